Context: an optimization exercise on an open-source flow, tuned for a short achievable clock period and few clock cycles per item. The choices shown serve that exercise and are no tape-out recipe.
In this exercise RTL edits were held to simulation tests only and were not proved equivalent to the original.
Order is by start time. A run may have started before the one above it ended, and the first run may already hold edits.
Not every run is shown, and edits may drop behaviour that the tests do not exercise.
Power and IR drop assume default switching activity.

==> flow/design.v <==
package aap_pkg;
   typedef logic [16-1:0]   data_t;
   typedef logic [24-1:0]     pc_t;
   typedef logic [3-1:0] regnum_t;
   typedef logic [16-1:0]  instr_t;
   typedef enum logic [1:0] {
      class_alu,
      class_ldst,
      class_flow,
      class_misc
   } instr_class_e;
   typedef enum logic [3:0] {
      op_nop,
      op_add,
      op_sub,
      op_and,
      op_or,
      op_xor,
      op_asr,
      op_lsl,
      op_lsr,
      op_mov,
      op_addi,
      op_subi,
      op_asri,
      op_lsli,
      op_lsri,
      op_movi
   } alu_op_e;
   typedef enum logic [3:0] {
      op_bra,
      op_bal,
      op_beq,
      op_bne,
      op_blts,
      op_bles,
      op_bltu,
      op_bleu,
      op_jmp,
      op_jal,
      op_jeq,
      op_jne,
      op_jlts,
      op_jles,
      op_jltu,
      op_jleu
   } flow_op_e;
endpackage
module instr_decode (
   input  aap_pkg::instr_t       instr,
   output logic                  is_16bit,
   output aap_pkg::instr_class_e op_class,
   output aap_pkg::alu_op_e      alu_op,
   output aap_pkg::flow_op_e     flow_op,
   output aap_pkg::regnum_t      rd,
   output aap_pkg::regnum_t      ra,
   output aap_pkg::regnum_t      rb,
   output logic [2:0]            imm3,
   output logic [5:0]            imm6,
   output aap_pkg::pc_t          simm3,
   output aap_pkg::pc_t          simm6,
   output aap_pkg::pc_t          simm9
);
   assign is_16bit = ~instr[15];
   assign op_class = aap_pkg::instr_class_e'(instr[14:13]);
   assign alu_op  = aap_pkg::alu_op_e'(instr[12:9]);
   assign flow_op = aap_pkg::flow_op_e'(instr[12:9]);
   assign rd = instr[8:6];
   assign ra = instr[5:3];
   assign rb = instr[2:0];
   assign imm3 = instr[2:0];
   assign imm6 = instr[5:0];
   assign simm3 = {{(24-3){instr[8]}}, instr[8:6]};
   assign simm6 = {{(24-6){instr[8]}}, instr[8:3]};
   assign simm9 = {{(24-9){instr[8]}}, instr[8:0]};
endmodule
module reg_file (
   input  logic             clk,
   input  logic             rst,
   input  aap_pkg::regnum_t ra_num,
   input  aap_pkg::regnum_t rb_num,
   input  aap_pkg::regnum_t rd_num,
   output aap_pkg::data_t   ra_data,
   output aap_pkg::data_t   rb_data,
   output aap_pkg::data_t   rd_data,
   input  logic             we,
   input  aap_pkg::regnum_t wnum,
   input  aap_pkg::data_t   wdata
);
   aap_pkg::data_t regs [8];
   assign ra_data = regs[ra_num];
   assign rb_data = regs[rb_num];
   assign rd_data = regs[rd_num];
   always_ff @(posedge clk) begin
      if (rst) begin
         for (int i = 0; i < 8; i++) begin
            regs[i] <= '0;
         end
      end else if (we) begin
         regs[wnum] <= wdata;
      end
   end
endmodule
module alu (
   input  aap_pkg::alu_op_e op,
   input  aap_pkg::data_t   a,
   input  aap_pkg::data_t   b,
   input  logic [2:0]       imm3,
   input  logic [5:0]       imm6,
   input  logic             carry_in,
   output aap_pkg::data_t   result,
   output logic             carry_out,
   output logic             writes_carry
);
   logic                  use_imm;
   logic                  is_sub;
   aap_pkg::data_t        opnd;
   logic [16:0]  sum;
   logic [16:0]  asr_full;
   assign use_imm = (op == aap_pkg::op_addi) || (op == aap_pkg::op_subi) ||
                    (op == aap_pkg::op_asri) || (op == aap_pkg::op_lsli) ||
                    (op == aap_pkg::op_lsri);
   assign opnd    = use_imm ? aap_pkg::data_t'(imm3) : b;
   assign is_sub = (op == aap_pkg::op_sub) || (op == aap_pkg::op_subi);
   assign sum    = is_sub ? {1'b0, a} - {1'b0, opnd}
                          : {1'b0, a} + {1'b0, opnd};
   assign asr_full = {carry_in, a} >> opnd;
   always_comb begin
      result       = '0;
      carry_out    = carry_in;
      writes_carry = 1'b0;
      case (op)
         aap_pkg::op_add, aap_pkg::op_sub,
         aap_pkg::op_addi, aap_pkg::op_subi: begin
            result       = sum[16-1:0];
            carry_out    = sum[16];
            writes_carry = 1'b1;
         end
         aap_pkg::op_and:  result = a & b;
         aap_pkg::op_or:   result = a | b;
         aap_pkg::op_xor:  result = a ^ b;
         aap_pkg::op_asr, aap_pkg::op_asri: result = asr_full[16-1:0];
         aap_pkg::op_lsl, aap_pkg::op_lsli: result = a << opnd;
         aap_pkg::op_lsr, aap_pkg::op_lsri: result = a >> opnd;
         aap_pkg::op_mov:  result = a;
         aap_pkg::op_movi: result = aap_pkg::data_t'(imm6);
         default:          result = '0;
      endcase
   end
endmodule
module branch_unit (
   input  aap_pkg::flow_op_e op,
   input  aap_pkg::pc_t      pc,
   input  aap_pkg::data_t    a,
   input  aap_pkg::data_t    b,
   input  aap_pkg::data_t    d,
   input  aap_pkg::pc_t      simm3,
   input  aap_pkg::pc_t      simm6,
   input  aap_pkg::pc_t      simm9,
   output aap_pkg::pc_t      next_pc,
   output logic              link_we,
   output aap_pkg::data_t    link_data
);
   logic           taken;
   aap_pkg::data_t pc_lo_inc;
   aap_pkg::pc_t   pc_inc;
   aap_pkg::pc_t   abs_target;
   aap_pkg::pc_t   abs_fall;
   assign pc_inc    = pc + aap_pkg::pc_t'(1);
   assign pc_lo_inc = pc[16-1:0] + aap_pkg::data_t'(1);
   assign abs_target = {pc[24-1:16], d};
   assign abs_fall   = {pc[24-1:16], pc_lo_inc};
   always_comb begin
      case (op)
         aap_pkg::op_beq,  aap_pkg::op_jeq:  taken = (a == b);
         aap_pkg::op_bne,  aap_pkg::op_jne:  taken = (a != b);
         aap_pkg::op_blts, aap_pkg::op_jlts: taken = ($signed(a) < $signed(b));
         aap_pkg::op_bles, aap_pkg::op_jles: taken = ($signed(a) <= $signed(b));
         aap_pkg::op_bltu, aap_pkg::op_jltu: taken = (a < b);
         aap_pkg::op_bleu, aap_pkg::op_jleu: taken = (a <= b);
         default:                            taken = 1'b1;
      endcase
   end
   always_comb begin
      case (op)
         aap_pkg::op_bra: next_pc = pc + simm9;
         aap_pkg::op_bal: next_pc = pc + simm6;
         aap_pkg::op_jmp, aap_pkg::op_jal: next_pc = abs_target;
         aap_pkg::op_beq, aap_pkg::op_bne, aap_pkg::op_blts, aap_pkg::op_bles,
         aap_pkg::op_bltu, aap_pkg::op_bleu: begin
            next_pc = taken ? pc + simm3 : pc_inc;
         end
         default: next_pc = taken ? abs_target : abs_fall;
      endcase
   end
   assign link_we   = (op == aap_pkg::op_bal) || (op == aap_pkg::op_jal);
   assign link_data = pc_lo_inc;
endmodule
module exec_control (
   input  logic                  clk,
   input  logic                  rst,
   input  logic                  instr_valid,
   output logic                  instr_ready,
   input  logic                  is_16bit,
   input  aap_pkg::instr_class_e op_class,
   input  aap_pkg::regnum_t      rb,
   input  aap_pkg::regnum_t      rd,
   input  aap_pkg::data_t        alu_result,
   input  logic                  alu_carry,
   input  logic                  alu_writes_carry,
   input  aap_pkg::alu_op_e      alu_op,
   input  aap_pkg::pc_t          next_pc,
   input  logic                  link_we,
   input  aap_pkg::data_t        link_data,
   output logic                  rf_we,
   output aap_pkg::regnum_t      rf_wnum,
   output aap_pkg::data_t        rf_wdata,
   output aap_pkg::pc_t          pc,
   output logic                  carry,
   output logic                  exec_done,
   output logic                  wb_we,
   output aap_pkg::regnum_t      wb_regnum,
   output aap_pkg::data_t        wb_data
);
   logic           accept;
   logic           commit_we;
   aap_pkg::pc_t   commit_pc;
   logic           commit_carry;
   assign instr_ready = ~exec_done;
   assign accept      = instr_valid & instr_ready;
   always_comb begin
      commit_we    = 1'b0;
      rf_wnum      = rd;
      rf_wdata     = alu_result;
      commit_pc    = pc + aap_pkg::pc_t'(1);
      commit_carry = carry;
      if (is_16bit && op_class == aap_pkg::class_alu) begin
         commit_we = (alu_op != aap_pkg::op_nop);
         if (alu_writes_carry) begin
            commit_carry = alu_carry;
         end
      end else if (is_16bit && op_class == aap_pkg::class_flow) begin
         commit_we = link_we;
         rf_wnum   = rb;
         rf_wdata  = link_data;
         commit_pc = next_pc;
      end
   end
   assign rf_we = accept & commit_we;
   always_ff @(posedge clk) begin
      if (rst) begin
         pc        <= '0;
         carry     <= 1'b0;
         exec_done <= 1'b0;
         wb_we     <= 1'b0;
      end else begin
         exec_done <= accept;
         wb_we     <= rf_we;
         if (accept) begin
            pc    <= commit_pc;
            carry <= commit_carry;
         end
      end
   end
   always_ff @(posedge clk) begin
      if (accept) begin
         wb_regnum <= rf_wnum;
         wb_data   <= rf_wdata;
      end
   end
endmodule
module aap_exec_top (
   input  logic             clk,
   input  logic             rst,
   input  aap_pkg::instr_t  instr,
   input  logic             instr_valid,
   output logic             instr_ready,
   output logic             exec_done,
   output aap_pkg::pc_t     pc,
   output logic             carry,
   output logic             wb_we,
   output aap_pkg::regnum_t wb_regnum,
   output aap_pkg::data_t   wb_data
);
   assign instr_ready = 1'b1;
   logic        f_v;
   logic [15:0] f_w;
   always_ff @(posedge clk) begin
      f_v <= ~rst & instr_valid;
      f_w <= instr;
   end
   logic [15:0] regs [8];
   logic [23:0] pc_q;
   logic        carry_q;
   logic        e_v;
   logic [15:0] e_a, e_b, e_d;
   logic        e_we;
   logic [2:0]  e_wnum;
   logic [7:0]  e_wen;
   logic        e_s_add, e_s_sub, e_s_and, e_s_or, e_s_xor;
   logic        e_s_asr, e_s_lsl, e_s_lsr, e_s_a, e_s_b, e_s_link;
   logic        e_abs;
   logic        e_c_al, e_c_eq, e_c_ne, e_c_lts, e_c_les, e_c_ltu, e_c_leu;
   logic [23:0] e_off;
   logic [15:0] res;
   logic [23:0] pc_next;
   logic        carry_next;
   logic       d_short, d_alu, d_flow;
   logic [3:0] d_op;
   logic [2:0] d_rd, d_ra, d_rb;
   logic       d_we;
   logic [2:0] d_wnum;
   logic       d_use_imm, d_movi;
   assign d_short = ~f_w[15];
   assign d_alu   = d_short & (f_w[14:13] == 2'd0);
   assign d_flow  = d_short & (f_w[14:13] == 2'd2);
   assign d_op    = f_w[12:9];
   assign d_rd    = f_w[8:6];
   assign d_ra    = f_w[5:3];
   assign d_rb    = f_w[2:0];
   assign d_we      = (d_alu & (d_op != 4'd0)) | (d_flow & (d_op[2:0] == 3'd1));
   assign d_wnum    = d_flow ? d_rb : d_rd;
   assign d_use_imm = d_alu & (d_op >= 4'd10) & (d_op <= 4'd14);
   assign d_movi    = d_alu & (d_op == 4'd15);
   logic        fwd_a, fwd_b, fwd_d;
   logic [15:0] rd_a, rd_b, rd_d;
   logic [15:0] b_early;
   logic        b_fwd;
   assign fwd_a = e_v & e_we & (e_wnum == d_ra);
   assign fwd_b = e_v & e_we & (e_wnum == d_rb);
   assign fwd_d = e_v & e_we & (e_wnum == d_rd);
   assign rd_a = regs[d_ra];
   assign rd_b = regs[d_rb];
   assign rd_d = regs[d_rd];
   assign b_early = d_movi    ? {10'b0, f_w[5:0]} :
                    d_use_imm ? {13'b0, f_w[2:0]} : rd_b;
   assign b_fwd   = fwd_b & ~d_movi & ~d_use_imm;
   logic [23:0] d_off;
   always_comb begin
      d_off = 24'd1;
      if (d_flow && !d_op[3]) begin
         case (d_op[2:0])
            3'd0:    d_off = {{15{f_w[8]}}, f_w[8:0]};
            3'd1:    d_off = {{18{f_w[8]}}, f_w[8:3]};
            default: d_off = {{21{f_w[8]}}, f_w[8:6]};
         endcase
      end
   end
   always_ff @(posedge clk) begin
      e_v <= ~rst & f_v;
      e_a <= fwd_a ? res : rd_a;
      e_b <= b_fwd ? res : b_early;
      e_d <= fwd_d ? res : rd_d;
      e_we   <= d_we;
      e_wnum <= d_wnum;
      for (int i = 0; i < 8; i++) begin
         e_wen[i] <= ~rst & f_v & d_we & (d_wnum == 3'(i));
      end
      e_s_add  <= d_alu & ((d_op == 4'd1) | (d_op == 4'd10));
      e_s_sub  <= d_alu & ((d_op == 4'd2) | (d_op == 4'd11));
      e_s_and  <= d_alu & (d_op == 4'd3);
      e_s_or   <= d_alu & (d_op == 4'd4);
      e_s_xor  <= d_alu & (d_op == 4'd5);
      e_s_asr  <= d_alu & ((d_op == 4'd6) | (d_op == 4'd12));
      e_s_lsl  <= d_alu & ((d_op == 4'd7) | (d_op == 4'd13));
      e_s_lsr  <= d_alu & ((d_op == 4'd8) | (d_op == 4'd14));
      e_s_a    <= d_alu & (d_op == 4'd9);
      e_s_b    <= d_movi;
      e_s_link <= d_flow & (d_op[2:0] == 3'd1);
      e_abs    <= d_flow & d_op[3];
      e_c_al   <= ~d_flow | (d_op[2:1] == 2'd0);
      e_c_eq   <= d_flow & (d_op[2:0] == 3'd2);
      e_c_ne   <= d_flow & (d_op[2:0] == 3'd3);
      e_c_lts  <= d_flow & (d_op[2:0] == 3'd4);
      e_c_les  <= d_flow & (d_op[2:0] == 3'd5);
      e_c_ltu  <= d_flow & (d_op[2:0] == 3'd6);
      e_c_leu  <= d_flow & (d_op[2:0] == 3'd7);
      e_off    <= d_off;
   end
   logic [16:0] add_r, sub_r;
   logic        eq, ltu, lts, taken;
   logic        big16, big17;
   logic [15:0] sh_l, sh_r, sh_a;
   logic [16:0] asr_full;
   logic [23:0] pc_inc, pc_rel;
   assign add_r = {1'b0, e_a} + {1'b0, e_b};
   assign sub_r = {1'b0, e_a} - {1'b0, e_b};
   assign eq    = (e_a == e_b);
   assign ltu   = sub_r[16];
   assign lts   = sub_r[16] ^ e_a[15] ^ e_b[15];
   assign taken = e_c_al | (e_c_eq & eq) | (e_c_ne & ~eq) |
                  (e_c_lts & lts) | (e_c_les & (lts | eq)) |
                  (e_c_ltu & ltu) | (e_c_leu & (ltu | eq));
   assign big16    = |e_b[15:4];
   assign big17    = (|e_b[15:5]) | (e_b[4] & (|e_b[3:0]));
   assign sh_l     = big16 ? 16'd0 : (e_a << e_b[3:0]);
   assign sh_r     = big16 ? 16'd0 : (e_a >> e_b[3:0]);
   assign asr_full = {carry_q, e_a} >> e_b[3:0];
   assign sh_a     = big17  ? 16'd0 :
                     e_b[4] ? {15'd0, carry_q} : asr_full[15:0];
   assign pc_inc = pc_q + 24'd1;
   assign pc_rel = pc_q + e_off;
   always_comb begin
      if (e_abs) begin
         pc_next = {pc_q[23:16], taken ? e_d : pc_inc[15:0]};
      end else begin
         pc_next = taken ? pc_rel : pc_inc;
      end
   end
   assign res = ({16{e_s_add}}  & add_r[15:0]) |
                ({16{e_s_sub}}  & sub_r[15:0]) |
                ({16{e_s_and}}  & (e_a & e_b)) |
                ({16{e_s_or}}   & (e_a | e_b)) |
                ({16{e_s_xor}}  & (e_a ^ e_b)) |
                ({16{e_s_asr}}  & sh_a) |
                ({16{e_s_lsl}}  & sh_l) |
                ({16{e_s_lsr}}  & sh_r) |
                ({16{e_s_a}}    & e_a) |
                ({16{e_s_b}}    & e_b) |
                ({16{e_s_link}} & pc_inc[15:0]);
   assign carry_next = e_s_add ? add_r[16] :
                       e_s_sub ? sub_r[16] : carry_q;
   always_ff @(posedge clk) begin
      for (int i = 0; i < 8; i++) begin
         if (rst) begin
            regs[i] <= '0;
         end else if (e_wen[i]) begin
            regs[i] <= res;
         end
      end
   end
   always_ff @(posedge clk) begin
      if (rst) begin
         pc_q    <= '0;
         carry_q <= 1'b0;
      end else if (e_v) begin
         pc_q    <= pc_next;
         carry_q <= carry_next;
      end
   end
   always_ff @(posedge clk) begin
      exec_done <= ~rst & e_v;
      pc        <= pc_next;
      carry     <= carry_next;
      wb_we     <= e_we;
      wb_regnum <= e_wnum;
      wb_data   <= res;
   end
endmodule
==> flow/run.sh <==
#!/bin/bash
# synth_recipe.tcl (not shown) runs the flow's synth.tcl, then flattens the netlist and writes it again
# the make line also repeats each setting of config.mk as NAME=value (left out here)
make -C /OpenROAD-flow-scripts/flow DESIGN_CONFIG=/design/flow/config.mk WORK_HOME=/design/flow/orfs CLKGATE_MAP_FILE= SYNTH_SCRIPT=/design/flow/synth_recipe.tcl finish
==> flow/config.mk <==
export PLATFORM = sky130hd
export DESIGN_NAME = aap_exec_top
export DESIGN_NICKNAME = aap_exec_top
export VERILOG_FILES = /design/flow/design.v
export SDC_FILE = /design/flow/constraint.sdc
export NUM_CORES = 4
export LEC_CHECK = 0
export ABC_CLOCK_PERIOD_IN_PS = 2000
export CAP_MARGIN = 20
export CORE_MARGIN = 2
export CORE_UTILIZATION = 40
export SETUP_SLACK_MARGIN = 5
export SLEW_MARGIN = 20
==> flow/constraint.sdc <==
create_clock -name core_clock -period 7.5 [get_ports {clk}]
set_input_delay 1.5000 -clock core_clock [delete_from_list [all_inputs] [get_ports {clk}]]
set_output_delay 1.5000 -clock core_clock [all_outputs]
set_load 0.01 [all_outputs]
==> impl_metrics.json, run 1 <==
{
  "syn-cell-area_um2": 19000,
  "fmax_ghz": 0.292,
  "power_density_nw_per_um2": 189,
  "reg2reg_from": "e_b[0]",
  "place_congestion": 0.960,
  "rr_worst_depth": 12,
  "cts-buffers-inserted": 37,
  "ff2ff_setup_slack_ns": 4.07,
  "slew_viol_final": 0,
  "chipWidth_um": 222,
  "synth_cells": 2307,
  "wl_per_cell_um": 25.1,
  "multiInputGateArea_um2": 13300,
  "fin_crit_sh": 0.457,
  "fillers": 4321,
  "layout_min_cycle_time_ns": 3.43,
  "total_leakage_power_uw": 0.00902,
  "grt_usage": 0.293,
  "worstPathRequired_ns": 7.98,
  "final.setup.worst_slack_ns": 4.07,
  "die_y_um": 222,
  "hold_class": "flip-flop to flip-flop",
  "placed_area_um2": 20100,
  "ys_types": 88,
  "io_buffer_count": 64,
  "drtIter0Drc": 2363,
  "hold_ws_ns": 0.362,
  "status": "timing/DRC/antenna clean",
  "r2r-end": "pc_q[4]",
  "cts_tree": "done",
  "ys_ff_latch": 305,
  "worstHoldStart": "e_we",
  "core_area_um2": 46800,
  "grt_overflow": 0,
  "cts_buffer_depth": 3,
  "synth-warning-count": 2,
  "fin_worst_skew_ns": 0.0308,
  "finalHoldViolations": 0,
  "rsz0062_at_grt": "true",
  "tightest_slew_ns": 1.21,
  "area_delta_synth_final_pct": 28.3,
  "drive_gt1_frac": 0.277,
  "holdPathStages": 0,
  "yosys.area.top_type_share": 0.321,
  "io_pins": 66,
  "yosys_most_used_dff": "dfxtp_1",
  "grt_pass1_vias": 17900,
  "synth.top_cells.by_count": "dfxtp_1, nor2_1, nand2_1, o21ai_0, a211oi_1",
  "tns_ns": 0,
  "async_flop_share": 0,
  "cp.arrival_ns": 3.91,
  "start_util": 0.407,
  "synth_largest_area_cell": "dfxtp_1",
  "grt_pass1_wl_mm": 112,
  "dr_total_vias": 19400,
  "nets": 2508,
  "cp-startpoint": "e_b[0]",
  "dp_slack_ns": 2.55,
  "ctsHoldBuffers": 0,
  "drc": 0,
  "synth-seq-area-share": 0.321,
  "critPathLaunchType": "flip-flop",
  "clkTransAtPathRegs_ns": 0.06,
  "cap_violations": 0,
  "avgSynthCellArea_um2": 8.26,
  "ff_latch_area_um2": 6220,
  "whs_endpoint": "wb_we",
  "cp-end-kind": "flip-flop",
  "core.rowCount": 79,
  "antenna_left": 0,
  "dp_hpwl_mm": 49.0,
  "grt_max_degree": 82,
  "cts_sinks": 305,
  "max_slew_margin": 0.186,
  "antenna_found_initial": 0,
  "final_area_um2": 24400,
  "ys_top_cells_by_area": "dfxtp_1, a211oi_1, mux4_2",
  "dieArea_um2": 49400,
  "cts-root-buf": "clkbuf_16",
  "ir_drop_uv": 259,
  "dr.pass1.iters": 6,
  "critPathKind": "flip-flop to flip-flop",
  "clock_latency_ns": 0.58,
  "n_antenna_cell": 0,
  "htree_levels": 2,
  "crit_fanout": 6,
  "wirelength_mm": 76.5,
  "via_per_inst": 6.38,
  "synth_edf_count": 0,
  "setup_viol": 0,
  "synth.most_common_cell": "dfxtp_1"
}
[through the flow]
stage / power, uW / util / instances
2_1_floorplan: 2190 / - / 2307
3_3_place_gp: 2410 / 0.430 / 2825
3_5_place_dp: 2420 / 0.430 / 2825
4_1_cts: 4460 / 0.481 / 2950
5_1_grt: 4760 / 0.523 / 3043
6_report: 4620 / 0.523 / 3043
[logic make-up (layout without fill, tap and decap cells)]
kind of cell	Yosys count	count (layout)	synth area share
AO/OA/AOI/OAI	757	759	0.273
XOR/XNOR	42	42	0.0193
adder cells (fa/ha/maj)	79	79	0.0531
buffers and inverters	298	422	0.0614
flip-flops	305	305	0.321
multiplexers	141	141	0.106
other	1	1	0.000197
AND/OR/NAND/NOR	684	687	0.166
[worst max-delay path by stage]
stage | to | slack, ns | cells after the start
finish | pc_q[4] | 4.07 | 12
global route | pc_q[4] | 4.03 | 12
CTS | pc_q[4] | 4.10 | 12
detailed placement | pc_q[20] | 2.55 | 12
global placement | pc_q[20] | 2.77 | 12
floorplan | pc_q[22] | 4.19 | 13
[registers in the layout, summed over array words and instances (netlist names), 3 cells and up]
| register | count |
|---|---|
| e_a | 16 |
| e_wnum | 3 |
| e_b | 16 |
| e_off | 9 |
| e_wen | 8 |
| wb_regnum | 3 |
| wb_data | 16 |
| pc_q | 24 |
| pc | 24 |
| f_w | 16 |
| e_d | 16 |
| regs | 128 |
[repair_timing]
item                                    4_1_cts  5_1_grt
endpoints found under the setup margin      288      287
resized for setup                           351      277
pin swaps                                    25       72
setup buffers                                55       87
cloned                                        5        6
[report_power, final]
part / internal (uW) / total, uW / leakage (uW) / switching (uW)
clock network: 1180 / 1940 / 0.000644 / 757
registers: 1680 / 1740 / 0.00251 / 66.1
logic: 399 / 932 / 0.00587 / 532
[critical path, stage by stage (launching register included)]
cell      delay (ns)
dfxtp_4         0.37
buf_12          0.11
ha_4            0.13
inv_2           0.04
fa_2            0.38
nor3b_4         0.17
o31a_1          0.30
o311ai_4        0.35
a31oi_4         0.20
or4_4           0.65
and3_4          0.21
or3_4           0.33
a21oi_2         0.12
[cells in the final DEF, fill, tap and decap left out, types with 15 or more instances in the layout]
cell             count
nand3_1             42
mux2_2              29
a21o_1              27
o22ai_1             23
and3_1              16
buf_12              21
inv_1               98
clkdlybuf4s50_1     17
a211oi_1            87
nand4_1             19
xnor2_1             29
nand2b_1            22
o21ai_0            118
ha_1                62
a22oi_1             15
o211ai_1            36
and2_1              19
a21oi_1            122
a211oi_2            62
o221ai_1            18
o21ai_1             18
nor3_1              23
o21ai_2             18
mux2i_1             60
nor2b_1             19
nor2_1             254
buf_4              119
buf_6               49
nand2_1            167
mux4_2              46
dfxtp_1            247
a221oi_1            20
dfxtp_4             17
clkbuf_16           41
dfxtp_2             41
buf_2               27
[final cells by class]
cell class              instances  area share
clock buffers                  52      0.0443
clock inverters                13     0.00901
inverters                     117      0.0197
multi-input cells            1709       0.546
flip-flops and latches        305       0.255
well taps                     607      0.0311
repair buffers                240      0.0958
[metal layers]
layer  up-vias  wire length [um]  track usage
li1       8734                 -            -
met1      9473             32000        0.395
met2      1023             34400        0.460
met3       194              6830       0.0499
met4         0              3320        0.129
met5         -                 0            0
Testbench counts, summed over its fixed seeds: cycles 24,024, items 24,000.
==> run 2: changes to the inputs <==
--- a/flow/config.mk
+++ b/flow/config.mk
@@ -5,9 +5,7 @@
 export SDC_FILE = /design/flow/constraint.sdc
 export NUM_CORES = 4
 export LEC_CHECK = 0
-export ABC_CLOCK_PERIOD_IN_PS = 2000
 export CAP_MARGIN = 20
 export CORE_MARGIN = 2
 export CORE_UTILIZATION = 40
-export SETUP_SLACK_MARGIN = 5
 export SLEW_MARGIN = 20
==> run 2 against run 1 <==
Critical path depth is the same. Count of clock-buffer cells in the layout shrank 5. Clock power fell by 4%. Die area stayed put. Final cell count fell by 4.6%. Critical endpoint is now pc_q[20]. Total power down 7.9%. Maximum frequency shrank 27%. Largest power group unchanged. Flip-flop and latch count is the same. Sequential power is essentially flat.
==> impl_metrics.json, run 2 <==
{
  "synth_cells": 2307,
  "tns_ns": 0,
  "ir_drop_uv": 138,
  "critPathLaunchType": "flip-flop",
  "synth.top_cells.by_count": "dfxtp_1, nor2_1, nand2_1, o21ai_0, a211oi_1",
  "antenna_found_initial": 3,
  "setup_viol": 0,
  "drc": 0,
  "max_slew_margin": 0.249,
  "clkTransAtPathRegs_ns": 0.06,
  "wl_per_cell_um": 24.5,
  "critPathSlowestCell": "nor4_1",
  "crit_top_cell": "buf_4",
  "cts_buffer_depth": 3,
  "largest_register_ffs": 128,
  "wirelength_mm": 71.1,
  "cp-end-kind": "flip-flop",
  "top_regs": "regs: 128 flops, pc: 24 flops, pc_q: 24 flops",
  "max_stage_delay_ns": 0.77,
  "synth_edf_count": 0,
  "final_area_um2": 21300,
  "placed_area_um2": 20000,
  "cts-root-buf": "clkbuf_16",
  "synth-warning-count": 2,
  "critPathKind": "flip-flop to flip-flop",
  "async_flop_share": 0,
  "cts_setup_buffers": 0,
  "area_delta_synth_final_pct": 11.7,
  "avgSynthCellArea_um2": 8.26,
  "dr.pass1.iters": 8,
  "power_density_nw_per_um2": 200,
  "dr_total_vias": 18400,
  "grt_pass1_wl_mm": 107,
  "synth-seq-area-share": 0.321,
  "nets": 2363,
  "htree_levels": 2,
  "status": "timing/DRC/antenna clean",
  "fmax_ghz": 0.214,
  "final_core_util": 0.455,
  "finalHoldViolations": 0,
  "tightest_slew_ns": 1.12,
  "cp.arrival_ns": 5.10,
  "p_clk_frac": 0.437,
  "ys_top_cells_by_area": "dfxtp_1, a211oi_1, mux4_2",
  "grt_pass1_vias": 17500,
  "multiInputGateArea_um2": 11800,
  "mostFrequentLayoutCell": "dfxtp_1",
  "yosys_most_used_dff": "dfxtp_1",
  "die_y_um": 222,
  "crit_chain": "buf_4 > inv_1 > fa_1 > nor3b_1 > o31a_1 > o311ai_4 > a31oi_2 > nor4_1 > nor2_1 > buf_4 > a311oi_1 > a221oi_1",
  "yosys.area.top_type_share": 0.321,
  "drtIter0Drc": 1982,
  "ctsHoldBuffers": 0,
  "share_comb_of_total_power": 0.154,
  "cap_violations": 0,
  "total_leakage_power_uw": 0.00765,
  "crit_family": "simple AND/OR/NAND/NOR gates",
  "p_switching_uw": 1240,
  "start_util": 0.407,
  "synth.most_common_cell": "dfxtp_1",
  "cts_resized": 0,
  "power.internal_uw": 3010,
  "path_buf_inv": 3,
  "largest_register": "regs",
  "grt_max_degree": 69,
  "antenna_left": 0,
  "swShare": 0.292,
  "dieArea_um2": 49400,
  "power_uw": 4250,
  "cts_tree": "done",
  "ys_ff_latch": 305,
  "synth_largest_area_cell": "dfxtp_1",
  "core.rowCount": 79,
  "core_area_um2": 46800,
  "hold_ws_ns": 0.376,
  "hold_class": "flip-flop to flip-flop",
  "worstPathRequired_ns": 7.92,
  "cts-buffers-inserted": 37,
  "dp_hpwl_mm": 49.6,
  "pwr-share-seq": 0.409,
  "syn-cell-area_um2": 19000,
  "ff_latch_area_um2": 6120,
  "fin_crit_sh": 0.623,
  "io_pins": 66,
  "chipWidth_um": 222,
  "drive_gt1_frac": 0.0959,
  "clock_latency_ns": 0.58,
  "io_buffer_count": 64,
  "ys_types": 88,
  "fillers": 4628,
  "grt_overflow": 0,
  "layout_common_cells": "dfxtp_1, nor2_1, nand2_1",
  "grt_usage": 0.281,
  "slew_viol_final": 0,
  "place_congestion": 0.985,
  "crit_fanout": 41,
  "layout_min_cycle_time_ns": 4.68,
  "rsz0062_at_grt": "false",
  "fin_worst_skew_ns": 0.0280,
  "cts_sinks": 305,
  "via_per_inst": 6.36
}
-- run 2: cell types whose count changed in the layout (fill, tap and decap cells not counted), sizes merged, moves of 2 or more --
| cell | before | now |
|---|---|---|
| inv | 110 | 115 |
| clkbuf | 55 | 48 |
| buf | 218 | 36 |
| bufinv | 5 | 3 |
| clkdlybuf4s50 | 17 | 63 |
| nand2 | 175 | 173 |
| clkinv | 10 | 15 |
| bufbuf | 2 | 0 |
-- run 2: worst paths after layout --
kind | depth (start not counted) | end | startpoint | slack (ns)
setup reg to reg | 12 | pc_q[20] | e_b[1] | 2.82
hold / removal | 0 | wb_we | e_we | 0.38
setup / recovery | 12 | pc_q[20] | e_b[1] | 2.82
hold reg to reg | 0 | wb_we | e_we | 0.38
-- run 2: kinds of logic (layout without fill, tap and decap cells) --
family / after synthesis / in the layout / synth area share
AO/OA/AOI/OAI: 757 / 757 / 0.273
AND/OR/NAND/NOR: 684 / 684 / 0.166
flip-flops: 305 / 305 / 0.321
XOR/XNOR: 42 / 42 / 0.0193
adder cells (fa/ha/maj): 79 / 79 / 0.0531
other: 1 / 2 / 0.000197
multiplexers: 141 / 141 / 0.106
buffers and inverters: 298 / 285 / 0.0614
-- run 2: stage by stage --
stage	cells	worst slack, ns
after floorplan	2307	4.03
after global placement	2831	2.89
after detailed placement	2832	2.73
after CTS	2900	2.66
after global routing	2901	2.46
final	2902	2.82
-- run 2: power by group through the flow --
stage               Sequential [uW]  Combinational [uW]  Clock [uW]
CTS                            1740                 638        1890
detailed placement             1770                 635           0
finish                         1740                 654        1860
global placement               1770                 631           0
floorplan                      1760                 409           0
global route                   1740                 698        1950
-- run 2: worst register-to-register path: stages, from the launching register on --
cell and delay, ns:
dfxtp_2 0.31, buf_4 0.44, inv_1 0.34, fa_1 0.53
nor3b_1 0.20, o31a_1 0.33, o311ai_4 0.31, a31oi_2 0.19
nor4_1 0.77, nor2_1 0.39, buf_4 0.30, a311oi_1 0.30
a221oi_1 0.14
-- run 2: area by class of cell --
class                           instances  area share
Antenna cell                            1    0.000118
Clock buffer                           47      0.0486
Clock inverter                         21      0.0105
Inverter                              117      0.0206
Multi-Input combinational cell       1704       0.554
Sequential cell                       305       0.288
Tap cell                              607      0.0357
Timing Repair Buffer                  100      0.0427
-- run 2: metal layers --
| layer | part of all wire | routed length, um | global-route usage |
|---|---|---|---|
| met5 | 0 | 0 | 0 |
| met4 | 0.052 | 3670 | 0.145 |
| met3 | 0.082 | 5830 | 0.0398 |
| met2 | 0.45 | 31800 | 0.441 |
| met1 | 0.42 | 29800 | 0.376 |
==> run 3: changes to the inputs <==
--- a/flow/design.v
+++ b/flow/design.v
@@ -283,34 +283,60 @@
    output aap_pkg::data_t   wb_data
 );
    assign instr_ready = 1'b1;
+   function automatic logic [16:0] ks_carry(input logic [15:0] g_in,
+                                            input logic [15:0] p_in,
+                                            input logic        cin);
+      logic [15:0] g, p, gn, pn;
+      g = g_in;
+      p = p_in;
+      g[0] = g[0] | (p[0] & cin);
+      for (int k = 1; k < 16; k = k * 2) begin
+         gn = g;
+         pn = p;
+         for (int i = k; i < 16; i++) begin
+            gn[i] = g[i] | (p[i] & g[i-k]);
+            pn[i] = p[i] & p[i-k];
+         end
+         g = gn;
+         p = pn;
+      end
+      ks_carry = {g, cin};
+   endfunction
+   logic        rst_q;
    logic        f_v;
    logic [15:0] f_w;
    always_ff @(posedge clk) begin
-      f_v <= ~rst & instr_valid;
-      f_w <= instr;
+      rst_q <= rst;
+      f_v   <= ~rst & instr_valid;
+      f_w   <= instr;
    end
    logic [15:0] regs [8];
    logic [23:0] pc_q;
    logic        carry_q;
    logic        e_v;
-   logic [15:0] e_a, e_b, e_d;
    logic        e_we;
    logic [2:0]  e_wnum;
-   logic [7:0]  e_wen;
-   logic        e_s_add, e_s_sub, e_s_and, e_s_or, e_s_xor;
-   logic        e_s_asr, e_s_lsl, e_s_lsr, e_s_a, e_s_b, e_s_link;
+   logic [15:0] e_a1, e_b1, e_a2, e_b2, e_a3, e_b3, e_d;
+   logic        e_u_add, e_u_sub, e_u_sh, e_u_lg;
+   logic        e_w_add, e_w_sub, e_w_sh, e_w_lg;
+   logic        e_l_and, e_l_or, e_l_xor, e_l_a, e_l_b, e_l_link;
+   logic        e_h_lsl, e_h_lsr, e_h_asr;
+   logic        e_cw_add, e_cw_sub;
    logic        e_abs;
-   logic        e_c_al, e_c_eq, e_c_ne, e_c_lts, e_c_les, e_c_ltu, e_c_leu;
+   logic        e_c_al, e_c_eq, e_c_ne, e_c_cmp, e_cmp_cin, e_cmp_sgn;
    logic [23:0] e_off;
-   logic [15:0] res;
-   logic [23:0] pc_next;
-   logic        carry_next;
+   logic        w_v;
+   logic [2:0]  w_wnum;
+   logic [15:0] w_res;
+   logic [15:0] add_r, sub_r, sh_r, lg_r;
    logic       d_short, d_alu, d_flow;
    logic [3:0] d_op;
    logic [2:0] d_rd, d_ra, d_rb;
    logic       d_we;
    logic [2:0] d_wnum;
    logic       d_use_imm, d_movi;
+   logic       d_add, d_sub, d_sh, d_lg;
+   logic       d_u1, d_u2, d_u3, d_ud;
    assign d_short = ~f_w[15];
    assign d_alu   = d_short & (f_w[14:13] == 2'd0);
    assign d_flow  = d_short & (f_w[14:13] == 2'd2);
@@ -320,21 +346,50 @@
    assign d_rb    = f_w[2:0];
    assign d_we      = (d_alu & (d_op != 4'd0)) | (d_flow & (d_op[2:0] == 3'd1));
    assign d_wnum    = d_flow ? d_rb : d_rd;
-   assign d_use_imm = d_alu & (d_op >= 4'd10) & (d_op <= 4'd14);
-   assign d_movi    = d_alu & (d_op == 4'd15);
-   logic        fwd_a, fwd_b, fwd_d;
-   logic [15:0] rd_a, rd_b, rd_d;
-   logic [15:0] b_early;
-   logic        b_fwd;
-   assign fwd_a = e_v & e_we & (e_wnum == d_ra);
-   assign fwd_b = e_v & e_we & (e_wnum == d_rb);
-   assign fwd_d = e_v & e_we & (e_wnum == d_rd);
-   assign rd_a = regs[d_ra];
-   assign rd_b = regs[d_rb];
-   assign rd_d = regs[d_rd];
-   assign b_early = d_movi    ? {10'b0, f_w[5:0]} :
-                    d_use_imm ? {13'b0, f_w[2:0]} : rd_b;
-   assign b_fwd   = fwd_b & ~d_movi & ~d_use_imm;
+   assign d_use_imm = (d_op >= 4'd10) & (d_op <= 4'd14);
+   assign d_movi    = d_op == 4'd15;
+   assign d_add = d_alu & ((d_op == 4'd1) | (d_op == 4'd10));
+   assign d_sub = d_alu & ((d_op == 4'd2) | (d_op == 4'd11));
+   assign d_sh  = d_alu & ((d_op == 4'd6) | (d_op == 4'd7) | (d_op == 4'd8) |
+                           (d_op == 4'd12) | (d_op == 4'd13) | (d_op == 4'd14));
+   assign d_lg  = (d_alu & ((d_op == 4'd3) | (d_op == 4'd4) | (d_op == 4'd5) |
+                            (d_op == 4'd9) | (d_op == 4'd15))) |
+                  (d_flow & (d_op[2:0] == 3'd1));
+   assign d_u1 = d_add | (d_lg & d_alu);
+   assign d_u2 = d_sub | (d_flow & (d_op[2:1] != 2'd0));
+   assign d_u3 = d_sh;
+   assign d_ud = d_flow & d_op[3];
+   logic [15:0] rd_a, rd_b, rd_d, b_early;
+   logic        wf_a, wf_b, wf_d;
+   assign wf_a = w_v & (w_wnum == d_ra);
+   assign wf_b = w_v & (w_wnum == d_rb);
+   assign wf_d = w_v & (w_wnum == d_rd);
+   assign rd_a = wf_a ? w_res : regs[d_ra];
+   assign rd_b = wf_b ? w_res : regs[d_rb];
+   assign rd_d = wf_d ? w_res : regs[d_rd];
+   assign b_early = (d_alu & d_movi)    ? {10'b0, f_w[5:0]} :
+                    (d_alu & d_use_imm) ? {13'b0, f_w[2:0]} : rd_b;
+   logic fe_a, fe_b, fe_d;
+   assign fe_a = e_v & e_we & (e_wnum == d_ra);
+   assign fe_b = e_v & e_we & (e_wnum == d_rb) & ~(d_alu & (d_movi | d_use_imm));
+   assign fe_d = e_v & e_we & (e_wnum == d_rd);
+   function automatic logic [15:0] opnd(input logic        use_it,
+                                        input logic        fwd,
+                                        input logic [15:0] early,
+                                        input logic        u_add,
+                                        input logic        u_sub,
+                                        input logic        u_sh,
+                                        input logic        u_lg,
+                                        input logic [15:0] v_add,
+                                        input logic [15:0] v_sub,
+                                        input logic [15:0] v_sh,
+                                        input logic [15:0] v_lg);
+      opnd = ({16{use_it & fwd & u_add}} & v_add) |
+             ({16{use_it & fwd & u_sub}} & v_sub) |
+             ({16{use_it & fwd & u_sh}}  & v_sh)  |
+             ({16{use_it & fwd & u_lg}}  & v_lg)  |
+             ({16{use_it & ~fwd}}        & early);
+   endfunction
    logic [23:0] d_off;
    always_comb begin
       d_off = 24'd1;
@@ -347,90 +402,92 @@
       end
    end
    always_ff @(posedge clk) begin
-      e_v <= ~rst & f_v;
-      e_a <= fwd_a ? res : rd_a;
-      e_b <= b_fwd ? res : b_early;
-      e_d <= fwd_d ? res : rd_d;
+      e_v    <= ~rst & f_v;
       e_we   <= d_we;
       e_wnum <= d_wnum;
-      for (int i = 0; i < 8; i++) begin
-         e_wen[i] <= ~rst & f_v & d_we & (d_wnum == 3'(i));
-      end
-      e_s_add  <= d_alu & ((d_op == 4'd1) | (d_op == 4'd10));
-      e_s_sub  <= d_alu & ((d_op == 4'd2) | (d_op == 4'd11));
-      e_s_and  <= d_alu & (d_op == 4'd3);
-      e_s_or   <= d_alu & (d_op == 4'd4);
-      e_s_xor  <= d_alu & (d_op == 4'd5);
-      e_s_asr  <= d_alu & ((d_op == 4'd6) | (d_op == 4'd12));
-      e_s_lsl  <= d_alu & ((d_op == 4'd7) | (d_op == 4'd13));
-      e_s_lsr  <= d_alu & ((d_op == 4'd8) | (d_op == 4'd14));
-      e_s_a    <= d_alu & (d_op == 4'd9);
-      e_s_b    <= d_movi;
-      e_s_link <= d_flow & (d_op[2:0] == 3'd1);
+      e_a1 <= opnd(d_u1, fe_a, rd_a,    e_u_add, e_u_sub, e_u_sh, e_u_lg, add_r, sub_r, sh_r, lg_r);
+      e_b1 <= opnd(d_u1, fe_b, b_early, e_u_add, e_u_sub, e_u_sh, e_u_lg, add_r, sub_r, sh_r, lg_r);
+      e_a2 <= opnd(d_u2, fe_a, rd_a,    e_u_add, e_u_sub, e_u_sh, e_u_lg, add_r, sub_r, sh_r, lg_r);
+      e_b2 <= opnd(d_u2, fe_b, b_early, e_u_add, e_u_sub, e_u_sh, e_u_lg, add_r, sub_r, sh_r, lg_r);
+      e_a3 <= opnd(d_u3, fe_a, rd_a,    e_u_add, e_u_sub, e_u_sh, e_u_lg, add_r, sub_r, sh_r, lg_r);
+      e_b3 <= opnd(d_u3, fe_b, b_early, e_u_add, e_u_sub, e_u_sh, e_u_lg, add_r, sub_r, sh_r, lg_r);
+      e_d  <= opnd(d_ud, fe_d, rd_d,    e_u_add, e_u_sub, e_u_sh, e_u_lg, add_r, sub_r, sh_r, lg_r);
+      e_u_add <= d_add;
+      e_u_sub <= d_sub;
+      e_u_sh  <= d_sh;
+      e_u_lg  <= d_lg;
+      e_w_add <= f_v & d_add;
+      e_w_sub <= f_v & d_sub;
+      e_w_sh  <= f_v & d_sh;
+      e_w_lg  <= f_v & d_lg;
+      e_l_and  <= d_op == 4'd3;
+      e_l_or   <= d_op == 4'd4;
+      e_l_xor  <= d_op == 4'd5;
+      e_l_a    <= d_alu & (d_op == 4'd9);
+      e_l_b    <= d_alu & (d_op == 4'd15);
+      e_l_link <= d_flow;
+      e_h_lsl  <= (d_op == 4'd7) | (d_op == 4'd13);
+      e_h_lsr  <= (d_op == 4'd8) | (d_op == 4'd14);
+      e_h_asr  <= (d_op == 4'd6) | (d_op == 4'd12);
+      e_cw_add <= d_add;
+      e_cw_sub <= d_sub;
       e_abs    <= d_flow & d_op[3];
       e_c_al   <= ~d_flow | (d_op[2:1] == 2'd0);
       e_c_eq   <= d_flow & (d_op[2:0] == 3'd2);
       e_c_ne   <= d_flow & (d_op[2:0] == 3'd3);
-      e_c_lts  <= d_flow & (d_op[2:0] == 3'd4);
-      e_c_les  <= d_flow & (d_op[2:0] == 3'd5);
-      e_c_ltu  <= d_flow & (d_op[2:0] == 3'd6);
-      e_c_leu  <= d_flow & (d_op[2:0] == 3'd7);
+      e_c_cmp  <= d_flow & d_op[2];
+      e_cmp_cin <= ~d_op[0];
+      e_cmp_sgn <= ~d_op[1];
       e_off    <= d_off;
    end
-   logic [16:0] add_r, sub_r;
-   logic        eq, ltu, lts, taken;
+   logic [16:0] add_cy;
+   logic        add_c;
+   assign add_cy = ks_carry(e_a1 & e_b1, e_a1 ^ e_b1, 1'b0);
+   assign add_r  = e_a1 ^ e_b1 ^ add_cy[15:0];
+   assign add_c  = add_cy[16];
+   logic [15:0] sub_g, sub_p;
+   logic [16:0] sub_cy;
+   logic        sub_c;
+   assign sub_g  = e_a2 & ~e_b2;
+   assign sub_p  = ~(e_a2 ^ e_b2);
+   assign sub_cy = ks_carry(sub_g, sub_p, 1'b1);
+   assign sub_r  = sub_p ^ sub_cy[15:0];
+   assign sub_c  = ~sub_cy[16];
+   logic [16:0] cmp_cy;
+   logic        eq, cmp, taken;
+   assign cmp_cy = ks_carry(sub_g, sub_p, e_cmp_cin);
+   assign eq     = &sub_p;
+   assign cmp    = ~cmp_cy[16] ^ (e_cmp_sgn & (e_a2[15] ^ e_b2[15]));
+   assign taken  = e_c_al | (e_c_eq & eq) | (e_c_ne & ~eq) | (e_c_cmp & cmp);
    logic        big16, big17;
-   logic [15:0] sh_l, sh_r, sh_a;
+   logic [15:0] sh_l, sh_rl;
    logic [16:0] asr_full;
-   logic [23:0] pc_inc, pc_rel;
-   assign add_r = {1'b0, e_a} + {1'b0, e_b};
-   assign sub_r = {1'b0, e_a} - {1'b0, e_b};
-   assign eq    = (e_a == e_b);
-   assign ltu   = sub_r[16];
-   assign lts   = sub_r[16] ^ e_a[15] ^ e_b[15];
-   assign taken = e_c_al | (e_c_eq & eq) | (e_c_ne & ~eq) |
-                  (e_c_lts & lts) | (e_c_les & (lts | eq)) |
-                  (e_c_ltu & ltu) | (e_c_leu & (ltu | eq));
-   assign big16    = |e_b[15:4];
-   assign big17    = (|e_b[15:5]) | (e_b[4] & (|e_b[3:0]));
-   assign sh_l     = big16 ? 16'd0 : (e_a << e_b[3:0]);
-   assign sh_r     = big16 ? 16'd0 : (e_a >> e_b[3:0]);
-   assign asr_full = {carry_q, e_a} >> e_b[3:0];
-   assign sh_a     = big17  ? 16'd0 :
-                     e_b[4] ? {15'd0, carry_q} : asr_full[15:0];
-   assign pc_inc = pc_q + 24'd1;
-   assign pc_rel = pc_q + e_off;
-   always_comb begin
-      if (e_abs) begin
-         pc_next = {pc_q[23:16], taken ? e_d : pc_inc[15:0]};
-      end else begin
-         pc_next = taken ? pc_rel : pc_inc;
-      end
-   end
-   assign res = ({16{e_s_add}}  & add_r[15:0]) |
-                ({16{e_s_sub}}  & sub_r[15:0]) |
-                ({16{e_s_and}}  & (e_a & e_b)) |
-                ({16{e_s_or}}   & (e_a | e_b)) |
-                ({16{e_s_xor}}  & (e_a ^ e_b)) |
-                ({16{e_s_asr}}  & sh_a) |
-                ({16{e_s_lsl}}  & sh_l) |
-                ({16{e_s_lsr}}  & sh_r) |
-                ({16{e_s_a}}    & e_a) |
-                ({16{e_s_b}}    & e_b) |
-                ({16{e_s_link}} & pc_inc[15:0]);
-   assign carry_next = e_s_add ? add_r[16] :
-                       e_s_sub ? sub_r[16] : carry_q;
+   assign big16    = |e_b3[15:4];
+   assign big17    = (|e_b3[15:5]) | (e_b3[4] & (|e_b3[3:0]));
+   assign sh_l     = e_a3 << e_b3[3:0];
+   assign sh_rl    = e_a3 >> e_b3[3:0];
+   assign asr_full = {carry_q, e_a3} >> e_b3[3:0];
+   assign sh_r     = ({16{e_h_lsl & ~big16}} & sh_l) |
+                     ({16{e_h_lsr & ~big16}} & sh_rl) |
+                     ({16{e_h_asr & ~big17 & ~e_b3[4]}} & asr_full[15:0]) |
+                     {15'd0, e_h_asr & ~big17 & e_b3[4] & carry_q};
+   logic [23:0] pc_inc, pc_rel, pc_t, pc_f, pc_next;
+   assign pc_inc  = pc_q + 24'd1;
+   assign pc_rel  = pc_q + e_off;
+   assign pc_t    = e_abs ? {pc_q[23:16], e_d} : pc_rel;
+   assign pc_f    = e_abs ? {pc_q[23:16], pc_inc[15:0]} : pc_inc;
+   assign pc_next = taken ? pc_t : pc_f;
+   assign lg_r = ({16{e_l_and}}  & (e_a1 & e_b1)) |
+                 ({16{e_l_or}}   & (e_a1 | e_b1)) |
+                 ({16{e_l_xor}}  & (e_a1 ^ e_b1)) |
+                 ({16{e_l_a}}    & e_a1) |
+                 ({16{e_l_b}}    & e_b1) |
+                 ({16{e_l_link}} & pc_inc[15:0]);
+   logic carry_next;
+   assign carry_next = e_cw_add ? add_c :
+                       e_cw_sub ? sub_c : carry_q;
    always_ff @(posedge clk) begin
-      for (int i = 0; i < 8; i++) begin
-         if (rst) begin
-            regs[i] <= '0;
-         end else if (e_wen[i]) begin
-            regs[i] <= res;
-         end
-      end
-   end
-   always_ff @(posedge clk) begin
-      if (rst) begin
+      if (rst_q) begin
          pc_q    <= '0;
          carry_q <= 1'b0;
       end else if (e_v) begin
@@ -439,11 +496,27 @@
       end
    end
    always_ff @(posedge clk) begin
+      w_v    <= ~rst & e_v & e_we;
+      w_wnum <= e_wnum;
+      w_res  <= ({16{e_w_add}} & add_r) | ({16{e_w_sub}} & sub_r) |
+                ({16{e_w_sh}}  & sh_r)  | ({16{e_w_lg}}  & lg_r);
+   end
+   always_ff @(posedge clk) begin
+      for (int i = 0; i < 8; i++) begin
+         if (rst_q) begin
+            regs[i] <= '0;
+         end else if (w_v && w_wnum == 3'(i)) begin
+            regs[i] <= w_res;
+         end
+      end
+   end
+   always_ff @(posedge clk) begin
       exec_done <= ~rst & e_v;
       pc        <= pc_next;
       carry     <= carry_next;
       wb_we     <= e_we;
       wb_regnum <= e_wnum;
-      wb_data   <= res;
+      wb_data   <= ({16{e_u_add}} & add_r) | ({16{e_u_sub}} & sub_r) |
+                   ({16{e_u_sh}}  & sh_r)  | ({16{e_u_lg}}  & lg_r);
    end
 endmodule
--- a/flow/config.mk
+++ b/flow/config.mk
@@ -5,7 +5,9 @@
 export SDC_FILE = /design/flow/constraint.sdc
 export NUM_CORES = 4
 export LEC_CHECK = 0
+export ABC_CLOCK_PERIOD_IN_PS = 2000
 export CAP_MARGIN = 20
 export CORE_MARGIN = 2
 export CORE_UTILIZATION = 40
+export SETUP_SLACK_MARGIN = 5
 export SLEW_MARGIN = 20
==> run 3 against run 2 <==
Still clean on timing, DRC and antenna. Critical path depth is 1 lower. Area after synthesis is 17% higher. Register-to-register slack better by 1.7 ns. Combinational power is 15% lower. Maximum frequency is 58% higher. Critical endpoint is now e_d[10]. Largest power group unchanged.
==> impl_metrics.json, run 3 <==
{
  "tightest_slew_ns": 1.22,
  "dp_hpwl_mm": 62.5,
  "antenna_found_initial": 1,
  "chipWidth_um": 240,
  "critPathKind": "flip-flop to flip-flop",
  "synth.most_common_cell": "nand2_1",
  "power.internal_uw": 3670,
  "top_regs": "regs: 128 flops, pc: 24 flops, pc_q: 24 flops",
  "cts_buffer_depth": 3,
  "dieArea_um2": 57800,
  "grt_pass1_vias": 21800,
  "synth-warning-count": 2,
  "hold_class": "flip-flop to flip-flop",
  "area_delta_synth_final_pct": 32.9,
  "power_uw": 4990,
  "grt_overflow": 0,
  "cts-buffers-inserted": 46,
  "synth_largest_area_cell": "dfxtp_1",
  "core_area_um2": 55200,
  "stdcell_count": 3703,
  "io_buffer_count": 64,
  "cp-end-kind": "flip-flop",
  "cap_violations": 0,
  "dr.pass1.iters": 7,
  "cts_sinks": 384,
  "placed_cells": 3409,
  "io_pins": 66,
  "grt_pass1_wl_mm": 142,
  "cts-root-buf": "clkbuf_16",
  "p_clk_frac": 0.463,
  "largest_register": "regs",
  "slew_viol_final": 0,
  "htree_levels": 2,
  "yosys_most_used_dff": "dfxtp_1",
  "layout_min_cycle_time_ns": 2.96,
  "drive_gt1_frac": 0.306,
  "synth.top_cells.by_count": "nand2_1, dfxtp_1, a21oi_1, nor2_1, clkbuf_1",
  "die_y_um": 240,
  "place_congestion": 0.979,
  "crit_chain": "ha_1 > nand3_1 > nor2_1 > and4_1 > xor2_1 > a21o_1 > a32o_1 > a221o_2 > buf_12 > nand2_1 > o21ai_2",
  "critPathLaunchType": "flip-flop",
  "pwr-share-seq": 0.425,
  "ys_ff_latch": 384,
  "drc": 0,
  "grt_max_degree": 76,
  "nets": 3017,
  "clkTransAtPathRegs_ns": 0.06,
  "start_util": 0.405,
  "layout_common_cells": "nand2_1, dfxtp_1, a21oi_1",
  "ys_top_cells_by_area": "dfxtp_1, nand2_1, a21oi_1",
  "clock_latency_ns": 0.60,
  "total_leakage_power_uw": 0.0111,
  "tns_ns": 0,
  "status": "timing/DRC/antenna clean",
  "rsz0062_at_grt": "true",
  "wirelength_mm": 97.1,
  "mostFrequentLayoutCell": "nand2_1",
  "antenna_left": 0,
  "async_flop_share": 0,
  "critPathSlowestCell": "xor2_1",
  "dr_total_vias": 23300,
  "ir_drop_uv": 136,
  "fin_crit_sh": 0.395,
  "largest_register_ffs": 128,
  "synth_cells": 2758,
  "crit_fanout": 6,
  "hold_ws_ns": 0.411,
  "synth-seq-area-share": 0.344,
  "drtIter0Drc": 2945,
  "core.rowCount": 86,
  "wl_per_cell_um": 26.2,
  "max_stage_delay_ns": 0.64,
  "swShare": 0.266,
  "cp.arrival_ns": 3.46,
  "syn-cell-area_um2": 22400,
  "fin_worst_skew_ns": 0.0267,
  "power_density_nw_per_um2": 168,
  "setup_viol": 0,
  "grt_usage": 0.327,
  "yosys.area.top_type_share": 0.344,
  "share_comb_of_total_power": 0.112,
  "worstPathRequired_ns": 8.00,
  "cts_tree": "done",
  "finalHoldViolations": 0,
  "ys_types": 102,
  "max_slew_margin": 0.184,
  "fmax_ghz": 0.337,
  "p_switching_uw": 1330,
  "avgSynthCellArea_um2": 8.11,
  "via_per_inst": 6.29,
  "synth_edf_count": 0
}
## run 3: cell count changes in the layout (fill, tap and decap cells not counted), moves of 42 or more
cell	change
clkdlybuf4s50_1	-45
nand2_1	+256
a211oi_1	-128
nor2_1	-58
buf_6	+81
a21oi_1	+79
o21ai_0	-74
dfxtp_2	+42
buf_4	+113
## run 3: routing by layer
layer  GRT usage  vias to the layer above  share of wire
li1            -                    10200              -
met1       0.426                    11300           0.39
met3      0.0595                      370          0.096
met4       0.193                        0          0.073
met2       0.504                     1412           0.44
met5           0                        -              0
## run 3: cells by family after synthesis
kind of cell    share of synthesized area
flops                               0.344
compound gates                      0.235
fa+ha+maj                          0.0435
other cells                      0.000168
simple gates                        0.188
xor+xnor                           0.0270
buf+inv                            0.0563
mux                                 0.107
## run 3: area by class of cell
class                   count  area (um2)
diodes                      1        2.50
clock buffers              62        1310
clock inverters            18         228
fillers                  4886       25500
inverters                 125         490
multi-input cells        2062       16000
flip-flops and latches    384        7840
well taps                 748         936
repair buffers            301        2920
repair inverters            2        15.0
## run 3: path summary, 6_finish.rpt
check | start | end | slack, ns | cells past startpoint
min | e_we | wb_we | 0.41 | 0
max | pc_q[1] | e_d[10] | 4.54 | 11
min reg2reg | e_we | wb_we | 0.41 | 0
max reg2reg | pc_q[1] | e_d[10] | 4.54 | 11
## run 3: worst max-delay path: cells and delay by family, from the launching register on
kind	cells	cell delay [ns]
flip-flops	1	0.41
XOR/XNOR	1	0.64
adder cells (fa/ha/maj)	1	0.23
AND/OR/NAND/NOR	4	0.75
AO/OA/AOI/OAI	4	0.71
buffers and inverters	1	0.14
## run 3: timing repair
item                                    CTS  global route
endpoints found under the setup margin  239           223
setup buffers                           141            59
hold buffers                              0             0
cloned                                   10             2
pin swaps                               163           156
resized for setup                       670           214
## run 3: power groups by stage
stage / logic [uW] / clock network, uW / registers [uW]
finish: 559 / 2310 / 2120
global route: 584 / 2410 / 2120
CTS: 495 / 2320 / 2120
detailed placement: 378 / 0 / 2170
global placement: 376 / 0 / 2170
floorplan: 260 / 0 / 2140
## run 3: through the flow
stage / setup slack (ns) / area, um2 / util
floorplan: 5.00 / 22500 / -
global route: 4.49 / 29700 / 0.538
detailed placement: 4.11 / 23600 / 0.428
CTS: 4.55 / 28300 / 0.512
finish: 4.54 / 29700 / 0.538
global placement: 4.12 / 23600 / 0.428
Testbench counts for the RTL of run 3, summed over its fixed seeds: cycles 24,024, items 24,000.
==> run 4: changes to the inputs <==
--- a/flow/design.v
+++ b/flow/design.v
@@ -283,214 +283,252 @@
    output aap_pkg::data_t   wb_data
 );
    assign instr_ready = 1'b1;
-   function automatic logic [16:0] ks_carry(input logic [15:0] g_in,
-                                            input logic [15:0] p_in,
-                                            input logic        cin);
-      logic [15:0] g, p, gn, pn;
-      g = g_in;
-      p = p_in;
-      g[0] = g[0] | (p[0] & cin);
-      for (int k = 1; k < 16; k = k * 2) begin
-         gn = g;
-         pn = p;
-         for (int i = k; i < 16; i++) begin
-            gn[i] = g[i] | (p[i] & g[i-k]);
-            pn[i] = p[i] & p[i-k];
-         end
-         g = gn;
-         p = pn;
-      end
-      ks_carry = {g, cin};
-   endfunction
+   localparam int NDST = 7;
+   localparam int NSRC = 5;
    logic        rst_q;
-   logic        f_v;
-   logic [15:0] f_w;
+   logic        p_v;
+   logic [15:0] p_w;
    always_ff @(posedge clk) begin
       rst_q <= rst;
-      f_v   <= ~rst & instr_valid;
-      f_w   <= instr;
+      p_v   <= ~rst & instr_valid;
+      p_w   <= instr;
    end
    logic [15:0] regs [8];
    logic [23:0] pc_q;
    logic        carry_q;
+   logic        d_v;
+   logic [2:0]  d_ra, d_rb, d_rd;
+   logic        d_we;
+   logic [2:0]  d_wnum;
+   logic [3:0]  d_unit;      
+   logic        d_bimm;
+   logic [5:0]  d_imm;
+   logic [NSRC-1:0] d_sel [NDST];
+   logic        d_wfa, d_wfb, d_wfd;
+   logic        d_l_and, d_l_or, d_l_xor, d_l_a, d_l_b, d_l_link;
+   logic        d_h_lsl, d_h_lsr, d_h_asr;
+   logic        d_abs;
+   logic        d_c_al, d_c_eq, d_c_ne, d_c_cmp, d_cmp_cin, d_cmp_sgn;
+   logic [23:0] d_off;
    logic        e_v;
    logic        e_we;
    logic [2:0]  e_wnum;
-   logic [15:0] e_a1, e_b1, e_a2, e_b2, e_a3, e_b3, e_d;
-   logic        e_u_add, e_u_sub, e_u_sh, e_u_lg;
-   logic        e_w_add, e_w_sub, e_w_sh, e_w_lg;
+   logic [3:0]  e_unit;
+   logic [3:0]  e_wunit;
+   logic [15:0] e_op [NDST];
    logic        e_l_and, e_l_or, e_l_xor, e_l_a, e_l_b, e_l_link;
    logic        e_h_lsl, e_h_lsr, e_h_asr;
-   logic        e_cw_add, e_cw_sub;
    logic        e_abs;
    logic        e_c_al, e_c_eq, e_c_ne, e_c_cmp, e_cmp_cin, e_cmp_sgn;
    logic [23:0] e_off;
    logic        w_v;
    logic [2:0]  w_wnum;
    logic [15:0] w_res;
-   logic [15:0] add_r, sub_r, sh_r, lg_r;
-   logic       d_short, d_alu, d_flow;
-   logic [3:0] d_op;
-   logic [2:0] d_rd, d_ra, d_rb;
-   logic       d_we;
-   logic [2:0] d_wnum;
-   logic       d_use_imm, d_movi;
-   logic       d_add, d_sub, d_sh, d_lg;
-   logic       d_u1, d_u2, d_u3, d_ud;
-   assign d_short = ~f_w[15];
-   assign d_alu   = d_short & (f_w[14:13] == 2'd0);
-   assign d_flow  = d_short & (f_w[14:13] == 2'd2);
-   assign d_op    = f_w[12:9];
-   assign d_rd    = f_w[8:6];
-   assign d_ra    = f_w[5:3];
-   assign d_rb    = f_w[2:0];
-   assign d_we      = (d_alu & (d_op != 4'd0)) | (d_flow & (d_op[2:0] == 3'd1));
-   assign d_wnum    = d_flow ? d_rb : d_rd;
-   assign d_use_imm = (d_op >= 4'd10) & (d_op <= 4'd14);
-   assign d_movi    = d_op == 4'd15;
-   assign d_add = d_alu & ((d_op == 4'd1) | (d_op == 4'd10));
-   assign d_sub = d_alu & ((d_op == 4'd2) | (d_op == 4'd11));
-   assign d_sh  = d_alu & ((d_op == 4'd6) | (d_op == 4'd7) | (d_op == 4'd8) |
-                           (d_op == 4'd12) | (d_op == 4'd13) | (d_op == 4'd14));
-   assign d_lg  = (d_alu & ((d_op == 4'd3) | (d_op == 4'd4) | (d_op == 4'd5) |
-                            (d_op == 4'd9) | (d_op == 4'd15))) |
-                  (d_flow & (d_op[2:0] == 3'd1));
-   assign d_u1 = d_add | (d_lg & d_alu);
-   assign d_u2 = d_sub | (d_flow & (d_op[2:1] != 2'd0));
-   assign d_u3 = d_sh;
-   assign d_ud = d_flow & d_op[3];
-   logic [15:0] rd_a, rd_b, rd_d, b_early;
-   logic        wf_a, wf_b, wf_d;
-   assign wf_a = w_v & (w_wnum == d_ra);
-   assign wf_b = w_v & (w_wnum == d_rb);
-   assign wf_d = w_v & (w_wnum == d_rd);
-   assign rd_a = wf_a ? w_res : regs[d_ra];
-   assign rd_b = wf_b ? w_res : regs[d_rb];
-   assign rd_d = wf_d ? w_res : regs[d_rd];
-   assign b_early = (d_alu & d_movi)    ? {10'b0, f_w[5:0]} :
-                    (d_alu & d_use_imm) ? {13'b0, f_w[2:0]} : rd_b;
+   logic [15:0] u_res [4];
+   logic       q_alu, q_flow;
+   logic [3:0] q_op;
+   logic [2:0] q_rd, q_ra, q_rb;
+   logic       q_we;
+   logic [2:0] q_wnum;
+   logic       q_bimm;
+   logic [3:0] q_unit;
+   logic [NDST-1:0] q_use;
+   assign q_alu  = ~p_w[15] & (p_w[14:13] == 2'd0);
+   assign q_flow = ~p_w[15] & (p_w[14:13] == 2'd2);
+   assign q_op   = p_w[12:9];
+   assign q_rd   = p_w[8:6];
+   assign q_ra   = p_w[5:3];
+   assign q_rb   = p_w[2:0];
+   assign q_we   = (q_alu & (q_op != 4'd0)) | (q_flow & (q_op[2:0] == 3'd1));
+   assign q_wnum = q_flow ? q_rb : q_rd;
+   assign q_bimm = q_alu & (q_op >= 4'd10);
+   assign q_unit[0] = q_alu & ((q_op == 4'd1) | (q_op == 4'd10));
+   assign q_unit[1] = q_alu & ((q_op == 4'd2) | (q_op == 4'd11));
+   assign q_unit[2] = q_alu & ((q_op == 4'd6) | (q_op == 4'd7) | (q_op == 4'd8) |
+                               (q_op == 4'd12) | (q_op == 4'd13) | (q_op == 4'd14));
+   assign q_unit[3] = (q_alu & ((q_op == 4'd3) | (q_op == 4'd4) | (q_op == 4'd5) |
+                                (q_op == 4'd9) | (q_op == 4'd15))) |
+                      (q_flow & (q_op[2:0] == 3'd1));
+   assign q_use[0] = q_unit[0] | (q_unit[3] & q_alu);
+   assign q_use[1] = q_use[0];
+   assign q_use[2] = q_unit[1] | (q_flow & (q_op[2:1] != 2'd0));
+   assign q_use[3] = q_use[2];
+   assign q_use[4] = q_unit[2];
+   assign q_use[5] = q_unit[2];
+   assign q_use[6] = q_flow & q_op[3];
    logic fe_a, fe_b, fe_d;
-   assign fe_a = e_v & e_we & (e_wnum == d_ra);
-   assign fe_b = e_v & e_we & (e_wnum == d_rb) & ~(d_alu & (d_movi | d_use_imm));
-   assign fe_d = e_v & e_we & (e_wnum == d_rd);
-   function automatic logic [15:0] opnd(input logic        use_it,
-                                        input logic        fwd,
-                                        input logic [15:0] early,
-                                        input logic        u_add,
-                                        input logic        u_sub,
-                                        input logic        u_sh,
-                                        input logic        u_lg,
-                                        input logic [15:0] v_add,
-                                        input logic [15:0] v_sub,
-                                        input logic [15:0] v_sh,
-                                        input logic [15:0] v_lg);
-      opnd = ({16{use_it & fwd & u_add}} & v_add) |
-             ({16{use_it & fwd & u_sub}} & v_sub) |
-             ({16{use_it & fwd & u_sh}}  & v_sh)  |
-             ({16{use_it & fwd & u_lg}}  & v_lg)  |
-             ({16{use_it & ~fwd}}        & early);
-   endfunction
-   logic [23:0] d_off;
+   logic [NDST-1:0] fe;
+   assign fe_a = d_v & d_we & (d_wnum == q_ra);
+   assign fe_b = d_v & d_we & (d_wnum == q_rb) & ~q_bimm;
+   assign fe_d = d_v & d_we & (d_wnum == q_rd);
+   assign fe   = {fe_d, fe_b, fe_a, fe_b, fe_a, fe_b, fe_a};
+   logic [23:0] q_off;
    always_comb begin
-      d_off = 24'd1;
-      if (d_flow && !d_op[3]) begin
-         case (d_op[2:0])
-            3'd0:    d_off = {{15{f_w[8]}}, f_w[8:0]};
-            3'd1:    d_off = {{18{f_w[8]}}, f_w[8:3]};
-            default: d_off = {{21{f_w[8]}}, f_w[8:6]};
+      q_off = 24'd1;
+      if (q_flow && !q_op[3]) begin
+         case (q_op[2:0])
+            3'd0:    q_off = {{15{p_w[8]}}, p_w[8:0]};
+            3'd1:    q_off = {{18{p_w[8]}}, p_w[8:3]};
+            default: q_off = {{21{p_w[8]}}, p_w[8:6]};
          endcase
       end
    end
    always_ff @(posedge clk) begin
-      e_v    <= ~rst & f_v;
+      d_v    <= ~rst & p_v;
+      d_ra   <= q_ra;
+      d_rb   <= q_rb;
+      d_rd   <= q_rd;
+      d_we   <= q_we;
+      d_wnum <= q_wnum;
+      d_unit <= q_unit;
+      d_bimm <= q_bimm;
+      d_imm  <= (q_op == 4'd15) ? p_w[5:0] : {3'b0, p_w[2:0]};
+      for (int j = 0; j < NDST; j++) begin
+         for (int k = 0; k < 4; k++) begin
+            d_sel[j][k] <= q_use[j] & fe[j] & d_unit[k];
+         end
+         d_sel[j][4] <= q_use[j] & ~fe[j];
+      end
+      d_wfa <= e_v & e_we & (e_wnum == q_ra);
+      d_wfb <= e_v & e_we & (e_wnum == q_rb);
+      d_wfd <= e_v & e_we & (e_wnum == q_rd);
+      d_l_and   <= q_op == 4'd3;
+      d_l_or    <= q_op == 4'd4;
+      d_l_xor   <= q_op == 4'd5;
+      d_l_a     <= q_alu & (q_op == 4'd9);
+      d_l_b     <= q_alu & (q_op == 4'd15);
+      d_l_link  <= q_flow;
+      d_h_lsl   <= (q_op == 4'd7) | (q_op == 4'd13);
+      d_h_lsr   <= (q_op == 4'd8) | (q_op == 4'd14);
+      d_h_asr   <= (q_op == 4'd6) | (q_op == 4'd12);
+      d_abs     <= q_flow & q_op[3];
+      d_c_al    <= ~q_flow | (q_op[2:1] == 2'd0);
+      d_c_eq    <= q_flow & (q_op[2:0] == 3'd2);
+      d_c_ne    <= q_flow & (q_op[2:0] == 3'd3);
+      d_c_cmp   <= q_flow & q_op[2];
+      d_cmp_cin <= ~q_op[0];
+      d_cmp_sgn <= ~q_op[1];
+      d_off     <= q_off;
+   end
+   logic [15:0] rd_a, rd_b, rd_d;
+   logic [15:0] early [NDST];
+   assign rd_a = d_wfa ? w_res : regs[d_ra];
+   assign rd_b = d_bimm ? {10'b0, d_imm} : d_wfb ? w_res : regs[d_rb];
+   assign rd_d = d_wfd ? w_res : regs[d_rd];
+   assign early[0] = rd_a;
+   assign early[1] = rd_b;
+   assign early[2] = rd_a;
+   assign early[3] = rd_b;
+   assign early[4] = rd_a;
+   assign early[5] = rd_b;
+   assign early[6] = rd_d;
+   always_ff @(posedge clk) begin
+      e_v    <= ~rst & d_v;
       e_we   <= d_we;
       e_wnum <= d_wnum;
-      e_a1 <= opnd(d_u1, fe_a, rd_a,    e_u_add, e_u_sub, e_u_sh, e_u_lg, add_r, sub_r, sh_r, lg_r);
-      e_b1 <= opnd(d_u1, fe_b, b_early, e_u_add, e_u_sub, e_u_sh, e_u_lg, add_r, sub_r, sh_r, lg_r);
-      e_a2 <= opnd(d_u2, fe_a, rd_a,    e_u_add, e_u_sub, e_u_sh, e_u_lg, add_r, sub_r, sh_r, lg_r);
-      e_b2 <= opnd(d_u2, fe_b, b_early, e_u_add, e_u_sub, e_u_sh, e_u_lg, add_r, sub_r, sh_r, lg_r);
-      e_a3 <= opnd(d_u3, fe_a, rd_a,    e_u_add, e_u_sub, e_u_sh, e_u_lg, add_r, sub_r, sh_r, lg_r);
-      e_b3 <= opnd(d_u3, fe_b, b_early, e_u_add, e_u_sub, e_u_sh, e_u_lg, add_r, sub_r, sh_r, lg_r);
-      e_d  <= opnd(d_ud, fe_d, rd_d,    e_u_add, e_u_sub, e_u_sh, e_u_lg, add_r, sub_r, sh_r, lg_r);
-      e_u_add <= d_add;
-      e_u_sub <= d_sub;
-      e_u_sh  <= d_sh;
-      e_u_lg  <= d_lg;
-      e_w_add <= f_v & d_add;
-      e_w_sub <= f_v & d_sub;
-      e_w_sh  <= f_v & d_sh;
-      e_w_lg  <= f_v & d_lg;
-      e_l_and  <= d_op == 4'd3;
-      e_l_or   <= d_op == 4'd4;
-      e_l_xor  <= d_op == 4'd5;
-      e_l_a    <= d_alu & (d_op == 4'd9);
-      e_l_b    <= d_alu & (d_op == 4'd15);
-      e_l_link <= d_flow;
-      e_h_lsl  <= (d_op == 4'd7) | (d_op == 4'd13);
-      e_h_lsr  <= (d_op == 4'd8) | (d_op == 4'd14);
-      e_h_asr  <= (d_op == 4'd6) | (d_op == 4'd12);
-      e_cw_add <= d_add;
-      e_cw_sub <= d_sub;
-      e_abs    <= d_flow & d_op[3];
-      e_c_al   <= ~d_flow | (d_op[2:1] == 2'd0);
-      e_c_eq   <= d_flow & (d_op[2:0] == 3'd2);
-      e_c_ne   <= d_flow & (d_op[2:0] == 3'd3);
-      e_c_cmp  <= d_flow & d_op[2];
-      e_cmp_cin <= ~d_op[0];
-      e_cmp_sgn <= ~d_op[1];
-      e_off    <= d_off;
+      e_unit <= d_v ? d_unit : 4'd0;
+      e_wunit <= d_unit;
+      for (int j = 0; j < NDST; j++) begin
+         e_op[j] <= ({16{d_sel[j][0]}} & u_res[0]) |
+                    ({16{d_sel[j][1]}} & u_res[1]) |
+                    ({16{d_sel[j][2]}} & u_res[2]) |
+                    ({16{d_sel[j][3]}} & u_res[3]) |
+                    ({16{d_sel[j][4]}} & early[j]);
+      end
+      e_l_and   <= d_l_and;
+      e_l_or    <= d_l_or;
+      e_l_xor   <= d_l_xor;
+      e_l_a     <= d_l_a;
+      e_l_b     <= d_l_b;
+      e_l_link  <= d_l_link;
+      e_h_lsl   <= d_h_lsl;
+      e_h_lsr   <= d_h_lsr;
+      e_h_asr   <= d_h_asr;
+      e_abs     <= d_abs & d_v;
+      e_c_al    <= d_c_al | ~d_v;
+      e_c_eq    <= d_c_eq;
+      e_c_ne    <= d_c_ne;
+      e_c_cmp   <= d_c_cmp;
+      e_cmp_cin <= d_cmp_cin;
+      e_cmp_sgn <= d_cmp_sgn;
+      e_off     <= d_v ? d_off : 24'd0;
    end
+   logic [15:0] a1, b1, a2, b2, a3, b3, td;
+   assign a1 = e_op[0];
+   assign b1 = e_op[1];
+   assign a2 = e_op[2];
+   assign b2 = e_op[3];
+   assign a3 = e_op[4];
+   assign b3 = e_op[5];
+   assign td = e_op[6];
+   logic [15:0] add_g, add_p;
    logic [16:0] add_cy;
    logic        add_c;
-   assign add_cy = ks_carry(e_a1 & e_b1, e_a1 ^ e_b1, 1'b0);
-   assign add_r  = e_a1 ^ e_b1 ^ add_cy[15:0];
-   assign add_c  = add_cy[16];
+   ks_gen  #(.SUB(0)) u_add_g (.a(a1), .b(b1), .g(add_g));
+   ks_prop #(.SUB(0)) u_add_p (.a(a1), .b(b1), .p(add_p));
+   ks_tree u_add_c (.g(add_g), .p(add_p), .cin(1'b0), .c(add_cy));
+   ks_sum  u_add_s (.p(add_p), .c(add_cy[15:0]), .s(u_res[0]));
+   assign add_c = add_cy[16];
    logic [15:0] sub_g, sub_p;
    logic [16:0] sub_cy;
    logic        sub_c;
-   assign sub_g  = e_a2 & ~e_b2;
-   assign sub_p  = ~(e_a2 ^ e_b2);
-   assign sub_cy = ks_carry(sub_g, sub_p, 1'b1);
-   assign sub_r  = sub_p ^ sub_cy[15:0];
-   assign sub_c  = ~sub_cy[16];
+   ks_gen  #(.SUB(1)) u_sub_g (.a(a2), .b(b2), .g(sub_g));
+   ks_prop #(.SUB(1)) u_sub_p (.a(a2), .b(b2), .p(sub_p));
+   ks_tree u_sub_c (.g(sub_g), .p(sub_p), .cin(1'b1), .c(sub_cy));
+   ks_sum  u_sub_s (.p(sub_p), .c(sub_cy[15:0]), .s(u_res[1]));
+   assign sub_c = ~sub_cy[16];
    logic [16:0] cmp_cy;
    logic        eq, cmp, taken;
-   assign cmp_cy = ks_carry(sub_g, sub_p, e_cmp_cin);
+   ks_tree u_cmp_c (.g(sub_g), .p(sub_p), .cin(e_cmp_cin), .c(cmp_cy));
    assign eq     = &sub_p;
-   assign cmp    = ~cmp_cy[16] ^ (e_cmp_sgn & (e_a2[15] ^ e_b2[15]));
-   assign taken  = e_c_al | (e_c_eq & eq) | (e_c_ne & ~eq) | (e_c_cmp & cmp);
+   logic eqterm, flip, taken0, taken1;
+   assign eqterm = (e_c_eq & eq) | (e_c_ne & ~eq);
+   assign flip   = e_cmp_sgn & (a2[15] ^ b2[15]);
+   assign taken1 = e_c_al | eqterm | (e_c_cmp & flip);
+   assign taken0 = e_c_al | eqterm | (e_c_cmp & ~flip);
    logic        big16, big17;
    logic [15:0] sh_l, sh_rl;
    logic [16:0] asr_full;
-   assign big16    = |e_b3[15:4];
-   assign big17    = (|e_b3[15:5]) | (e_b3[4] & (|e_b3[3:0]));
-   assign sh_l     = e_a3 << e_b3[3:0];
-   assign sh_rl    = e_a3 >> e_b3[3:0];
-   assign asr_full = {carry_q, e_a3} >> e_b3[3:0];
-   assign sh_r     = ({16{e_h_lsl & ~big16}} & sh_l) |
+   assign big16    = |b3[15:4];
+   assign big17    = (|b3[15:5]) | (b3[4] & (|b3[3:0]));
+   assign sh_l     = a3 << b3[3:0];
+   assign sh_rl    = a3 >> b3[3:0];
+   assign asr_full = {carry_q, a3} >> b3[3:0];
+   assign u_res[2] = ({16{e_h_lsl & ~big16}} & sh_l) |
                      ({16{e_h_lsr & ~big16}} & sh_rl) |
-                     ({16{e_h_asr & ~big17 & ~e_b3[4]}} & asr_full[15:0]) |
-                     {15'd0, e_h_asr & ~big17 & e_b3[4] & carry_q};
-   logic [23:0] pc_inc, pc_rel, pc_t, pc_f, pc_next;
-   assign pc_inc  = pc_q + 24'd1;
-   assign pc_rel  = pc_q + e_off;
-   assign pc_t    = e_abs ? {pc_q[23:16], e_d} : pc_rel;
+                     ({16{e_h_asr & ~big17 & ~b3[4]}} & asr_full[15:0]) |
+                     {15'd0, e_h_asr & ~big17 & b3[4] & carry_q};
+   logic [23:0] pc_inc, pc_rel, pc_t, pc_f, pc_n0, pc_n1, pc_next;
+   logic [9:0]  lo_rel, lo_inc;
+   logic [14:0] hi_p1, hi_m1, hi_rel, hi_inc;
+   assign lo_rel = {1'b0, pc_q[8:0]} + {1'b0, e_off[8:0]};
+   assign lo_inc = {1'b0, pc_q[8:0]} + 10'd1;
+   assign hi_p1  = pc_q[23:9] + 15'd1;
+   assign hi_m1  = pc_q[23:9] - 15'd1;
+   assign hi_rel = e_off[23] ? (lo_rel[9] ? pc_q[23:9] : hi_m1)
+                             : (lo_rel[9] ? hi_p1 : pc_q[23:9]);
+   assign hi_inc = lo_inc[9] ? hi_p1 : pc_q[23:9];
+   assign pc_inc = {hi_inc, lo_inc[8:0]};
+   assign pc_rel = {hi_rel, lo_rel[8:0]};
+   assign pc_t    = e_abs ? {pc_q[23:16], td} : pc_rel;
    assign pc_f    = e_abs ? {pc_q[23:16], pc_inc[15:0]} : pc_inc;
-   assign pc_next = taken ? pc_t : pc_f;
-   assign lg_r = ({16{e_l_and}}  & (e_a1 & e_b1)) |
-                 ({16{e_l_or}}   & (e_a1 | e_b1)) |
-                 ({16{e_l_xor}}  & (e_a1 ^ e_b1)) |
-                 ({16{e_l_a}}    & e_a1) |
-                 ({16{e_l_b}}    & e_b1) |
-                 ({16{e_l_link}} & pc_inc[15:0]);
+   assign pc_n0   = taken0 ? pc_t : pc_f;
+   assign pc_n1   = taken1 ? pc_t : pc_f;
+   pc_mux u_pc_mux (.s(cmp_cy[16]), .d0(pc_n0), .d1(pc_n1), .y(pc_next));
+   assign u_res[3] = ({16{e_l_and}}  & (a1 & b1)) |
+                     ({16{e_l_or}}   & (a1 | b1)) |
+                     ({16{e_l_xor}}  & (a1 ^ b1)) |
+                     ({16{e_l_a}}    & a1) |
+                     ({16{e_l_b}}    & b1) |
+                     ({16{e_l_link}} & pc_inc[15:0]);
    logic carry_next;
-   assign carry_next = e_cw_add ? add_c :
-                       e_cw_sub ? sub_c : carry_q;
+   assign carry_next = e_unit[0] ? add_c :
+                       e_unit[1] ? sub_c : carry_q;
    always_ff @(posedge clk) begin
       if (rst_q) begin
          pc_q    <= '0;
          carry_q <= 1'b0;
-      end else if (e_v) begin
+      end else begin
          pc_q    <= pc_next;
          carry_q <= carry_next;
       end
@@ -498,8 +536,8 @@
    always_ff @(posedge clk) begin
       w_v    <= ~rst & e_v & e_we;
       w_wnum <= e_wnum;
-      w_res  <= ({16{e_w_add}} & add_r) | ({16{e_w_sub}} & sub_r) |
-                ({16{e_w_sh}}  & sh_r)  | ({16{e_w_lg}}  & lg_r);
+      w_res  <= ({16{e_wunit[0]}} & u_res[0]) | ({16{e_wunit[1]}} & u_res[1]) |
+                ({16{e_wunit[2]}} & u_res[2]) | ({16{e_wunit[3]}} & u_res[3]);
    end
    always_ff @(posedge clk) begin
       for (int i = 0; i < 8; i++) begin
@@ -510,13 +548,83 @@
          end
       end
    end
+   logic r_v;
    always_ff @(posedge clk) begin
-      exec_done <= ~rst & e_v;
-      pc        <= pc_next;
-      carry     <= carry_next;
-      wb_we     <= e_we;
-      wb_regnum <= e_wnum;
-      wb_data   <= ({16{e_u_add}} & add_r) | ({16{e_u_sub}} & sub_r) |
-                   ({16{e_u_sh}}  & sh_r)  | ({16{e_u_lg}}  & lg_r);
+      r_v       <= ~rst & e_v;
+      exec_done <= ~rst & r_v;
+      pc        <= pc_q;
+      carry     <= carry_q;
+      wb_we     <= w_v;
+      wb_regnum <= w_wnum;
+      wb_data   <= w_res;
    end
 endmodule
+module ks_gen #(parameter bit SUB = 0) (
+   input  logic [15:0] a,
+   input  logic [15:0] b,
+   output logic [15:0] g
+);
+   assign g = SUB ? (a & ~b) : (a & b);
+endmodule
+module ks_prop #(parameter bit SUB = 0) (
+   input  logic [15:0] a,
+   input  logic [15:0] b,
+   output logic [15:0] p
+);
+   assign p = SUB ? ~(a ^ b) : (a ^ b);
+endmodule
+module ks_level #(parameter int K = 1) (
+   input  logic [15:0] g,
+   input  logic [15:0] p,
+   output logic [15:0] gn,
+   output logic [15:0] pn
+);
+   always_comb begin
+      for (int i = 0; i < 16; i++) begin
+         if (i >= K) begin
+            gn[i] = g[i] | (p[i] & g[i-K]);
+            pn[i] = p[i] & p[i-K];
+         end else begin
+            gn[i] = g[i];
+            pn[i] = p[i];
+         end
+      end
+   end
+endmodule
+module ks_cin (
+   input  logic [15:0] g,
+   input  logic [15:0] p,
+   input  logic        cin,
+   output logic [15:0] gn
+);
+   assign gn = {g[15:1], g[0] | (p[0] & cin)};
+endmodule
+module ks_tree (
+   input  logic [15:0] g,
+   input  logic [15:0] p,
+   input  logic        cin,
+   output logic [16:0] c
+);
+   logic [15:0] g0, g1, p1, g2, p2, g3, p3, g4, p4;
+   ks_cin            u_cin (.g(g),  .p(p),  .cin(cin), .gn(g0));
+   ks_level #(.K(1)) u_l1  (.g(g0), .p(p),  .gn(g1), .pn(p1));
+   ks_level #(.K(2)) u_l2  (.g(g1), .p(p1), .gn(g2), .pn(p2));
+   ks_level #(.K(4)) u_l3  (.g(g2), .p(p2), .gn(g3), .pn(p3));
+   ks_level #(.K(8)) u_l4  (.g(g3), .p(p3), .gn(g4), .pn(p4));
+   assign c = {g4, cin};
+endmodule
+module ks_sum (
+   input  logic [15:0] p,
+   input  logic [15:0] c,
+   output logic [15:0] s
+);
+   assign s = p ^ c;
+endmodule
+module pc_mux (
+   input  logic        s,
+   input  logic [23:0] d0,
+   input  logic [23:0] d1,
+   output logic [23:0] y
+);
+   assign y = s ? d1 : d0;
+endmodule
--- a/flow/config.mk
+++ b/flow/config.mk
@@ -11,3 +11,4 @@
 export CORE_UTILIZATION = 40
 export SETUP_SLACK_MARGIN = 5
 export SLEW_MARGIN = 20
+export SYNTH_HIERARCHICAL = 1
==> run 4 against run 3 <==
Still clean on timing, DRC and antenna. Count of clock-buffer cells in the layout grew 5. Register-to-register slack gained 0.14 ns. Cell area grew 13%. Synthesized cell count grew 20%. Core utilization shrank 4.9 points. Flip-flop and latch count grew 87. Critical path depth shrank 1. Maximum frequency grew 5.1%. Sequential power grew 23%. Combinational power grew 25%. Worst setup slack gained 0.14 ns. Critical endpoint is now pc_q[11]. Largest power group unchanged.
==> impl_metrics.json, run 4 <==
{
  "ctsHoldBuffers": 0,
  "wl_per_cell_um": 27.6,
  "grt_max_degree": 62,
  "rsz0062_at_grt": "true",
  "grt_overflow": 0,
  "setup_viol": 0,
  "cp.arrival_ns": 3.31,
  "clock_latency_ns": 0.64,
  "dieArea_um2": 70800,
  "drtIter0Drc": 4930,
  "n_antenna_cell": 0,
  "dr_total_vias": 27200,
  "ff2ff_setup_slack_ns": 4.68,
  "die_y_um": 266,
  "critPathKind": "flip-flop to flip-flop",
  "clkTransAtPathRegs_ns": 0.07,
  "area_delta_synth_final_pct": 21.8,
  "cts_buffer_depth": 3,
  "layout_min_cycle_time_ns": 2.82,
  "hold_class": "flip-flop to flip-flop",
  "cts-root-buf": "clkbuf_16",
  "chipWidth_um": 266,
  "dp_hpwl_mm": 77.1,
  "critPathLaunchType": "flip-flop",
  "crit_fanout": 5,
  "io_buffer_count": 64,
  "via_per_inst": 6.44,
  "cts_sinks": 471,
  "avgSynthCellArea_um2": 8.31,
  "syn-cell-area_um2": 27500,
  "status": "timing/DRC/antenna clean",
  "start_util": 0.402,
  "fmax_ghz": 0.355,
  "antenna_left": 0,
  "fin_worst_skew_ns": 0.0353,
  "power_density_nw_per_um2": 187,
  "ir_drop_uv": 163,
  "drc": 0,
  "final_area_um2": 33500,
  "tightest_slew_ns": 1.17,
  "dr.pass1.iters": 13,
  "fin_crit_sh": 0.376,
  "mostFrequentLayoutCell": "nand2_1",
  "tns_ns": 0,
  "grt_pass1_vias": 25400,
  "worstPathRequired_ns": 7.99,
  "finalHoldViolations": 0,
  "slew_viol_final": 0,
  "io_pins": 66,
  "stdcell_count": 4229,
  "grt_pass1_wl_mm": 169,
  "grt_usage": 0.317,
  "wirelength_mm": 117,
  "largest_register_ffs": 128,
  "cts-buffers-inserted": 53,
  "core_area_um2": 68300,
  "cp-end-kind": "flip-flop",
  "cap_violations": 0,
  "total_leakage_power_uw": 0.0134,
  "nets": 3368,
  "synth-warning-count": 21,
  "htree_levels": 2,
  "cts_tree": "done",
  "placed_area_um2": 28300,
  "antenna_found_initial": 5,
  "largest_register": "regs",
  "drive_gt1_frac": 0.232,
  "synth_cells": 3309,
  "layout_common_cells": "nand2_1, dfxtp_1, a21oi_1",
  "placed_cells": 3973,
  "core.rowCount": 96,
  "top_regs": "regs: 128 flops, e_op: 112 flops, d_sel: 35 flops",
  "place_congestion": 1.03,
  "max_slew_margin": 0.222
}
==> run 4: where the power goes <==
| group | switching [uW] | total (uW) | internal (uW) |
|---|---|---|---|
| logic | 410 | 697 | 287 |
| clock network | 1160 | 2940 | 1790 |
| registers | 77.1 | 2610 | 2540 |
| total | 1640 | 6250 | 4610 |
==> run 4: routing by layer <==
metal / GRT usage / wire length (um) / vias up
met1: 0.407 / 45100 / 13100
met5: 0 / 0 / -
met3: 0.0998 / 14900 / 420
li1: - / - / 11900
met2: 0.478 / 49600 / 1808
met4: 0.158 / 7090 / 0
==> run 4: worst max-delay path, cell delays in order, from the launching register on <==
cell and delay, ns:
dfxtp_4 0.36, ha_4 0.26, a21o_1 0.20, or3_1 0.34, a311o_1 0.42, and3_4 0.19
or3_1 0.32, nand3_2 0.11, a31oi_1 0.10, mux2_4 0.27, nor2b_1 0.13
==> run 4: timing repair <==
item / CTS / global route
endpoints found under the setup margin: 206 / 208
hold endpoints to repair: 0 / 0
cloned: 5 / 5
resized for setup: 473 / 167
pin swaps: 90 / 86
setup buffers: 104 / 40
==> run 4: final cells by class <==
class / count / area, um2
fillers: 6376 / 34900
well taps: 882 / 1100
clock buffers: 67 / 1450
inverters: 106 / 425
multi-input cells: 2401 / 17700
repair buffers: 271 / 2640
clock inverters: 31 / 507
flip-flops and latches: 471 / 9600
==> run 4: metrics by stage <==
step	util	worst slack (ns)	hold WS [ns]	total power, uW
2_1_floorplan	-	4.89	0.310	3000
3_3_place_gp	0.414	4.26	0.310	3180
4_1_cts	0.473	4.71	0.326	6190
3_5_place_dp	0.415	4.23	0.312	3180
6_report	0.490	4.68	0.326	6250
5_1_grt	0.490	4.58	0.331	6390
==> run 4: final timing paths <==
kind / start / to / cells past startpoint
setup reg to reg: pc_q[6] / pc_q[11] / 10
hold reg to reg: d_l_link / e_l_link / 0
hold / removal: d_l_link / e_l_link / 0
setup / recovery: pc_q[6] / pc_q[11] / 10
Testbench counts for the RTL of run 4, summed over its fixed seeds: cycles 24,040, items 24,000.
==> run 5: changes to the inputs <==
--- a/flow/design.v
+++ b/flow/design.v
@@ -422,6 +422,7 @@
    assign early[4] = rd_a;
    assign early[5] = rd_b;
    assign early[6] = rd_d;
+   logic [15:0] op_next [NDST];
    always_ff @(posedge clk) begin
       e_v    <= ~rst & d_v;
       e_we   <= d_we;
@@ -429,11 +430,7 @@
       e_unit <= d_v ? d_unit : 4'd0;
       e_wunit <= d_unit;
       for (int j = 0; j < NDST; j++) begin
-         e_op[j] <= ({16{d_sel[j][0]}} & u_res[0]) |
-                    ({16{d_sel[j][1]}} & u_res[1]) |
-                    ({16{d_sel[j][2]}} & u_res[2]) |
-                    ({16{d_sel[j][3]}} & u_res[3]) |
-                    ({16{d_sel[j][4]}} & early[j]);
+         e_op[j] <= op_next[j];
       end
       e_l_and   <= d_l_and;
       e_l_or    <= d_l_or;
@@ -467,7 +464,6 @@
    ks_gen  #(.SUB(0)) u_add_g (.a(a1), .b(b1), .g(add_g));
    ks_prop #(.SUB(0)) u_add_p (.a(a1), .b(b1), .p(add_p));
    ks_tree u_add_c (.g(add_g), .p(add_p), .cin(1'b0), .c(add_cy));
-   ks_sum  u_add_s (.p(add_p), .c(add_cy[15:0]), .s(u_res[0]));
    assign add_c = add_cy[16];
    logic [15:0] sub_g, sub_p;
    logic [16:0] sub_cy;
@@ -475,22 +471,19 @@
    ks_gen  #(.SUB(1)) u_sub_g (.a(a2), .b(b2), .g(sub_g));
    ks_prop #(.SUB(1)) u_sub_p (.a(a2), .b(b2), .p(sub_p));
    ks_tree u_sub_c (.g(sub_g), .p(sub_p), .cin(1'b1), .c(sub_cy));
-   ks_sum  u_sub_s (.p(sub_p), .c(sub_cy[15:0]), .s(u_res[1]));
    assign sub_c = ~sub_cy[16];
    logic [16:0] cmp_cy;
    logic        eq, cmp, taken;
-   ks_tree u_cmp_c (.g(sub_g), .p(sub_p), .cin(e_cmp_cin), .c(cmp_cy));
+   logic [16:0] cmp_cy2;
+   ks_tree u_cmp_c  (.g(sub_g), .p(sub_p), .cin(e_cmp_cin), .c(cmp_cy));
+   ks_tree u_cmp_c2 (.g(sub_g), .p(sub_p), .cin(e_cmp_cin), .c(cmp_cy2));
    assign eq     = &sub_p;
-   logic eqterm, flip, taken0, taken1;
-   assign eqterm = (e_c_eq & eq) | (e_c_ne & ~eq);
-   assign flip   = e_cmp_sgn & (a2[15] ^ b2[15]);
-   assign taken1 = e_c_al | eqterm | (e_c_cmp & flip);
-   assign taken0 = e_c_al | eqterm | (e_c_cmp & ~flip);
+   logic flip;
+   assign flip = e_cmp_sgn & (a2[15] ^ b2[15]);
    logic        big16, big17;
    logic [15:0] sh_l, sh_rl;
    logic [16:0] asr_full;
-   assign big16    = |b3[15:4];
-   assign big17    = (|b3[15:5]) | (b3[4] & (|b3[3:0]));
+   shamt_big u_big (.b(b3), .big16(big16), .big17(big17));
    assign sh_l     = a3 << b3[3:0];
    assign sh_rl    = a3 >> b3[3:0];
    assign asr_full = {carry_q, a3} >> b3[3:0];
@@ -498,23 +491,66 @@
                      ({16{e_h_lsr & ~big16}} & sh_rl) |
                      ({16{e_h_asr & ~big17 & ~b3[4]}} & asr_full[15:0]) |
                      {15'd0, e_h_asr & ~big17 & b3[4] & carry_q};
-   logic [23:0] pc_inc, pc_rel, pc_t, pc_f, pc_n0, pc_n1, pc_next;
+   logic [23:0] pc_inc, pc_t, pc_f, pc_next;
    logic [9:0]  lo_rel, lo_inc;
-   logic [14:0] hi_p1, hi_m1, hi_rel, hi_inc;
-   assign lo_rel = {1'b0, pc_q[8:0]} + {1'b0, e_off[8:0]};
+   logic [14:0] hi_p1, hi_m1, hi_inc;
+   logic [15:0] lo_g, lo_p, lo_s;
+   logic [16:0] lo_cy;
+   ks_gen  #(.SUB(0)) u_lo_g (.a({7'd0, pc_q[8:0]}), .b({7'd0, e_off[8:0]}), .g(lo_g));
+   ks_prop #(.SUB(0)) u_lo_p (.a({7'd0, pc_q[8:0]}), .b({7'd0, e_off[8:0]}), .p(lo_p));
+   ks_tree u_lo_c (.g(lo_g), .p(lo_p), .cin(1'b0), .c(lo_cy));
+   ks_sum  u_lo_s (.p(lo_p), .c(lo_cy[15:0]), .s(lo_s));
+   assign lo_rel = {lo_cy[9], lo_s[8:0]};
    assign lo_inc = {1'b0, pc_q[8:0]} + 10'd1;
-   assign hi_p1  = pc_q[23:9] + 15'd1;
-   assign hi_m1  = pc_q[23:9] - 15'd1;
-   assign hi_rel = e_off[23] ? (lo_rel[9] ? pc_q[23:9] : hi_m1)
-                             : (lo_rel[9] ? hi_p1 : pc_q[23:9]);
+   logic [16:0] hp1_cy, hm1_cy;
+   ks_tree u_hp1_c (.g(16'd0), .p({1'b0, pc_q[23:9]}),  .cin(1'b1), .c(hp1_cy));
+   ks_tree u_hm1_c (.g(16'd0), .p({1'b0, ~pc_q[23:9]}), .cin(1'b1), .c(hm1_cy));
+   assign hi_p1 = pc_q[23:9] ^ hp1_cy[14:0];
+   assign hi_m1 = pc_q[23:9] ^ hm1_cy[14:0];
+   logic [14:0] hi_t;
+   pc_tsel u_pc_tsel (
+      .hi   (pc_q[23:9]),
+      .hp1  (hi_p1),
+      .hm1  (hi_m1),
+      .td   (td[15:9]),
+      .c9   (lo_rel[9]),
+      .sign (e_off[23]),
+      .abs  (e_abs),
+      .y    (hi_t)
+   );
    assign hi_inc = lo_inc[9] ? hi_p1 : pc_q[23:9];
    assign pc_inc = {hi_inc, lo_inc[8:0]};
-   assign pc_rel = {hi_rel, lo_rel[8:0]};
-   assign pc_t    = e_abs ? {pc_q[23:16], td} : pc_rel;
+   assign pc_t    = {hi_t, e_abs ? td[8:0] : lo_rel[8:0]};
    assign pc_f    = e_abs ? {pc_q[23:16], pc_inc[15:0]} : pc_inc;
-   assign pc_n0   = taken0 ? pc_t : pc_f;
-   assign pc_n1   = taken1 ? pc_t : pc_f;
-   pc_mux u_pc_mux (.s(cmp_cy[16]), .d0(pc_n0), .d1(pc_n1), .y(pc_next));
+   logic [23:0] pc_y0, pc_y1;
+   for (genvar j = 0; j < 4; j++) begin : g_pc
+      logic taken0, taken1;
+      pc_cond u_pc_cond (
+         .p      (sub_p),
+         .al     (e_c_al),
+         .eqs    (e_c_eq),
+         .nes    (e_c_ne),
+         .cmps   (e_c_cmp),
+         .flip   (flip),
+         .taken0 (taken0),
+         .taken1 (taken1)
+      );
+      pc_pre u_pc_pre (
+         .rst    (rst_q),
+         .taken0 (taken0),
+         .taken1 (taken1),
+         .t      (pc_t[6*j +: 6]),
+         .f      (pc_f[6*j +: 6]),
+         .y0     (pc_y0[6*j +: 6]),
+         .y1     (pc_y1[6*j +: 6])
+      );
+      pc_fin u_pc_fin (
+         .c16    (j < 2 ? cmp_cy[16] : cmp_cy2[16]),
+         .y0     (pc_y0[6*j +: 6]),
+         .y1     (pc_y1[6*j +: 6]),
+         .y      (pc_next[6*j +: 6])
+      );
+   end
    assign u_res[3] = ({16{e_l_and}}  & (a1 & b1)) |
                      ({16{e_l_or}}   & (a1 | b1)) |
                      ({16{e_l_xor}}  & (a1 ^ b1)) |
@@ -524,20 +560,43 @@
    logic carry_next;
    assign carry_next = e_unit[0] ? add_c :
                        e_unit[1] ? sub_c : carry_q;
+   for (genvar j = 0; j < NDST; j++) begin : g_byp
+      byp u_byp (
+         .sel   (d_sel[j]),
+         .pa    (add_p),
+         .ca    (add_cy[15:0]),
+         .ps    (sub_p),
+         .cs    (sub_cy[15:0]),
+         .sh    (u_res[2]),
+         .lg    (u_res[3]),
+         .early (early[j]),
+         .y     (op_next[j])
+      );
+   end
    always_ff @(posedge clk) begin
+      pc_q <= pc_next;
       if (rst_q) begin
-         pc_q    <= '0;
          carry_q <= 1'b0;
       end else begin
-         pc_q    <= pc_next;
          carry_q <= carry_next;
       end
    end
+   logic [15:0] w_next;
+   byp u_byp_w (
+      .sel   ({1'b0, e_wunit}),
+      .pa    (add_p),
+      .ca    (add_cy[15:0]),
+      .ps    (sub_p),
+      .cs    (sub_cy[15:0]),
+      .sh    (u_res[2]),
+      .lg    (u_res[3]),
+      .early (16'd0),
+      .y     (w_next)
+   );
    always_ff @(posedge clk) begin
       w_v    <= ~rst & e_v & e_we;
       w_wnum <= e_wnum;
-      w_res  <= ({16{e_wunit[0]}} & u_res[0]) | ({16{e_wunit[1]}} & u_res[1]) |
-                ({16{e_wunit[2]}} & u_res[2]) | ({16{e_wunit[3]}} & u_res[3]);
+      w_res  <= w_next;
    end
    always_ff @(posedge clk) begin
       for (int i = 0; i < 8; i++) begin
@@ -620,11 +679,80 @@
 );
    assign s = p ^ c;
 endmodule
-module pc_mux (
-   input  logic        s,
-   input  logic [23:0] d0,
-   input  logic [23:0] d1,
-   output logic [23:0] y
+module byp (
+   input  logic [4:0]  sel,
+   input  logic [15:0] pa,
+   input  logic [15:0] ca,
+   input  logic [15:0] ps,
+   input  logic [15:0] cs,
+   input  logic [15:0] sh,
+   input  logic [15:0] lg,
+   input  logic [15:0] early,
+   output logic [15:0] y
+);
+   assign y = ({16{sel[0]}} & (pa ^ ca)) |
+              ({16{sel[1]}} & (ps ^ cs)) |
+              ({16{sel[2]}} & sh) |
+              ({16{sel[3]}} & lg) |
+              ({16{sel[4]}} & early);
+endmodule
+module pc_cond (
+   input  logic [15:0] p,
+   input  logic        al,
+   input  logic        eqs,
+   input  logic        nes,
+   input  logic        cmps,
+   input  logic        flip,
+   output logic        taken0,
+   output logic        taken1
+);
+   logic eq, eqterm;
+   assign eq     = &p;
+   assign eqterm = al | (eqs & eq) | (nes & ~eq);
+   assign taken0 = eqterm | (cmps & ~flip);
+   assign taken1 = eqterm | (cmps & flip);
+endmodule
+module pc_pre (
+   input  logic       rst,
+   input  logic       taken0,
+   input  logic       taken1,
+   input  logic [5:0] t,
+   input  logic [5:0] f,
+   output logic [5:0] y0,
+   output logic [5:0] y1
+);
+   assign y0 = rst ? 6'd0 : taken0 ? t : f;
+   assign y1 = rst ? 6'd0 : taken1 ? t : f;
+endmodule
+module pc_tsel (
+   input  logic [14:0] hi,
+   input  logic [14:0] hp1,
+   input  logic [14:0] hm1,
+   input  logic [6:0]  td,
+   input  logic        c9,
+   input  logic        sign,
+   input  logic        abs,
+   output logic [14:0] y
+);
+   logic [14:0] rel;
+   assign rel = sign ? (c9 ? hi : hm1) : (c9 ? hp1 : hi);
+   assign y   = abs ? {hi[14:7], td} : rel;
+endmodule
+module pc_fin (
+   input  logic       c16,
+   input  logic [5:0] y0,
+   input  logic [5:0] y1,
+   output logic [5:0] y
+);
+   assign y = c16 ? y1 : y0;
+endmodule
+module shamt_big (
+   input  logic [15:0] b,
+   output logic        big16,
+   output logic        big17
 );
-   assign y = s ? d1 : d0;
+   logic hi5;
+   assign hi5   = |b[15:5];
+   assign big16 = hi5 | b[4];
+   assign big17 = hi5 | (b[4] & (|b[3:0]));
 endmodule
==> run 5 against run 4 <==
Largest power group unchanged. Hold slack got worse by 0.0012 ns. Sequential power rose by 2%. Cell area rose by 12%. Total power rose by 2.2%. Non-clock buffer count rose by 1. Critical path depth rose by 2. Still clean on timing, DRC and antenna. Highest routed layer is now met5. Combinational power rose by 19%. Synthesized cell count rose by 14%. Via count rose by 10%. Register-to-register slack improved by 0.15 ns. Die area rose by 16%. Count of clock-buffer cells in the layout rose by 7.
==> impl_metrics.json, run 5 <==
{
  "status": "timing/DRC/antenna clean",
  "setup_viol": 0,
  "fillers": 7551,
  "antenna_left": 0,
  "core_area_um2": 79100,
  "dr_total_vias": 29900,
  "ff_latch_area_um2": 9610,
  "critPathSlowestCell": "dfxtp_4",
  "layout_common_cells": "nand2_1, dfxtp_1, xor2_1",
  "slew_viol_final": 0,
  "avgSynthCellArea_um2": 8.51,
  "fin_crit_sh": 0.356,
  "drive_gt1_frac": 0.204,
  "crit_top_cell": "buf_6",
  "io_pins": 66,
  "area_delta_synth_final_pct": 17.1,
  "chipWidth_um": 287,
  "total_leakage_power_uw": 0.0165,
  "tns_ns": 0,
  "critPathKind": "flip-flop to flip-flop",
  "wl_per_cell_um": 26.7,
  "crit_family": "compound AO/OA/AOI/OAI gates",
  "holdPathStages": 0,
  "dr.pass1.iters": 15,
  "cts_sinks": 471,
  "placed_cells": 4592,
  "layout_min_cycle_time_ns": 2.67,
  "cp.arrival_ns": 3.22,
  "drtIter0Drc": 4589,
  "grt_pass1_vias": 28000,
  "mostFrequentLayoutCell": "nand2_1",
  "grt_overflow": 0,
  "max_slew_margin": 0.117,
  "crit_fanout": 8,
  "rsz0062_at_grt": "true",
  "fin_worst_skew_ns": 0.0384,
  "grt_max_degree": 69,
  "syn-cell-area_um2": 32100,
  "cp-end-kind": "flip-flop",
  "rr_worst_depth": 12,
  "hold_class": "flip-flop to flip-flop",
  "io_buffer_count": 64,
  "drc": 0,
  "power_density_nw_per_um2": 170,
  "critPathLaunchType": "flip-flop",
  "clock_latency_ns": 0.65,
  "largest_register_ffs": 128,
  "clkTransAtPathRegs_ns": 0.06,
  "cts-buffers-inserted": 54,
  "synth-warning-count": 22,
  "die_y_um": 287,
  "tightest_slew_ns": 1.32,
  "crit_cells": 12,
  "antenna_found_initial": 6,
  "fmax_ghz": 0.374,
  "nets": 3807,
  "final_core_util": 0.475,
  "cap_violations": 0,
  "core.rowCount": 103,
  "ir_drop_uv": 200,
  "htree_levels": 2,
  "largest_register": "regs",
  "path_buf_inv": 4,
  "start_util": 0.405,
  "grt_pass1_wl_mm": 188,
  "wirelength_mm": 130,
  "max_stage_delay_ns": 0.36,
  "crit_chain": "buf_12 > o41ai_2 > nand4_1 > nor3b_4 > buf_6 > nand3_4 > o2bb2ai_4 > inv_2 > a22oi_2 > buf_6 > a222oi_1 > nand2_1",
  "synth_cells": 3770,
  "stdcell_count": 4851,
  "place_congestion": 0.990,
  "cts_buffer_depth": 3,
  "cts-root-buf": "clkbuf_16",
  "dieArea_um2": 82400,
  "cts_tree": "done",
  "grt_usage": 0.303,
  "via_per_inst": 6.17,
  "worstPathRequired_ns": 8.05,
  "multiInputGateArea_um2": 21500,
  "dp_hpwl_mm": 84.3,
  "n_antenna_cell": 0,
  "top_regs": "regs: 128 flops, e_op: 112 flops, d_sel: 35 flops",
  "finalHoldViolations": 0
}
-- run 5: final timing paths --
path / start / endpoint / slack, ns
max: e_op[5][1] / e_op[1][4] / 4.83
min: d_l_a / e_l_a / 0.32
max reg2reg: e_op[5][1] / e_op[1][4] / 4.83
min reg2reg: d_l_a / e_l_a / 0.32
-- run 5: timing repair --
action | CTS | global route
setup buffers | 108 | 35
hold endpoints to repair | 0 | 0
setup endpoints to repair | 199 | 263
gates resized for setup | 476 | 161
gates cloned | 11 | 2
pin swaps | 73 | 176
hold buffers | 0 | 0
-- run 5: area by class of cell --
class | instances | share of cell area
multi-input cells | 2872 | 0.573
repair buffers | 272 | 0.0754
flip-flops and latches | 471 | 0.256
repair inverters | 2 | 0.000266
well taps | 1050 | 0.0350
inverters | 82 | 0.00863
clock inverters | 28 | 0.0104
clock buffers | 74 | 0.0417
-- run 5: worst reg2reg max path: cells and delay by family (launching register included) --
| kind | cells | cell delay [ns] |
|---|---|---|
| flops | 1 | 0.36 |
| compound gates | 4 | 0.85 |
| simple gates | 4 | 0.83 |
| buf+inv | 4 | 0.52 |
-- run 5: per-stage QoR --
stage | worst slack [ns] | area [um2] | power, uW | hold slack (ns)
global placement | 3.75 | 32300 | 3400 | 0.311
detailed placement | 3.69 | 32300 | 3400 | 0.312
global route | 4.82 | 37600 | 6560 | 0.328
CTS | 4.89 | 36600 | 6340 | 0.327
floorplan | 5.00 | 32500 | 3230 | 0.310
finish | 4.83 | 37600 | 6390 | 0.325
-- run 5: metal layers --
| layer | track usage | part of all wire | up-vias |
|---|---|---|---|
| met4 | 0.169 | 0.071 | 6 |
| met3 | 0.0828 | 0.12 | 468 |
| met2 | 0.459 | 0.42 | 1922 |
| met1 | 0.388 | 0.39 | 14300 |
| li1 | - | - | 13200 |
| met5 | 0 | 0.00062 | - |
-- run 5: where the power goes --
part / switching, uW / leakage (uW) / internal (uW)
sequential: 116 / 0.00387 / 2550
combinational: 480 / 0.0116 / 350
clock: 1210 / 0.000936 / 1690
Testbench counts for the RTL of run 5, summed over its fixed seeds: cycles 24,040, items 24,000.
==> run 6: changes to the inputs <==
--- a/flow/design.v
+++ b/flow/design.v
@@ -297,14 +297,14 @@
    logic [23:0] pc_q;
    logic        carry_q;
    logic        d_v;
-   logic [2:0]  d_ra, d_rb, d_rd;
+   logic [8:0]  d_rsa, d_rsd;
+   logic [9:0]  d_rsb;
    logic        d_we;
    logic [2:0]  d_wnum;
    logic [3:0]  d_unit;      
    logic        d_bimm;
    logic [5:0]  d_imm;
    logic [NSRC-1:0] d_sel [NDST];
-   logic        d_wfa, d_wfb, d_wfd;
    logic        d_l_and, d_l_or, d_l_xor, d_l_a, d_l_b, d_l_link;
    logic        d_h_lsl, d_h_lsr, d_h_asr;
    logic        d_abs;
@@ -362,6 +362,10 @@
    assign fe_b = d_v & d_we & (d_wnum == q_rb) & ~q_bimm;
    assign fe_d = d_v & d_we & (d_wnum == q_rd);
    assign fe   = {fe_d, fe_b, fe_a, fe_b, fe_a, fe_b, fe_a};
+   logic wf_a, wf_b, wf_d;
+   assign wf_a = e_v & e_we & (e_wnum == q_ra);
+   assign wf_b = e_v & e_we & (e_wnum == q_rb);
+   assign wf_d = e_v & e_we & (e_wnum == q_rd);
    logic [23:0] q_off;
    always_comb begin
       q_off = 24'd1;
@@ -375,9 +379,6 @@
    end
    always_ff @(posedge clk) begin
       d_v    <= ~rst & p_v;
-      d_ra   <= q_ra;
-      d_rb   <= q_rb;
-      d_rd   <= q_rd;
       d_we   <= q_we;
       d_wnum <= q_wnum;
       d_unit <= q_unit;
@@ -389,9 +390,15 @@
          end
          d_sel[j][4] <= q_use[j] & ~fe[j];
       end
-      d_wfa <= e_v & e_we & (e_wnum == q_ra);
-      d_wfb <= e_v & e_we & (e_wnum == q_rb);
-      d_wfd <= e_v & e_we & (e_wnum == q_rd);
+      for (int k = 0; k < 8; k++) begin
+         d_rsa[k] <= (q_ra == 3'(k)) & ~wf_a;
+         d_rsb[k] <= (q_rb == 3'(k)) & ~wf_b & ~q_bimm;
+         d_rsd[k] <= (q_rd == 3'(k)) & ~wf_d;
+      end
+      d_rsa[8] <= wf_a;
+      d_rsb[8] <= wf_b & ~q_bimm;
+      d_rsb[9] <= q_bimm;
+      d_rsd[8] <= wf_d;
       d_l_and   <= q_op == 4'd3;
       d_l_or    <= q_op == 4'd4;
       d_l_xor   <= q_op == 4'd5;
@@ -412,9 +419,15 @@
    end
    logic [15:0] rd_a, rd_b, rd_d;
    logic [15:0] early [NDST];
-   assign rd_a = d_wfa ? w_res : regs[d_ra];
-   assign rd_b = d_bimm ? {10'b0, d_imm} : d_wfb ? w_res : regs[d_rb];
-   assign rd_d = d_wfd ? w_res : regs[d_rd];
+   rf_read u_rd_a (.sel({1'b0, d_rsa}), .r0(regs[0]), .r1(regs[1]), .r2(regs[2]),
+                   .r3(regs[3]), .r4(regs[4]), .r5(regs[5]), .r6(regs[6]),
+                   .r7(regs[7]), .w(w_res), .imm(16'd0), .y(rd_a));
+   rf_read u_rd_b (.sel(d_rsb), .r0(regs[0]), .r1(regs[1]), .r2(regs[2]),
+                   .r3(regs[3]), .r4(regs[4]), .r5(regs[5]), .r6(regs[6]),
+                   .r7(regs[7]), .w(w_res), .imm({10'b0, d_imm}), .y(rd_b));
+   rf_read u_rd_d (.sel({1'b0, d_rsd}), .r0(regs[0]), .r1(regs[1]), .r2(regs[2]),
+                   .r3(regs[3]), .r4(regs[4]), .r5(regs[5]), .r6(regs[6]),
+                   .r7(regs[7]), .w(w_res), .imm(16'd0), .y(rd_d));
    assign early[0] = rd_a;
    assign early[1] = rd_b;
    assign early[2] = rd_a;
@@ -481,16 +494,28 @@
    logic flip;
    assign flip = e_cmp_sgn & (a2[15] ^ b2[15]);
    logic        big16, big17;
-   logic [15:0] sh_l, sh_rl;
-   logic [16:0] asr_full;
+   logic [15:0] l8;
+   logic [16:0] r8;
    shamt_big u_big (.b(b3), .big16(big16), .big17(big17));
-   assign sh_l     = a3 << b3[3:0];
-   assign sh_rl    = a3 >> b3[3:0];
-   assign asr_full = {carry_q, a3} >> b3[3:0];
-   assign u_res[2] = ({16{e_h_lsl & ~big16}} & sh_l) |
-                     ({16{e_h_lsr & ~big16}} & sh_rl) |
-                     ({16{e_h_asr & ~big17 & ~b3[4]}} & asr_full[15:0]) |
-                     {15'd0, e_h_asr & ~big17 & b3[4] & carry_q};
+   logic [3:0]  sdl, sdh;
+   logic [15:0] l4a;
+   logic [16:0] r4a;
+   dec4 u_sdl (.s(b3[1:0]), .y(sdl));
+   dec4 u_sdh (.s(b3[3:2]), .y(sdh));
+   sh_quad #(.W(16), .K(1), .LEFT(1)) u_l1 (.a(a3),  .d(sdl), .y(l4a));
+   sh_quad #(.W(16), .K(4), .LEFT(1)) u_l4 (.a(l4a), .d(sdh), .y(l8));
+   sh_quad #(.W(17), .K(1), .LEFT(0)) u_r1 (.a({e_h_asr & carry_q, a3}), .d(sdl), .y(r4a));
+   sh_quad #(.W(17), .K(4), .LEFT(0)) u_r4 (.a(r4a), .d(sdh), .y(r8));
+   sh_fin u_sh_fin (
+      .l     (l8),
+      .r     (r8[15:0]),
+      .kl    (e_h_lsl),
+      .kr    (e_h_lsr | e_h_asr),
+      .k16   (e_h_asr & carry_q),
+      .big16 (big16),
+      .big17 (big17),
+      .y     (u_res[2])
+   );
    logic [23:0] pc_inc, pc_t, pc_f, pc_next;
    logic [9:0]  lo_rel, lo_inc;
    logic [14:0] hi_p1, hi_m1, hi_inc;
@@ -690,11 +715,44 @@
    input  logic [15:0] early,
    output logic [15:0] y
 );
-   assign y = ({16{sel[0]}} & (pa ^ ca)) |
-              ({16{sel[1]}} & (ps ^ cs)) |
-              ({16{sel[2]}} & sh) |
-              ({16{sel[3]}} & lg) |
-              ({16{sel[4]}} & early);
+   logic [15:0] sa, ss, t1, t2, t3;
+   g_xor2  u_sa (.a(pa), .b(ca), .y(sa));
+   g_xor2  u_ss (.a(ps), .b(cs), .y(ss));
+   g_aoi22 u_t1 (.a({16{sel[0]}}), .b(sa), .c({16{sel[1]}}), .d(ss), .y(t1));
+   g_aoi22 u_t2 (.a({16{sel[2]}}), .b(sh), .c({16{sel[3]}}), .d(lg), .y(t2));
+   g_nand2 u_t3 (.a({16{sel[4]}}), .b(early), .y(t3));
+   g_nand3 u_y  (.a(t1), .b(t2), .c(t3), .y(y));
+endmodule
+module g_xor2 (
+   input  logic [15:0] a,
+   input  logic [15:0] b,
+   output logic [15:0] y
+);
+   assign y = a ^ b;
+endmodule
+module g_aoi22 (
+   input  logic [15:0] a,
+   input  logic [15:0] b,
+   input  logic [15:0] c,
+   input  logic [15:0] d,
+   output logic [15:0] y
+);
+   assign y = ~((a & b) | (c & d));
+endmodule
+module g_nand2 (
+   input  logic [15:0] a,
+   input  logic [15:0] b,
+   output logic [15:0] y
+);
+   assign y = ~(a & b);
+endmodule
+module g_nand3 (
+   input  logic [15:0] a,
+   input  logic [15:0] b,
+   input  logic [15:0] c,
+   output logic [15:0] y
+);
+   assign y = ~(a & b & c);
 endmodule
 module pc_cond (
    input  logic [15:0] p,
@@ -756,3 +814,57 @@
    assign big16 = hi5 | b[4];
    assign big17 = hi5 | (b[4] & (|b[3:0]));
 endmodule
+module rf_read (
+   input  logic [9:0]  sel,
+   input  logic [15:0] r0,
+   input  logic [15:0] r1,
+   input  logic [15:0] r2,
+   input  logic [15:0] r3,
+   input  logic [15:0] r4,
+   input  logic [15:0] r5,
+   input  logic [15:0] r6,
+   input  logic [15:0] r7,
+   input  logic [15:0] w,
+   input  logic [15:0] imm,
+   output logic [15:0] y
+);
+   assign y = ({16{sel[0]}} & r0) | ({16{sel[1]}} & r1) |
+              ({16{sel[2]}} & r2) | ({16{sel[3]}} & r3) |
+              ({16{sel[4]}} & r4) | ({16{sel[5]}} & r5) |
+              ({16{sel[6]}} & r6) | ({16{sel[7]}} & r7) |
+              ({16{sel[8]}} & w)  | ({16{sel[9]}} & imm);
+endmodule
+module dec4 (
+   input  logic [1:0] s,
+   output logic [3:0] y
+);
+   assign y = {s == 2'd3, s == 2'd2, s == 2'd1, s == 2'd0};
+endmodule
+module sh_quad #(parameter int W = 16, parameter int K = 1, parameter bit LEFT = 0) (
+   input  logic [W-1:0] a,
+   input  logic [3:0]   d,
+   output logic [W-1:0] y
+);
+   if (LEFT) begin : g_l
+      assign y = ({W{d[0]}} & a) | ({W{d[1]}} & (a << K)) |
+                 ({W{d[2]}} & (a << (2*K))) | ({W{d[3]}} & (a << (3*K)));
+   end else begin : g_r
+      assign y = ({W{d[0]}} & a) | ({W{d[1]}} & (a >> K)) |
+                 ({W{d[2]}} & (a >> (2*K))) | ({W{d[3]}} & (a >> (3*K)));
+   end
+endmodule
+module sh_fin (
+   input  logic [15:0] l,
+   input  logic [15:0] r,
+   input  logic        kl,
+   input  logic        kr,
+   input  logic        k16,
+   input  logic        big16,
+   input  logic        big17,
+   output logic [15:0] y
+);
+   logic b16;
+   assign b16 = big16 & ~big17;
+   assign y = ({16{kl & ~big16}} & l) | ({16{kr & ~big16}} & r) |
+              {15'd0, k16 & b16};
+endmodule
==> run 6 against run 5 <==
Largest power group unchanged. Core utilization is 0.86 points lower. Routed wire length fell by 4.9%. Sequential power up 4%.
==> impl_metrics.json, run 6 <==
{
  "hold_class": "flip-flop to flip-flop",
  "io_pins": 66,
  "pwr-share-seq": 0.428,
  "swShare": 0.276,
  "core.rowCount": 105,
  "cp.arrival_ns": 3.13,
  "top_regs": "regs: 128 flops, e_op: 112 flops, d_sel: 35 flops",
  "htree_levels": 2,
  "finalHoldViolations": 0,
  "critPathLaunchType": "flip-flop",
  "avgSynthCellArea_um2": 8.84,
  "p_switching_uw": 1790,
  "cts_sinks": 489,
  "total_leakage_power_uw": 0.0164,
  "tns_ns": 0,
  "n_antenna_cell": 0,
  "dp_slack_ns": 3.86,
  "cts-root-buf": "clkbuf_16",
  "core_area_um2": 82000,
  "area_delta_synth_final_pct": 15.7,
  "wl_per_cell_um": 24.9,
  "via_per_inst": 5.97,
  "grt_overflow": 0,
  "ir_drop_uv": 155,
  "antenna_left": 0,
  "largest_register": "regs",
  "grt_pass1_wl_mm": 179,
  "drive_gt1_frac": 0.251,
  "start_util": 0.403,
  "cap_violations": 0,
  "placed_area_um2": 33800,
  "multiInputGateArea_um2": 22000,
  "drtIter0Drc": 3585,
  "tightest_slew_ns": 1.22,
  "cts_buffer_depth": 3,
  "antenna_found_initial": 4,
  "power.internal_uw": 4710,
  "final.setup.worst_slack_ns": 4.89,
  "fin_worst_skew_ns": 0.0312,
  "setup_viol": 0,
  "cp-end-kind": "flip-flop",
  "crit_fanout": 8,
  "mostFrequentLayoutCell": "nand2_1",
  "grt_pass1_vias": 27300,
  "layout_min_cycle_time_ns": 2.61,
  "share_comb_of_total_power": 0.115,
  "chipWidth_um": 291,
  "power_density_nw_per_um2": 170,
  "dr.pass1.iters": 6,
  "die_y_um": 291,
  "clkTransAtPathRegs_ns": 0.07,
  "layout_common_cells": "nand2_1, dfxtp_1, xor2_1",
  "fin_crit_sh": 0.347,
  "cts-buffers-inserted": 55,
  "ff_latch_area_um2": 9960,
  "clock_latency_ns": 0.65,
  "grt_usage": 0.276,
  "p_clk_frac": 0.457,
  "max_slew_margin": 0.185,
  "power_uw": 6510,
  "drc": 0,
  "largest_register_ffs": 128,
  "fmax_ghz": 0.384,
  "final_area_um2": 38200,
  "nets": 3896,
  "synth-warning-count": 22,
  "synth_cells": 3738,
  "dp_hpwl_mm": 81.9,
  "wirelength_mm": 123,
  "hold_ws_ns": 0.326,
  "cts_tree": "done",
  "dr_total_vias": 29600,
  "io_buffer_count": 64,
  "critPathKind": "flip-flop to flip-flop",
  "rsz0062_at_grt": "true",
  "grt_max_degree": 94,
  "status": "timing/DRC/antenna clean",
  "worstPathRequired_ns": 8.03,
  "fillers": 7923,
  "slew_viol_final": 0,
  "syn-cell-area_um2": 33000,
  "dieArea_um2": 84900,
  "place_congestion": 1.03
}
[run 6: changes by cell type in the layout (fill, tap and decap cells not counted), sizes merged, moves of 48 or more]
cell and delta:
o21ai -54, mux2i -69, nand3 +122, nor2 -63
conb +53, a22oi +319, nand4 +48, a222oi -110
a22o +68
[run 6: critical path, cell delays in order (launching register included)]
cell and delay, ns:
dfxtp_4 0.39, and2_1 0.19, a21o_1 0.19, a21o_1 0.19, a21o_1 0.19, a21o_4 0.21
or2_4 0.31, a211oi_2 0.18, nor2_1 0.09, mux2i_1 0.18, nor2_1 0.07, mux2_4 0.30
[run 6: through the flow]
step,utilization,std cells
3_3_place_gp,0.412,4696
5_1_grt,0.466,4960
6_report,0.466,4960
4_1_cts,0.449,4852
2_1_floorplan,-,3851
3_5_place_dp,0.412,4696
[run 6: layout make-up]
type,instances,share of cell area
clock buffers,64,0.0385
multi-input cells,2927,0.575
well taps,1070,0.0350
inverters,71,0.00704
flip-flops and latches,489,0.261
clock inverters,39,0.0138
repair buffers,300,0.0697
[run 6: worst paths after layout]
| path | cells past startpoint | slack (ns) | startpoint | to |
|---|---|---|---|---|
| worst min-delay path | 0 | 0.33 | d_c_cmp | e_c_cmp |
| worst max register to register | 11 | 4.89 | pc_q[4] | pc_q[14] |
| worst max-delay path | 11 | 4.89 | pc_q[4] | pc_q[14] |
| worst min register to register | 0 | 0.33 | d_c_cmp | e_c_cmp |
[run 6: power groups by stage]
stage | sequential, uW | combinational (uW) | clock [uW]
2_1_floorplan | 2750 | 568 | 0
3_3_place_gp | 2840 | 624 | 0
3_5_place_dp | 2840 | 630 | 0
4_1_cts | 2790 | 676 | 3010
5_1_grt | 2790 | 795 | 3120
6_report | 2790 | 747 | 2970
[run 6: repair_timing]
item,in CTS,in global routing
hold buffers,0,0
setup buffers,51,102
endpoints found under the setup margin,194,153
gates cloned,2,5
pin swaps,37,45
gates resized for setup,378,135
[run 6: per-layer routing]
metal	vias up	GRT usage	share of wire
li1	13400	-	-
met5	-	0	0.00011
met2	1644	0.419	0.43
met3	358	0.0686	0.11
met1	14200	0.366	0.41
met4	2	0.129	0.051
Testbench counts for the RTL of run 6, summed over its fixed seeds: cycles 24,040, items 24,000.
==> run 7: changes to the inputs <==
--- a/flow/design.v
+++ b/flow/design.v
@@ -476,15 +476,21 @@
    logic        add_c;
    ks_gen  #(.SUB(0)) u_add_g (.a(a1), .b(b1), .g(add_g));
    ks_prop #(.SUB(0)) u_add_p (.a(a1), .b(b1), .p(add_p));
-   ks_tree u_add_c (.g(add_g), .p(add_p), .cin(1'b0), .c(add_cy));
-   assign add_c = add_cy[16];
+   logic [16:0] add_cy2, add_co;
+   ks_tree u_add_c  (.g(add_g), .p(add_p), .cin(1'b0), .c(add_cy));
+   ks_tree u_add_c2 (.g(add_g), .p(add_p), .cin(1'b0), .c(add_cy2));
+   ks_tree u_add_co (.g(add_g), .p(add_p), .cin(1'b0), .c(add_co));
+   assign add_c = add_co[16];
    logic [15:0] sub_g, sub_p;
    logic [16:0] sub_cy;
    logic        sub_c;
    ks_gen  #(.SUB(1)) u_sub_g (.a(a2), .b(b2), .g(sub_g));
    ks_prop #(.SUB(1)) u_sub_p (.a(a2), .b(b2), .p(sub_p));
-   ks_tree u_sub_c (.g(sub_g), .p(sub_p), .cin(1'b1), .c(sub_cy));
-   assign sub_c = ~sub_cy[16];
+   logic [16:0] sub_cy2, sub_co;
+   ks_tree u_sub_c  (.g(sub_g), .p(sub_p), .cin(1'b1), .c(sub_cy));
+   ks_tree u_sub_c2 (.g(sub_g), .p(sub_p), .cin(1'b1), .c(sub_cy2));
+   ks_tree u_sub_co (.g(sub_g), .p(sub_p), .cin(1'b1), .c(sub_co));
+   assign sub_c = ~sub_co[16];
    logic [16:0] cmp_cy;
    logic        eq, cmp, taken;
    logic [16:0] cmp_cy2;
@@ -547,34 +553,25 @@
    assign pc_inc = {hi_inc, lo_inc[8:0]};
    assign pc_t    = {hi_t, e_abs ? td[8:0] : lo_rel[8:0]};
    assign pc_f    = e_abs ? {pc_q[23:16], pc_inc[15:0]} : pc_inc;
-   logic [23:0] pc_y0, pc_y1;
+   logic use_eq, tk1, tk0;
+   assign use_eq = e_c_eq | e_c_ne;
+   assign tk1 = e_c_al | (use_eq ? e_c_eq : (e_c_cmp & flip));
+   assign tk0 = e_c_al | (use_eq ? e_c_ne : (e_c_cmp & ~flip));
    for (genvar j = 0; j < 4; j++) begin : g_pc
-      logic taken0, taken1;
-      pc_cond u_pc_cond (
-         .p      (sub_p),
-         .al     (e_c_al),
-         .eqs    (e_c_eq),
-         .nes    (e_c_ne),
-         .cmps   (e_c_cmp),
-         .flip   (flip),
-         .taken0 (taken0),
-         .taken1 (taken1)
-      );
+      logic       eq_j, late_j;
+      logic [5:0] y1, y0;
+      eq16 u_eq (.p(sub_p), .eq(eq_j));
+      mux1 u_late (.s(use_eq), .d1(eq_j), .d0(j < 2 ? cmp_cy[16] : cmp_cy2[16]), .y(late_j));
       pc_pre u_pc_pre (
          .rst    (rst_q),
-         .taken0 (taken0),
-         .taken1 (taken1),
+         .taken0 (tk0),
+         .taken1 (tk1),
          .t      (pc_t[6*j +: 6]),
          .f      (pc_f[6*j +: 6]),
-         .y0     (pc_y0[6*j +: 6]),
-         .y1     (pc_y1[6*j +: 6])
-      );
-      pc_fin u_pc_fin (
-         .c16    (j < 2 ? cmp_cy[16] : cmp_cy2[16]),
-         .y0     (pc_y0[6*j +: 6]),
-         .y1     (pc_y1[6*j +: 6]),
-         .y      (pc_next[6*j +: 6])
+         .y0     (y0),
+         .y1     (y1)
       );
+      mux6 u_my (.s(late_j), .d1(y1), .d0(y0), .y(pc_next[6*j +: 6]));
    end
    assign u_res[3] = ({16{e_l_and}}  & (a1 & b1)) |
                      ({16{e_l_or}}   & (a1 | b1)) |
@@ -583,15 +580,15 @@
                      ({16{e_l_b}}    & b1) |
                      ({16{e_l_link}} & pc_inc[15:0]);
    logic carry_next;
-   assign carry_next = e_unit[0] ? add_c :
-                       e_unit[1] ? sub_c : carry_q;
+   carry_sel u_carry_sel (.rst(rst_q), .ua(e_unit[0]), .us(e_unit[1]), .ca(add_c),
+                          .cs(sub_c), .cq(carry_q), .y(carry_next));
    for (genvar j = 0; j < NDST; j++) begin : g_byp
       byp u_byp (
          .sel   (d_sel[j]),
          .pa    (add_p),
-         .ca    (add_cy[15:0]),
+         .ca    (j < 4 ? add_cy[15:0] : add_cy2[15:0]),
          .ps    (sub_p),
-         .cs    (sub_cy[15:0]),
+         .cs    (j < 4 ? sub_cy[15:0] : sub_cy2[15:0]),
          .sh    (u_res[2]),
          .lg    (u_res[3]),
          .early (early[j]),
@@ -599,20 +596,16 @@
       );
    end
    always_ff @(posedge clk) begin
-      pc_q <= pc_next;
-      if (rst_q) begin
-         carry_q <= 1'b0;
-      end else begin
-         carry_q <= carry_next;
-      end
+      pc_q    <= pc_next;
+      carry_q <= carry_next;
    end
    logic [15:0] w_next;
    byp u_byp_w (
       .sel   ({1'b0, e_wunit}),
       .pa    (add_p),
-      .ca    (add_cy[15:0]),
+      .ca    (add_cy2[15:0]),
       .ps    (sub_p),
-      .cs    (sub_cy[15:0]),
+      .cs    (sub_cy2[15:0]),
       .sh    (u_res[2]),
       .lg    (u_res[3]),
       .early (16'd0),
@@ -754,34 +747,6 @@
 );
    assign y = ~(a & b & c);
 endmodule
-module pc_cond (
-   input  logic [15:0] p,
-   input  logic        al,
-   input  logic        eqs,
-   input  logic        nes,
-   input  logic        cmps,
-   input  logic        flip,
-   output logic        taken0,
-   output logic        taken1
-);
-   logic eq, eqterm;
-   assign eq     = &p;
-   assign eqterm = al | (eqs & eq) | (nes & ~eq);
-   assign taken0 = eqterm | (cmps & ~flip);
-   assign taken1 = eqterm | (cmps & flip);
-endmodule
-module pc_pre (
-   input  logic       rst,
-   input  logic       taken0,
-   input  logic       taken1,
-   input  logic [5:0] t,
-   input  logic [5:0] f,
-   output logic [5:0] y0,
-   output logic [5:0] y1
-);
-   assign y0 = rst ? 6'd0 : taken0 ? t : f;
-   assign y1 = rst ? 6'd0 : taken1 ? t : f;
-endmodule
 module pc_tsel (
    input  logic [14:0] hi,
    input  logic [14:0] hp1,
@@ -796,14 +761,6 @@
    assign rel = sign ? (c9 ? hi : hm1) : (c9 ? hp1 : hi);
    assign y   = abs ? {hi[14:7], td} : rel;
 endmodule
-module pc_fin (
-   input  logic       c16,
-   input  logic [5:0] y0,
-   input  logic [5:0] y1,
-   output logic [5:0] y
-);
-   assign y = c16 ? y1 : y0;
-endmodule
 module shamt_big (
    input  logic [15:0] b,
    output logic        big16,
@@ -868,3 +825,48 @@
    assign y = ({16{kl & ~big16}} & l) | ({16{kr & ~big16}} & r) |
               {15'd0, k16 & b16};
 endmodule
+module eq16 (
+   input  logic [15:0] p,
+   output logic        eq
+);
+   assign eq = &p;
+endmodule
+module pc_pre (
+   input  logic       rst,
+   input  logic       taken0,
+   input  logic       taken1,
+   input  logic [5:0] t,
+   input  logic [5:0] f,
+   output logic [5:0] y0,
+   output logic [5:0] y1
+);
+   assign y0 = rst ? 6'd0 : taken0 ? t : f;
+   assign y1 = rst ? 6'd0 : taken1 ? t : f;
+endmodule
+module mux1 (
+   input  logic s,
+   input  logic d1,
+   input  logic d0,
+   output logic y
+);
+   assign y = s ? d1 : d0;
+endmodule
+module mux6 (
+   input  logic       s,
+   input  logic [5:0] d1,
+   input  logic [5:0] d0,
+   output logic [5:0] y
+);
+   assign y = s ? d1 : d0;
+endmodule
+module carry_sel (
+   input  logic rst,
+   input  logic ua,
+   input  logic us,
+   input  logic ca,
+   input  logic cs,
+   input  logic cq,
+   output logic y
+);
+   assign y = ~rst & (ua ? ca : us ? cs : cq);
+endmodule
==> run 7 against run 6 <==
Synthesized cell count increased by 6.6%. Clock skew up 0.034 ns. Routed wire length is 4.7% higher.
==> impl_metrics.json, run 7 <==
{
  "status": "timing/DRC/antenna clean",
  "nets": 3970,
  "grt_usage": 0.275,
  "top_regs": "regs: 128 flops, e_op: 112 flops, d_sel: 35 flops",
  "dr.pass1.iters": 7,
  "antenna_found_initial": 4,
  "fin_worst_skew_ns": 0.0654,
  "grt_max_degree": 90,
  "drc": 0,
  "dp_hpwl_mm": 89.8,
  "clock_latency_ns": 0.67,
  "critPathKind": "flip-flop to primary output",
  "place_congestion": 0.981,
  "cts-root-buf": "clkbuf_16",
  "stdcell_count": 5120,
  "total_leakage_power_uw": 0.0172,
  "clkTransAtPathRegs_ns": 0.07,
  "wirelength_met1_mm": 53.1,
  "crit_fanout": 1,
  "slew_viol_final": 0,
  "layout_min_cycle_time_ns": 2.61,
  "layout_common_cells": "nand2_1, dfxtp_1, a21o_1",
  "grt_pass1_vias": 28400,
  "crit_family": "flip-flops",
  "holdPathStages": 0,
  "grt_pass1_wl_mm": 188,
  "whs_endpoint": "e_c_cmp",
  "grt_overflow": 0,
  "finalHoldViolations": 0,
  "tns_ns": 0,
  "placed_cells": 4950,
  "crit_chain": "buf_6",
  "max_slew_margin": 0.201,
  "largest_register_ffs": 128,
  "avgSynthCellArea_um2": 8.76,
  "cap_violations": 0,
  "ctsHoldBuffers": 0,
  "dieArea_um2": 89600,
  "io_pins": 66,
  "reg2reg_from": "pc_q[4]",
  "chipWidth_um": 299,
  "rr_worst_depth": 11,
  "cp.arrival_ns": 1.11,
  "worstHoldStart": "d_c_cmp",
  "final_core_util": 0.443,
  "cts_sinks": 489,
  "drive_gt1_frac": 0.214,
  "dr_total_vias": 30400,
  "critPathSlowestCell": "dfxtp_2",
  "area_delta_synth_final_pct": 10.1,
  "max_stage_delay_ns": 0.33,
  "synth-warning-count": 22,
  "dr_wl_met3_mm": 12.9,
  "io_buffer_count": 64,
  "cts_tree": "done",
  "core.rowCount": 108,
  "start_util": 0.403,
  "hold_class": "flip-flop to flip-flop",
  "cts_buffer_depth": 3,
  "ir_drop_uv": 204,
  "mostFrequentLayoutCell": "nand2_1",
  "largest_register": "regs",
  "cp-end-kind": "primary output",
  "syn-cell-area_um2": 34900,
  "power_density_nw_per_um2": 169,
  "ff2ff_setup_slack_ns": 4.96,
  "htree_levels": 2,
  "die_y_um": 299,
  "fin_crit_sh": 0.347,
  "antenna_left": 0,
  "critPathLaunchType": "flip-flop",
  "synth_cells": 3984,
  "wl_met2_mm": 55.6,
  "worstPathRequired_ns": 6.00,
  "fmax_ghz": 0.384,
  "drtIter0Drc": 3540,
  "core_area_um2": 86600,
  "cts-buffers-inserted": 56,
  "r2r-end": "pc_q[14]",
  "setup_viol": 0,
  "n_antenna_cell": 0,
  "path_buf_inv": 1,
  "rsz0062_at_grt": "true",
  "wirelength_mm": 129,
  "top_layer": "met5",
  "wl_per_cell_um": 25.2,
  "via_per_inst": 5.94,
  "tightest_slew_ns": 1.20
}
## run 7: metrics by stage
step	cell area (um2)	power, uW	hold slack, ns	worst slack, ns
2_1_floorplan	35400	3370	0.310	5.01
3_3_place_gp	35100	3500	0.311	4.37
3_5_place_dp	35100	3500	0.312	4.34
4_1_cts	37600	6480	0.325	4.86
5_1_grt	38400	6690	0.330	4.86
6_report	38400	6490	0.327	4.89
## run 7: how the worst max path moves through the flow
stage | slack [ns] | depth (start not counted) | endpoint | startpoint
2_1_floorplan | 5.01 | 13 | pc_q[10] | pc_q[2]
3_3_place_gp | 4.37 | 12 | pc_q[21] | e_off[8]
3_5_place_dp | 4.34 | 12 | pc_q[16] | e_off[8]
4_1_cts | 4.86 | 1 | wb_data[1] | wb_data[1]
5_1_grt | 4.86 | 11 | pc_q[23] | pc_q[13]
6_report | 4.89 | 1 | wb_data[1] | wb_data[1]
## run 7: area by class of cell
cell class	instances	area, um2
inverters	73	287
multi-input cells	3095	23000
fillers	8388	48200
clock inverters	33	439
clock buffers	72	1560
repair buffers	203	1730
well taps	1155	1450
flip-flops and latches	489	9910
## run 7: power breakdown
part / internal, uW / switching [uW] / leakage (uW)
Sequential: 2650 / 144 / 0.00400
Combinational: 313 / 414 / 0.0123
Clock: 1710 / 1270 / 0.000956
Total: 4670 / 1820 / 0.0172
## run 7: worst reg2reg max path: stages (launching register included)
cell,delay (ns)
dfxtp_4,0.38
xor2_2,0.21
a21o_1,0.20
a21o_1,0.18
a21o_1,0.19
a21o_4,0.22
or2_4,0.31
a211oi_2,0.16
nor2_1,0.08
mux2i_1,0.14
nor2_1,0.07
mux2_4,0.31
## run 7: layer usage
metal | GRT usage | vias to the layer above
li1 | - | 13800
met1 | 0.364 | 14600
met2 | 0.419 | 1665
met3 | 0.0629 | 360
met4 | 0.140 | 8
met5 | 0 | -
## run 7: repair_timing
action / CTS / global route
setup endpoints to repair: 178 / 152
setup buffers: 19 / 40
cloned: 3 / 3
pin swaps: 23 / 35
gates resized for setup: 316 / 98
Testbench counts for the RTL of run 7, summed over its fixed seeds: cycles 24,040, items 24,000.
==> run 8: changes to the inputs <==
--- a/flow/design.v
+++ b/flow/design.v
@@ -522,56 +522,57 @@
       .big17 (big17),
       .y     (u_res[2])
    );
-   logic [23:0] pc_inc, pc_t, pc_f, pc_next;
-   logic [9:0]  lo_rel, lo_inc;
+   logic [23:0] pc_inc, pc_f, pc_next;
+   logic [9:0]  lo_inc;
    logic [14:0] hi_p1, hi_m1, hi_inc;
-   logic [15:0] lo_g, lo_p, lo_s;
-   logic [16:0] lo_cy;
+   logic [15:0] lo_g, lo_p;
    ks_gen  #(.SUB(0)) u_lo_g (.a({7'd0, pc_q[8:0]}), .b({7'd0, e_off[8:0]}), .g(lo_g));
    ks_prop #(.SUB(0)) u_lo_p (.a({7'd0, pc_q[8:0]}), .b({7'd0, e_off[8:0]}), .p(lo_p));
-   ks_tree u_lo_c (.g(lo_g), .p(lo_p), .cin(1'b0), .c(lo_cy));
-   ks_sum  u_lo_s (.p(lo_p), .c(lo_cy[15:0]), .s(lo_s));
-   assign lo_rel = {lo_cy[9], lo_s[8:0]};
-   assign lo_inc = {1'b0, pc_q[8:0]} + 10'd1;
+   logic [16:0] li_cy;
+   ks_tree u_li_c (.g(16'd0), .p({7'd0, pc_q[8:0]}), .cin(1'b1), .c(li_cy));
+   assign lo_inc = {li_cy[9], pc_q[8:0] ^ li_cy[8:0]};
    logic [16:0] hp1_cy, hm1_cy;
    ks_tree u_hp1_c (.g(16'd0), .p({1'b0, pc_q[23:9]}),  .cin(1'b1), .c(hp1_cy));
    ks_tree u_hm1_c (.g(16'd0), .p({1'b0, ~pc_q[23:9]}), .cin(1'b1), .c(hm1_cy));
    assign hi_p1 = pc_q[23:9] ^ hp1_cy[14:0];
    assign hi_m1 = pc_q[23:9] ^ hm1_cy[14:0];
-   logic [14:0] hi_t;
-   pc_tsel u_pc_tsel (
-      .hi   (pc_q[23:9]),
-      .hp1  (hi_p1),
-      .hm1  (hi_m1),
-      .td   (td[15:9]),
-      .c9   (lo_rel[9]),
-      .sign (e_off[23]),
-      .abs  (e_abs),
-      .y    (hi_t)
-   );
    assign hi_inc = lo_inc[9] ? hi_p1 : pc_q[23:9];
    assign pc_inc = {hi_inc, lo_inc[8:0]};
-   assign pc_t    = {hi_t, e_abs ? td[8:0] : lo_rel[8:0]};
-   assign pc_f    = e_abs ? {pc_q[23:16], pc_inc[15:0]} : pc_inc;
+   assign pc_f   = e_abs ? {pc_q[23:16], pc_inc[15:0]} : pc_inc;
+   logic [23:0] pc_t1, pc_t0;
+   logic [14:0] hi_r1, hi_r0;
+   assign hi_r1 = e_off[23] ? pc_q[23:9] : hi_p1;
+   assign hi_r0 = e_off[23] ? hi_m1 : pc_q[23:9];
+   assign pc_t1 = e_abs ? {pc_q[23:16], td} : {hi_r1, ~lo_p[8:0]};
+   assign pc_t0 = e_abs ? {pc_q[23:16], td} : {hi_r0, lo_p[8:0]};
    logic use_eq, tk1, tk0;
    assign use_eq = e_c_eq | e_c_ne;
    assign tk1 = e_c_al | (use_eq ? e_c_eq : (e_c_cmp & flip));
    assign tk0 = e_c_al | (use_eq ? e_c_ne : (e_c_cmp & ~flip));
    for (genvar j = 0; j < 4; j++) begin : g_pc
-      logic       eq_j, late_j;
-      logic [5:0] y1, y0;
+      logic        eq_j, late_j;
+      logic [16:0] lo_cy_j;
+      logic [23:0] cs;
+      logic [5:0]  a1, a0, b1, b0, m1, m0;
+      ks_tree u_lo_c (.g(lo_g), .p(lo_p), .cin(1'b0), .c(lo_cy_j));
+      assign cs = {{15{lo_cy_j[9]}}, lo_cy_j[8:0]};
       eq16 u_eq (.p(sub_p), .eq(eq_j));
       mux1 u_late (.s(use_eq), .d1(eq_j), .d0(j < 2 ? cmp_cy[16] : cmp_cy2[16]), .y(late_j));
-      pc_pre u_pc_pre (
-         .rst    (rst_q),
-         .taken0 (tk0),
-         .taken1 (tk1),
-         .t      (pc_t[6*j +: 6]),
-         .f      (pc_f[6*j +: 6]),
-         .y0     (y0),
-         .y1     (y1)
+      pc_cand4 u_pc_cand (
+         .rst  (rst_q),
+         .tk1  (tk1),
+         .tk0  (tk0),
+         .t1   (pc_t1[6*j +: 6]),
+         .t0   (pc_t0[6*j +: 6]),
+         .f    (pc_f[6*j +: 6]),
+         .a1   (a1),
+         .a0   (a0),
+         .b1   (b1),
+         .b0   (b0)
       );
-      mux6 u_my (.s(late_j), .d1(y1), .d0(y0), .y(pc_next[6*j +: 6]));
+      muxv6 u_m1 (.s(cs[6*j +: 6]), .d1(a1), .d0(a0), .y(m1));
+      muxv6 u_m0 (.s(cs[6*j +: 6]), .d1(b1), .d0(b0), .y(m0));
+      mux6  u_my (.s(late_j), .d1(m1), .d0(m0), .y(pc_next[6*j +: 6]));
    end
    assign u_res[3] = ({16{e_l_and}}  & (a1 & b1)) |
                      ({16{e_l_or}}   & (a1 | b1)) |
@@ -747,20 +748,6 @@
 );
    assign y = ~(a & b & c);
 endmodule
-module pc_tsel (
-   input  logic [14:0] hi,
-   input  logic [14:0] hp1,
-   input  logic [14:0] hm1,
-   input  logic [6:0]  td,
-   input  logic        c9,
-   input  logic        sign,
-   input  logic        abs,
-   output logic [14:0] y
-);
-   logic [14:0] rel;
-   assign rel = sign ? (c9 ? hi : hm1) : (c9 ? hp1 : hi);
-   assign y   = abs ? {hi[14:7], td} : rel;
-endmodule
 module shamt_big (
    input  logic [15:0] b,
    output logic        big16,
@@ -831,18 +818,6 @@
 );
    assign eq = &p;
 endmodule
-module pc_pre (
-   input  logic       rst,
-   input  logic       taken0,
-   input  logic       taken1,
-   input  logic [5:0] t,
-   input  logic [5:0] f,
-   output logic [5:0] y0,
-   output logic [5:0] y1
-);
-   assign y0 = rst ? 6'd0 : taken0 ? t : f;
-   assign y1 = rst ? 6'd0 : taken1 ? t : f;
-endmodule
 module mux1 (
    input  logic s,
    input  logic d1,
@@ -870,3 +845,28 @@
 );
    assign y = ~rst & (ua ? ca : us ? cs : cq);
 endmodule
+module pc_cand4 (
+   input  logic       rst,
+   input  logic       tk1,
+   input  logic       tk0,
+   input  logic [5:0] t1,
+   input  logic [5:0] t0,
+   input  logic [5:0] f,
+   output logic [5:0] a1,
+   output logic [5:0] a0,
+   output logic [5:0] b1,
+   output logic [5:0] b0
+);
+   assign a1 = rst ? 6'd0 : tk1 ? t1 : f;
+   assign a0 = rst ? 6'd0 : tk1 ? t0 : f;
+   assign b1 = rst ? 6'd0 : tk0 ? t1 : f;
+   assign b0 = rst ? 6'd0 : tk0 ? t0 : f;
+endmodule
+module muxv6 (
+   input  logic [5:0] s,
+   input  logic [5:0] d1,
+   input  logic [5:0] d0,
+   output logic [5:0] y
+);
+   assign y = (s & d1) | (~s & d0);
+endmodule
==> run 8 against run 7 <==
Hold slack lost 0.0023 ns. Worst setup slack got worse by 0.019 ns. Critical endpoint is now pc[9]. Synthesized cell count increased by 7.7%. Still clean on timing, DRC and antenna. Critical path type unchanged. Maximum frequency is 0.74% lower. Sequential share of layout area is 0.69 points lower. Critical path depth stayed put. Combinational power is 11% higher. Routed wire length is 3.5% higher. Cell area grew 2.6%. Via count up 4.9%.
==> impl_metrics.json, run 8 <==
{
  "status": "timing/DRC/antenna clean",
  "die_y_um": 307,
  "via_per_inst": 5.94,
  "hold_class": "flip-flop to flip-flop",
  "dieArea_um2": 94200,
  "core_area_um2": 91200,
  "tns_ns": 0,
  "antenna_found_initial": 4,
  "syn-cell-area_um2": 36700,
  "clock_latency_ns": 0.69,
  "fin_crit_sh": 0.350,
  "max_stage_delay_ns": 0.36,
  "wl_per_cell_um": 24.8,
  "io_buffer_count": 64,
  "n_antenna_cell": 0,
  "ctsHoldBuffers": 0,
  "max_slew_margin": 0.193,
  "dr.pass1.iters": 9,
  "ir_drop_uv": 208,
  "slew_viol_final": 0,
  "setup_viol": 0,
  "hold_ws_ns": 0.324,
  "grt_pass1_vias": 29700,
  "tightest_slew_ns": 1.21,
  "synth-warning-count": 22,
  "drc": 0,
  "cap_violations": 0,
  "drive_gt1_frac": 0.204,
  "io_pins": 66,
  "largest_register": "regs",
  "drtIter0Drc": 3642,
  "clkTransAtPathRegs_ns": 0.06,
  "wirelength_mm": 134,
  "largest_register_ffs": 128,
  "start_util": 0.402,
  "grt_pass1_wl_mm": 196,
  "cts-root-buf": "clkbuf_16",
  "crit_chain": "buf_6",
  "fin_worst_skew_ns": 0.0540,
  "core.rowCount": 111,
  "cp.arrival_ns": 1.12,
  "power_uw": 6690,
  "mostFrequentLayoutCell": "nand2_1",
  "cts_tree": "done",
  "grt_overflow": 0,
  "path_buf_inv": 1,
  "grt_max_degree": 97,
  "total_leakage_power_uw": 0.0176,
  "chipWidth_um": 307,
  "cts_buffer_depth": 3,
  "grt_usage": 0.273,
  "antenna_left": 0,
  "crit_family": "flip-flops",
  "cts-buffers-inserted": 57,
  "area_delta_synth_final_pct": 7.29,
  "worstPathRequired_ns": 6.00,
  "crit_fanout": 1,
  "fillers": 8966,
  "cts_sinks": 489,
  "power_density_nw_per_um2": 170,
  "top_regs": "regs: 128 flops, e_op: 112 flops, d_sel: 35 flops",
  "fmax_ghz": 0.381,
  "place_congestion": 0.986,
  "finalHoldViolations": 0,
  "cp-end-kind": "primary output",
  "layout_common_cells": "nand2_1, dfxtp_1, a21o_1",
  "dp_hpwl_mm": 93.1,
  "critPathSlowestCell": "dfxtp_2",
  "rsz0062_at_grt": "true",
  "avgSynthCellArea_um2": 8.56,
  "critPathLaunchType": "flip-flop",
  "layout_min_cycle_time_ns": 2.62,
  "htree_levels": 2,
  "critPathKind": "flip-flop to primary output",
  "final_core_util": 0.432,
  "nets": 4197,
  "synth_cells": 4289,
  "dr_total_vias": 31900
}
[run 8: changes by cell type in the layout (fill, tap and decap cells not counted), sizes merged, moves of 24 or more]
cell	delta
buf	-26
mux2i	-49
a21o	+44
a21oi	+87
nand2b	+45
nand2	+123
nor2	-43
and2	+30
xnor2	+24
xor2	-34
mux2	+32
[run 8: path summary, 6_finish.rpt]
| path | startpoint | end | slack, ns | depth (start not counted) |
|---|---|---|---|---|
| setup / recovery | pc[9] | pc[9] | 4.88 | 1 |
| hold / removal | d_l_link | e_l_link | 0.32 | 0 |
| setup reg to reg | d_rsb[5] | e_op[5][1] | 5.03 | 5 |
| hold reg to reg | d_l_link | e_l_link | 0.32 | 0 |
[run 8: final cells by class]
class | instances | area [um2] | area share
clock buffer | 76 | 1610 | 0.0408
clock inverter | 29 | 467 | 0.0119
inverter | 78 | 298 | 0.00756
multi-input combinational | 3347 | 24200 | 0.614
sequential | 489 | 9890 | 0.251
tap | 1186 | 1480 | 0.0377
timing repair buffer | 173 | 1460 | 0.0372
[run 8: per-stage QoR]
| step | cells | setup slack, ns | instance area, um2 |
|---|---|---|---|
| after floorplan | 4422 | 5.03 | 37300 |
| after global placement | 5241 | 4.42 | 36400 |
| after detailed placement | 5242 | 4.38 | 36500 |
| after CTS | 5354 | 4.84 | 38800 |
| after global routing | 5378 | 4.84 | 39400 |
| final | 5378 | 4.88 | 39400 |
[run 8: per-layer routing]
layer	wire, um	share of wire	vias up	track usage
met5	92	0.00069	-	0
met4	8190	0.061	8	0.154
met3	13600	0.10	403	0.0616
met2	56300	0.42	1743	0.406
met1	55500	0.42	15200	0.364
li1	-	-	14500	-
[run 8: report_power, final]
part           switching, uW  leakage (uW)  internal (uW)
combinational            471        0.0125            338
sequential               145       0.00400           2650
clock                   1250       0.00100           1830
[run 8: timing repair]
item,CTS,global route
pin swaps,4,13
gates cloned,0,3
setup endpoints to repair,198,169
gates resized for setup,291,104
setup buffers,7,21
Testbench counts for the RTL of run 8, summed over its fixed seeds: cycles 24,040, items 24,000.
==> run 9: changes to the inputs <==
==> flow/design.v: back to that of run 7 <==
--- a/flow/config.mk
+++ b/flow/config.mk
@@ -8,7 +8,7 @@
 export ABC_CLOCK_PERIOD_IN_PS = 2000
 export CAP_MARGIN = 20
 export CORE_MARGIN = 2
-export CORE_UTILIZATION = 40
+export CORE_UTILIZATION = 55
 export SETUP_SLACK_MARGIN = 5
 export SLEW_MARGIN = 20
 export SYNTH_HIERARCHICAL = 1
==> run 9 against run 8 <==
Largest power group unchanged. Maximum frequency increased by 0.62%. Flip-flop and latch count unchanged. Count of clock-buffer cells in the layout decreased by 12. Cell area decreased by 3.7%. Clock skew decreased by 0.0055 ns. Sequential share of layout area increased by 1.1 points. Core utilization increased by 17 points. Critical path type unchanged. Die area decreased by 31%. Synthesized cell count decreased by 7.1%. Hold slack improved by 0.0024 ns.
==> impl_metrics.json, run 9 <==
{
  "die_y_um": 256,
  "layout_common_cells": "nand2_1, dfxtp_1, a21o_1",
  "path_buf_inv": 1,
  "power_density_nw_per_um2": 171,
  "clock_latency_ns": 0.66,
  "rsz0062_at_grt": "true",
  "via_per_inst": 6.49,
  "dr_total_vias": 31300,
  "core.rowCount": 92,
  "cp-end-kind": "primary output",
  "drtIter0Drc": 3852,
  "wirelength_mm": 135,
  "mostFrequentLayoutCell": "nand2_1",
  "antenna_found_initial": 2,
  "grt_max_degree": 93,
  "drive_gt1_frac": 0.220,
  "n_antenna_cell": 0,
  "finalHoldViolations": 0,
  "fin_worst_skew_ns": 0.0485,
  "crit_chain": "buf_6",
  "area_delta_synth_final_pct": 8.66,
  "placed_cells": 4637,
  "synth-warning-count": 22,
  "top_regs": "regs: 128 flops, e_op: 112 flops, d_sel: 35 flops",
  "cp.arrival_ns": 1.11,
  "largest_register": "regs",
  "wl_per_cell_um": 28.0,
  "fin_crit_sh": 0.348,
  "p_switching_uw": 1800,
  "ff_latch_area_um2": 9950,
  "status": "timing/DRC/antenna clean",
  "clkTransAtPathRegs_ns": 0.06,
  "dieArea_um2": 65500,
  "nets": 3976,
  "dr.pass1.iters": 10,
  "total_leakage_power_uw": 0.0172,
  "cap_violations": 0,
  "io_pins": 66,
  "antenna_left": 0,
  "pwr-share-seq": 0.429,
  "ir_drop_uv": 195,
  "cts_buffer_depth": 3,
  "fmax_ghz": 0.383,
  "cts_tree": "done",
  "cts-buffers-inserted": 54,
  "p_clk_frac": 0.456,
  "io_buffer_count": 64,
  "swShare": 0.278,
  "cts-root-buf": "clkbuf_16",
  "fillers": 5608,
  "htree_levels": 2,
  "max_stage_delay_ns": 0.36,
  "grt_overflow": 0,
  "setup_viol": 0,
  "worstPathRequired_ns": 6.00,
  "cts_sinks": 489,
  "slew_viol_final": 0,
  "grt_pass1_wl_mm": 197,
  "grt_pass1_vias": 30200,
  "crit_fanout": 1,
  "share_comb_of_total_power": 0.115,
  "drc": 0,
  "tightest_slew_ns": 1.34,
  "stdcell_count": 4813,
  "largest_register_ffs": 128,
  "grt_usage": 0.395,
  "max_slew_margin": 0.106,
  "critPathKind": "flip-flop to primary output",
  "critPathLaunchType": "flip-flop",
  "tns_ns": 0,
  "core_area_um2": 62900,
  "crit_family": "flip-flops",
  "dp_hpwl_mm": 93.9,
  "layout_min_cycle_time_ns": 2.61,
  "critPathSlowestCell": "dfxtp_4",
  "ctsHoldBuffers": 0,
  "start_util": 0.555,
  "power.internal_uw": 4690,
  "final_core_util": 0.603,
  "chipWidth_um": 256,
  "multiInputGateArea_um2": 22900,
  "avgSynthCellArea_um2": 8.76,
  "syn-cell-area_um2": 34900,
  "hold_class": "flip-flop to flip-flop",
  "synth_cells": 3984,
  "place_congestion": 1.01
}
## run 9: worst paths after layout
kind / slack [ns] / depth (start not counted) / to / startpoint
worst max-delay path: 4.89 / 1 / wb_data[7] / wb_data[7]
worst min-delay path: 0.33 / 0 / e_h_asr / d_h_asr
worst max register to register: 4.95 / 5 / w_res[6] / e_l_or
worst min register to register: 0.33 / 0 / e_h_asr / d_h_asr
## run 9: through the flow
stage                     hold WS [ns]  power (uW)  setup WS [ns]  instance area [um2]
after floorplan                  0.310        3370           5.01                35400
after global placement           0.313        3500           4.29                34700
after detailed placement         0.315        3510           4.25                34700
after CTS                        0.329        6460           4.87                37100
after global routing             0.329        6680           4.87                37900
final                            0.327        6490           4.89                37900
## run 9: cell type report
type | instances | area share
well taps | 846 | 0.0279
repair buffers | 209 | 0.0443
clock inverters | 35 | 0.0135
flip-flops and latches | 489 | 0.262
clock buffers | 64 | 0.0388
inverters | 73 | 0.00759
multi-input cells | 3097 | 0.605
## run 9: what timing repair did
action / 4_1_cts / 5_1_grt
cloned: 3 / 1
endpoints found under the setup margin: 199 / 169
pin swaps: 24 / 38
setup buffers: 24 / 49
resized for setup: 313 / 110
## run 9: routing by layer
metal	vias up	wire length [um]	global-route usage
met5	-	119	0.0110
met4	6	8970	0.231
met3	489	13600	0.0840
met2	1851	58500	0.611
met1	15100	53700	0.509
li1	13800	-	-
## run 9: power groups by stage
stage          Clock (uW)  Combinational, uW  Sequential, uW
6_report             2960                747            2790
3_5_place_dp            0                668            2850
5_1_grt              3100                786            2790
3_3_place_gp            0                654            2840
4_1_cts              2990                686            2780
2_1_floorplan           0                612            2750
Testbench counts for the RTL of run 9, summed over its fixed seeds: cycles 24,040, items 24,000.
==> run 10: changes to the inputs <==
--- a/flow/config.mk
+++ b/flow/config.mk
@@ -8,7 +8,7 @@
 export ABC_CLOCK_PERIOD_IN_PS = 2000
 export CAP_MARGIN = 20
 export CORE_MARGIN = 2
-export CORE_UTILIZATION = 55
+export CORE_UTILIZATION = 70
 export SETUP_SLACK_MARGIN = 5
 export SLEW_MARGIN = 20
 export SYNTH_HIERARCHICAL = 1
==> run 10 against run 9 <==
Sequential share of layout area grew 0.068 points. Sequential power is essentially flat. Global-route usage grew 11 points. Die area shrank 21%. Maximum frequency shrank 0.40%. Worst setup slack lost 0.011 ns. Critical path type unchanged. Critical endpoint unchanged.
==> impl_metrics.json, run 10 <==
{
  "status": "timing/DRC/antenna clean",
  "cts-buffers-inserted": 52,
  "hold_class": "flip-flop to flip-flop",
  "critPathKind": "flip-flop to primary output",
  "dr_total_vias": 33600,
  "drive_gt1_frac": 0.224,
  "cp-end-kind": "primary output",
  "die_y_um": 227,
  "synth-warning-count": 22,
  "ir_drop_uv": 329,
  "crit_fanout": 1,
  "place_congestion": 1.08,
  "nets": 3999,
  "core_area_um2": 49100,
  "tns_ns": 0,
  "dp_slack_ns": 4.32,
  "start_util": 0.711,
  "total_leakage_power_uw": 0.0173,
  "largest_register_ffs": 128,
  "io_pins": 66,
  "crit_family": "flip-flops",
  "power_density_nw_per_um2": 168,
  "chipWidth_um": 227,
  "dp_hpwl_mm": 90.2,
  "antenna_left": 0,
  "dr.pass1.iters": 10,
  "fin_crit_sh": 0.349,
  "setup_viol": 0,
  "io_buffer_count": 64,
  "critPathSlowestCell": "dfxtp_4",
  "tightest_slew_ns": 1.35,
  "final.setup.worst_slack_ns": 4.88,
  "rsz0062_at_grt": "true",
  "mostFrequentLayoutCell": "nand2_1",
  "largest_register": "regs",
  "dieArea_um2": 51600,
  "crit_chain": "buf_6",
  "layout_common_cells": "nand2_1, dfxtp_1, xor2_1",
  "cts_buffer_depth": 3,
  "clock_latency_ns": 0.67,
  "grt_max_degree": 71,
  "critPathLaunchType": "flip-flop",
  "avgSynthCellArea_um2": 8.76,
  "antenna_found_initial": 7,
  "fmax_ghz": 0.382,
  "via_per_inst": 7.22,
  "cap_violations": 0,
  "htree_levels": 2,
  "slew_viol_final": 0,
  "ctsHoldBuffers": 0,
  "grt_pass1_vias": 31800,
  "path_buf_inv": 1,
  "max_slew_margin": 0.0982,
  "top_regs": "regs: 128 flops, e_op: 112 flops, d_sel: 35 flops",
  "wl_per_cell_um": 29.2,
  "cts-root-buf": "clkbuf_16",
  "synth_cells": 3984,
  "fin_worst_skew_ns": 0.0498,
  "wirelength_mm": 136,
  "grt_overflow": 0,
  "worstPathRequired_ns": 6.00,
  "drc": 0,
  "layout_min_cycle_time_ns": 2.62,
  "clkTransAtPathRegs_ns": 0.07,
  "drtIter0Drc": 5485,
  "cts_tree": "done",
  "grt_usage": 0.502,
  "grt_pass1_wl_mm": 195,
  "cts_sinks": 489,
  "finalHoldViolations": 0,
  "final_core_util": 0.770,
  "max_stage_delay_ns": 0.36,
  "core.rowCount": 81,
  "area_delta_synth_final_pct": 8.34,
  "cp.arrival_ns": 1.12,
  "syn-cell-area_um2": 34900
}
==> run 10: final timing paths <==
kind | start | to | slack, ns | cells after the start
worst max register to register | e_l_a | w_res[2] | 4.89 | 4
worst min register to register | d_l_and | e_l_and | 0.31 | 0
worst max-delay path | wb_data[7] | wb_data[7] | 4.88 | 1
worst min-delay path | d_l_and | e_l_and | 0.31 | 0
==> run 10: timing repair <==
action | 4_1_cts | 5_1_grt
gates cloned | 0 | 3
setup buffers | 30 | 69
setup endpoints to repair | 195 | 212
pin swaps | 23 | 53
resized for setup | 318 | 137
==> run 10: worst register-to-register path, delay by kind of cell (launching register included) <==
family	cells	cell delay [ns]
flops	1	0.69
compound gates	3	1.54
simple gates	1	0.20
==> run 10: metrics by stage <==
| stage | cells | total power (uW) | hold WS, ns | instance area (um2) |
|---|---|---|---|---|
| after CTS | 4581 | 6230 | 0.314 | 36700 |
| after global routing | 4653 | 6450 | 0.312 | 37800 |
| after global placement | 4455 | 3480 | 0.311 | 34400 |
| final | 4656 | 6340 | 0.306 | 37800 |
| after floorplan | 4103 | 3370 | 0.310 | 35400 |
| after detailed placement | 4455 | 3500 | 0.316 | 34400 |
==> run 10: power by group <==
group | internal [uW] | leakage [uW] | total [uW] | switching, uW
combinational | 307 | 0.0124 | 750 | 443
clock | 1560 | 0.000893 | 2800 | 1240
sequential | 2650 | 0.00401 | 2790 | 146
==> run 10: area by class of cell <==
type / count / area [um2]
fillers: 3315 / 11300
diodes: 3 / 7.51
multi-input cells: 3096 / 23000
clock buffers: 63 / 1390
well taps: 664 / 831
flip-flops and latches: 489 / 9940
clock inverters: 33 / 422
repair buffers: 235 / 1910
inverters: 73 / 285
==> run 10: metal layers <==
layer / wire [um] / GRT usage
met5: 88 / 0
met4: 12700 / 0.378
met3: 20200 / 0.205
met2: 56900 / 0.747
met1: 46100 / 0.578

## re-timing with driven ports
No port has a modelled driver above. Below, the same layouts with a new extraction and two added sets of constraints.
Step 1, drivers: a clkbuf_16 drives clk and a buf_2 each remaining input, both assumed.
Step 2, shift: input delay + t, output delay - t, t = (earliest + latest rising clock arrival at the registers) / 2. This alone moves slack from input paths to output paths.
a / b / c = ideal / step 1 / step 2; a / b = the first two.
run | shift t [ns] | slack for setup (ns) | hold slack, ns | latest minus earliest clock arrival (ns)
run 1 | 0.615 | 4.074 / 4.074 / 4.028 | 0.362 / 0.362 / 0.362 | 0.031 / 0.031
run 2 | 0.623 | 2.824 / 2.824 / 2.824 | 0.376 / 0.376 / 0.376 | 0.028 / 0.028
run 3 | 0.645 | 4.537 / 4.537 / 4.537 | 0.411 / 0.411 / 0.411 | 0.029 / 0.029
run 4 | 0.690 | 4.681 / 4.681 / 4.681 | 0.326 / 0.326 / 0.326 | 0.036 / 0.036
run 5 | 0.703 | 4.829 / 4.829 / 4.829 | 0.325 / 0.325 / 0.325 | 0.038 / 0.039
run 6 | 0.697 | 4.895 / 4.851 / 4.895 | 0.326 / 0.326 / 0.326 | 0.032 / 0.031
run 7 | 0.706 | 4.895 / 4.824 / 4.964 | 0.327 / 0.327 / 0.327 | 0.066 / 0.065
run 8 | 0.730 | 4.875 / 4.804 / 5.029 | 0.324 / 0.324 / 0.324 | 0.057 / 0.057
run 9 | 0.698 | 4.891 / 4.826 / 4.949 | 0.327 / 0.327 / 0.327 | 0.050 / 0.051
run 10 | 0.710 | 4.881 / 4.813 / 4.893 | 0.306 / 0.306 / 0.306 | 0.049 / 0.050
After both steps every run listed still meets setup and hold. The setup slack of run 1, which loses most, moves by 0.000 ns with the drivers and by -0.046 ns with both steps.
